Source: an optimization exercise on an open RTL-to-GDS flow (aim: small area). Production flows keep margins and buffers that such runs may drop. The RTL was checked by simulation tests, not by an equivalence proof against the original design. Order is by start time. A run may have started before the one above it ended, and the first run may already hold edits. Some runs may be left out. An edit can pass the tests and still lose a function that they never use.

$ cat design/flow/design.v
module baby_store_loader #(
   parameter int ADDR_W = 5,
   parameter int DATA_W = 32,
   parameter int BPW    = DATA_W / 8
) (
   input  logic              fpgaGlobalClock,
   input  logic              reset_i,
   input  logic [ADDR_W-1:0] cpu_addr_i,
   input  logic [DATA_W-1:0] cpu_data_i,
   input  logic              cpu_rw_en_i,
   output logic [DATA_W-1:0] cpu_data_o,
   input  logic              stop_lamp_i,
   output logic              cpu_hold_o,
   input  logic              ld_start_i,
   input  logic              ld_valid_i,
   input  logic [7:0]        ld_byte_i,
   output logic              ld_ready_o,
   output logic              load_done_o,
   input  logic              dump_start_i,
   output logic              dump_valid_o,
   output logic [7:0]        dump_byte_o,
   input  logic              dump_ready_i
);
   localparam int DEPTH = 1 << ADDR_W;
   localparam int CNT_W = (BPW > 1) ? $clog2(BPW) : 1;
   localparam logic [ADDR_W:0]  LAST_WORD = (ADDR_W + 1)'(DEPTH - 1);
   localparam logic [CNT_W-1:0] LAST_BYTE = CNT_W'(BPW - 1);
   typedef enum logic [1:0] {
      ST_IDLE = 2'd0,
      ST_LOAD = 2'd1,
      ST_DUMP = 2'd2
   } state_e;
   function automatic logic [7:0] get_lane(input logic [DATA_W-1:0] word,
                                           input logic [CNT_W-1:0]  lane);
      get_lane = word[{lane, 3'b000} +: 8];
   endfunction
   function automatic logic [DATA_W-1:0] put_lane(input logic [DATA_W-1:0] word,
                                                  input logic [CNT_W-1:0]  lane,
                                                  input logic [7:0]        data);
      logic [DATA_W-1:0] w;
      w = word;
      w[{lane, 3'b000} +: 8] = data;
      put_lane = w;
   endfunction
   logic [DATA_W-1:0] mem_q [DEPTH];
   state_e            state_q,    state_d;
   logic [ADDR_W:0]   word_ptr_q, word_ptr_d;
   logic [CNT_W-1:0]  byte_cnt_q, byte_cnt_d;
   logic [DATA_W-1:0] asm_q,      asm_d;
   logic              hold_q,     hold_d;
   logic              ld_ready_q, ld_ready_d;
   logic              done_q,     done_d;
   logic              dvalid_q,   dvalid_d;
   logic [7:0]        dbyte_q,    dbyte_d;
   logic              mem_we_s;
   logic [ADDR_W-1:0] mem_waddr_s;
   logic [DATA_W-1:0] mem_wdata_s;
   logic [DATA_W-1:0] new_word_s;
   logic [ADDR_W:0]   nxt_ptr_s;
   logic [CNT_W-1:0]  nxt_cnt_s;
   logic              dump_trig_s;
   logic stop_low_q;
   always_ff @(posedge fpgaGlobalClock or negedge reset_i) begin
      if (!reset_i) begin
         stop_low_q <= 1'b0;
      end else begin
         stop_low_q <= ~stop_lamp_i;
      end
   end
   assign dump_trig_s = dump_start_i | (stop_lamp_i & stop_low_q);
   always_comb begin
      nxt_ptr_s = word_ptr_q;
      nxt_cnt_s = byte_cnt_q + CNT_W'(1);
      if (byte_cnt_q == LAST_BYTE) begin
         nxt_ptr_s = word_ptr_q + (ADDR_W + 1)'(1);
         nxt_cnt_s = {CNT_W{1'b0}};
      end else begin
         nxt_ptr_s = word_ptr_q;
      end
   end
   always_comb begin
      state_d     = state_q;
      word_ptr_d  = word_ptr_q;
      byte_cnt_d  = byte_cnt_q;
      asm_d       = asm_q;
      hold_d      = hold_q;
      ld_ready_d  = ld_ready_q;
      done_d      = 1'b0;
      dvalid_d    = dvalid_q;
      dbyte_d     = dbyte_q;
      mem_we_s    = 1'b0;
      mem_waddr_s = cpu_addr_i;
      mem_wdata_s = cpu_data_i;
      cpu_data_o  = {DATA_W{1'b0}};
      new_word_s  = put_lane(asm_q, byte_cnt_q, ld_byte_i);
      case (state_q)
         ST_IDLE: begin
            cpu_data_o = mem_q[cpu_addr_i];
            mem_we_s   = cpu_rw_en_i;
            if (ld_start_i) begin
               state_d    = ST_LOAD;
               word_ptr_d = {(ADDR_W + 1){1'b0}};
               byte_cnt_d = {CNT_W{1'b0}};
               asm_d      = {DATA_W{1'b0}};
               hold_d     = 1'b1;
               ld_ready_d = 1'b1;
            end else if (dump_trig_s) begin
               state_d    = ST_DUMP;
               word_ptr_d = {(ADDR_W + 1){1'b0}};
               byte_cnt_d = {CNT_W{1'b0}};
               hold_d     = 1'b1;
               dvalid_d   = 1'b0;
            end else begin
               hold_d     = 1'b0;
            end
         end
         ST_LOAD: begin
            if (ld_start_i) begin
               word_ptr_d = {(ADDR_W + 1){1'b0}};
               byte_cnt_d = {CNT_W{1'b0}};
               asm_d      = {DATA_W{1'b0}};
            end else if (ld_valid_i && ld_ready_q) begin
               asm_d      = new_word_s;
               byte_cnt_d = nxt_cnt_s;
               word_ptr_d = nxt_ptr_s;
               if (byte_cnt_q == LAST_BYTE) begin
                  mem_we_s    = 1'b1;
                  mem_waddr_s = word_ptr_q[ADDR_W-1:0];
                  mem_wdata_s = new_word_s;
                  if (word_ptr_q == LAST_WORD) begin
                     state_d    = ST_IDLE;
                     done_d     = 1'b1;
                     hold_d     = 1'b0;
                     ld_ready_d = 1'b0;
                  end else begin
                     done_d     = 1'b0;
                  end
               end else begin
                  mem_we_s = 1'b0;
               end
            end else begin
               asm_d = asm_q;
            end
         end
         ST_DUMP: begin
            if (!dvalid_q) begin
               dvalid_d = 1'b1;
               dbyte_d  = get_lane(mem_q[word_ptr_q[ADDR_W-1:0]], byte_cnt_q);
            end else if (dump_ready_i) begin
               if ((word_ptr_q == LAST_WORD) && (byte_cnt_q == LAST_BYTE)) begin
                  state_d  = ST_IDLE;
                  dvalid_d = 1'b0;
                  hold_d   = 1'b0;
               end else begin
                  word_ptr_d = nxt_ptr_s;
                  byte_cnt_d = nxt_cnt_s;
                  dbyte_d    = get_lane(mem_q[nxt_ptr_s[ADDR_W-1:0]], nxt_cnt_s);
               end
            end else begin
               dbyte_d = dbyte_q;
            end
         end
         default: begin
            state_d    = ST_IDLE;
            hold_d     = 1'b0;
            ld_ready_d = 1'b0;
            dvalid_d   = 1'b0;
         end
      endcase
   end
   always_ff @(posedge fpgaGlobalClock or negedge reset_i) begin
      if (!reset_i) begin
         state_q    <= ST_IDLE;
         word_ptr_q <= {(ADDR_W + 1){1'b0}};
         byte_cnt_q <= {CNT_W{1'b0}};
         asm_q      <= {DATA_W{1'b0}};
         hold_q     <= 1'b0;
         ld_ready_q <= 1'b0;
         done_q     <= 1'b0;
         dvalid_q   <= 1'b0;
         dbyte_q    <= 8'h00;
      end else begin
         state_q    <= state_d;
         word_ptr_q <= word_ptr_d;
         byte_cnt_q <= byte_cnt_d;
         asm_q      <= asm_d;
         hold_q     <= hold_d;
         ld_ready_q <= ld_ready_d;
         done_q     <= done_d;
         dvalid_q   <= dvalid_d;
         dbyte_q    <= dbyte_d;
      end
   end
   always_ff @(posedge fpgaGlobalClock) begin
      if (mem_we_s) begin
         mem_q[mem_waddr_s] <= mem_wdata_s;
      end
   end
   assign cpu_hold_o   = hold_q;
   assign ld_ready_o   = ld_ready_q;
   assign load_done_o  = done_q;
   assign dump_valid_o = dvalid_q;
   assign dump_byte_o  = dbyte_q;
endmodule
$ cat design/flow/run.sh
#!/bin/bash
# synth_recipe.tcl (not shown) runs the flow's synth.tcl, then flattens the netlist and writes it again
# the make line also repeats each setting of config.mk as NAME=value (left out here)
make -C /OpenROAD-flow-scripts/flow DESIGN_CONFIG=/design/flow/config.mk WORK_HOME=/design/flow/orfs CLKGATE_MAP_FILE= SYNTH_SCRIPT=/design/flow/synth_recipe.tcl finish
$ cat design/flow/config.mk
export PLATFORM = sky130hd
export DESIGN_NAME = baby_store_loader
export DESIGN_NICKNAME = baby_store_loader
export VERILOG_FILES = /design/flow/design.v
export SDC_FILE = /design/flow/constraint.sdc
export NUM_CORES = 4
export LEC_CHECK = 0
export CAP_MARGIN = 20
export CORE_MARGIN = 2
export CORE_UTILIZATION = 40
export SLEW_MARGIN = 20
$ cat design/flow/constraint.sdc
create_clock -name core_clock -period 6.0 [get_ports {fpgaGlobalClock}]
set_input_delay 1.2000 -clock core_clock [delete_from_list [all_inputs] [get_ports {fpgaGlobalClock}]]
set_output_delay 1.2000 -clock core_clock [all_outputs]
set_load 0.01 [all_outputs]
==> results_dict.tcl, run 1 <==
set metrics [dict create \
    syn2layout_area_growth_pct 13.7 \
    dp_slack_ns 0.638 \
    timing.final.crit_share 0.893 \
    grt_max_degree 112 \
    first_pass_iters 6 \
    nFillCells 12800 \
    place.gp.congestion 0.916 \
    finalNetCount 4163 \
    clkLatencyLatePin_ns 0.77 \
    io_buffer_count 96 \
    worst_setup_path_end_kind "primary output" \
    rows 141 \
    fmax_ghz 0.187 \
    min_path_type "in2async" \
    synth_nets 4083 \
    h-tree-depth 3 \
    vias 42500 \
    ys_seq_elements 1079 \
    tritoncts "done" \
    synth-seq-area-share 0.539 \
    slew_headroom 0.130 \
    syn_area_per_cell_um2 14.8 \
    clock_sinks 1079 \
    wl_um 227000 \
    die_w_um 390 \
    r2r_slack_ns 1.25 \
    tightest_slew_ns 1.27 \
    track_usage 0.295 \
    crit_path_max_incr_delay_ns 0.58 \
    multi_input_area_mm2 0.0262 \
    chipHeight_um 390 \
    cpMostUsedCell "mux4_2" \
    crit_path_max_fanout 54 \
    worstPathCellList "buf_8, buf_4, mux4_2, mux4_2, nand2_1, a21oi_1, clkdlybuf4s50_1" \
    cp.required_ns 4.80 \
    overflow 0 \
    maxCapViolCount 0 \
    drive_gt1_frac 0.256 \
    drc 0 \
    endpoint "cpu_data_o[14]" \
    syn-cell-area_mm2 0.0596 \
    hold_viol 0 \
    clockBufferDepth 3 \
    fin_crit_ns 5.36 \
    hpwl_um 139000 \
    core_area_mm2 0.148 \
    rsz0062_at_grt "false" \
    critPathBufInv 3 \
    root_buffer "clkbuf_16" \
    reg2reg_from "word_ptr_q[2]$_DFFE_PN0P_" \
    drv_slew 0 \
    final_cells 6124 \
    antenna_found_initial 11 \
    setup_slack_ns 0.644 \
    syn_inst 4019 \
    async_reset_ff_frac 0.0510 \
    synth_cell_type_count 62 \
    crit_path_start_kind "input pin" \
    seqCellArea_mm2 0.0321 \
    drt_iter0_markers 7103 \
    yosysWarnings 1 \
    worstSetupPathType "in2out" \
    fin_skew_ns 0.0388 \
    ys.flop_type "edfxtp_1" \
    worstSetupPathDepth 7 \
    critPathSlowestCell "buf_8" \
    post-cts-setup-buffers 0 \
    wire_per_inst_um 37.0 \
    placed_cells 5913 \
    synth_edf_count 1024 \
    dieArea_mm2 0.152 \
    grt_pass1_vias 41100 \
    startpoint "cpu_addr_i[0]" \
    clkTransAtPathRegs_ns 0.06 \
    critPathTopFamily "buffers and inverters" \
    drtAntennaViolNets 0 \
    cts_buffers 113 \
    status "complete, no violations" \
    r2r-end "dbyte_q[2]$_DFFE_PN0P_" \
    viasPerCell 6.95 \
    worstPathArrival_ns 4.16 \
    postCtsHoldBufs 0 \
    rr_worst_depth 9 \
    setup-tns-final_ns 0 \
    initial_core_util 0.403 \
    num_io_pins 97 \
    grt_pass1_wl_um 316000 \
    post_cts_resized 0 \
    finalSetupViolations 0 \
]
routing by layer:
layer,global-route usage,wire (um),up-vias
met2,0.431,98300,3392
met5,0,69,-
met1,0.397,82700,21700
met4,0.150,13600,10
met3,0.0930,32000,668
li1,-,-,16800
layout make-up:
cell class	instances	area share
tap	1930	0.0356
timing repair buffer	317	0.0465
clock inverter	63	0.0110
inverter	15	0.000942
clock buffer	146	0.0449
sequential	1079	0.474
antenna	1	0.0000369
multi-input combinational	2573	0.387
registers in the layout (all words and copies together), names as in the netlist:
signal,flops
asm_q,32
word_ptr_q,6
done_q,1
dbyte_q,8
mem_q,1024
ld_ready_q,1
byte_cnt_q,2
stop_low_q,1
hold_q,1
dvalid_q,1
state_q,2
cells in the mapped netlist (12+ instances only):
| cell type | count | area [um^2] |
|---|---|---|
| o221ai_1 | 128 | 1120 |
| buf_2 | 85 | 425 |
| a21oi_1 | 107 | 536 |
| mux4_2 | 571 | 12900 |
| nor2b_1 | 35 | 219 |
| nand2_1 | 637 | 2390 |
| nor3_1 | 21 | 105 |
| buf_1 | 33 | 124 |
| o211ai_1 | 18 | 135 |
| clkbuf_1 | 156 | 586 |
| a22o_1 | 35 | 307 |
| nand4_1 | 61 | 382 |
| nor2_1 | 61 | 229 |
| a22oi_1 | 15 | 113 |
| dfrtp_1 | 55 | 1380 |
| nand3_1 | 186 | 931 |
| mux2i_1 | 329 | 3290 |
| edfxtp_1 | 1024 | 30700 |
| a31oi_1 | 28 | 175 |
| buf_6 | 17 | 191 |
| o21ai_0 | 51 | 255 |
| inv_1 | 12 | 45.0 |
| o2111ai_1 | 12 | 105 |
| mux4_1 | 13 | 342 |
| a32oi_1 | 49 | 429 |
| o22ai_1 | 72 | 450 |
| buf_4 | 52 | 390 |
| a211oi_1 | 46 | 345 |
cells in the final DEF (no fill, tap or decap), drive strengths merged, types with 3 or more instances in the layout:
cell,n
o41ai,5
a211oi,46
a31oi,28
a32oi,49
o221ai,128
clkdlybuf4s50,91
or3,8
o2111ai,12
a2111oi,7
o31ai,7
mux4,584
or2,4
a21boi,3
bufinv,15
ha,11
nor2b,35
a22o,35
nand2b,8
inv,16
nand2,637
o22ai,72
clkbuf,146
nor2,61
clkinv,45
edfxtp,1024
dfrtp,55
nand4,61
o211ai,18
xnor2,6
mux2i,329
nor3,21
a22oi,15
or4,4
nand3,186
o21ai,58
buf,226
a21oi,108
mux2,5
kinds of logic (layout without fill, tap and decap cells):
family | after synthesis | in the layout | share of synthesized area
xor+xnor | 8 | 8 | 0.00149
fa+ha+maj | 11 | 11 | 0.00231
buf+inv | 367 | 541 | 0.0325
simple gates | 1035 | 1035 | 0.0752
flops | 1079 | 1079 | 0.539
mux | 918 | 918 | 0.278
other cells | 0 | 1 | 0
compound gates | 601 | 601 | 0.0719
metrics by stage:
step | hold WS (ns) | instance area, um^2 | utilization
6_report | 0.331 | 67800 | 0.458
5_1_grt | 0.329 | 67800 | 0.458
4_1_cts | 0.294 | 67700 | 0.458
3_5_place_dp | 0.474 | 63900 | 0.432
3_3_place_gp | 0.473 | 63800 | 0.432
2_1_floorplan | 0.444 | 59600 | -
worst min path at each step:
stage	from	end
after floorplan	word_ptr_q[5]$_DFFE_PN0P_	word_ptr_q[5]$_DFFE_PN0P_
after global placement	word_ptr_q[5]$_DFFE_PN0P_	word_ptr_q[5]$_DFFE_PN0P_
after detailed placement	asm_q[5]$_DFFE_PN0P_	asm_q[5]$_DFFE_PN0P_
after CTS	reset_i	asm_q[11]$_DFFE_PN0P_
after global routing	reset_i	asm_q[8]$_DFFE_PN0P_
final	reset_i	asm_q[8]$_DFFE_PN0P_
Power of run 1 is not shown: the default activity estimate is doubtful for this run.
==> run 2, diff against run 1 <==
==> design/flow/design.v (replaced) <==
module baby_store_loader (
   input  logic        fpgaGlobalClock,
   input  logic        reset_i,
   input  logic [4:0]  cpu_addr_i,
   input  logic [31:0] cpu_data_i,
   input  logic        cpu_rw_en_i,
   output logic [31:0] cpu_data_o,
   input  logic        stop_lamp_i,
   output logic        cpu_hold_o,
   input  logic        ld_start_i,
   input  logic        ld_valid_i,
   input  logic [7:0]  ld_byte_i,
   output logic        ld_ready_o,
   output logic        load_done_o,
   input  logic        dump_start_i,
   output logic        dump_valid_o,
   output logic [7:0]  dump_byte_o,
   input  logic        dump_ready_i
);
   logic        load_q;      
   logic        dump_q;      
   logic        dvalid_q;    
   logic        done_q;      
   logic [6:0]  pos_q;       
   logic [23:0] buf_q;       
   logic        idle_s;
   logic        dump_trig_s;
   logic        ld_acc_s;    
   logic        dp_hs_s;     
   logic        last_s;      
   logic        we_s;        
   logic [4:0]  addr_s;
   logic [31:0] sel_s;
   logic [31:0] wdata_s;
   logic [31:0] rd_s;
   logic [31:0] mem_q [32];
   logic stop_low_q;
   always_ff @(posedge fpgaGlobalClock or negedge reset_i) begin
      if (!reset_i) stop_low_q <= 1'b0;
      else          stop_low_q <= ~stop_lamp_i;
   end
   assign dump_trig_s = dump_start_i | (stop_lamp_i & stop_low_q);
   assign idle_s   = ~(load_q | dump_q);
   assign ld_acc_s = load_q & ld_valid_i & ~ld_start_i;
   assign dp_hs_s  = dvalid_q & dump_ready_i;
   assign last_s   = &pos_q;
   always_ff @(posedge fpgaGlobalClock or negedge reset_i) begin
      if (!reset_i) begin
         load_q   <= 1'b0;
         dump_q   <= 1'b0;
         dvalid_q <= 1'b0;
         done_q   <= 1'b0;
         pos_q    <= 7'd0;
      end else begin
         done_q <= ld_acc_s & last_s;
         if (idle_s) begin
            if (ld_start_i)       load_q <= 1'b1;
            else if (dump_trig_s) dump_q <= 1'b1;
         end
         if (ld_acc_s & last_s) load_q <= 1'b0;
         if (dump_q) dvalid_q <= ~(dp_hs_s & last_s);
         if (dp_hs_s & last_s) dump_q <= 1'b0;
         if (load_q & ld_start_i) pos_q <= 7'd0;
         else if (ld_acc_s | dp_hs_s) pos_q <= pos_q + 7'd1;
      end
   end
   always_ff @(posedge fpgaGlobalClock) begin
      if (ld_acc_s) begin
         case (pos_q[1:0])
            2'd0:    buf_q[7:0]   <= ld_byte_i;
            2'd1:    buf_q[15:8]  <= ld_byte_i;
            2'd2:    buf_q[23:16] <= ld_byte_i;
            default: ;
         endcase
      end
   end
   assign addr_s = idle_s ? cpu_addr_i : pos_q[6:2];
   always_comb begin
      for (int w = 0; w < 32; w++) sel_s[w] = (addr_s == 5'(w));
   end
   assign we_s    = (idle_s & cpu_rw_en_i) | (ld_acc_s & (&pos_q[1:0]));
   assign wdata_s = idle_s ? cpu_data_i : {ld_byte_i, buf_q};
   always_ff @(posedge fpgaGlobalClock) begin
      for (int w = 0; w < 32; w++) begin
         if (we_s & sel_s[w]) mem_q[w] <= wdata_s;
      end
   end
   always_comb begin
      rd_s = 32'd0;
      for (int w = 0; w < 32; w++) rd_s = rd_s | (mem_q[w] & {32{sel_s[w]}});
   end
   assign cpu_data_o   = idle_s ? rd_s : 32'd0;
   assign dump_byte_o  = rd_s[{pos_q[1:0], 3'b000} +: 8];
   assign cpu_hold_o   = ~idle_s;
   assign ld_ready_o   = load_q;
   assign load_done_o  = done_q;
   assign dump_valid_o = dvalid_q;
endmodule
==> run 2 against run 1 <==
Net effect:
- now fails the layout checks on negative setup slack
- synthesized area decreased by 32%
- synthesized cell count down 41%
- global-route usage increased by 1.3 points
- die area decreased by 32%
- non-clock buffer count is 177 higher
==> results_dict.tcl, run 2 <==
set metrics [dict create \
    drive_gt1_frac 0.245 \
    synth_cell_type_count 76 \
    drt_iter0_markers 4899 \
    clockBufferDepth 3 \
    setup_slack_ns -0.00790 \
    fmax_ghz 0.166 \
    synthMuxAreaShare 0.00354 \
    r2r-end "mem_q[26][19]$_DFFE_PP_" \
    fin_crit_ns 6.01 \
    dp_slack_ns -0.655 \
    netlist_top_cells_count "edfxtp_1, a22oi_1, nand4_1, nand2_1, a22o_1" \
    h-tree-depth 3 \
    first_pass_iters 6 \
    maxCapViolCount 0 \
    overflow 0 \
    cp.required_ns 4.80 \
    status "finished with violations" \
    grt_pass1_vias 26500 \
    syn2layout_area_growth_pct 25.1 \
    worstSetupPathType "in2out" \
    cts_buffers 106 \
    mostFrequentLayoutCells "edfxtp_1, buf_4, a22oi_1" \
    hold_viol 0 \
    yosys-top-cells-area "edfxtp_1, a22oi_1, nand4_1" \
    syn-cell-area_mm2 0.0403 \
    viasPerCell 6.59 \
    grt_pass1_wl_um 219000 \
    nFillCells 8071 \
    placed_cells 3973 \
    vias 27700 \
    endpoint "dump_byte_o[5]" \
    chipHeight_um 322 \
    initial_core_util 0.403 \
    die_w_um 322 \
    wl_um 160000 \
    finalSetupViolations 1 \
    slew_headroom 0.226 \
    worst_setup_path_end_kind "primary output" \
    wire_per_inst_um 38.2 \
    clock_sinks 1060 \
    tritoncts "done" \
    synthXorXnorAreaFrac 0.00109 \
    crit_path_max_fanout 4 \
    synth_fa_ha_area_frac 0.00124 \
    critPathTopFamily "buffers and inverters" \
    drtAntennaViolNets 0 \
    setup-tns-final_ns -0.00790 \
    place.gp.congestion 0.945 \
    critPathSlowestCell "or4_4" \
    dieArea_mm2 0.103 \
    async_reset_ff_frac 0.0113 \
    critPathBufInv 8 \
    synth_top_area_cell "edfxtp_1" \
    track_usage 0.308 \
    clkTransAtPathRegs_ns 0.05 \
    core_area_mm2 0.100 \
    syn_inst 2367 \
    drc 0 \
    tightest_slew_ns 1.16 \
    worstSetupPathDepth 16 \
    rows 116 \
    mostFrequentLayoutCell "edfxtp_1" \
    place_area_mm2 0.0463 \
    reg2reg_from "dump_q$_DFFE_PN0P_" \
    final_area_mm2 0.0505 \
    crit_path_start_kind "input pin" \
    hold_depth 2 \
    final_cells 4199 \
    synth.most_common_cell "edfxtp_1" \
    crit_path_max_incr_delay_ns 0.56 \
    yosysWarnings 2 \
    reg.largest.list "mem_q (1024), buf_q (24), pos_q (7)" \
    antenna_found_initial 6 \
    clkLatencyLatePin_ns 0.71 \
    synth_compound_area_frac 0.0974 \
    synth-seq-area-share 0.788 \
    r2r_slack_ns 1.82 \
    postCtsHoldBufs 0 \
    ys.flop_type "edfxtp_1" \
    synth_nets 2424 \
    failed_checks "negative setup slack" \
    timing.final.crit_share 1.00 \
    largest_register_ff_count 1024 \
    synthSimpleGateAreaFrac 0.0888 \
    worstPathCellList "clkdlybuf4s50_1, nand4bb_1, buf_4, buf_4, a22oi_2, and2_1, buf_12, buf_12, a222oi_1, nand3_1, or4_4, buf_12, nor2_1, a211oi_2, buf_4, clkdlybuf4s50_1" \
    largest_register "mem_q" \
    syn_area_per_cell_um2 17.0 \
    rsz0062_at_grt "true" \
    hpwl_um 102000 \
    min_path_type "reg2reg" \
    root_buffer "clkbuf_16" \
    finalNetCount 2868 \
    io_buffer_count 96 \
    rr_worst_depth 7 \
    drv_slew 0 \
    fin_skew_ns 0.0733 \
    num_io_pins 97 \
    grt_max_degree 47 \
    synth_top_cell_area_share 0.780 \
    hp-start "dvalid_q$_DFFE_PN0P_" \
    worstPathArrival_ns 4.81 \
    ys_seq_elements 1060 \
    synth_comb_area_leader "compound AO/OA/AOI/OAI gates" \
    startpoint "cpu_addr_i[2]" \
    synth_edf_count 1048 \
]
-- run 2: per-layer routing --
layer	wire, um	GRT usage
met5	32	0
met4	8190	0.135
met3	25000	0.101
met2	69200	0.454
met1	57800	0.417
-- run 2: what timing repair did --
item                                    in CTS  in global routing
resized for setup                           66                 36
endpoints found under the setup margin      30                 26
setup buffers                               19                  6
pin swaps                                   11                 11
-- run 2: stage by stage --
step           utilization  hold WS (ns)
2_1_floorplan            -         0.567
3_3_place_gp         0.463         0.538
3_5_place_dp         0.463         0.543
4_1_cts              0.502         0.556
5_1_grt              0.505         0.614
6_report             0.505         0.554
-- run 2: logic make-up (layout without fill, tap and decap cells) --
| logic type | after synthesis | count (layout) |
|---|---|---|
| compound gates | 499 | 499 |
| mux | 14 | 14 |
| fa+ha+maj | 4 | 4 |
| xor+xnor | 5 | 5 |
| buf+inv | 163 | 696 |
| simple gates | 622 | 622 |
| flops | 1060 | 1060 |
| other cells | 0 | 1 |
-- run 2: how the worst min path moves through the flow --
stage,to
after floorplan,dvalid_q$_DFFE_PN0P_
after global placement,dvalid_q$_DFFE_PN0P_
after detailed placement,dvalid_q$_DFFE_PN0P_
after CTS,dvalid_q$_DFFE_PN0P_
after global routing,dvalid_q$_DFFE_PN0P_
final,dvalid_q$_DFFE_PN0P_
-- run 2: layout make-up --
cell class	instances	area (um^2)	area share
Sequential cell	1060	31800	0.630
Multi-Input combinational cell	1144	8590	0.170
Timing Repair Buffer	494	4980	0.0987
Clock buffer	138	2820	0.0558
Tap cell	1298	1620	0.0322
Clock inverter	59	663	0.0131
Inverter	5	18.8	0.000372
Antenna cell	1	2.50	0.0000496
-- run 2: worst reg2reg max path: cells and delay by family, from the launching register on --
kind / cells / cell delay, ns
buffers and inverters: 4 / 1.51
DFF: 1 / 0.86
and+or+nand+nor: 3 / 1.43
Power of run 2 is not shown: the default activity estimate is doubtful for this run.
==> run 3, diff against run 2 <==
--- a/design/flow/design.v
+++ b/design/flow/design.v
@@ -85,9 +85,22 @@
          if (we_s & sel_s[w]) mem_q[w] <= wdata_s;
       end
    end
-   always_comb begin
-      rd_s = 32'd0;
-      for (int w = 0; w < 32; w++) rd_s = rd_s | (mem_q[w] & {32{sel_s[w]}});
+   logic [10:0] rdn_s [32];
+   for (genvar b = 0; b < 32; b++) begin : g_rd
+      for (genvar g = 0; g < 10; g++) begin : g_grp
+         bsl_aoi222 u_aoi (
+            .a0 (mem_q[3*g][b]),   .s0 (sel_s[3*g]),
+            .a1 (mem_q[3*g+1][b]), .s1 (sel_s[3*g+1]),
+            .a2 (mem_q[3*g+2][b]), .s2 (sel_s[3*g+2]),
+            .y  (rdn_s[b][g])
+         );
+      end
+      bsl_aoi22 u_aoi (
+         .a0 (mem_q[30][b]), .s0 (sel_s[30]),
+         .a1 (mem_q[31][b]), .s1 (sel_s[31]),
+         .y  (rdn_s[b][10])
+      );
+      assign rd_s[b] = ~&rdn_s[b];
    end
    assign cpu_data_o   = idle_s ? rd_s : 32'd0;
    assign dump_byte_o  = rd_s[{pos_q[1:0], 3'b000} +: 8];
@@ -96,3 +109,15 @@
    assign load_done_o  = done_q;
    assign dump_valid_o = dvalid_q;
 endmodule
+module bsl_aoi222 (
+   input  logic a0, s0, a1, s1, a2, s2,
+   output logic y
+);
+   assign y = ~((a0 & s0) | (a1 & s1) | (a2 & s2));
+endmodule
+module bsl_aoi22 (
+   input  logic a0, s0, a1, s1,
+   output logic y
+);
+   assign y = ~((a0 & s0) | (a1 & s1));
+endmodule
--- a/design/flow/config.mk
+++ b/design/flow/config.mk
@@ -7,5 +7,6 @@
 export LEC_CHECK = 0
 export CAP_MARGIN = 20
 export CORE_MARGIN = 2
-export CORE_UTILIZATION = 40
+export CORE_UTILIZATION = 60
 export SLEW_MARGIN = 20
+export SYNTH_HIERARCHICAL = 1
==> run 3 against run 2 <==
Net effect:
- flip-flop and latch count unchanged
- via count down 20%
- critical path depth is 1 lower
- routed wire length is 35% lower
- sequential share of layout area grew 5.7 points
- register-to-register slack improved by 0.46 ns
- now clean on timing, DRC and antenna
- final area down 8.3%
==> results_dict.tcl, run 3 <==
set metrics [dict create \
    synth_top_area_cell "edfxtp_1" \
    num_io_pins 97 \
    final_area_mm2 0.0463 \
    clkTransAtPathRegs_ns 0.06 \
    antenna_found_initial 0 \
    rr_worst_depth 5 \
    synth_top_cell_area_share 0.831 \
    finalSetupViolations 0 \
    largest_register "mem_q" \
    synthXorXnorAreaFrac 0.00139 \
    synth_edf_count 1048 \
    vias 22200 \
    grt_pass1_vias 21700 \
    crit_path_max_fanout 32 \
    initial_core_util 0.603 \
    nFillCells 3754 \
    drtAntennaViolNets 0 \
    fmax_ghz 0.168 \
    drv_slew 0 \
    synthMuxAreaShare 0.00562 \
    slew_headroom 0.266 \
    hold_depth 2 \
    yosys-top-cells-area "edfxtp_1, a222oi_1, nand2_1" \
    fin_crit_ns 5.95 \
    min_path_type "reg2reg" \
    worst_setup_path_end_kind "primary output" \
    drive_gt1_frac 0.232 \
    synth_fa_ha_area_frac 0.00132 \
    syn_area_per_cell_um2 20.1 \
    reg.largest.list "mem_q (1024), buf_q (24), pos_q (7)" \
    netlist_top_cells_count "edfxtp_1, a222oi_1, nand2_1, nor2_1, nand4_1" \
    setup-tns-final_ns 0 \
    syn-cell-area_mm2 0.0379 \
    worstPathArrival_ns 4.75 \
    ys_seq_elements 1060 \
    place_area_mm2 0.0425 \
    wl_um 104000 \
    die_w_um 255 \
    grt_max_degree 33 \
    syn2layout_area_growth_pct 22.3 \
    mostFrequentLayoutCells "edfxtp_1, a222oi_1, buf_4" \
    clockBufferDepth 3 \
    fin_skew_ns 0.0171 \
    root_buffer "clkbuf_16" \
    mostFrequentLayoutCell "edfxtp_1" \
    syn_inst 1882 \
    async_reset_ff_frac 0.0113 \
    wire_per_inst_um 32.0 \
    io_buffer_count 96 \
    cts_buffers 103 \
    synth_cell_type_count 50 \
    crit_path_start_kind "input pin" \
    rsz0062_at_grt "true" \
    rows 92 \
    clock_sinks 1060 \
    tritoncts "done" \
    tightest_slew_ns 1.10 \
    hold_viol 0 \
    h-tree-depth 3 \
    cp.required_ns 4.80 \
    status "complete, no violations" \
    utilization 0.738 \
    maxCapViolCount 0 \
    clkLatencyLatePin_ns 0.66 \
    worstSetupPathType "in2out" \
    overflow 0 \
    synth_compound_area_frac 0.101 \
    place.gp.congestion 0.841 \
    finalNetCount 2375 \
    drt_iter0_markers 3869 \
    synthSimpleGateAreaFrac 0.0476 \
    chipHeight_um 255 \
    insertedDiodeCount 0 \
    hpwl_um 65800 \
    dieArea_mm2 0.0651 \
    yosysWarnings 10 \
    grt_pass1_wl_um 148000 \
    synth_nets 1939 \
    postCtsHoldBufs 0 \
    track_usage 0.323 \
    largest_register_ff_count 1024 \
    core_area_mm2 0.0627 \
    synth-seq-area-share 0.839 \
    timing.final.crit_share 0.992 \
    first_pass_iters 14 \
    drc 0 \
    viasPerCell 6.84 \
    synth_comb_area_leader "compound AO/OA/AOI/OAI gates" \
    synth.most_common_cell "edfxtp_1" \
    ys.flop_type "edfxtp_1" \
]
## run 3: per-stage QoR
step / hold WS, ns / setup WS (ns) / instances
after floorplan: 0.570 / 0.209 / 1882
final: 0.572 / 0.0489 / 3247
after global placement: 0.553 / -0.266 / 3049
after detailed placement: 0.545 / -0.295 / 3051
after global routing: 0.624 / -0.0171 / 3247
after CTS: 0.575 / 0.0278 / 3247
## run 3: Yosys stat by module, one instance, submodules excluded
| module | times used | flip-flops and latches |
|---|---|---|
| bsl_aoi222 | 320 | 0 |
| bsl_aoi22 | 32 | 0 |
| baby_store_loader | 1 | 1060 |
## run 3: cell type report
cell class,count,area (um^2),area share
Timing Repair Buffer,352,3440,0.0744
Tap cell,846,1060,0.0229
Inverter,7,28.8,0.000622
Multi-Input combinational cell,794,6460,0.140
Clock inverter,62,742,0.0160
Sequential cell,1060,31800,0.687
Clock buffer,126,2780,0.0600
## run 3: logic make-up (layout without fill, tap and decap cells)
kind of cell    after synthesis  after routing
fa+ha+maj                     4              4
simple gates                382            382
flops                      1060           1060
xor+xnor                      6              6
mux                          19             19
compound gates              383            383
buf+inv                      28            547
## run 3: critical path: stages
cell and delay (ns):
clkdlybuf4s50_1 0.55, or4b_1 0.50, o21ai_2 0.16, buf_4 0.18
and3_1 0.20, buf_12 0.23, a222oi_1 0.13, nand4_1 0.16
buf_4 0.19, nor4_1 0.06, buf_4 0.18, a211o_1 0.26
o21ai_0 0.07, buf_4 0.14, clkdlybuf4s50_1 0.53
## run 3: repair_timing
item,4_1_cts,5_1_grt
gates resized for setup,14,17
endpoints found under the hold margin,0,0
cloned,0,0
setup buffers,8,0
pin swaps,9,11
endpoints found under the setup margin,8,12
## run 3: path summary, 6_finish.rpt
check | slack, ns | end | start
min in group asynchronous | 0.92 | dvalid_q$_DFFE_PN0P_ | reset_i
hold / removal | 0.57 | dvalid_q$_DFFE_PN0P_ | dvalid_q$_DFFE_PN0P_
hold reg to reg | 0.57 | dvalid_q$_DFFE_PN0P_ | dvalid_q$_DFFE_PN0P_
setup reg to reg | 2.28 | mem_q[2][10]$_DFFE_PP_ | pos_q[1]$_DFFE_PN0P_
setup / recovery | 0.05 | dump_byte_o[6] | cpu_addr_i[0]
max in group asynchronous | 4.72 | pos_q[6]$_DFFE_PN0P_ | reset_i
## run 3: metal layers
metal	global-route usage	vias to the layer above	share of wire
met3	0.0533	165	0.097
met4	0.120	2	0.033
li1	-	9342	-
met5	0	-	0.00048
met1	0.457	11400	0.38
met2	0.513	1338	0.49
Power of run 3 is not shown: the default activity estimate is doubtful for this run.
==> run 4, diff against run 3 <==
==> design/flow/flow/run.sh (new file) <==
#!/bin/bash
# Layout flow: the standard ORFS flow (standard.sh, unchanged synthesis),
# with three layout choices passed to ORFS through its own variables:
#   * port buffers use buf_2 instead of the default pick
#   * clock tree synthesis without dummy loads, with a chosen buffer list and
#     sink clustering
# Each tool's output goes to ORFS's own logs under orfs/logs; the make output
# of the whole run goes to flow.log here.
set -euo pipefail
export BUFFER_PORTS_ARGS="-buffer_cell sky130_fd_sc_hd__buf_2"
export CTS_ARGS="-sink_clustering_enable -repair_clock_nets -dont_use_dummy_load -sink_clustering_size 20 -sink_clustering_max_diameter 60 -buf_list {sky130_fd_sc_hd__clkbuf_4 sky130_fd_sc_hd__clkbuf_8}"
bash standard.sh > flow.log 2>&1
==> design/flow/standard.sh (new file) <==
#!/bin/bash
# synth_recipe.tcl (not shown) runs the flow's synth.tcl, then flattens the netlist and writes it again
# the make line also repeats each setting of config.mk as NAME=value (left out here)
make -C /OpenROAD-flow-scripts/flow DESIGN_CONFIG=/design/flow/config.mk WORK_HOME=/design/flow/orfs CLKGATE_MAP_FILE= SYNTH_SCRIPT=/design/flow/synth_recipe.tcl "${@:-finish}"
--- a/design/flow/config.mk
+++ b/design/flow/config.mk
@@ -8,5 +8,6 @@
 export CAP_MARGIN = 20
 export CORE_MARGIN = 2
 export CORE_UTILIZATION = 60
+export GPL_TIMING_DRIVEN = 0
 export SLEW_MARGIN = 20
 export SYNTH_HIERARCHICAL = 1
removed: design/flow/run.sh
==> run 4 against run 3 <==
Net effect:
- register-to-register slack better by 0.54 ns
- largest cell class unchanged
- flip-flop and latch count unchanged
- core utilization down 5.5 points
- synthesized area unchanged
- fmax up 1.3%
- synthesized cell count unchanged
- first-iteration DRC count down 2.2%
- hold slack worse by 0.22 ns
- die area unchanged
- final area down 7.4%
- clock-buffer cell count down 65
- cell count down 8.4%
- still clean on timing, DRC and antenna
==> results_dict.tcl, run 4 <==
set metrics [dict create \
    synth_edf_count 1048 \
    synth_compound_area_frac 0.101 \
    wire_per_inst_um 34.4 \
    synth_comb_area_leader "compound AO/OA/AOI/OAI gates" \
    maxCapViolCount 0 \
    io_buffer_count 96 \
    critPathBufInv 3 \
    clock_sinks 1060 \
    synth_top_cell_area_share 0.831 \
    syn_area_per_cell_um2 20.1 \
    cts_buffers 61 \
    hpwl_um 66500 \
    largest_register_ff_count 1024 \
    track_usage 0.317 \
    drt_iter0_markers 3782 \
    dieArea_mm2 0.0651 \
    num_io_pins 97 \
    rows 92 \
    fin_crit_ns 5.87 \
    worstPathArrival_ns 4.67 \
    r2r_slack_ns 2.82 \
    reg.largest.list "mem_q (1024), buf_q (24), pos_q (7)" \
    crit_path_max_incr_delay_ns 0.54 \
    critPathSlowestCell "dfrtp_1" \
    drc 0 \
    initial_core_util 0.603 \
    finalSetupViolations 0 \
    synthSimpleGateAreaFrac 0.0476 \
    clkTransAtPathRegs_ns 0.08 \
    ys_seq_elements 1060 \
    crit_path_max_fanout 18 \
    clockBufferDepth 3 \
    synth_cell_type_count 50 \
    syn_inst 1882 \
    synthMuxAreaShare 0.00562 \
    reg2reg_from "load_q$_DFFE_PN0P_" \
    largest_register "mem_q" \
    place.gp.congestion 0.887 \
    tritoncts "done" \
    core_area_mm2 0.0627 \
    synth_top_area_cell "edfxtp_1" \
    viasPerCell 7.09 \
    syn2layout_area_growth_pct 13.2 \
    h-tree-depth 2 \
    rr_worst_depth 7 \
    synth.most_common_cell "edfxtp_1" \
    worst_setup_path_end_kind "primary output" \
    yosysWarnings 10 \
    critPathTopFamily "simple AND/OR/NAND/NOR gates" \
    synth-seq-area-share 0.839 \
    wl_um 102000 \
    ys.flop_type "edfxtp_1" \
    fin_skew_ns 0.0497 \
    status "complete, no violations" \
    clkLatencyLatePin_ns 0.74 \
    postCtsHoldBufs 0 \
    synthXorXnorAreaFrac 0.00139 \
    tightest_slew_ns 0.848 \
    place_area_mm2 0.0417 \
    worstSetupPathType "reg2out" \
    cp.required_ns 4.80 \
    finalNetCount 2186 \
    slew_headroom 0.433 \
    r2r-end "mem_q[28][13]$_DFFE_PP_" \
    final_area_mm2 0.0428 \
    grt_max_degree 33 \
    timing.final.crit_share 0.979 \
    synth_nets 1939 \
    chipHeight_um 255 \
    mostFrequentLayoutCell "edfxtp_1" \
    hold_viol 0 \
    fmax_ghz 0.170 \
    netlist_top_cells_count "edfxtp_1, a222oi_1, nand2_1, nor2_1, nand4_1" \
    seqCellArea_mm2 0.0318 \
    drtAntennaViolNets 0 \
    vias 21100 \
    drv_slew 0 \
    async_reset_ff_frac 0.0113 \
    min_path_type "in2async" \
    mostFrequentLayoutCells "edfxtp_1, a222oi_1, buf_2" \
    worstPathCellList "nor2_8, inv_4, and3_1, o21ai_2, nor2_4, buf_16, a222oi_1, nand4_1, nor3_2, nand2_1, a22o_1, buf_2" \
    nFillCells 4040 \
    crit_path_start_kind "flip-flop" \
    syn-cell-area_mm2 0.0379 \
    antenna_found_initial 1 \
    grt_pass1_vias 20000 \
    yosys-top-cells-area "edfxtp_1, a222oi_1, nand2_1" \
    overflow 0 \
    rsz0062_at_grt "false" \
    root_buffer "clkbuf_8" \
    die_w_um 255 \
    synth_fa_ha_area_frac 0.00132 \
    grt_pass1_wl_um 143000 \
    drive_gt1_frac 0.196 \
    multi_input_area_mm2 0.00657 \
    first_pass_iters 10 \
]
run 4: cell count changes in the layout (fill, tap and decap cells not counted), moves of 14 or more:
cell             before  now
buf_16                0   44
buf_2                 0  105
buf_4               209    7
bufinv_16            17    0
clkbuf_16           107    0
clkbuf_8              3   61
clkdlybuf4s50_1      94    0
clkinv_1             24    1
clkinv_2             16    0
nand2_1              95   81
nand2_2              19   33
nor2_2               18    1
nor2_4               43   61
run 4: per-stage QoR:
stage | util | setup TNS [ns] | cells | worst slack (ns) | hold WS, ns
after floorplan | - | 0 | 1882 | 0.209 | 0.570
after global placement | 0.628 | -61.07 | 2824 | -2.01 | 0.538
after detailed placement | 0.665 | -0.190 | 2901 | -0.190 | 0.560
after CTS | 0.681 | -0.00812 | 2973 | -0.00812 | 0.306
after global routing | 0.683 | 0 | 2974 | 0.0422 | 0.327
final | 0.683 | 0 | 2975 | 0.128 | 0.355
run 4: cell type report:
type	count	share of cell area
Buffer	21	0.00245
Antenna cell	2	0.000117
Clock buffer	61	0.0196
Multi-Input combinational cell	795	0.153
Inverter	7	0.000672
Timing Repair Buffer	183	0.0574
Sequential cell	1060	0.742
Tap cell	846	0.0247
run 4: worst max-delay path by stage:
stage | endpoint | depth (start not counted) | slack (ns) | startpoint
detailed placement | dump_byte_o[7] | 11 | -0.19 | cpu_addr_i[1]
finish | dump_byte_o[7] | 12 | 0.13 | load_q$_DFFE_PN0P_
global route | dump_byte_o[1] | 12 | 0.04 | pos_q[3]$_DFFE_PN0P_
global placement | dump_byte_o[1] | 10 | -2.01 | cpu_addr_i[0]
floorplan | dump_byte_o[1] | 8 | 0.21 | cpu_addr_i[0]
CTS | dump_byte_o[1] | 12 | -0.008 | load_q$_DFFE_PN0P_
run 4: routing by layer:
layer	vias to the layer above	share of wire	GRT usage
met2	1185	0.48	0.504
met1	10900	0.38	0.466
met5	-	0	0
li1	8856	-	-
met3	160	0.10	0.0459
met4	0	0.031	0.0942
run 4: cells by family (layout without fill, tap and decap cells):
logic type               after synthesis  count (layout)
AO/OA/AOI/OAI                        383             383
flip-flops                          1060            1060
adder cells (fa/ha/maj)                4               4
buffers and inverters                 28             272
other                                  0               2
multiplexers                          19              19
AND/OR/NAND/NOR                      382             383
XOR/XNOR                               6               6
run 4: what timing repair did:
| action | in CTS | in global routing |
|---|---|---|
| pin swaps | 3 | 0 |
| setup buffers | 10 | 0 |
| cloned | 1 | 0 |
| endpoints found under the setup margin | 17 | 8 |
| gates resized for setup | 9 | 6 |
run 4: per-module statistics from Yosys (local to each module, per instance):
module | flops+latches | area [um^2] | cells inside | times used
baby_store_loader | 1060 | 34200 | 1530 | 1
bsl_aoi22 | 0 | 12.5 | 1 | 32
bsl_aoi222 | 0 | 10.0 | 1 | 320
Power of run 4 is not shown: the default activity estimate is doubtful for this run.
==> run 5, diff against run 4 <==
--- a/design/flow/design.v
+++ b/design/flow/design.v
@@ -22,12 +22,16 @@
    logic        dvalid_q;    
    logic        done_q;      
    logic [6:0]  pos_q;       
+   logic [7:0]  dbyte_q;     
    logic [23:0] buf_q;       
    logic        idle_s;
    logic        dump_trig_s;
    logic        ld_acc_s;    
    logic        dp_hs_s;     
+   logic        dp_fetch_s;  
+   logic        dp_end_s;    
    logic        last_s;      
+   logic        zero_s;      
    logic        we_s;        
    logic [4:0]  addr_s;
    logic [31:0] sel_s;
@@ -44,6 +48,9 @@
    assign ld_acc_s = load_q & ld_valid_i & ~ld_start_i;
    assign dp_hs_s  = dvalid_q & dump_ready_i;
    assign last_s   = &pos_q;
+   assign zero_s   = ~|pos_q;
+   assign dp_fetch_s = dump_q & (~dvalid_q | (dump_ready_i & ~zero_s));
+   assign dp_end_s   = dp_hs_s & zero_s;
    always_ff @(posedge fpgaGlobalClock or negedge reset_i) begin
       if (!reset_i) begin
          load_q   <= 1'b0;
@@ -58,10 +65,10 @@
             else if (dump_trig_s) dump_q <= 1'b1;
          end
          if (ld_acc_s & last_s) load_q <= 1'b0;
-         if (dump_q) dvalid_q <= ~(dp_hs_s & last_s);
-         if (dp_hs_s & last_s) dump_q <= 1'b0;
+         if (dump_q) dvalid_q <= ~dp_end_s;
+         if (dp_end_s) dump_q <= 1'b0;
          if (load_q & ld_start_i) pos_q <= 7'd0;
-         else if (ld_acc_s | dp_hs_s) pos_q <= pos_q + 7'd1;
+         else if (ld_acc_s | dp_fetch_s) pos_q <= pos_q + 7'd1;
       end
    end
    always_ff @(posedge fpgaGlobalClock) begin
@@ -74,7 +81,10 @@
          endcase
       end
    end
-   assign addr_s = idle_s ? cpu_addr_i : pos_q[6:2];
+   always_ff @(posedge fpgaGlobalClock) begin
+      if (dp_fetch_s) dbyte_q <= rd_s[{pos_q[1:0], 3'b000} +: 8];
+   end
+   assign addr_s = (cpu_addr_i & {5{idle_s}}) | pos_q[6:2];
    always_comb begin
       for (int w = 0; w < 32; w++) sel_s[w] = (addr_s == 5'(w));
    end
@@ -103,7 +113,7 @@
       assign rd_s[b] = ~&rdn_s[b];
    end
    assign cpu_data_o   = idle_s ? rd_s : 32'd0;
-   assign dump_byte_o  = rd_s[{pos_q[1:0], 3'b000} +: 8];
+   assign dump_byte_o  = dbyte_q;
    assign cpu_hold_o   = ~idle_s;
    assign ld_ready_o   = load_q;
    assign load_done_o  = done_q;
==> design/flow/flow/run.sh (replaced) <==
#!/bin/bash
# Layout flow: the standard ORFS flow (standard.sh), synthesis unchanged,
# then the layout steps with these choices passed through ORFS's variables:
#   * port buffers use buf_2 instead of the default pick
#   * the large buffers buf_8/12/16 are not used after synthesis, so fanout
#     repair uses smaller buffers
#   * clock tree synthesis without dummy loads, with a chosen buffer list and
#     sink clustering
# ORFS writes each tool's output to its own log under orfs/logs; the make
# output of synthesis and of the layout steps goes to synth.log and flow.log.
set -euo pipefail
bash standard.sh synth > synth.log 2>&1
export DONT_USE_CELLS="sky130_fd_sc_hd__buf_8 sky130_fd_sc_hd__buf_12 sky130_fd_sc_hd__buf_16"
export BUFFER_PORTS_ARGS="-buffer_cell sky130_fd_sc_hd__buf_2"
export CTS_ARGS="-sink_clustering_enable -repair_clock_nets -dont_use_dummy_load -sink_clustering_size 16 -sink_clustering_max_diameter 50 -buf_list {sky130_fd_sc_hd__clkbuf_4 sky130_fd_sc_hd__clkbuf_8}"
bash standard.sh > flow.log 2>&1
==> run 5 against run 4 <==
Net effect:
- die area increased by 0.49%
- largest cell class unchanged
- synthesized area increased by 0.50%
- cell count increased by 1.5%
- still clean
- clock skew increased by 0.024 ns
- fmax increased by 0.16%
- register-to-register slack got worse by 1.3 ns
==> results_dict.tcl, run 5 <==
set metrics [dict create \
    hold_viol 0 \
    wire_per_inst_um 34.6 \
    setup-tns-final_ns 0 \
    slew_headroom 0.250 \
    worstSetupPathType "reg2out" \
    fin_crit_ns 5.86 \
    largest_register "mem_q" \
    drtAntennaViolNets 0 \
    root_buffer "clkbuf_8" \
    maxCapViolCount 0 \
    synth-seq-area-share 0.842 \
    grt_pass1_vias 21000 \
    drv_slew 0 \
    clockBufferDepth 3 \
    h-tree-depth 3 \
    finalSetupViolations 0 \
    wl_um 104000 \
    fin_skew_ns 0.0738 \
    ys_seq_elements 1068 \
    synth.most_common_cell "edfxtp_1" \
    drc 0 \
    timing.final.crit_share 0.977 \
    nFillCells 4084 \
    crit_path_max_fanout 10 \
    worst_hold_slack_ns 0.417 \
    syn2layout_area_growth_pct 13.8 \
    ys.flop_type "edfxtp_1" \
    synth_top_area_cell "edfxtp_1" \
    netlist_top_cells_count "edfxtp_1, a222oi_1, nand2_1, nor2_1, nand4_1" \
    grt_pass1_wl_um 148000 \
    dieArea_mm2 0.0654 \
    synth_edf_count 1056 \
    overflow 0 \
    final_area_mm2 0.0433 \
    hpwl_um 67800 \
    mostFrequentLayoutCell "edfxtp_1" \
    place.gp.congestion 0.946 \
    min_path_type "in2async" \
    crit_path_start_kind "flip-flop" \
    num_io_pins 97 \
    synth_cell_type_count 45 \
    rr_worst_depth 11 \
    wl_met1_um 39000 \
    synth_top_cell_area_share 0.834 \
    track_usage 0.319 \
    postCtsHoldBufs 0 \
    place_area_mm2 0.0419 \
    cp.required_ns 4.80 \
    mostFrequentLayoutCells "edfxtp_1, a222oi_1, buf_2" \
    drt_iter0_markers 3877 \
    yosys-top-cells-area "edfxtp_1, a222oi_1, nand4_1" \
    highest_layer "met5" \
    utilization 0.689 \
    worst_setup_path_end_kind "primary output" \
    async_reset_ff_frac 0.0112 \
    grt_max_degree 33 \
    status "complete, no violations" \
    multi_input_area_mm2 0.00647 \
    seqCellArea_mm2 0.0320 \
    initial_core_util 0.605 \
    met3_length_um 11100 \
    first_pass_iters 10 \
    reg.largest.list "mem_q (1024), buf_q (24), dbyte_q (8)" \
    syn-cell-area_mm2 0.0380 \
    clkTransAtPathRegs_ns 0.08 \
    clkLatencyLatePin_ns 0.73 \
    clock_sinks 1068 \
    chipHeight_um 256 \
    viasPerCell 7.14 \
    rows 92 \
    vias 21600 \
    die_w_um 256 \
    tightest_slew_ns 1.12 \
    rsz0062_at_grt "false" \
    fmax_ghz 0.171 \
    drive_gt1_frac 0.197 \
    cts_buffers 93 \
    finalNetCount 2229 \
    syn_area_per_cell_um2 20.1 \
    antenna_found_initial 3 \
    route.met2.wl_um 49900 \
    io_buffer_count 96 \
    largest_register_ff_count 1024 \
    synth_nets 1948 \
    syn_inst 1891 \
    worstPathArrival_ns 4.66 \
    yosysWarnings 10 \
    tritoncts "done" \
    core_area_mm2 0.0629 \
]
-- run 5: cells by family (layout without fill, tap and decap cells) --
kind of cell / Yosys count / in the layout / share of synthesized area
buffers and inverters: 31 / 310 / 0.00322
muxes: 16 / 16 / 0.00477
and+or+nand+nor: 377 / 377 / 0.0465
AOI/OAI and AO/OA: 395 / 395 / 0.103
adders and majority gates: 4 / 4 / 0.00132
other: 0 / 3 / 0
DFF: 1068 / 1068 / 0.842
-- run 5: through the flow --
step | setup WS, ns | std cells
after floorplan | 0.547 | 1891
after CTS | 0.0421 | 3015
after global placement | -2.89 | 2833
after detailed placement | 0.0362 | 2920
after global routing | 0.0306 | 3018
final | 0.137 | 3019
-- run 5: cell type report --
class / instances / area share
Buffer: 24 / 0.00249
Tap cell: 846 / 0.0245
Multi-Input combinational cell: 792 / 0.150
Timing Repair Buffer: 186 / 0.0535
Antenna cell: 3 / 0.000173
Sequential cell: 1068 / 0.740
Inverter: 7 / 0.000607
Clock buffer: 93 / 0.0296
-- run 5: worst paths after layout --
path	startpoint	end	slack, ns
setup / recovery	dump_q$_DFFE_PN0P_	cpu_data_o[11]	0.14
hold / removal	reset_i	pos_q[2]$_DFFE_PN0P_	0.42
setup reg to reg	dump_q$_DFFE_PN0P_	dbyte_q[1]$_DFFE_PP_	1.52
hold reg to reg	dump_q$_DFFE_PN0P_	dvalid_q$_DFFE_PN0P_	0.62
max in group asynchronous	reset_i	pos_q[6]$_DFFE_PN0P_	5.36
min in group core_clock	dump_q$_DFFE_PN0P_	dvalid_q$_DFFE_PN0P_	0.62
-- run 5: worst max-delay path, stage by stage, from the launching register on --
cell	delay, ns
dfrtp_1	0.46
nor2_1	0.33
inv_1	0.13
clkbuf_2	0.34
o21ai_4	0.23
buf_4	0.22
nor3_2	0.14
buf_4	0.25
buf_4	0.19
a222oi_1	0.39
nand4_1	0.27
nor2_1	0.33
nand4_1	0.30
and2_1	0.27
buf_2	0.14
-- run 5: Yosys stat by module, one instance, submodules excluded --
module	copies in the design	cells inside	flip-flops and latches
baby_store_loader	1	1539	1068
bsl_aoi22	32	1	0
bsl_aoi222	320	1	0
-- run 5: layer usage --
metal | global-route usage | vias up
met5 | 0 | -
met4 | 0.131 | 2
met3 | 0.0598 | 205
met2 | 0.508 | 1384
met1 | 0.441 | 11000
li1 | - | 8984
-- run 5: timing repair --
action | 4_1_cts | 5_1_grt
pin swaps | 1 | 0
endpoints found under the setup margin | 30 | 13
setup buffers | 2 | 0
gates resized for setup | 5 | 5
cloned | 0 | 0
Power of run 5 is not shown: the default activity estimate is doubtful for this run.
==> run 6, diff against run 5 <==
==> design/flow/flow/run.sh (replaced) <==
#!/bin/bash
# Layout flow: the standard ORFS flow (standard.sh). Synthesis runs
# unchanged; the layout steps then run with these choices, passed to ORFS
# through its own variables:
#   * port buffers are buf_2 instead of ORFS's default pick
#   * the platform's don't-use list also holds the big data buffers
#     (buf_6 and up, bufbuf_*), so fanout and slew repair uses buf_4 and below
#   * clock tree synthesis runs without dummy loads, with clkbuf_4/clkbuf_8
#     and a chosen sink clustering
# ORFS writes each tool's output to its own log under orfs/logs; the make
# output of synthesis and of the layout steps goes to synth.log and flow.log.
set -euo pipefail
bash standard.sh synth > synth.log 2>&1
DU=$(make -s -C "$FLOW_HOME" DESIGN_CONFIG="$PWD/config.mk" WORK_HOME="$PWD/orfs" print-DONT_USE_CELLS 2> dont_use.log | sed -n 's/^DONT_USE_CELLS: //p')
[[ -n "$DU" ]]
DU="$DU sky130_fd_sc_hd__buf_6 sky130_fd_sc_hd__buf_8 sky130_fd_sc_hd__buf_12 sky130_fd_sc_hd__buf_16 sky130_fd_sc_hd__bufbuf_8 sky130_fd_sc_hd__bufbuf_16"
echo "$DU" > dont_use.txt
export BUFFER_PORTS_ARGS="-buffer_cell sky130_fd_sc_hd__buf_2"
export CTS_ARGS="-sink_clustering_enable -repair_clock_nets -dont_use_dummy_load -sink_clustering_size 20 -sink_clustering_max_diameter 50 -buf_list {sky130_fd_sc_hd__clkbuf_8}"
bash standard.sh "DONT_USE_CELLS=$DU" finish > flow.log 2>&1
--- a/design/flow/config.mk
+++ b/design/flow/config.mk
@@ -7,7 +7,7 @@
 export LEC_CHECK = 0
 export CAP_MARGIN = 20
 export CORE_MARGIN = 2
-export CORE_UTILIZATION = 60
+export CORE_UTILIZATION = 65
 export GPL_TIMING_DRIVEN = 0
 export SLEW_MARGIN = 20
 export SYNTH_HIERARCHICAL = 1
==> run 6 against run 5 <==
Net effect:
- die area shrank 7.6%
- still clean on timing, DRC and antenna
- synthesized area is the same
- highest routed layer is now met4
- first-iteration DRC count grew 13%
- clock-buffer cell count shrank 12
- synthesized cell count is the same
- critical path depth shrank 3
- core utilization grew 3.6 points
- setup slack lost 0.081 ns
- register-to-register slack lost 0.12 ns
- flip-flop and latch count is the same
==> results_dict.tcl, run 6 <==
set metrics [dict create \
    synth_cell_type_count 45 \
    chipHeight_um 246 \
    synth.most_common_cell "edfxtp_1" \
    crit_path_start_kind "flip-flop" \
    syn-cell-area_mm2 0.0380 \
    clock_sinks 1068 \
    root_buffer "clkbuf_8" \
    die_w_um 246 \
    ys_seq_elements 1068 \
    finalNetCount 2228 \
    syn_area_per_cell_um2 20.1 \
    antenna_found_initial 2 \
    crit_path_max_incr_delay_ns 0.55 \
    grt_pass1_vias 20800 \
    crit_path_max_fanout 11 \
    rr_worst_depth 9 \
    cpMostUsedCell "nand4_1" \
    clockBufferDepth 3 \
    clkLatencyLatePin_ns 0.72 \
    place.gp.congestion 0.907 \
    track_usage 0.348 \
    initial_core_util 0.658 \
    drtAntennaViolNets 0 \
    cts_buffers 81 \
    timing.final.crit_share 0.991 \
    tightest_slew_ns 1.17 \
    grt_pass1_wl_um 146000 \
    hpwl_um 66900 \
    fin_skew_ns 0.0662 \
    wl_um 105000 \
    nFillCells 3503 \
    fmax_ghz 0.168 \
    maxCapViolCount 0 \
    syn_inst 1891 \
    final_cells 2935 \
    synth_top_area_cell "edfxtp_1" \
    viasPerCell 7.43 \
    reg.largest.list "mem_q (1024), buf_q (24), dbyte_q (8)" \
    worstSetupPathType "reg2out" \
    ys.flop_type "edfxtp_1" \
    netlist_top_cells_count "edfxtp_1, a222oi_1, nand2_1, nor2_1, nand4_1" \
    mostFrequentLayoutCells "edfxtp_1, a222oi_1, buf_2" \
    min_path_type "in2async" \
    vias 21800 \
    dp_slack_ns -0.0942 \
    core_area_mm2 0.0578 \
    drt_iter0_markers 4362 \
    dieArea_mm2 0.0605 \
    drc 0 \
    worstPathCellList "clkbuf_1, nor3b_1, a211oi_2, nand2_2, nor2_4, a222oi_1, nand4_1, nor2_1, nand4_1, and2_1, buf_2" \
    finalSetupViolations 0 \
    synth-seq-area-share 0.842 \
    mostFrequentLayoutCell "edfxtp_1" \
    yosys-top-cells-area "edfxtp_1, a222oi_1, nand4_1" \
    worst_setup_path_end_kind "primary output" \
    synth_edf_count 1056 \
    overflow 0 \
    largest_register "mem_q" \
    async_reset_ff_frac 0.0112 \
    synth_nets 1948 \
    num_io_pins 97 \
    cp.required_ns 4.80 \
    worstPathArrival_ns 4.74 \
    io_buffer_count 96 \
    largest_register_ff_count 1024 \
    drive_gt1_frac 0.198 \
    status "complete, no violations" \
    grt_max_degree 33 \
    first_pass_iters 10 \
    rows 88 \
    drv_slew 0 \
    yosysWarnings 10 \
    h-tree-depth 3 \
    slew_headroom 0.220 \
    critPathSlowestCell "nor3b_1" \
    syn2layout_area_growth_pct 10.1 \
    setup_slack_ns 0.0563 \
    synth_top_cell_area_share 0.834 \
    placed_cells 2836 \
    hold_viol 0 \
    wire_per_inst_um 35.7 \
    tritoncts "done" \
    clkTransAtPathRegs_ns 0.11 \
    fin_crit_ns 5.94 \
]
## run 6: changes by cell type in the layout (fill, tap and decap cells not counted), sizes merged
| cell | previous run | this run |
|---|---|---|
| buf | 192 | 200 |
| clkbuf | 111 | 100 |
| diode | 3 | 1 |
| nor2 | 102 | 104 |
## run 6: layout make-up
cell class | instances | area, um^2 | area share
diodes | 1 | 2.50 | 0.0000597
plain buffers | 24 | 121 | 0.00290
inverters | 7 | 26.3 | 0.000627
well taps | 765 | 957 | 0.0228
clock buffers | 81 | 1110 | 0.0266
flip-flops and latches | 1068 | 32000 | 0.764
multi-input cells | 794 | 6500 | 0.155
repair buffers | 195 | 1150 | 0.0275
## run 6: logic make-up (layout without fill, tap and decap cells)
family / count (synthesis) / in the layout / share of synthesized area
other: 0 / 1 / 0
adder cells (fa/ha/maj): 4 / 4 / 0.00132
multiplexers: 16 / 16 / 0.00477
buffers and inverters: 31 / 307 / 0.00322
flip-flops: 1068 / 1068 / 0.842
AND/OR/NAND/NOR: 377 / 379 / 0.0465
AO/OA/AOI/OAI: 395 / 395 / 0.103
## run 6: layer usage
metal  global-route usage  up-vias  share of wire
met5                    0        -              0
met4                0.161        0          0.049
met3               0.0823      225           0.14
met2                0.523     1578           0.46
met1                0.493    11100           0.36
li1                     -     8953              -
## run 6: worst paths after layout
| check | to | slack, ns | startpoint |
|---|---|---|---|
| max reg2reg | pos_q[6]$_DFFE_PN0P_ | 1.40 | pos_q[0]$_DFFE_PN0P_ |
| max | cpu_data_o[3] | 0.06 | load_q$_DFFE_PN0P_ |
| min | pos_q[0]$_DFFE_PN0P_ | 0.36 | reset_i |
| min reg2reg | load_q$_DFFE_PN0P_ | 0.55 | pos_q[6]$_DFFE_PN0P_ |
| max in group asynchronous | pos_q[1]$_DFFE_PN0P_ | 5.34 | reset_i |
| min in group core_clock | load_q$_DFFE_PN0P_ | 0.55 | pos_q[6]$_DFFE_PN0P_ |
## run 6: per-module statistics from Yosys (local to each module, per instance)
module	cells	copies in the design
bsl_aoi22	1	32
baby_store_loader	1539	1
bsl_aoi222	1	320
## run 6: critical path, delay by kind of cell, from the launching register on
family | cells | cell delay, ns
AOI/OAI and AO/OA | 2 | 0.61
buffers and inverters | 2 | 0.37
DFF | 1 | 0.47
and+or+nand+nor | 7 | 2.59
## run 6: timing repair
item,in CTS,in global routing
setup buffers,1,12
cloned,2,0
pin swaps,3,3
hold buffers,0,0
endpoints found under the setup margin,30,12
gates resized for setup,9,15
## run 6: metrics by stage
| stage | utilization | hold slack [ns] | TNS (ns) | area (um^2) |
|---|---|---|---|---|
| after global placement | 0.683 | 0.568 | -95.27 | 39500 |
| after detailed placement | 0.702 | 0.578 | -0.313 | 40600 |
| after global routing | 0.725 | 0.356 | -0.00155 | 41900 |
| after CTS | 0.722 | 0.324 | 0 | 41700 |
| final | 0.725 | 0.358 | 0 | 41900 |
| after floorplan | - | 0.525 | 0 | 38000 |
Power of run 6 is not shown: the default activity estimate is doubtful for this run.
==> run 7, diff against run 6 <==
--- a/design/flow/design.v
+++ b/design/flow/design.v
@@ -18,11 +18,13 @@
    input  logic        dump_ready_i
 );
    logic        load_q;      
-   logic        dump_q;      
+   logic        hold_q;      
+   logic        hold_d;
+   logic        aidle_q;     
+   logic        dump_s;      
    logic        dvalid_q;    
    logic        done_q;      
    logic [6:0]  pos_q;       
-   logic [7:0]  dbyte_q;     
    logic [23:0] buf_q;       
    logic        idle_s;
    logic        dump_trig_s;
@@ -44,35 +46,41 @@
       else          stop_low_q <= ~stop_lamp_i;
    end
    assign dump_trig_s = dump_start_i | (stop_lamp_i & stop_low_q);
-   assign idle_s   = ~(load_q | dump_q);
+   assign idle_s   = ~hold_q;
+   assign dump_s   = hold_q & ~load_q;
    assign ld_acc_s = load_q & ld_valid_i & ~ld_start_i;
    assign dp_hs_s  = dvalid_q & dump_ready_i;
    assign last_s   = &pos_q;
    assign zero_s   = ~|pos_q;
-   assign dp_fetch_s = dump_q & (~dvalid_q | (dump_ready_i & ~zero_s));
+   assign dp_fetch_s = dump_s & (~dvalid_q | (dump_ready_i & ~zero_s));
    assign dp_end_s   = dp_hs_s & zero_s;
+   assign hold_d = idle_s ? (ld_start_i | dump_trig_s)
+                          : ~((ld_acc_s & last_s) | dp_end_s);
+   always_ff @(posedge fpgaGlobalClock or negedge reset_i) begin
+      if (!reset_i) aidle_q <= 1'b1;
+      else          aidle_q <= ~hold_d;
+   end
    always_ff @(posedge fpgaGlobalClock or negedge reset_i) begin
       if (!reset_i) begin
          load_q   <= 1'b0;
-         dump_q   <= 1'b0;
+         hold_q   <= 1'b0;
          dvalid_q <= 1'b0;
          done_q   <= 1'b0;
          pos_q    <= 7'd0;
       end else begin
          done_q <= ld_acc_s & last_s;
-         if (idle_s) begin
-            if (ld_start_i)       load_q <= 1'b1;
-            else if (dump_trig_s) dump_q <= 1'b1;
-         end
+         hold_q <= hold_d;
+         if (idle_s) load_q <= ld_start_i;
          if (ld_acc_s & last_s) load_q <= 1'b0;
-         if (dump_q) dvalid_q <= ~dp_end_s;
-         if (dp_end_s) dump_q <= 1'b0;
+         if (dump_s) dvalid_q <= ~dp_end_s;
          if (load_q & ld_start_i) pos_q <= 7'd0;
          else if (ld_acc_s | dp_fetch_s) pos_q <= pos_q + 7'd1;
       end
    end
    always_ff @(posedge fpgaGlobalClock) begin
-      if (ld_acc_s) begin
+      if (dp_fetch_s) begin
+         buf_q[7:0] <= rd_s[{pos_q[1:0], 3'b000} +: 8];
+      end else if (ld_acc_s) begin
          case (pos_q[1:0])
             2'd0:    buf_q[7:0]   <= ld_byte_i;
             2'd1:    buf_q[15:8]  <= ld_byte_i;
@@ -81,10 +89,7 @@
          endcase
       end
    end
-   always_ff @(posedge fpgaGlobalClock) begin
-      if (dp_fetch_s) dbyte_q <= rd_s[{pos_q[1:0], 3'b000} +: 8];
-   end
-   assign addr_s = (cpu_addr_i & {5{idle_s}}) | pos_q[6:2];
+   assign addr_s = (cpu_addr_i & {5{aidle_q}}) | pos_q[6:2];
    always_comb begin
       for (int w = 0; w < 32; w++) sel_s[w] = (addr_s == 5'(w));
    end
@@ -113,7 +118,7 @@
       assign rd_s[b] = ~&rdn_s[b];
    end
    assign cpu_data_o   = idle_s ? rd_s : 32'd0;
-   assign dump_byte_o  = dbyte_q;
+   assign dump_byte_o  = buf_q[7:0];
    assign cpu_hold_o   = ~idle_s;
    assign ld_ready_o   = load_q;
    assign load_done_o  = done_q;
--- a/design/flow/config.mk
+++ b/design/flow/config.mk
@@ -7,7 +7,7 @@
 export LEC_CHECK = 0
 export CAP_MARGIN = 20
 export CORE_MARGIN = 2
-export CORE_UTILIZATION = 65
+export CORE_UTILIZATION = 75
 export GPL_TIMING_DRIVEN = 0
 export SLEW_MARGIN = 20
 export SYNTH_HIERARCHICAL = 1
==> run 7 against run 6 <==
Net effect:
- still clean on timing, DRC and antenna
- global-route usage up 3.6 points
- critical path depth down 1
- clock-buffer cell count down 6
- die area down 14%
- hold slack better by 0.037 ns
- non-clock buffer count down 34
- synthesized cell count down 4.0%
- sequential share of layout area up 0.88 points
- cell count down 7.2%
- fmax about the same
- register-to-register slack better by 0.05 ns
- setup slack better by 0.0039 ns
==> results_dict.tcl, run 7 <==
set metrics [dict create \
    yosys-top-cells-area "edfxtp_1, a222oi_1, a22oi_2" \
    syn-cell-area_mm2 0.0378 \
    dieArea_mm2 0.0522 \
    post-cts-setup-buffers 0 \
    mostFrequentLayoutCells "edfxtp_1, a222oi_1, buf_2" \
    min_path_type "in2async" \
    endpoint "cpu_data_o[24]" \
    die_w_um 228 \
    rsz0062_at_grt "false" \
    synth_edf_count 1048 \
    ys_seq_elements 1061 \
    nFillCells 2336 \
    worst_setup_path_end_kind "primary output" \
    synth.most_common_cell "edfxtp_1" \
    vias 21900 \
    root_buffer "clkbuf_8" \
    finalNetCount 2110 \
    clkLatencyLatePin_ns 0.70 \
    worstSetupPathDepth 10 \
    drc 0 \
    grt_pass1_wl_um 142000 \
    track_usage 0.384 \
    tritoncts "done" \
    drv_slew 0 \
    r2r_slack_ns 1.45 \
    utilization 0.823 \
    clkTransAtPathRegs_ns 0.12 \
    hold_viol 0 \
    syn_inst 1816 \
    postCtsHoldBufs 0 \
    tightest_slew_ns 0.971 \
    worstPathArrival_ns 4.74 \
    hpwl_um 61000 \
    timing.final.crit_share 0.990 \
    critPathSlowestCell "nor3_1" \
    drive_gt1_frac 0.192 \
    syn2layout_area_growth_pct 8.83 \
    cp.required_ns 4.80 \
    rr_worst_depth 10 \
    r2r-end "buf_q[0]$_DFFE_PP_" \
    clockBufferDepth 3 \
    netlist_top_cells_count "edfxtp_1, a222oi_1, nor2_1, nand4_1, nand2_1" \
    largest_register "mem_q" \
    seqCellArea_mm2 0.0318 \
    cpMostUsedCell "buf_2" \
    crit_path_max_incr_delay_ns 0.70 \
    fmax_ghz 0.168 \
    synth_top_area_cell "edfxtp_1" \
    wire_per_inst_um 36.2 \
    mostFrequentLayoutCell "edfxtp_1" \
    core_area_mm2 0.0500 \
    place.gp.congestion 0.974 \
    grt_pass1_vias 21200 \
    io_buffer_count 96 \
    largest_register_ff_count 1024 \
    fin_crit_ns 5.94 \
    critPathBufInv 4 \
    critPathTopFamily "simple AND/OR/NAND/NOR gates" \
    initial_core_util 0.756 \
    rows 82 \
    clock_sinks 1061 \
    worst_hold_slack_ns 0.395 \
    setup-tns-final_ns 0 \
    cts_buffers 75 \
    chipHeight_um 228 \
    overflow 0 \
    num_io_pins 97 \
    finalSetupViolations 0 \
    ys.flop_type "edfxtp_1" \
    reg2reg_from "aidle_q$_DFF_PN1_" \
    h-tree-depth 3 \
    antenna_found_initial 5 \
    crit_path_max_fanout 20 \
    syn_area_per_cell_um2 20.8 \
    maxCapViolCount 0 \
    reg.largest.list "mem_q (1024), buf_q (24), pos_q (7)" \
    status "complete, no violations" \
    synth-seq-area-share 0.841 \
    drt_iter0_markers 5118 \
    drtAntennaViolNets 0 \
    worstPathCellList "buf_2, a21oi_4, clkbuf_2, nor2_4, buf_4, a222oi_1, nand4_1, nor3_1, nor2_1, buf_2" \
    slew_headroom 0.353 \
    multi_input_area_mm2 0.00635 \
    synth_nets 1873 \
    worstSetupPathType "in2out" \
    synth_cell_type_count 39 \
    startpoint "cpu_addr_i[4]" \
    wl_um 98600 \
    synth_top_cell_area_share 0.833 \
    async_reset_ff_frac 0.0123 \
    crit_path_start_kind "input pin" \
    yosysWarnings 10 \
    first_pass_iters 14 \
    fin_skew_ns 0.0512 \
    viasPerCell 8.02 \
    grt_max_degree 33 \
]
==> run 7: cell count changes after synthesis, moves of 3 or more <==
cell / delta
mux2i_1: -6
nand2_1: -74
and3_1: -3
buf_4: +8
clkbuf_1: -7
o22ai_1: -3
nand4_1: -4
edfxtp_1: -8
or3b_2: -3
o21ai_0: +4
inv_1: -3
mux2_2: +25
mux4_2: +6
==> run 7: worst min path at each step <==
stage,from,slack [ns],endpoint,depth (start not counted)
2_1_floorplan,stop_low_q$_DFF_PN0_,0.50,aidle_q$_DFF_PN1_,2
3_3_place_gp,dvalid_q$_DFFE_PN0P_,0.54,dvalid_q$_DFFE_PN0P_,2
3_5_place_dp,dvalid_q$_DFFE_PN0P_,0.56,dvalid_q$_DFFE_PN0P_,2
4_1_cts,reset_i,0.37,pos_q[3]$_DFFE_PN0P_,1
5_1_grt,reset_i,0.40,stop_low_q$_DFF_PN0_,1
6_report,reset_i,0.39,load_q$_DFFE_PN0P_,1
==> run 7: layout make-up <==
type	count	area share
flip-flops and latches	1061	0.773
multi-input cells	726	0.154
clock buffers	75	0.0251
repair buffers	161	0.0235
well taps	672	0.0204
plain buffers	24	0.00322
inverters	4	0.000365
diodes	1	0.0000608
==> run 7: kinds of logic (layout without fill, tap and decap cells) <==
family | count (synthesis) | in the layout | synth area share
mux | 41 | 41 | 0.0142
flops | 1061 | 1061 | 0.841
simple gates | 290 | 290 | 0.0370
compound gates | 391 | 391 | 0.102
buf+inv | 29 | 264 | 0.00387
fa+ha+maj | 4 | 4 | 0.00132
other cells | 0 | 1 | 0
==> run 7: through the flow <==
| stage | setup WS, ns | cells | cell area, um^2 |
|---|---|---|---|
| 2_1_floorplan | 0.669 | 1816 | 37800 |
| 3_3_place_gp | -1.24 | 2584 | 39100 |
| 3_5_place_dp | -0.452 | 2649 | 40100 |
| 4_1_cts | 0.112 | 2723 | 41100 |
| 5_1_grt | 0.0463 | 2724 | 41100 |
| 6_report | 0.0602 | 2724 | 41100 |
==> run 7: metal layers <==
metal  GRT usage  up-vias  part of all wire
li1            -     8642                 -
met1       0.562    10800              0.34
met2       0.571     2164              0.46
met3       0.114      257              0.17
met4       0.128        4             0.032
met5           0        -           0.00024
==> run 7: timing repair <==
item                                    in CTS  in global routing
gates cloned                                 0                  0
resized for setup                            3                  1
endpoints found under the hold margin        0                  0
endpoints found under the setup margin      32                  4
==> run 7: Yosys stat by module (local to each module, per instance) <==
| module | times used | area (um^2) | cells inside | flops+latches |
|---|---|---|---|---|
| baby_store_loader | 1 | 34200 | 1464 | 1061 |
| bsl_aoi22 | 32 | 12.5 | 1 | 0 |
| bsl_aoi222 | 320 | 10.0 | 1 | 0 |
Power of run 7 is not shown: the default activity estimate is doubtful for this run.
==> run 8, diff against run 7 <==
--- a/design/flow/design.v
+++ b/design/flow/design.v
@@ -36,7 +36,10 @@
    logic        zero_s;      
    logic        we_s;        
    logic [4:0]  addr_s;
-   logic [31:0] sel_s;
+   logic [31:0] sel_s;       
+   logic [31:0] wen_s;       
+   logic [3:0]  pa_s;        
+   logic [7:0]  pb_s;        
    logic [31:0] wdata_s;
    logic [31:0] rd_s;
    logic [31:0] mem_q [32];
@@ -91,13 +94,18 @@
    end
    assign addr_s = (cpu_addr_i & {5{aidle_q}}) | pos_q[6:2];
    always_comb begin
-      for (int w = 0; w < 32; w++) sel_s[w] = (addr_s == 5'(w));
+      for (int i = 0; i < 4; i++) pa_s[i] = (addr_s[1:0] == 2'(i));
+      for (int j = 0; j < 8; j++) pb_s[j] = (addr_s[4:2] == 3'(j));
+   end
+   for (genvar w = 0; w < 32; w++) begin : g_dec
+      bsl_and2 u_sel (.a (pa_s[w % 4]), .b (pb_s[w / 4]), .y (sel_s[w]));
+      bsl_and3 u_wen (.a (pa_s[w % 4]), .b (pb_s[w / 4]), .c (we_s), .y (wen_s[w]));
    end
    assign we_s    = (idle_s & cpu_rw_en_i) | (ld_acc_s & (&pos_q[1:0]));
    assign wdata_s = idle_s ? cpu_data_i : {ld_byte_i, buf_q};
    always_ff @(posedge fpgaGlobalClock) begin
       for (int w = 0; w < 32; w++) begin
-         if (we_s & sel_s[w]) mem_q[w] <= wdata_s;
+         if (wen_s[w]) mem_q[w] <= wdata_s;
       end
    end
    logic [10:0] rdn_s [32];
@@ -136,3 +144,15 @@
 );
    assign y = ~((a0 & s0) | (a1 & s1));
 endmodule
+module bsl_and2 (
+   input  logic a, b,
+   output logic y
+);
+   assign y = a & b;
+endmodule
+module bsl_and3 (
+   input  logic a, b, c,
+   output logic y
+);
+   assign y = a & b & c;
+endmodule
--- a/design/flow/flow/run.sh
+++ b/design/flow/flow/run.sh
@@ -5,7 +5,9 @@
 #   * port buffers are buf_2 instead of ORFS's default pick
 #   * the platform's don't-use list also holds the big data buffers
 #     (buf_6 and up, bufbuf_*), so fanout and slew repair uses buf_4 and below
-#   * clock tree synthesis runs without dummy loads, with clkbuf_4/clkbuf_8
+#   * before the placement repair, the store's word-line drivers are given
+#     x4 drive (flow/presize.tcl)
+#   * clock tree synthesis runs without dummy loads, with clkbuf_8 only
 #     and a chosen sink clustering
 # ORFS writes each tool's output to its own log under orfs/logs; the make
 # output of synthesis and of the layout steps goes to synth.log and flow.log.
@@ -15,6 +17,7 @@
 [[ -n "$DU" ]]
 DU="$DU sky130_fd_sc_hd__buf_6 sky130_fd_sc_hd__buf_8 sky130_fd_sc_hd__buf_12 sky130_fd_sc_hd__buf_16 sky130_fd_sc_hd__bufbuf_8 sky130_fd_sc_hd__bufbuf_16"
 echo "$DU" > dont_use.txt
+export PRE_RESIZE_TCL="$PWD/flow/presize.tcl"
 export BUFFER_PORTS_ARGS="-buffer_cell sky130_fd_sc_hd__buf_2"
-export CTS_ARGS="-sink_clustering_enable -repair_clock_nets -dont_use_dummy_load -sink_clustering_size 20 -sink_clustering_max_diameter 50 -buf_list {sky130_fd_sc_hd__clkbuf_8}"
+export CTS_ARGS="-sink_clustering_enable -repair_clock_nets -dont_use_dummy_load -sink_clustering_size 16 -sink_clustering_max_diameter 50 -buf_list {sky130_fd_sc_hd__clkbuf_8}"
 bash standard.sh "DONT_USE_CELLS=$DU" finish > flow.log 2>&1
==> design/flow/flow/presize.tcl (new file) <==
# Runs before ORFS's repair_design (PRE_RESIZE_TCL). Each store word line
# (the decoder's final AND gate, modules bsl_and2 and bsl_and3) drives a
# whole row of 32 cells spread over the array; give those gates the x4 drive
# up front so the repair does not split the lines with extra buffers.
set n_up 0
foreach inst [[ord::get_db_block] getInsts] {
  set m [[$inst getMaster] getName]
  if {$m eq "sky130_fd_sc_hd__and2_1" || $m eq "sky130_fd_sc_hd__and2_0"} {
    set to sky130_fd_sc_hd__and2_4
  } elseif {$m eq "sky130_fd_sc_hd__and3_1"} {
    set to sky130_fd_sc_hd__and3_4
  } else {
    continue
  }
  set out ""
  foreach it [$inst getITerms] {
    if {[$it isOutputSignal] && [$it getNet] ne "NULL"} { set out [[$it getNet] getName] }
  }
  if {[string match "g_dec*u_sel.y" $out] || [string match "g_dec*u_wen.y" $out]} {
    replace_cell [get_cells [$inst getName]] $to
    incr n_up
  }
}
puts "presize: upsized $n_up word-line drivers"
--- a/design/flow/config.mk
+++ b/design/flow/config.mk
@@ -9,5 +9,6 @@
 export CORE_MARGIN = 2
 export CORE_UTILIZATION = 75
 export GPL_TIMING_DRIVEN = 0
+export SETUP_SLACK_MARGIN = 0.15
 export SLEW_MARGIN = 20
 export SYNTH_HIERARCHICAL = 1
==> run 8 against run 7 <==
Net effect:
- clock skew grew 0.015 ns
- critical path depth did not move
- sequential share of layout area increased by 0.95 points
- critical path type is now reg2out
- critical endpoint is now cpu_data_o[18]
- largest cell class unchanged
==> results_dict.tcl, run 8 <==
set metrics [dict create \
    synth.most_common_cell "edfxtp_1" \
    ys.flop_type "edfxtp_1" \
    chipHeight_um 229 \
    status "complete, no violations" \
    mostFrequentLayoutCell "edfxtp_1" \
    finalSetupViolations 0 \
    crit_path_start_kind "flip-flop" \
    h-tree-depth 3 \
    largest_register_ff_count 1024 \
    place.gp.congestion 0.915 \
    syn-cell-area_mm2 0.0380 \
    wl_um 94200 \
    worstPathArrival_ns 4.32 \
    grt_pass1_vias 20400 \
    startpoint "aidle_q$_DFF_PN1_" \
    synth-seq-area-share 0.838 \
    largest_register "mem_q" \
    maxCapViolCount 0 \
    syn_area_per_cell_um2 21.0 \
    crit_path_max_fanout 32 \
    cp.required_ns 4.80 \
    hold_viol 0 \
    antenna_found_initial 5 \
    drv_slew 0 \
    overflow 0 \
    hpwl_um 52700 \
    cpMostUsedCell "nor2_1" \
    min_path_type "in2async" \
    worstSetupPathType "reg2out" \
    initial_core_util 0.758 \
    rsz0062_at_grt "false" \
    nFillCells 2510 \
    fmax_ghz 0.181 \
    synth_edf_count 1048 \
    grt_max_degree 33 \
    crit_path_max_incr_delay_ns 0.67 \
    core_area_mm2 0.0501 \
    grt_pass1_wl_um 135000 \
    rows 82 \
    critPathSlowestCell "and2_4" \
    fin_crit_ns 5.52 \
    synth_top_area_cell "edfxtp_1" \
    fin_skew_ns 0.0658 \
    postCtsHoldBufs 0 \
    clockBufferDepth 3 \
    r2r-end "buf_q[3]$_DFFE_PP_" \
    vias 21100 \
    drt_iter0_markers 4587 \
    clkLatencyLatePin_ns 0.71 \
    synth_top_cell_area_share 0.829 \
    io_buffer_count 96 \
    worst_hold_slack_ns 0.400 \
    yosysWarnings 10 \
    drtAntennaViolNets 0 \
    reg2reg_from "aidle_q$_DFF_PN1_" \
    root_buffer "clkbuf_8" \
    clock_sinks 1061 \
    finalNetCount 2040 \
    num_io_pins 97 \
    drc 0 \
    worst_setup_path_end_kind "primary output" \
    first_pass_iters 12 \
    tritoncts "done" \
    slew_headroom 0.410 \
    die_w_um 229 \
    tightest_slew_ns 0.885 \
    wire_per_inst_um 35.5 \
    track_usage 0.364 \
    ys_seq_elements 1061 \
    drive_gt1_frac 0.171 \
    syn2layout_area_growth_pct 7.07 \
    netlist_top_cells_count "edfxtp_1, a222oi_1, nand4_1, nor2_1" \
    synth_cell_type_count 44 \
    syn_inst 1804 \
    rr_worst_depth 10 \
    reg.largest.list "mem_q (1024), buf_q (24), pos_q (7)" \
    async_reset_ff_frac 0.0123 \
    yosys-top-cells-area "edfxtp_1, a222oi_1, a22oi_2" \
    r2r_slack_ns 1.86 \
    clkTransAtPathRegs_ns 0.09 \
    post-cts-setup-buffers 0 \
    viasPerCell 7.96 \
    synth_nets 1861 \
    cts_buffers 79 \
    timing.final.crit_share 0.919 \
    post_cts_resized 0 \
    mostFrequentLayoutCells "edfxtp_1, a222oi_1, buf_2" \
    dieArea_mm2 0.0524 \
    worstPathCellList "clkbuf_1, a21oi_1, nand2b_1, nor2_1, and2_4, a222oi_1, nand4_1, nor3_1, nor2_1, buf_2" \
    endpoint "cpu_data_o[18]" \
]
run 8: changes by cell type after synthesis, sizes merged, moves of 2 or more:
cell / change
nor2b: -2
inv: +2
and2: +32
o221a: +2
nand2: -15
a22o: -4
and3: +35
clkbuf: -5
nor2: -61
a2111oi: -2
nand3: -2
a21oi: +5
nand2b: +3
run 8: final cells by class:
cell class	instances	area [um^2]	share of cell area
Inverter	7	26.3	0.000647
Clock buffer	79	1090	0.0268
Tap cell	672	841	0.0207
Buffer	20	118	0.00289
Antenna cell	2	5.00	0.000123
Multi-Input combinational cell	716	6270	0.154
Sequential cell	1061	31800	0.782
Timing Repair Buffer	98	490	0.0121
run 8: per-module statistics from Yosys (local to each module, per instance):
module / cell area (um^2) / cells
bsl_and2: 6.26 / 1
bsl_aoi222: 10.0 / 1
bsl_aoi22: 12.5 / 1
baby_store_loader: 33900 / 1388
bsl_and3: 6.26 / 1
run 8: how the worst min path moves through the flow:
| stage | start | to | slack [ns] | depth (start not counted) |
|---|---|---|---|---|
| after global placement | stop_low_q$_DFF_PN0_ | aidle_q$_DFF_PN1_ | 0.56 | 2 |
| after detailed placement | stop_low_q$_DFF_PN0_ | aidle_q$_DFF_PN1_ | 0.57 | 2 |
| after CTS | reset_i | pos_q[3]$_DFFE_PN0P_ | 0.37 | 1 |
| final | reset_i | pos_q[2]$_DFFE_PN0P_ | 0.40 | 1 |
| after global routing | reset_i | pos_q[3]$_DFFE_PN0P_ | 0.41 | 1 |
| after floorplan | stop_low_q$_DFF_PN0_ | aidle_q$_DFF_PN1_ | 0.50 | 2 |
run 8: per-stage QoR:
stage | area [um^2] | utilization | setup TNS [ns] | instances | setup WS, ns
2_1_floorplan | 38000 | - | 0 | 1804 | 1.36
3_3_place_gp | 39300 | 0.784 | -6.56 | 2572 | -0.375
3_5_place_dp | 39500 | 0.789 | 0 | 2573 | 0.495
4_1_cts | 40600 | 0.811 | 0 | 2652 | 0.381
5_1_grt | 40600 | 0.812 | 0 | 2654 | 0.355
6_report | 40600 | 0.812 | 0 | 2655 | 0.484
run 8: logic make-up after synthesis:
kind of cell | share of synthesized area
AND/OR/NAND/NOR | 0.0401
multiplexers | 0.0150
buffers and inverters | 0.00379
flip-flops | 0.838
AO/OA/AOI/OAI | 0.102
adder cells (fa/ha/maj) | 0.00132
run 8: worst max-delay path: cells and delay by family (launching register included):
kind | cells | cell delay (ns)
and+or+nand+nor | 6 | 2.20
AOI/OAI and AO/OA | 2 | 0.39
DFF | 1 | 0.52
buffers and inverters | 2 | 0.49
run 8: metal layers:
layer  global-route usage  vias to the layer above  wire length [um]
li1                     -                     8505                 -
met1                0.534                    10500             32300
met2                0.559                     1913             44500
met3               0.0807                      211             14700
met4                0.124                        4              2690
met5                    0                        -                31
Power of run 8 is not shown: the default activity estimate is doubtful for this run.
==> run 9, diff against run 8 <==
--- a/design/flow/config.mk
+++ b/design/flow/config.mk
@@ -7,7 +7,7 @@
 export LEC_CHECK = 0
 export CAP_MARGIN = 20
 export CORE_MARGIN = 2
-export CORE_UTILIZATION = 75
+export CORE_UTILIZATION = 78
 export GPL_TIMING_DRIVEN = 0
 export SETUP_SLACK_MARGIN = 0.15
 export SLEW_MARGIN = 20
==> run 9 against run 8 <==
Net effect:
- setup slack barely moved
- register-to-register slack improved by 0.04 ns
- hold slack got worse by 0.014 ns
- still clean
- synthesized cell count stayed put
- core utilization grew 3.7 points
- clock skew increased by 0.024 ns
- fmax hardly changed
==> results_dict.tcl, run 9 <==
set metrics [dict create \
    status "complete, no violations" \
    crit_path_max_incr_delay_ns 0.64 \
    mostFrequentLayoutCell "edfxtp_1" \
    num_io_pins 97 \
    drt_iter0_markers 5078 \
    fin_crit_ns 5.52 \
    overflow 0 \
    core_area_mm2 0.0478 \
    post_cts_resized 0 \
    synth.most_common_cell "edfxtp_1" \
    finalNetCount 2041 \
    synth_cell_type_count 44 \
    die_w_um 225 \
    syn2layout_area_growth_pct 6.95 \
    reg.largest.list "mem_q (1024), buf_q (24), pos_q (7)" \
    cpMostUsedCell "nor2_1" \
    grt-busiest-layer "met2" \
    grt_pass1_wl_um 134000 \
    postCtsHoldBufs 0 \
    syn_area_per_cell_um2 21.0 \
    fmax_ghz 0.181 \
    async_reset_ff_frac 0.0123 \
    synth_nets 1861 \
    met2_usage 0.576 \
    drc 0 \
    min_path_type "in2async" \
    root_buffer "clkbuf_8" \
    nFillCells 2085 \
    dieArea_mm2 0.0504 \
    ys_seq_elements 1061 \
    rsz0062_at_grt "false" \
    worstPathArrival_ns 4.32 \
    io_buffer_count 96 \
    syn-cell-area_mm2 0.0380 \
    h-tree-depth 3 \
    track_usage 0.377 \
    drtAntennaViolNets 0 \
    yosys-top-cells-area "edfxtp_1, a222oi_1, a22oi_2" \
    drive_gt1_frac 0.172 \
    synth_top_cell_area_share 0.829 \
    worst_setup_path_end_kind "primary output" \
    drv_slew 0 \
    first_pass_iters 14 \
    largest_register_ff_count 1024 \
    worstSetupPathType "reg2out" \
    clock_sinks 1061 \
    grt_pass1_vias 20700 \
    hpwl_um 52800 \
    place.gp.congestion 0.841 \
    hold_viol 0 \
    antenna_found_initial 6 \
    post-cts-setup-buffers 0 \
    syn_inst 1804 \
    clockBufferDepth 3 \
    timing.final.crit_share 0.919 \
    wire_per_inst_um 36.1 \
    grt_max_degree 33 \
    worstPathCellList "clkbuf_1, a21oi_1, nand2b_1, nor2_1, and2_4, a222oi_1, nand4_1, nor3_1, nor2_1, buf_2" \
    crit_path_start_kind "flip-flop" \
    tightest_slew_ns 0.868 \
    largest_register "mem_q" \
    slew_headroom 0.422 \
    netlist_top_cells_count "edfxtp_1, a222oi_1, nand4_1, nor2_1" \
    mostFrequentLayoutCells "edfxtp_1, a222oi_1, buf_2" \
    maxCapViolCount 0 \
    initial_core_util 0.793 \
    use_met3 0.0924 \
    vias 21400 \
    grt_use_met1 0.554 \
    synth_edf_count 1048 \
    clkTransAtPathRegs_ns 0.09 \
    rows 80 \
    placed_cells 2516 \
    yosysWarnings 10 \
    critPathSlowestCell "and2_4" \
    finalSetupViolations 0 \
    chipHeight_um 225 \
    ys.flop_type "edfxtp_1" \
    wl_um 93900 \
    crit_path_max_fanout 32 \
    viasPerCell 8.22 \
    fin_skew_ns 0.0899 \
    final_cells 2599 \
    synth_top_area_cell "edfxtp_1" \
    tritoncts "done" \
    cts_buffers 81 \
    synth-seq-area-share 0.838 \
    cp.required_ns 4.80 \
    clkLatencyLatePin_ns 0.72 \
]
==> run 9: Yosys stat by module (local to each module, per instance) <==
| module | copies in the design | flip-flops and latches | cells |
|---|---|---|---|
| baby_store_loader | 1 | 1061 | 1388 |
| bsl_aoi22 | 32 | 0 | 1 |
| bsl_aoi222 | 320 | 0 | 1 |
| bsl_and2 | 32 | 0 | 1 |
| bsl_and3 | 32 | 0 | 1 |
==> run 9: metrics by stage <==
stage	hold WS (ns)	area (um^2)	setup slack, ns	utilization	setup TNS [ns]
2_1_floorplan	0.497	38000	1.36	-	0
3_3_place_gp	0.550	39200	-0.312	0.819	-6.30
3_5_place_dp	0.548	39500	0.444	0.825	0
4_1_cts	0.363	40600	0.323	0.848	0
5_1_grt	0.392	40600	0.399	0.848	0
6_report	0.386	40600	0.484	0.848	0
==> run 9: cells by family (layout without fill, tap and decap cells) <==
group	after synthesis	count (layout)	share of synthesized area
compound gates	390	390	0.102
fa+ha+maj	4	4	0.00132
buf+inv	27	205	0.00379
flops	1061	1061	0.838
mux	43	43	0.0150
other cells	0	2	0
simple gates	279	279	0.0401
==> run 9: worst paths after layout <==
kind | startpoint | to | slack (ns) | cells after the start
worst max-delay path | aidle_q$_DFF_PN1_ | cpu_data_o[28] | 0.48 | 10
worst min-delay path | reset_i | hold_q$_DFF_PN0_ | 0.39 | 1
worst max register to register | aidle_q$_DFF_PN1_ | buf_q[1]$_DFFE_PP_ | 1.90 | 10
worst min register to register | stop_low_q$_DFF_PN0_ | aidle_q$_DFF_PN1_ | 0.58 | 2
max in group asynchronous | reset_i | aidle_q$_DFF_PN1_ | 5.33 | 1
min in group core_clock | stop_low_q$_DFF_PN0_ | aidle_q$_DFF_PN1_ | 0.58 | 2
==> run 9: area by class of cell <==
type                            instances  area (um^2)  share of cell area
Antenna cell                            2         5.00            0.000123
Buffer                                 20          118             0.00290
Clock buffer                           81         1110              0.0275
Inverter                                7         26.3            0.000647
Multi-Input combinational cell        716         6280               0.155
Sequential cell                      1061        31800               0.783
Tap cell                              615          769              0.0190
Timing Repair Buffer                   97          485              0.0120
==> run 9: worst max-delay path: cells and delay by family, from the launching register on <==
family	cells	cell delay [ns]
buf+inv	2	0.50
simple gates	6	2.15
compound gates	2	0.41
flops	1	0.53
==> run 9: metal layers <==
metal  wire length, um  vias up
li1                  -     8506
met5                17        -
met2             43500     2146
met1             31400    10500
met3             16000      246
met4              2880        2
Power of run 9 is not shown: the default activity estimate is doubtful for this run.
==> run 10, diff against run 9 <==
--- a/design/flow/design.v
+++ b/design/flow/design.v
@@ -108,7 +108,8 @@
          if (wen_s[w]) mem_q[w] <= wdata_s;
       end
    end
-   logic [10:0] rdn_s [32];
+   logic [9:0]  rdn_s [32];
+   logic [31:0] rd_hi_s;
    for (genvar b = 0; b < 32; b++) begin : g_rd
       for (genvar g = 0; g < 10; g++) begin : g_grp
          bsl_aoi222 u_aoi (
@@ -118,12 +119,12 @@
             .y  (rdn_s[b][g])
          );
       end
-      bsl_aoi22 u_aoi (
+      bsl_ao22 u_ao (
          .a0 (mem_q[30][b]), .s0 (sel_s[30]),
          .a1 (mem_q[31][b]), .s1 (sel_s[31]),
-         .y  (rdn_s[b][10])
+         .y  (rd_hi_s[b])
       );
-      assign rd_s[b] = ~&rdn_s[b];
+      assign rd_s[b] = ~&rdn_s[b][9:0] | rd_hi_s[b];
    end
    assign cpu_data_o   = idle_s ? rd_s : 32'd0;
    assign dump_byte_o  = buf_q[7:0];
@@ -138,11 +139,11 @@
 );
    assign y = ~((a0 & s0) | (a1 & s1) | (a2 & s2));
 endmodule
-module bsl_aoi22 (
+module bsl_ao22 (
    input  logic a0, s0, a1, s1,
    output logic y
 );
-   assign y = ~((a0 & s0) | (a1 & s1));
+   assign y = (a0 & s0) | (a1 & s1);
 endmodule
 module bsl_and2 (
    input  logic a, b,
--- a/design/flow/flow/run.sh
+++ b/design/flow/flow/run.sh
@@ -2,7 +2,7 @@
 # Layout flow: the standard ORFS flow (standard.sh). Synthesis runs
 # unchanged; the layout steps then run with these choices, passed to ORFS
 # through its own variables:
-#   * port buffers are buf_2 instead of ORFS's default pick
+#   * port buffers are buf_1 instead of ORFS's default pick
 #   * the platform's don't-use list also holds the big data buffers
 #     (buf_6 and up, bufbuf_*), so fanout and slew repair uses buf_4 and below
 #   * before the placement repair, the store's word-line drivers are given
@@ -18,6 +18,6 @@
 DU="$DU sky130_fd_sc_hd__buf_6 sky130_fd_sc_hd__buf_8 sky130_fd_sc_hd__buf_12 sky130_fd_sc_hd__buf_16 sky130_fd_sc_hd__bufbuf_8 sky130_fd_sc_hd__bufbuf_16"
 echo "$DU" > dont_use.txt
 export PRE_RESIZE_TCL="$PWD/flow/presize.tcl"
-export BUFFER_PORTS_ARGS="-buffer_cell sky130_fd_sc_hd__buf_2"
+export BUFFER_PORTS_ARGS="-buffer_cell sky130_fd_sc_hd__buf_1"
 export CTS_ARGS="-sink_clustering_enable -repair_clock_nets -dont_use_dummy_load -sink_clustering_size 16 -sink_clustering_max_diameter 50 -buf_list {sky130_fd_sc_hd__clkbuf_8}"
 bash standard.sh "DONT_USE_CELLS=$DU" finish > flow.log 2>&1
--- a/design/flow/config.mk
+++ b/design/flow/config.mk
@@ -7,7 +7,7 @@
 export LEC_CHECK = 0
 export CAP_MARGIN = 20
 export CORE_MARGIN = 2
-export CORE_UTILIZATION = 78
+export CORE_UTILIZATION = 75
 export GPL_TIMING_DRIVEN = 0
 export SETUP_SLACK_MARGIN = 0.15
 export SLEW_MARGIN = 20
==> run 10 against run 9 <==
Net effect:
- core utilization is 4.0 points lower
- fmax is 5.9% lower
- register-to-register slack worse by 0.29 ns
- clock-buffer cell count stayed put
- non-clock buffer count is 2 higher
- die area is 3.8% higher
- clock skew is 0.028 ns lower
==> results_dict.tcl, run 10 <==
set metrics [dict create \
    ys.flop_type "edfxtp_1" \
    core_area_mm2 0.0501 \
    overflow 0 \
    wire_per_inst_um 35.3 \
    finalNetCount 2044 \
    h-tree-depth 3 \
    dieArea_mm2 0.0523 \
    rsz0062_at_grt "false" \
    drtAntennaViolNets 0 \
    clkLatencyLatePin_ns 0.70 \
    synth_top_cell_area_share 0.830 \
    min_path_type "in2async" \
    synth_cell_type_count 43 \
    synth_nets 1863 \
    fin_crit_ns 5.86 \
    first_pass_iters 13 \
    syn_inst 1806 \
    status "complete, no violations" \
    largest_register_ff_count 1024 \
    worst_setup_path_end_kind "primary output" \
    grt_pass1_wl_um 134000 \
    slew_headroom 0.231 \
    worstSetupPathType "reg2out" \
    drc 0 \
    synth_edf_count 1048 \
    nFillCells 2508 \
    post-cts-setup-buffers 0 \
    clkTransAtPathRegs_ns 0.09 \
    post_cts_resized 0 \
    place.gp.congestion 0.848 \
    cpMostUsedCell "nor3_1" \
    netlist_top_cells_count "edfxtp_1, a222oi_1, nor2_1, nor3_1" \
    hpwl_um 52400 \
    largest_register "mem_q" \
    async_reset_ff_frac 0.0123 \
    viasPerCell 7.94 \
    postCtsHoldBufs 0 \
    crit_path_start_kind "flip-flop" \
    drt_iter0_markers 5030 \
    yosysWarnings 10 \
    antenna_found_initial 2 \
    ys_seq_elements 1061 \
    initial_core_util 0.757 \
    maxCapViolCount 0 \
    syn-cell-area_mm2 0.0379 \
    synth-seq-area-share 0.839 \
    vias 21100 \
    mostFrequentLayoutCell "edfxtp_1" \
    timing.final.crit_share 0.976 \
    tightest_slew_ns 1.14 \
    drv_slew 0 \
    utilization 0.809 \
    cp.required_ns 4.80 \
    critPathTopFamily "simple AND/OR/NAND/NOR gates" \
    wl_um 93800 \
    worstPathArrival_ns 4.66 \
    yosys-top-cells-area "edfxtp_1, a222oi_1, mux2_2" \
    critPathBufInv 2 \
    drive_gt1_frac 0.105 \
    synth.most_common_cell "edfxtp_1" \
    finalSetupViolations 0 \
    num_io_pins 97 \
    io_buffer_count 96 \
    clockBufferDepth 3 \
    syn_area_per_cell_um2 21.0 \
    synth_top_area_cell "edfxtp_1" \
    hold_viol 0 \
    critPathSlowestCell "nor3_1" \
    crit_path_max_incr_delay_ns 0.96 \
    worstPathCellList "clkbuf_1, a21oi_1, nor3_1, and2_4, a22o_1, nand4b_1, nor3_1, nor2_1, buf_1" \
    fmax_ghz 0.171 \
    tritoncts "done" \
    reg.largest.list "mem_q (1024), buf_q (24), pos_q (7)" \
    syn2layout_area_growth_pct 6.84 \
    cts_buffers 81 \
    track_usage 0.359 \
    clock_sinks 1061 \
    mostFrequentLayoutCells "edfxtp_1, a222oi_1, buf_1" \
    place_area_mm2 0.0394 \
    chipHeight_um 229 \
    die_w_um 229 \
    crit_path_max_fanout 32 \
    worst_hold_slack_ns 0.538 \
    rows 82 \
    grt_pass1_vias 20600 \
    final_area_mm2 0.0405 \
    root_buffer "clkbuf_8" \
    grt_max_degree 33 \
    fin_skew_ns 0.0620 \
]
-- run 10: cell types whose count changed after synthesis, moves of 2 or more --
cell / delta
a22oi_2: -32
nand4b_1: +32
a22o_1: +31
nand4_1: -31
o21ai_0: +6
a21oi_1: -5
a32o_1: +3
a21boi_1: -2
and4_1: -2
clkbuf_1: +2
-- run 10: cell type report --
| type | count | area (um^2) | area share |
|---|---|---|---|
| Buffer | 21 | 120 | 0.00297 |
| Timing Repair Buffer | 98 | 373 | 0.00921 |
| Tap cell | 672 | 841 | 0.0208 |
| Sequential cell | 1061 | 31800 | 0.785 |
| Clock buffer | 81 | 1110 | 0.0275 |
| Inverter | 6 | 22.5 | 0.000556 |
| Antenna cell | 1 | 2.50 | 0.0000618 |
| Multi-Input combinational cell | 718 | 6220 | 0.154 |
-- run 10: worst paths after layout --
kind	from	to	slack (ns)	depth (start not counted)
setup / recovery	aidle_q$_DFF_PN1_	cpu_data_o[26]	0.14	9
hold / removal	reset_i	done_q$_DFF_PN0_	0.54	1
setup reg to reg	aidle_q$_DFF_PN1_	buf_q[7]$_DFFE_PP_	1.61	9
hold reg to reg	stop_low_q$_DFF_PN0_	aidle_q$_DFF_PN1_	0.56	2
max in group asynchronous	reset_i	pos_q[1]$_DFFE_PN0P_	4.95	1
min in group core_clock	stop_low_q$_DFF_PN0_	aidle_q$_DFF_PN1_	0.56	2
-- run 10: modules after synthesis (local to each module, per instance) --
module	cell area, um^2	cells	flip-flops and latches	copies in the design
baby_store_loader	34000	1390	1061	1
bsl_and2	6.26	1	0	32
bsl_ao22	8.76	1	0	32
bsl_and3	6.26	1	0	32
bsl_aoi222	10.0	1	0	320
-- run 10: per-layer routing --
metal  vias to the layer above  part of all wire  track usage
met4                         2             0.030        0.131
met5                         -           0.00013            0
met3                       188              0.16       0.0770
li1                       8526                 -            -
met1                     10500              0.35        0.537
met2                      1881              0.46        0.540
-- run 10: cell families after synthesis --
kind of cell | Yosys count | share of synthesized area
AND/OR/NAND/NOR | 281 | 0.0426
multiplexers | 43 | 0.0151
flip-flops | 1061 | 0.839
buffers and inverters | 27 | 0.00376
AO/OA/AOI/OAI | 390 | 0.0983
adder cells (fa/ha/maj) | 4 | 0.00132
-- run 10: through the flow --
stage | TNS, ns | cells | setup slack (ns)
after global routing | 0 | 2658 | 0.231
after detailed placement | 0 | 2576 | 0.442
after floorplan | 0 | 1806 | 1.61
after CTS | 0 | 2657 | 0.310
final | 0 | 2658 | 0.141
after global placement | -8.51 | 2574 | -0.432
Power of run 10 is not shown: the default activity estimate is doubtful for this run.
==> run 11, diff against run 10 <==
--- a/design/flow/flow/run.sh
+++ b/design/flow/flow/run.sh
@@ -6,7 +6,7 @@
 #   * the platform's don't-use list also holds the big data buffers
 #     (buf_6 and up, bufbuf_*), so fanout and slew repair uses buf_4 and below
 #   * before the placement repair, the store's word-line drivers are given
-#     x4 drive (flow/presize.tcl)
+#     x4 (read select) or x2 (write enable) drive (flow/presize.tcl)
 #   * clock tree synthesis runs without dummy loads, with clkbuf_8 only
 #     and a chosen sink clustering
 # ORFS writes each tool's output to its own log under orfs/logs; the make
--- a/design/flow/flow/presize.tcl
+++ b/design/flow/flow/presize.tcl
@@ -1,14 +1,15 @@
 # Runs before ORFS's repair_design (PRE_RESIZE_TCL). Each store word line
 # (the decoder's final AND gate, modules bsl_and2 and bsl_and3) drives a
-# whole row of 32 cells spread over the array; give those gates the x4 drive
-# up front so the repair does not split the lines with extra buffers.
+# whole row of 32 cells spread over the array; give those gates enough drive
+# up front so the repair does not split the lines with extra buffers: x4 for
+# the read selects (on the core's read path), x2 for the write enables.
 set n_up 0
 foreach inst [[ord::get_db_block] getInsts] {
   set m [[$inst getMaster] getName]
   if {$m eq "sky130_fd_sc_hd__and2_1" || $m eq "sky130_fd_sc_hd__and2_0"} {
     set to sky130_fd_sc_hd__and2_4
   } elseif {$m eq "sky130_fd_sc_hd__and3_1"} {
-    set to sky130_fd_sc_hd__and3_4
+    set to sky130_fd_sc_hd__and3_2
   } else {
     continue
   }
==> run 11 against run 10 <==
Net effect:
- still clean on timing, DRC and antenna
- register-to-register slack gained 0.10 ns
- global-route usage about the same
- cell count did not move
- synthesized cell count unchanged
- setup slack improved by 0.23 ns
- flip-flop and latch count stayed put
- sequential share of layout area is 0.25 points higher
- critical path depth stayed put
- die area stayed put
- final area fell by 0.32%
- critical path type unchanged
- highest routed layer unchanged
==> results_dict.tcl, run 11 <==
set metrics [dict create \
    yosys-top-cells-area "edfxtp_1, a222oi_1, mux2_2" \
    tritoncts "done" \
    r2r-end "buf_q[7]$_DFFE_PP_" \
    tightest_slew_ns 1.16 \
    synth_edf_count 1048 \
    synth_nets 1863 \
    grt_pass1_wl_um 134000 \
    rr_worst_depth 9 \
    overflow 0 \
    crit_path_max_incr_delay_ns 0.89 \
    die_w_um 229 \
    mostFrequentLayoutCell "edfxtp_1" \
    cp.required_ns 4.80 \
    reg2reg_from "aidle_q$_DFF_PN1_" \
    hold_viol 0 \
    drive_gt1_frac 0.104 \
    cts_buffers 81 \
    cpMostUsedCell "nor3_1" \
    wire_per_inst_um 35.2 \
    largest_register "mem_q" \
    worstPathCellList "clkbuf_1, a21oi_1, nor3_1, and2_4, a22o_1, nand4b_1, nor3_1, nor2_1, buf_1" \
    antenna_found_initial 2 \
    drtAntennaViolNets 0 \
    reg.largest.list "mem_q (1024), buf_q (24), pos_q (7)" \
    postCtsHoldBufs 0 \
    maxCapViolCount 0 \
    met2_usage 0.539 \
    grt_pass1_vias 20600 \
    slew_headroom 0.225 \
    worstPathArrival_ns 4.43 \
    worst_setup_path_end_kind "primary output" \
    clock_sinks 1061 \
    timing.final.crit_share 0.938 \
    drc 0 \
    drt_iter0_markers 4592 \
    yosysWarnings 10 \
    first_pass_iters 14 \
    status "complete, no violations" \
    netlist_top_cells_count "edfxtp_1, a222oi_1, nor2_1, nor3_1" \
    ys.flop_type "edfxtp_1" \
    largest_register_ff_count 1024 \
    place.gp.congestion 0.848 \
    crit_path_start_kind "flip-flop" \
    use_met3 0.0914 \
    fmax_ghz 0.178 \
    viasPerCell 7.92 \
    syn_inst 1806 \
    finalNetCount 2043 \
    syn2layout_area_growth_pct 6.50 \
    grt-busiest-layer "met2" \
    fin_skew_ns 0.0577 \
    initial_core_util 0.757 \
    dieArea_mm2 0.0523 \
    chipHeight_um 229 \
    io_buffer_count 96 \
    h-tree-depth 3 \
    track_usage 0.359 \
    rsz0062_at_grt "false" \
    clockBufferDepth 3 \
    fin_crit_ns 5.63 \
    critPathSlowestCell "nor3_1" \
    syn_area_per_cell_um2 21.0 \
    critPathTopFamily "simple AND/OR/NAND/NOR gates" \
    async_reset_ff_frac 0.0123 \
    hpwl_um 52300 \
    synth_top_area_cell "edfxtp_1" \
    clkTransAtPathRegs_ns 0.09 \
    synth_cell_type_count 43 \
    crit_path_max_fanout 32 \
    drv_slew 0 \
    utilization 0.806 \
    grt_use_met1 0.527 \
    ys_seq_elements 1061 \
    wl_um 93700 \
    rows 82 \
    synth-seq-area-share 0.839 \
    core_area_mm2 0.0501 \
    vias 21100 \
    synth_top_cell_area_share 0.830 \
    post-cts-setup-buffers 0 \
    post_cts_resized 0 \
    critPathBufInv 2 \
    min_path_type "in2async" \
    num_io_pins 97 \
    nFillCells 2550 \
    synth.most_common_cell "edfxtp_1" \
    grt_max_degree 33 \
    seqCellArea_mm2 0.0318 \
    clkLatencyLatePin_ns 0.70 \
    finalSetupViolations 0 \
    syn-cell-area_mm2 0.0379 \
    r2r_slack_ns 1.71 \
    root_buffer "clkbuf_8" \
    mostFrequentLayoutCells "edfxtp_1, a222oi_1, buf_1" \
    multi_input_area_mm2 0.00610 \
    worstSetupPathType "reg2out" \
]
==> run 11: metal layers <==
layer / wire (um) / part of all wire / vias to the layer above
li1: - / - / 8512
met1: 32700 / 0.35 / 10400
met2: 43000 / 0.46 / 1889
met3: 15000 / 0.16 / 212
met4: 3000 / 0.032 / 4
met5: 27 / 0.00029 / -
==> run 11: kinds of logic after synthesis <==
logic type | count (synthesis) | share of synthesized area
multiplexers | 43 | 0.0151
buffers and inverters | 27 | 0.00376
AO/OA/AOI/OAI | 390 | 0.0983
flip-flops | 1061 | 0.839
AND/OR/NAND/NOR | 281 | 0.0426
adder cells (fa/ha/maj) | 4 | 0.00132
==> run 11: per-stage QoR <==
step / cells / hold slack (ns) / setup WS (ns) / setup TNS [ns] / area [um^2]
final: 2658 / 0.545 / 0.370 / 0 / 40400
after global routing: 2656 / 0.588 / 0.230 / 0 / 40400
after CTS: 2656 / 0.523 / 0.481 / 0 / 40400
after detailed placement: 2575 / 0.541 / 0.571 / 0 / 39200
after global placement: 2574 / 0.524 / -0.432 / -8.51 / 39100
after floorplan: 1806 / 0.497 / 1.61 / 0 / 37900
==> run 11: final cells by class <==
cell class	count	area share
flip-flops and latches	1061	0.788
multi-input cells	718	0.151
clock buffers	81	0.0276
well taps	672	0.0208
repair buffers	97	0.00911
plain buffers	21	0.00298
inverters	6	0.000558
diodes	2	0.000124
==> run 11: modules after synthesis (local to each module, per instance) <==
module             copies in the design  cells  cell area (um^2)
baby_store_loader                     1   1390             34000
bsl_aoi222                          320      1              10.0
bsl_ao22                             32      1              8.76
bsl_and2                             32      1              6.26
bsl_and3                             32      1              6.26
==> run 11: how the worst max path moves through the flow <==
stage	from	to	depth (start not counted)
2_1_floorplan	cpu_addr_i[0]	cpu_data_o[23]	7
3_3_place_gp	cpu_addr_i[0]	cpu_data_o[10]	9
3_5_place_dp	cpu_addr_i[1]	cpu_data_o[10]	9
4_1_cts	aidle_q$_DFF_PN1_	cpu_data_o[10]	9
5_1_grt	aidle_q$_DFF_PN1_	cpu_data_o[10]	9
6_report	aidle_q$_DFF_PN1_	cpu_data_o[14]	9
==> run 11: worst register-to-register path: stages, from the launching register on <==
cell and delay, ns:
dfstp_2 0.55, clkbuf_1 0.30, a21oi_1 0.19, nor2_1 0.89, and2_4 0.66, a222oi_1 0.24, nand4_1 0.28, nor3_1 0.15
mux4_2 0.57, o21ai_0 0.24
Power of run 11 is not shown: the default activity estimate is doubtful for this run.
==> run 12, diff against run 11 <==
--- a/design/flow/flow/run.sh
+++ b/design/flow/flow/run.sh
@@ -2,6 +2,7 @@
 # Layout flow: the standard ORFS flow (standard.sh). Synthesis runs
 # unchanged; the layout steps then run with these choices, passed to ORFS
 # through its own variables:
+#   * synthesis's buffers are removed before global placement (flow/rmbuf.tcl)
 #   * port buffers are buf_1 instead of ORFS's default pick
 #   * the platform's don't-use list also holds the big data buffers
 #     (buf_6 and up, bufbuf_*), so fanout and slew repair uses buf_4 and below
@@ -17,6 +18,7 @@
 [[ -n "$DU" ]]
 DU="$DU sky130_fd_sc_hd__buf_6 sky130_fd_sc_hd__buf_8 sky130_fd_sc_hd__buf_12 sky130_fd_sc_hd__buf_16 sky130_fd_sc_hd__bufbuf_8 sky130_fd_sc_hd__bufbuf_16"
 echo "$DU" > dont_use.txt
+export PRE_GLOBAL_PLACE_TCL="$PWD/flow/rmbuf.tcl"
 export PRE_RESIZE_TCL="$PWD/flow/presize.tcl"
 export BUFFER_PORTS_ARGS="-buffer_cell sky130_fd_sc_hd__buf_1"
 export CTS_ARGS="-sink_clustering_enable -repair_clock_nets -dont_use_dummy_load -sink_clustering_size 16 -sink_clustering_max_diameter 50 -buf_list {sky130_fd_sc_hd__clkbuf_8}"
==> design/flow/flow/rmbuf.tcl (new file) <==
# Runs at the start of global placement (PRE_GLOBAL_PLACE_TCL), before the
# ports are buffered: remove the buffers synthesis inserted, as ORFS itself
# does when GPL_TIMING_DRIVEN is set, and leave fanout and slew to the
# placement repair.
remove_buffers
==> run 12 against run 11 <==
Net effect:
- routed wire length grew 6.2%
- hold slack gained 0.037 ns
- clock skew shrank 0.0072 ns
- sequential share of layout area grew 0.28 points
- critical path depth is the same
- die area is the same
- highest routed layer unchanged
- non-clock buffer count shrank 21
- first-iteration DRC count grew 13%
- synthesized cell count is the same
- core utilization shrank 0.27 points
- final area shrank 0.34%
==> results_dict.tcl, run 12 <==
set metrics [dict create \
    highest_layer "met5" \
    reg.largest.list "mem_q (1024), buf_q (24), pos_q (7)" \
    h-tree-depth 3 \
    min_path_type "in2async" \
    grt_pass1_wl_um 141000 \
    post_cts_resized 0 \
    initial_core_util 0.757 \
    vias 21400 \
    synth_nets 1863 \
    worstSetupPathDepth 9 \
    async_reset_ff_frac 0.0123 \
    hpwl_um 51900 \
    drive_gt1_frac 0.0985 \
    grt_pass1_vias 21100 \
    antenna_found_initial 4 \
    cts_buffers 78 \
    syn2layout_area_growth_pct 6.13 \
    wl_met1_um 33500 \
    core_area_mm2 0.0501 \
    r2r_slack_ns 1.86 \
    io_buffer_count 96 \
    clockBufferDepth 3 \
    dp_slack_ns 0.696 \
    netlist_top_cells_count "edfxtp_1, a222oi_1, nor2_1, nor3_1" \
    drc 0 \
    rows 82 \
    syn-cell-area_mm2 0.0379 \
    num_io_pins 97 \
    first_pass_iters 13 \
    worstPathArrival_ns 4.33 \
    largest_register "mem_q" \
    place.gp.congestion 0.795 \
    fin_skew_ns 0.0505 \
    finalNetCount 2019 \
    met3_length_um 17100 \
    tightest_slew_ns 1.20 \
    mostFrequentLayoutCell "edfxtp_1" \
    root_buffer "clkbuf_8" \
    slew_headroom 0.199 \
    dieArea_mm2 0.0523 \
    ys_seq_elements 1061 \
    yosysWarnings 10 \
    status "complete, no violations" \
    viasPerCell 8.14 \
    die_w_um 229 \
    fmax_ghz 0.181 \
    synth_cell_type_count 43 \
    route.met2.wl_um 45100 \
    rr_worst_depth 8 \
    fin_crit_ns 5.53 \
    crit_path_max_incr_delay_ns 0.90 \
    hold_viol 0 \
    timing.final.crit_share 0.921 \
    yosys-top-cells-area "edfxtp_1, a222oi_1, mux2_2" \
    wl_um 99500 \
    mostFrequentLayoutCells "edfxtp_1, a222oi_1, buf_1" \
    post-cts-setup-buffers 0 \
    critPathSlowestCell "nor2b_1" \
    synth.most_common_cell "edfxtp_1" \
    cpMostUsedCell "buf_1" \
    nFillCells 2512 \
    reg2reg_from "pos_q[3]$_DFFE_PN0P_" \
    syn_area_per_cell_um2 21.0 \
    critPathTopFamily "simple AND/OR/NAND/NOR gates" \
    startpoint "cpu_addr_i[1]" \
    rsz0062_at_grt "false" \
    crit_path_max_fanout 32 \
    cp.required_ns 4.80 \
    clkLatencyLatePin_ns 0.67 \
    overflow 0 \
    track_usage 0.383 \
    clkTransAtPathRegs_ns 0.09 \
    drt_iter0_markers 5211 \
    chipHeight_um 229 \
    clock_sinks 1061 \
    endpoint "cpu_data_o[14]" \
    drtAntennaViolNets 0 \
    worstSetupPathType "in2out" \
    grt_max_degree 40 \
    synth_edf_count 1048 \
    finalSetupViolations 0 \
    wire_per_inst_um 37.8 \
    synth_top_area_cell "edfxtp_1" \
    synth-seq-area-share 0.839 \
    ys.flop_type "edfxtp_1" \
    syn_inst 1806 \
    critPathBufInv 2 \
    postCtsHoldBufs 0 \
    worstPathCellList "buf_1, a21oi_1, nor2b_1, and2_4, a222oi_1, nand4_1, nor3_1, nor2_1, buf_1" \
    worst_setup_path_end_kind "primary output" \
    worst_hold_slack_ns 0.582 \
    largest_register_ff_count 1024 \
    drv_slew 0 \
    crit_path_start_kind "input pin" \
    synth_top_cell_area_share 0.830 \
    r2r-end "buf_q[1]$_DFFE_PP_" \
    tritoncts "done" \
    maxCapViolCount 0 \
    setup_slack_ns 0.472 \
]
## run 12: through the flow
step / std cells / setup TNS [ns] / area, um^2 / util
after global placement: 2553 / -2.69 / 39000 / 0.779
after detailed placement: 2554 / 0 / 39100 / 0.781
after CTS: 2632 / 0 / 40200 / 0.803
final: 2634 / 0 / 40200 / 0.803
after floorplan: 1806 / 0 / 37900 / -
after global routing: 2632 / 0 / 40200 / 0.803
## run 12: modules after synthesis, one instance, submodules excluded
module,cells inside,flip-flops and latches,times used
bsl_and3,1,0,32
bsl_aoi222,1,0,320
bsl_ao22,1,0,32
bsl_and2,1,0,32
baby_store_loader,1390,1061,1
## run 12: worst min path at each step
stage	slack [ns]	end	start	depth (start not counted)
finish	0.58	stop_low_q$_DFF_PN0_	reset_i	1
global route	0.62	pos_q[0]$_DFFE_PN0P_	reset_i	1
CTS	0.56	stop_low_q$_DFF_PN0_	reset_i	1
detailed placement	0.59	dvalid_q$_DFFE_PN0P_	dvalid_q$_DFFE_PN0P_	2
global placement	0.58	dvalid_q$_DFFE_PN0P_	dvalid_q$_DFFE_PN0P_	2
floorplan	0.50	aidle_q$_DFF_PN1_	stop_low_q$_DFF_PN0_	2
## run 12: cells by family after synthesis
group / Yosys count / synth area share
AOI/OAI and AO/OA: 390 / 0.0983
adders and majority gates: 4 / 0.00132
buffers and inverters: 27 / 0.00376
DFF: 1061 / 0.839
and+or+nand+nor: 281 / 0.0426
muxes: 43 / 0.0151
## run 12: routing by layer
layer / GRT usage / vias up
li1: - / 8481
met1: 0.540 / 10600
met2: 0.568 / 2095
met3: 0.127 / 265
met4: 0.155 / 4
met5: 0 / -
## run 12: area by class of cell
type / instances / area [um^2] / share of cell area
inverter: 6 / 22.5 / 0.000560
sequential: 1061 / 31800 / 0.791
timing repair buffer: 97 / 368 / 0.00914
multi-input combinational: 718 / 6120 / 0.152
antenna: 2 / 5.00 / 0.000124
tap: 672 / 841 / 0.0209
clock buffer: 78 / 1070 / 0.0267
## run 12: worst reg2reg max path: stages (launching register included)
cell	delay [ns]
dfrtp_1	0.49
a21oi_1	0.26
nor2b_1	0.90
and2_4	0.65
a222oi_1	0.23
nand4_1	0.33
nor3_1	0.24
mux4_2	0.65
o21ai_0	0.23
Power of run 12 is not shown: the default activity estimate is doubtful for this run.
==> run 13, diff against run 12 <==
--- a/design/flow/flow/run.sh
+++ b/design/flow/flow/run.sh
@@ -21,5 +21,5 @@
 export PRE_GLOBAL_PLACE_TCL="$PWD/flow/rmbuf.tcl"
 export PRE_RESIZE_TCL="$PWD/flow/presize.tcl"
 export BUFFER_PORTS_ARGS="-buffer_cell sky130_fd_sc_hd__buf_1"
-export CTS_ARGS="-sink_clustering_enable -repair_clock_nets -dont_use_dummy_load -sink_clustering_size 16 -sink_clustering_max_diameter 50 -buf_list {sky130_fd_sc_hd__clkbuf_8}"
+export CTS_ARGS="-sink_clustering_enable -repair_clock_nets -dont_use_dummy_load -sink_clustering_size 18 -sink_clustering_max_diameter 50 -buf_list {sky130_fd_sc_hd__clkbuf_8}"
 bash standard.sh "DONT_USE_CELLS=$DU" finish > flow.log 2>&1
==> run 13 against run 12 <==
Net effect:
- die area unchanged
- via count decreased by 0.65%
- fmax shrank 0.57%
- highest routed layer unchanged
- synthesized area stayed put
- global-route usage about the same
- setup slack worse by 0.032 ns
- cell count is 0.27% lower
- clock skew fell by 0.0038 ns
- non-clock buffer count did not move
- clock-buffer cell count fell by 6
- flip-flop and latch count did not move
- still clean on timing, DRC and antenna
==> results_dict.tcl, run 13 <==
set metrics [dict create \
    status "complete, no violations" \
    num_io_pins 97 \
    timing.final.crit_share 0.927 \
    hold_viol 0 \
    final_cells 2627 \
    mostFrequentLayoutCell "edfxtp_1" \
    track_usage 0.383 \
    async_reset_ff_frac 0.0123 \
    synth_edf_count 1048 \
    chipHeight_um 229 \
    root_buffer "clkbuf_8" \
    ys.flop_type "edfxtp_1" \
    ys_seq_elements 1061 \
    postCtsHoldBufs 0 \
    place.gp.congestion 0.795 \
    clkTransAtPathRegs_ns 0.08 \
    worstPathArrival_ns 4.36 \
    worstPathCellList "buf_1, a21oi_1, nor2b_1, and2_4, a222oi_1, nand4_1, nor3_1, nor2_1, buf_1" \
    wire_per_inst_um 37.9 \
    grt_pass1_wl_um 141000 \
    rows 82 \
    clkLatencyLatePin_ns 0.67 \
    syn-cell-area_mm2 0.0379 \
    syn2layout_area_growth_pct 5.91 \
    fin_skew_ns 0.0467 \
    drt_iter0_markers 5034 \
    largest_register_ff_count 1024 \
    yosys-top-cells-area "edfxtp_1, a222oi_1, mux2_2" \
    worst_setup_path_end_kind "primary output" \
    setup_slack_ns 0.441 \
    slew_headroom 0.196 \
    io_buffer_count 96 \
    mostFrequentLayoutCells "edfxtp_1, a222oi_1, buf_1" \
    nFillCells 2548 \
    netlist_top_cells_count "edfxtp_1, a222oi_1, nor2_1, nor3_1" \
    synth_top_area_cell "edfxtp_1" \
    vias 21300 \
    maxCapViolCount 0 \
    clock_sinks 1061 \
    cts_buffers 72 \
    clockBufferDepth 3 \
    min_path_type "in2async" \
    tightest_slew_ns 1.21 \
    dieArea_mm2 0.0523 \
    viasPerCell 8.11 \
    tritoncts "done" \
    grt_pass1_vias 21100 \
    synth_nets 1863 \
    drc 0 \
    finalSetupViolations 0 \
    synth_cell_type_count 43 \
    post_cts_resized 0 \
    r2r_slack_ns 1.93 \
    hpwl_um 51900 \
    drive_gt1_frac 0.0957 \
    crit_path_start_kind "input pin" \
    first_pass_iters 13 \
    core_area_mm2 0.0501 \
    placed_cells 2554 \
    largest_register "mem_q" \
    critPathSlowestCell "nor2b_1" \
    dp_slack_ns 0.696 \
    synth.most_common_cell "edfxtp_1" \
    fmax_ghz 0.180 \
    finalNetCount 2013 \
    h-tree-depth 3 \
    synth_top_cell_area_share 0.830 \
    syn_area_per_cell_um2 21.0 \
    die_w_um 229 \
    syn_inst 1806 \
    reg.largest.list "mem_q (1024), buf_q (24), pos_q (7)" \
    worstSetupPathType "in2out" \
    crit_path_max_fanout 32 \
    rsz0062_at_grt "false" \
    overflow 0 \
    synth-seq-area-share 0.839 \
    crit_path_max_incr_delay_ns 0.89 \
    worst_hold_slack_ns 0.581 \
    antenna_found_initial 2 \
    post-cts-setup-buffers 0 \
    initial_core_util 0.757 \
    fin_crit_ns 5.56 \
    drv_slew 0 \
    grt_max_degree 40 \
    wl_um 99500 \
    cp.required_ns 4.80 \
    drtAntennaViolNets 0 \
    cpMostUsedCell "buf_1" \
    yosysWarnings 10 \
]
run 13: cell count changes in the layout (fill, tap and decap cells not counted):
cell,previous run,this run
clkbuf_8,78,72
diode_2,2,1
run 13: area by class of cell:
| class | instances | area (um^2) | area share |
|---|---|---|---|
| Multi-Input combinational cell | 718 | 6120 | 0.152 |
| Antenna cell | 1 | 2.50 | 0.0000623 |
| Sequential cell | 1061 | 31800 | 0.792 |
| Tap cell | 672 | 841 | 0.0209 |
| Timing Repair Buffer | 97 | 368 | 0.00916 |
| Inverter | 6 | 22.5 | 0.000561 |
| Clock buffer | 72 | 991 | 0.0247 |
run 13: cell families (layout without fill, tap and decap cells):
logic type               Yosys count  count (layout)  synth area share
AO/OA/AOI/OAI                    390             390            0.0983
adder cells (fa/ha/maj)            4               4           0.00132
buffers and inverters             27             175           0.00376
flip-flops                      1061            1061             0.839
multiplexers                      43              43            0.0151
other                              0               1                 0
AND/OR/NAND/NOR                  281             281            0.0426
run 13: final timing paths:
check / startpoint / endpoint / cells after the start
max: cpu_addr_i[1] / cpu_data_o[14] / 9
min: reset_i / hold_q$_DFF_PN0_ / 1
max reg2reg: pos_q[3]$_DFFE_PN0P_ / buf_q[1]$_DFFE_PP_ / 8
min reg2reg: stop_low_q$_DFF_PN0_ / aidle_q$_DFF_PN1_ / 2
max in group asynchronous: reset_i / hold_q$_DFF_PN0_ / 1
min in group core_clock: stop_low_q$_DFF_PN0_ / aidle_q$_DFF_PN1_ / 2
run 13: through the flow:
stage / TNS (ns) / area (um^2) / util
2_1_floorplan: 0 / 37900 / -
5_1_grt: 0 / 40100 / 0.802
6_report: 0 / 40100 / 0.802
3_5_place_dp: 0 / 39100 / 0.781
3_3_place_gp: -2.69 / 39000 / 0.779
4_1_cts: 0 / 40100 / 0.801
run 13: worst max-delay path, delay by kind of cell:
kind                   cells  cell delay, ns
AO/OA/AOI/OAI              2            0.50
buffers and inverters      2            0.32
AND/OR/NAND/NOR            5            2.33
run 13: routing by layer:
metal / vias to the layer above / track usage / part of all wire
li1: 8454 / - / -
met1: 10600 / 0.534 / 0.33
met2: 1978 / 0.569 / 0.46
met3: 263 / 0.130 / 0.18
met4: 2 / 0.158 / 0.039
met5: - / 0 / 0.00013
run 13: per-module statistics from Yosys (local to each module, per instance):
module	flops+latches	cell area [um^2]	cells inside
bsl_aoi222	0	10.0	1
bsl_ao22	0	8.76	1
baby_store_loader	1061	34000	1390
bsl_and3	0	6.26	1
bsl_and2	0	6.26	1
Power of run 13 is not shown: the default activity estimate is doubtful for this run.
==> run 14, diff against run 13 <==
--- a/design/flow/flow/run.sh
+++ b/design/flow/flow/run.sh
@@ -21,5 +21,5 @@
 export PRE_GLOBAL_PLACE_TCL="$PWD/flow/rmbuf.tcl"
 export PRE_RESIZE_TCL="$PWD/flow/presize.tcl"
 export BUFFER_PORTS_ARGS="-buffer_cell sky130_fd_sc_hd__buf_1"
-export CTS_ARGS="-sink_clustering_enable -repair_clock_nets -dont_use_dummy_load -sink_clustering_size 18 -sink_clustering_max_diameter 50 -buf_list {sky130_fd_sc_hd__clkbuf_8}"
+export CTS_ARGS="-sink_clustering_enable -repair_clock_nets -dont_use_dummy_load -sink_clustering_size 18 -sink_clustering_max_diameter 55 -buf_list {sky130_fd_sc_hd__clkbuf_8}"
 bash standard.sh "DONT_USE_CELLS=$DU" finish > flow.log 2>&1
==> run 14 against run 13 <==
Net effect:
- still clean on timing, DRC and antenna
- clock skew is 0.013 ns higher
- flip-flop and latch count unchanged
- routed wire length down 0.17%
- core utilization down 0.067 points
- via count barely moved
- sequential share of layout area grew 0.067 points
- critical path depth unchanged
- first-iteration DRC count is 0.81% lower
- synthesized cell count stayed put
- setup slack better by 0.030 ns
- register-to-register slack worse by 0.08 ns
==> results_dict.tcl, run 14 <==
set metrics [dict create \
    wire_per_inst_um 37.8 \
    fmax_ghz 0.181 \
    clock_sinks 1061 \
    yosysWarnings 10 \
    die_w_um 229 \
    synth.most_common_cell "edfxtp_1" \
    syn_inst 1806 \
    chipHeight_um 229 \
    reg.largest.list "mem_q (1024), buf_q (24), pos_q (7)" \
    worstPathArrival_ns 4.33 \
    maxCapViolCount 0 \
    met2_usage 0.569 \
    track_usage 0.383 \
    final_area_mm2 0.0401 \
    seqCellArea_mm2 0.0318 \
    rows 82 \
    timing.final.crit_share 0.922 \
    root_buffer "clkbuf_8" \
    num_io_pins 97 \
    reg2reg_from "pos_q[3]$_DFFE_PN0P_" \
    drive_gt1_frac 0.0943 \
    viasPerCell 8.11 \
    clkTransAtPathRegs_ns 0.11 \
    synth_top_area_cell "edfxtp_1" \
    tritoncts "done" \
    clockBufferDepth 3 \
    grt_use_met1 0.536 \
    mostFrequentLayoutCells "edfxtp_1, a222oi_1, buf_1" \
    worstSetupPathType "in2out" \
    r2r-end "buf_q[1]$_DFFE_PP_" \
    synth_cell_type_count 43 \
    syn-cell-area_mm2 0.0379 \
    post-cts-setup-buffers 0 \
    multi_input_area_mm2 0.00612 \
    vias 21300 \
    worstPathCellList "buf_1, a21oi_1, nor2b_1, and2_4, a222oi_1, nand4_1, nor3_1, nor2_1, buf_1" \
    nFillCells 2533 \
    use_met3 0.127 \
    netlist_top_cells_count "edfxtp_1, a222oi_1, nor2_1, nor3_1" \
    worst_setup_path_end_kind "primary output" \
    initial_core_util 0.757 \
    cp.required_ns 4.80 \
    drv_slew 0 \
    largest_register_ff_count 1024 \
    place.gp.congestion 0.795 \
    grt-busiest-layer "met2" \
    grt_pass1_vias 21100 \
    yosys-top-cells-area "edfxtp_1, a222oi_1, mux2_2" \
    clkLatencyLatePin_ns 0.70 \
    wl_um 99300 \
    first_pass_iters 14 \
    ys_seq_elements 1061 \
    crit_path_start_kind "input pin" \
    rsz0062_at_grt "false" \
    drc 0 \
    synth-seq-area-share 0.839 \
    largest_register "mem_q" \
    io_buffer_count 96 \
    grt_max_degree 40 \
    r2r_slack_ns 1.85 \
    syn2layout_area_growth_pct 5.82 \
    drtAntennaViolNets 0 \
    cpMostUsedCell "buf_1" \
    dieArea_mm2 0.0523 \
    fin_crit_ns 5.53 \
    grt_pass1_wl_um 141000 \
    async_reset_ff_frac 0.0123 \
    cts_buffers 69 \
    min_path_type "in2async" \
    critPathBufInv 2 \
    antenna_found_initial 4 \
    postCtsHoldBufs 0 \
    tightest_slew_ns 1.18 \
    synth_nets 1863 \
    mostFrequentLayoutCell "edfxtp_1" \
    crit_path_max_incr_delay_ns 0.88 \
    status "complete, no violations" \
    slew_headroom 0.215 \
    place_area_mm2 0.0391 \
    finalNetCount 2010 \
    ys.flop_type "edfxtp_1" \
    syn_area_per_cell_um2 21.0 \
    hold_viol 0 \
    drt_iter0_markers 4993 \
    post_cts_resized 0 \
    critPathSlowestCell "nor2b_1" \
    synth_top_cell_area_share 0.830 \
    finalSetupViolations 0 \
    h-tree-depth 3 \
    core_area_mm2 0.0501 \
    critPathTopFamily "simple AND/OR/NAND/NOR gates" \
    hpwl_um 51900 \
    synth_edf_count 1048 \
    rr_worst_depth 8 \
    overflow 0 \
    fin_skew_ns 0.0602 \
    crit_path_max_fanout 32 \
]
run 14: cell counts after synthesis:
No cell type changed its count.
run 14: per-stage QoR:
step           cells  hold WS (ns)  utilization  setup TNS, ns  setup WS (ns)
5_1_grt         2623         0.599        0.801              0          0.408
4_1_cts         2623         0.536        0.800              0          0.682
6_report        2627         0.547        0.801              0          0.470
3_5_place_dp    2554         0.593        0.781              0          0.696
3_3_place_gp    2553         0.580        0.779          -2.69         -0.202
2_1_floorplan   1806         0.497            -              0           1.61
run 14: logic make-up after synthesis:
kind of cell,after synthesis,synth area share
flops,1061,0.839
compound gates,390,0.0983
simple gates,281,0.0426
mux,43,0.0151
buf+inv,27,0.00376
fa+ha+maj,4,0.00132
run 14: how the worst max path moves through the flow:
stage,start,endpoint,cells past startpoint
floorplan,cpu_addr_i[0],cpu_data_o[23],7
global placement,cpu_addr_i[0],cpu_data_o[14],9
detailed placement,cpu_addr_i[1],cpu_data_o[14],9
CTS,cpu_addr_i[1],cpu_data_o[14],9
global route,cpu_addr_i[1],cpu_data_o[14],9
finish,cpu_addr_i[1],cpu_data_o[14],9
run 14: per-layer routing:
layer  up-vias  part of all wire
met5         -                 0
met4         0             0.036
met3       235              0.17
met2      1959              0.46
met1     10700              0.34
li1       8454                 -
run 14: final cells by class:
type	instances	area share
Tap cell	672	0.0210
Clock buffer	69	0.0237
Timing Repair Buffer	97	0.00917
Antenna cell	4	0.000250
Inverter	6	0.000562
Sequential cell	1061	0.793
Multi-Input combinational cell	718	0.152
run 14: per-module statistics from Yosys (local to each module, per instance):
module	cells inside	cell area [um^2]
bsl_and2	1	6.26
baby_store_loader	1390	34000
bsl_ao22	1	8.76
bsl_and3	1	6.26
bsl_aoi222	1	10.0
Power of run 14 is not shown: the default activity estimate is doubtful for this run.
==> run 15, diff against run 14 <==
--- a/design/flow/flow/run.sh
+++ b/design/flow/flow/run.sh
@@ -7,7 +7,7 @@
 #   * the platform's don't-use list also holds the big data buffers
 #     (buf_6 and up, bufbuf_*), so fanout and slew repair uses buf_4 and below
 #   * before the placement repair, the store's word-line drivers are given
-#     x4 (read select) or x2 (write enable) drive (flow/presize.tcl)
+#     x2 drive (flow/presize.tcl)
 #   * clock tree synthesis runs without dummy loads, with clkbuf_8 only
 #     and a chosen sink clustering
 # ORFS writes each tool's output to its own log under orfs/logs; the make
@@ -21,5 +21,5 @@
 export PRE_GLOBAL_PLACE_TCL="$PWD/flow/rmbuf.tcl"
 export PRE_RESIZE_TCL="$PWD/flow/presize.tcl"
 export BUFFER_PORTS_ARGS="-buffer_cell sky130_fd_sc_hd__buf_1"
-export CTS_ARGS="-sink_clustering_enable -repair_clock_nets -dont_use_dummy_load -sink_clustering_size 18 -sink_clustering_max_diameter 55 -buf_list {sky130_fd_sc_hd__clkbuf_8}"
+export CTS_ARGS="-sink_clustering_enable -repair_clock_nets -dont_use_dummy_load -sink_clustering_size 18 -sink_clustering_max_diameter 50 -buf_list {sky130_fd_sc_hd__clkbuf_8}"
 bash standard.sh "DONT_USE_CELLS=$DU" finish > flow.log 2>&1
--- a/design/flow/flow/presize.tcl
+++ b/design/flow/flow/presize.tcl
@@ -1,13 +1,12 @@
 # Runs before ORFS's repair_design (PRE_RESIZE_TCL). Each store word line
 # (the decoder's final AND gate, modules bsl_and2 and bsl_and3) drives a
 # whole row of 32 cells spread over the array; give those gates enough drive
-# up front so the repair does not split the lines with extra buffers: x4 for
-# the read selects (on the core's read path), x2 for the write enables.
+# up front so the repair does not split the lines with extra buffers: x2.
 set n_up 0
 foreach inst [[ord::get_db_block] getInsts] {
   set m [[$inst getMaster] getName]
   if {$m eq "sky130_fd_sc_hd__and2_1" || $m eq "sky130_fd_sc_hd__and2_0"} {
-    set to sky130_fd_sc_hd__and2_4
+    set to sky130_fd_sc_hd__and2_2
   } elseif {$m eq "sky130_fd_sc_hd__and3_1"} {
     set to sky130_fd_sc_hd__and3_2
   } else {
==> run 15 against run 14 <==
Net effect:
- still clean on timing, DRC and antenna
- via count is 0.65% higher
- hold slack improved by 0.053 ns
- global-route usage shrank 0.070 points
- synthesized cell count stayed put
- sequential share of layout area about the same
- critical path depth did not move
- synthesized area stayed put
- fmax shrank 3.2%
- final area hardly changed
- clock-buffer cell count grew 4
- highest routed layer is now met5
==> results_dict.tcl, run 15 <==
set metrics [dict create \
    synth_nets 1863 \
    finalNetCount 2014 \
    route.met2.wl_um 45200 \
    synth.most_common_cell "edfxtp_1" \
    synth_top_area_cell "edfxtp_1" \
    timing.final.crit_share 0.952 \
    mostFrequentLayoutCell "edfxtp_1" \
    highest_layer "met5" \
    viasPerCell 8.16 \
    cp.required_ns 4.80 \
    finalSetupViolations 0 \
    hold_viol 0 \
    fin_crit_ns 5.71 \
    drt_iter0_markers 5109 \
    worst_hold_slack_ns 0.600 \
    critPathSlowestCell "and2_2" \
    setup-tns-final_ns 0 \
    grt_pass1_wl_um 141000 \
    reg.largest.list "mem_q (1024), buf_q (24), pos_q (7)" \
    wl_met1_um 33200 \
    mostFrequentLayoutCells "edfxtp_1, a222oi_1, buf_1" \
    critPathTopFamily "simple AND/OR/NAND/NOR gates" \
    wl_um 99500 \
    grt_max_degree 40 \
    h-tree-depth 3 \
    syn_area_per_cell_um2 21.0 \
    yosysWarnings 10 \
    clkTransAtPathRegs_ns 0.08 \
    die_w_um 229 \
    fin_skew_ns 0.0638 \
    largest_register "mem_q" \
    crit_path_max_incr_delay_ns 0.95 \
    maxCapViolCount 0 \
    worst_setup_path_end_kind "primary output" \
    slew_headroom 0.185 \
    yosys-top-cells-area "edfxtp_1, a222oi_1, mux2_2" \
    async_reset_ff_frac 0.0123 \
    post-cts-setup-buffers 0 \
    min_path_type "in2async" \
    tightest_slew_ns 1.22 \
    fmax_ghz 0.175 \
    ys_seq_elements 1061 \
    grt_pass1_vias 21100 \
    hpwl_um 52000 \
    utilization 0.801 \
    overflow 0 \
    dieArea_mm2 0.0523 \
    first_pass_iters 9 \
    drtAntennaViolNets 0 \
    worstPathArrival_ns 4.51 \
    vias 21400 \
    met3_length_um 17400 \
    crit_path_max_fanout 32 \
    worstSetupPathType "in2out" \
    num_io_pins 97 \
    ys.flop_type "edfxtp_1" \
    syn_inst 1806 \
    post_cts_resized 0 \
    clockBufferDepth 3 \
    synth_top_cell_area_share 0.830 \
    clkLatencyLatePin_ns 0.69 \
    syn2layout_area_growth_pct 5.83 \
    largest_register_ff_count 1024 \
    rows 82 \
    wire_per_inst_um 37.9 \
    track_usage 0.382 \
    drive_gt1_frac 0.0957 \
    drc 0 \
    io_buffer_count 96 \
    postCtsHoldBufs 0 \
    root_buffer "clkbuf_8" \
    place.gp.congestion 0.795 \
    synth-seq-area-share 0.839 \
    netlist_top_cells_count "edfxtp_1, a222oi_1, nor2_1, nor3_1" \
    initial_core_util 0.757 \
    setup_slack_ns 0.285 \
    cpMostUsedCell "buf_1" \
    cts_buffers 73 \
    clock_sinks 1061 \
    syn-cell-area_mm2 0.0379 \
    rsz0062_at_grt "false" \
    chipHeight_um 229 \
    core_area_mm2 0.0501 \
    critPathBufInv 2 \
    antenna_found_initial 4 \
    crit_path_start_kind "input pin" \
    drv_slew 0 \
    dp_slack_ns 0.163 \
    synth_cell_type_count 43 \
    status "complete, no violations" \
    worstPathCellList "buf_1, a21oi_1, nor2b_1, and2_2, a222oi_1, nand4_1, nor3_1, nor2_1, buf_1" \
    synth_edf_count 1048 \
    tritoncts "done" \
]
run 15: kinds of logic after synthesis:
| family | count (synthesis) | synth area share |
|---|---|---|
| AO/OA/AOI/OAI | 390 | 0.0983 |
| AND/OR/NAND/NOR | 281 | 0.0426 |
| buffers and inverters | 27 | 0.00376 |
| flip-flops | 1061 | 0.839 |
| adder cells (fa/ha/maj) | 4 | 0.00132 |
| multiplexers | 43 | 0.0151 |
run 15: path summary, 6_finish.rpt:
kind                                 startpoint                   end  slack, ns  cells past startpoint
setup / recovery                  cpu_addr_i[1]        cpu_data_o[14]       0.29                      9
max in group asynchronous               reset_i      hold_q$_DFF_PN0_       4.79                      1
setup reg to reg              aidle_q$_DFF_PN1_    buf_q[1]$_DFFE_PP_       1.67                      8
hold reg to reg            dvalid_q$_DFFE_PN0P_  dvalid_q$_DFFE_PN0P_       0.61                      2
min in group core_clock    dvalid_q$_DFFE_PN0P_  dvalid_q$_DFFE_PN0P_       0.61                      2
hold / removal                          reset_i  dvalid_q$_DFFE_PN0P_       0.60                      1
run 15: area by class of cell:
| type | instances | area (um^2) |
|---|---|---|
| well taps | 672 | 841 |
| multi-input cells | 718 | 6070 |
| diodes | 1 | 2.50 |
| flip-flops and latches | 1061 | 31800 |
| fillers | 2559 | 9960 |
| inverters | 6 | 22.5 |
| clock buffers | 73 | 1000 |
| repair buffers | 97 | 368 |
run 15: routing by layer:
metal  up-vias  track usage
met4         2        0.150
met1     10700        0.540
met3       253        0.121
met5         -            0
met2      2071        0.573
li1       8459            -
run 15: through the flow:
stage | instance area (um^2) | std cells
finish | 40100 | 2628
global route | 40100 | 2627
CTS | 40100 | 2627
detailed placement | 39100 | 2554
global placement | 39000 | 2553
floorplan | 37900 | 1806
run 15: per-module statistics from Yosys (local to each module, per instance):
module / flops+latches / cell area [um^2]
baby_store_loader: 1061 / 34000
bsl_and2: 0 / 6.26
bsl_and3: 0 / 6.26
bsl_ao22: 0 / 8.76
bsl_aoi222: 0 / 10.0
Power of run 15 is not shown: the default activity estimate is doubtful for this run.

-- what the ideal ports hide --
The flow's constraints put no driver on any port. The routed layouts listed below were extracted and timed again, unchanged, in two steps.
Step 1 sets driving cells, clkbuf_16 on the clock port and buf_2 on the other inputs (assumed; they add their load-dependent delay and slew).
Step 2 adds t to the input delays and takes it off the output delays; t is the mean of the earliest and latest rising clock arrival at the registers after step 1. Input paths then give back, and output paths get back, about the clock's delay inside the block.
Three values: ideal, step 1, step 2; two values: the first two.
run | t (ns) | setup WS [ns] | worst hold slack (ns) | latest minus earliest clock arrival (ns) | cell pins on the clock port's net
run 1 | 0.837 | 0.644 / 0.559 / 0.559 | 0.331 / 0.273 / 0.488 | 0.054 / 0.054 | 1
run 2 | 0.750 | -0.008 / -0.037 / -0.037 | 0.554 / 0.554 / 0.554 | 0.075 / 0.075 | 1
run 3 | 0.714 | 0.049 / -0.005 / -0.005 | 0.572 / 0.572 / 0.572 | 0.021 / 0.022 | 1
run 4 | 0.778 | 0.128 / 0.067 / 0.161 | 0.355 / 0.317 / 0.579 | 0.050 / 0.049 | 1
run 5 | 0.737 | 0.137 / 0.074 / 0.142 | 0.417 / 0.376 / 0.622 | 0.104 / 0.104 | 1
run 6 | 0.736 | 0.056 / 0.000 / 0.096 | 0.358 / 0.323 / 0.555 | 0.069 / 0.069 | 1
run 7 | 0.736 | 0.060 / 0.024 / 0.031 | 0.395 / 0.351 / 0.596 | 0.054 / 0.053 | 1
run 8 | 0.739 | 0.484 / 0.423 / 0.546 | 0.400 / 0.365 / 0.561 | 0.066 / 0.066 | 1
run 9 | 0.733 | 0.484 / 0.429 / 0.555 | 0.386 / 0.353 / 0.579 | 0.091 / 0.091 | 1
run 10 | 0.728 | 0.141 / 0.080 / 0.218 | 0.538 / 0.510 / 0.560 | 0.062 / 0.062 | 1
run 11 | 0.730 | 0.370 / 0.313 / 0.408 | 0.545 / 0.519 / 0.555 | 0.058 / 0.058 | 1
run 12 | 0.705 | 0.472 / 0.440 / 0.440 | 0.582 / 0.560 / 0.608 | 0.057 / 0.056 | 1
run 13 | 0.718 | 0.441 / 0.406 / 0.406 | 0.581 / 0.559 / 0.590 | 0.061 / 0.061 | 1
run 14 | 0.727 | 0.470 / 0.436 / 0.436 | 0.547 / 0.523 / 0.611 | 0.061 / 0.060 | 1
run 15 | 0.715 | 0.285 / 0.249 / 0.249 | 0.600 / 0.581 / 0.609 | 0.064 / 0.064 | 1
With both steps, setup timing fails in run 3, where it was met with ideal ports. The setup slack of run 1, which loses most, moves by -0.085 ns with the drivers and by -0.085 ns with both steps.
